What follows belongs to an exercise in optimizing a design on an open flow for small area and a short achievable clock period; a production flow would make more cautious choices. Where RTL was checked, it was by simulation tests only, not by an equivalence proof against the original. Order is by start time. A run may have started before the one above it ended, and the first run may already hold edits. The series may have gaps, and a smaller design here may also do less where the tests do not look. The RTL of runs 3 to 10 was laid out without a check of its function. The flow treats the clock pin as an ideal source, which a real chip does not have.

==> design/flow/design.v <==
module mdu_ctrl #(
  parameter int MULT_CYCLES = 5,
  parameter int DIV_CYCLES  = 10
) (
  input  logic        clk,
  input  logic        reset,
  input  logic [3:0]  op,
  input  logic        valid,
  input  logic        flush,
  input  logic [31:0] A,
  input  logic [31:0] B,
  output logic        start,
  output logic        busy,
  output logic [31:0] out,
  output logic [31:0] HI,
  output logic [31:0] LO
);
  localparam logic [0:0] S_IDLE = 1'b0;
  localparam logic [0:0] S_RUN  = 1'b1;
  localparam int CNT_MAX = (MULT_CYCLES > DIV_CYCLES) ? MULT_CYCLES : DIV_CYCLES;
  localparam int CW      = $clog2(CNT_MAX + 1);
  localparam logic [3:0] OP_MULT  = 4'd1;
  localparam logic [3:0] OP_MULTU = 4'd2;
  localparam logic [3:0] OP_DIV   = 4'd3;
  localparam logic [3:0] OP_DIVU  = 4'd4;
  localparam logic [3:0] OP_MTHI  = 4'd5;
  localparam logic [3:0] OP_MTLO  = 4'd6;
  localparam logic [3:0] OP_MFHI  = 4'd7;
  localparam logic [3:0] OP_MFLO  = 4'd8;
  logic [0:0]    state_q;
  logic [CW-1:0] cnt_q;
  logic [31:0]   hi_q, lo_q;
  logic [31:0]   phi_q, plo_q;
  logic          dz_q;
  logic          busy_q;
  logic          is_mul, is_div, is_signed;
  logic          start_int;
  logic          accept;
  logic          abort;
  logic [63:0]   mul_a, mul_b, product;
  logic          a_neg, b_neg;
  logic [31:0]   a_mag, b_mag, b_safe;
  logic [31:0]   q_mag, r_mag;
  logic [31:0]   quot, rem;
  logic [31:0]   res_hi, res_lo;
  assign busy_q    = (state_q == S_RUN);
  assign is_mul    = (op == OP_MULT) || (op == OP_MULTU);
  assign is_div    = (op == OP_DIV)  || (op == OP_DIVU);
  assign is_signed = (op == OP_MULT) || (op == OP_DIV);
  assign accept    = valid & ~flush & ~busy_q;
  assign start_int = accept & (is_mul | is_div);
  assign start = start_int;
  assign busy  = busy_q;
  assign HI    = hi_q;
  assign LO    = lo_q;
  always_comb begin
    out = 32'd0;
    if (op == OP_MFHI)
      out = hi_q;
    else if (op == OP_MFLO)
      out = lo_q;
  end
  assign mul_a   = is_signed ? {{32{A[31]}}, A} : {32'd0, A};
  assign mul_b   = is_signed ? {{32{B[31]}}, B} : {32'd0, B};
  assign product = mul_a * mul_b;
  assign a_neg  = is_signed & A[31];
  assign b_neg  = is_signed & B[31];
  assign a_mag  = a_neg ? (~A + 32'd1) : A;
  assign b_mag  = b_neg ? (~B + 32'd1) : B;
  assign b_safe = (B == 32'd0) ? 32'd1 : b_mag;
  assign q_mag  = a_mag / b_safe;
  assign r_mag  = a_mag % b_safe;
  assign quot   = (a_neg ^ b_neg) ? (~q_mag + 32'd1) : q_mag;
  assign rem    = a_neg ? (~r_mag + 32'd1) : r_mag;
  assign res_hi = is_div ? rem  : product[63:32];
  assign res_lo = is_div ? quot : product[31:0];
  assign abort = 1'b0;
  always_ff @(posedge clk or negedge reset) begin
    if (!reset) begin
      state_q <= S_IDLE;
      cnt_q   <= '0;
      hi_q    <= 32'd0;
      lo_q    <= 32'd0;
      phi_q   <= 32'd0;
      plo_q   <= 32'd0;
      dz_q    <= 1'b0;
    end else begin
      case (state_q)
        S_IDLE: begin
          if (start_int) begin
            phi_q   <= res_hi;
            plo_q   <= res_lo;
            dz_q    <= is_div & (B == 32'd0);
            cnt_q   <= is_div ? CW'(DIV_CYCLES) : CW'(MULT_CYCLES);
            state_q <= S_RUN;
          end else if (accept) begin
            if (op == OP_MTHI)
              hi_q <= A;
            if (op == OP_MTLO)
              lo_q <= A;
          end
        end
        S_RUN: begin
          if (cnt_q == CW'(1)) begin
            if (!dz_q) begin
              hi_q <= phi_q;
              lo_q <= plo_q;
            end
            cnt_q   <= '0;
            state_q <= S_IDLE;
          end else if (abort) begin
            cnt_q   <= '0;
            state_q <= S_IDLE;
          end else begin
            cnt_q <= cnt_q - CW'(1);
          end
        end
        default: begin
          cnt_q   <= '0;
          state_q <= S_IDLE;
        end
      endcase
    end
  end
endmodule
==> design/flow/run.sh <==
#!/bin/bash
# synth_recipe.tcl (not shown) runs the flow's synth.tcl, then flattens the netlist and writes it again
# the make line also repeats each setting of config.mk as NAME=value (left out here)
make -C /OpenROAD-flow-scripts/flow DESIGN_CONFIG=/design/flow/config.mk WORK_HOME=/design/flow/orfs CLKGATE_MAP_FILE= SYNTH_SCRIPT=/design/flow/synth_recipe.tcl finish
==> design/flow/config.mk <==
export PLATFORM = sky130hd
export DESIGN_NAME = mdu_ctrl
export DESIGN_NICKNAME = mdu_ctrl
export VERILOG_FILES = /design/flow/design.v
export SDC_FILE = /design/flow/constraint.sdc
export NUM_CORES = 4
export LEC_CHECK = 0
export CAP_MARGIN = 20
export CORE_MARGIN = 2
export CORE_UTILIZATION = 40
export SLEW_MARGIN = 20
==> design/flow/constraint.sdc <==
create_clock -name core_clock -period 150.0 [get_ports {clk}]
set_input_delay 30.0000 -clock core_clock [delete_from_list [all_inputs] [get_ports {clk}]]
set_output_delay 30.0000 -clock core_clock [all_outputs]
set_load 0.01 [all_outputs]
==> results of run 1 <==
## registers in the layout, summed over array words and instances, names as in the netlist
signal   flops
state_q      1
plo_q       32
phi_q       32
lo_q        32
cnt_q        4
dz_q         1
hi_q        32
## worst paths after layout
path | from | end | slack (ns)
worst max-delay path | B[24] | phi_q[28] | 17.66
worst min-delay path | plo_q[14] | plo_q[14] | 0.48
worst max register to register | state_q | hi_q[29] | 146.79
worst min register to register | plo_q[14] | plo_q[14] | 0.48
max in group asynchronous | reset | hi_q[24] | 118.97
min in group asynchronous | reset | lo_q[14] | 29.57
## through the flow
stage               setup WS, ns  utilization  area, um^2  hold WS [ns]
detailed placement         20.41        0.427       92900         0.471
global placement           18.65        0.427       92800         0.468
finish                     17.66        0.430       93600         0.483
floorplan                  39.22            -       87500         0.446
global route               13.36        0.430       93500         0.506
CTS                        20.68        0.430       93500         0.486
## logic make-up after synthesis
kind of cell,synth area share
compound gates,0.167
xor+xnor,0.0595
fa+ha+maj,0.448
buf+inv,0.0893
flops,0.0383
mux,0.00758
simple gates,0.189
## cells in the mapped netlist (44+ instances only)
library cell,n
fa_1,1442
ha_1,829
a211oi_1,75
nand4_1,81
o211ai_1,71
clkbuf_1,391
xnor2_1,367
nand3_1,199
nor2_1,682
inv_1,1565
and2_1,387
and3_1,66
nor3_1,183
nand2b_1,60
o21a_1,142
or3_1,86
a22o_1,44
o21bai_1,51
a21o_1,198
a21oi_1,679
nor2b_1,84
dfrtp_1,134
xor2_1,227
nor4_1,51
buf_1,73
nand2_1,1454
o21ai_0,440
o31ai_1,61
a31oi_1,96
## critical path, delay by kind of cell
family / cells / cell delay, ns
multiplexers: 3 / 1.78
AO/OA/AOI/OAI: 154 / 48.02
buffers and inverters: 27 / 6.44
AND/OR/NAND/NOR: 119 / 35.89
adder cells (fa/ha/maj): 31 / 10.16
## routing by layer
layer  global-route usage  part of all wire  up-vias
met5                    0           0.00015        -
met4                0.228             0.071       10
met3               0.0599             0.077      934
met2                0.613              0.45     4079
met1                0.497              0.40    42400
li1                     -                 -    35900
## area by class of cell
cell class | instances | share of cell area
clock buffers | 18 | 0.00469
well taps | 2854 | 0.0382
diodes | 20 | 0.000535
multi-input cells | 8707 | 0.822
inverters | 1571 | 0.0630
clock inverters | 13 | 0.00155
repair buffers | 415 | 0.0346
flip-flops and latches | 134 | 0.0359
==> flow_summary.yaml, run 1 <==
setup_path:
  reg2regPathDepth: 9
  worst-endpoint-required_ns: 150.35
  start_kind: "primary input"
  worstSetupEndpointType: "flop"
  path_max_fanout: 48
  slowest_stage: "nor3_1"
  path_class: "in -> reg"
  critical_path_arrival_ns: 132.69
  cpMostUsedCell: "ha_1"
  critical_path.max_stage_delay_ns: 0.98
routing:
  wirelength_mm: 434
  drtIter0Drc: 8617
  viasPerCell: 6.07
  antenna_left: 0
  drc: 0
  vias: 83400
  wire_per_inst_um: 31.6
  dr.pass1.iters: 6
clocking:
  cts_sinks: 134
  cts_tree: "done"
  clkTransAtPathRegs_ns: 0.08
  htreeDepth: 4
  insertion_delay_ns: 0.49
  cts_resized: 0
  root_buffer: "clkbuf_16"
  cts_buffers: 17
  cts_setup_buffers: 0
  cts_buffer_depth: 2
  cts_hold_buffers: 0
yosys:
  syn_nets: 13300
  synth.distinct_cells: 110
  synth.area.top_cells: "fa_1 33%, ha_1 12%, inv_1 6.7%"
  synth_area_um2: 87500
  synth_flop_cell: "dfrtp_1"
  synth_top_area_share: 0.330
  synthCells: 10900
  syn_area_per_cell_um2: 8.02
  ys_warn_count: 1
  async_flop_share: 1.00
  synth-edff-count: 0
  ys_seq_area_frac: 0.0383
  synth_seq_cells: 134
  synth_area_leader_cell: "fa_1"
grt:
  grt_max_degree: 74
  grt_usage: 0.386
  antenna_found_initial: 39
  grt_overflow: 0
  grt_pass1_wl_mm: 619
  grt_pass1_vias: 84100
layout:
  mostFrequentLayoutCells: "1,562 x inv_1, 1,453 x nand2_1, 1,441 x fa_1, 829 x ha_1"
  seqCellArea_um2: 3360
  instances_no_fill: 13700
  areaGrowthSynthToFinish_pct: 6.95
  multi_input_area_um2: 76900
  mostFrequentLayoutCell: "inv_1"
  fillers: 22100
  final_layout_size_suffix_gt1_frac: 0.0531
  nNetsFinal: 13200
sta:
  timing.fmax_mhz: 7.56
  tns_ns: 0
  min_period_ns: 132.34
  clock_skew_ns: 0.0200
  slew_headroom: 0.192
  worst_slew_pin_slew_ns: 1.21
  setup_viol: 0
  hold_viol: 0
  slew_violations: 0
  rsz0062_at_grt: "false"
  fin_crit_sh: 0.882
flow_run:
  max_cap_violations: 0
placed_design:
  dp.final_hpwl_mm: 351
  place_inst: 13700
  numPortBuffers: 169
  place_congestion: 1.08
floorplanning:
  initial_core_util: 0.402
  dieArea_um2: 222000
  io_pins: 170
  core_area_um2: 217000
  die_y_um: 472
  rows: 171
  chipWidth_um: 472
worst_hold_path:
  holdCritPathClass: "reg -> reg"
  holdPathStages: 2
run_status:
  status: "complete, no violations"
Power of run 1 is not shown: default switching activity piles up to over one toggle a cycle in this logic, so the estimate is an artifact.
==> run 2: changes to the inputs <==
==> design/flow/design.v (replaced) <==
module mdu_ctrl (
  input  logic        clk,
  input  logic        reset,
  input  logic [3:0]  op,
  input  logic        valid,
  input  logic        flush,
  input  logic [31:0] A,
  input  logic [31:0] B,
  output logic        start,
  output logic        busy,
  output logic [31:0] out,
  output logic [31:0] HI,
  output logic [31:0] LO
);
  localparam int W = 35;
  logic        busy_q;
  logic [3:0]  cnt_q;            
  logic        md_q;             
  logic        sg_q;             
  logic        sd_q;             
  logic        nr_q, nq_q;       
  logic        dz_q;             
  logic        qp_q;             
  logic [31:0] hi_q, lo_q;
  logic [32:0] m_q;              
  logic [31:0] q_q;              
  logic [W-1:0] r_q;             
  wire is_mul = (op == 4'd1) | (op == 4'd2);
  wire is_div = (op == 4'd3) | (op == 4'd4);
  wire is_sg  = (op == 4'd1) | (op == 4'd3);
  wire accept = valid & ~flush & ~busy_q;
  assign start = accept & (is_mul | is_div);
  assign busy  = busy_q;
  assign HI    = hi_q;
  assign LO    = lo_q;
  always_comb begin
    out = 32'd0;
    if (op == 4'd7)      out = hi_q;
    else if (op == 4'd8) out = lo_q;
  end
  wire last  = md_q ? (cnt_q == 4'd9) : (cnt_q == 4'd4);
  wire first = md_q ? (cnt_q == 4'd1) : (cnt_q == 4'd0);
  wire mfix  = ~md_q & (cnt_q == 4'd4);
  wire dfix  =  md_q & (cnt_q == 4'd9);
  wire dstep =  md_q & ~dfix & (cnt_q != 4'd0);
  logic [W-1:0] ain [4];
  logic [W-1:0] s   [4];
  logic [W-1:0] xv  [4];
  logic [W:0]   cy  [4];
  logic         r_one[4], r_two[4], r_neg[4], r_inv[4];
  logic         selL[4], selT[4], selU[4], dbit[4];
  logic         qb[4];
  logic [W-1:0] mx;
  assign mx = {{(W-33){m_q[32]}}, m_q};
  always_comb begin
    for (int i = 0; i < 4; i++) begin
      r_one[i] = 1'b0; r_two[i] = 1'b0; r_neg[i] = 1'b0; r_inv[i] = 1'b0;
      selL[i] = 1'b0; selT[i] = 1'b0; selU[i] = 1'b0; dbit[i] = 1'b0;
    end
    if (~md_q) begin
      if (~mfix) begin
        for (int i = 0; i < 4; i++) begin
          logic x0, x1, x2;
          x0 = (i == 0) ? qp_q : q_q[2*i-1];
          x1 = q_q[2*i];
          x2 = q_q[2*i+1];
          r_one[i] = x1 ^ x0;
          r_two[i] = (x2 & ~x1 & ~x0) | (~x2 & x1 & x0);
          r_neg[i] = x2;
          selT[i]  = (i != 0) | ~first;
        end
      end else begin
        selT[0] = 1'b1; r_one[0] = ~sg_q & qp_q;
        selL[1] = 1'b1; selL[2] = 1'b1; selT[3] = 1'b1;
      end
    end else begin
      if (~dfix) begin
        for (int i = 0; i < 4; i++) begin
          selL[i] = (i != 0) | ~first;
          dbit[i] = q_q[31-i];
          r_one[i] = 1'b1;
        end
      end else begin
        selU[0] = 1'b1; r_one[0] = r_q[32]; r_neg[0] = r_q[32] & sd_q;
        selL[1] = 1'b1; r_inv[1] = nr_q;
        selL[2] = 1'b1; selT[3] = 1'b1;
      end
    end
  end
  logic sprev[4];
  assign sprev[0] = first ? 1'b0 : r_q[32];
  assign sprev[1] = s[0][32];
  assign sprev[2] = s[1][32];
  assign sprev[3] = s[2][32];
  genvar gi, gj;
  generate
    for (gi = 0; gi < 4; gi++) begin : g_row
      logic [W-1:0] prev;
      logic neg_e, cin;
      if (gi == 0) begin : g_p0
        assign prev = r_q;
      end else begin : g_pn
        assign prev = s[gi-1];
      end
      assign neg_e = dstep ? ~(sprev[gi] ^ sd_q) : r_neg[gi];
      assign cin   = neg_e | r_inv[gi];
      for (gj = 0; gj < W; gj++) begin : g_bit
        logic l_in, t_in, a0;
        assign t_in = prev[(gj + 2 < W) ? gj + 2 : W-1];
        if (gj == 0) begin : g_l0
          assign a0 = dbit[gi] | (selT[gi] & t_in) | (selU[gi] & prev[gj]);
        end else begin : g_ln
          assign a0 = (selL[gi] & prev[gj-1]) | (selT[gi] & t_in) | (selU[gi] & prev[gj]);
        end
        assign ain[gi][gj] = a0 ^ r_inv[gi];
        if (gj == 0) begin : g_x0
          assign xv[gi][gj] = (r_one[gi] & mx[gj]) ^ neg_e;
        end else begin : g_xn
          assign xv[gi][gj] = ((r_one[gi] & mx[gj]) | (r_two[gi] & mx[gj-1])) ^ neg_e;
        end
      end
      assign cy[gi][0] = cin;
      for (gj = 0; gj < W; gj++) begin : g_fa
        assign s[gi][gj]    = ain[gi][gj] ^ xv[gi][gj] ^ cy[gi][gj];
        assign cy[gi][gj+1] = (ain[gi][gj] & xv[gi][gj]) | (cy[gi][gj] & (ain[gi][gj] ^ xv[gi][gj]));
      end
      assign qb[gi] = ~s[gi][32];
    end
  endgenerate
  wire [31:0] a_neg = ~A + 32'd1;
  wire        a_n   = (op == 4'd3) & A[31];
  wire [31:0] res_lo = nq_q ? (~q_q + 32'd1) : q_q;
  always_ff @(posedge clk) begin
    r_q <= s[3];
    if (~busy_q) begin
      cnt_q <= 4'd0;
      md_q  <= is_div;
      sg_q  <= is_sg;
      sd_q  <= (op == 4'd3) & B[31];
      nr_q  <= a_n;
      nq_q  <= (op == 4'd3) & (A[31] ^ B[31]);
      dz_q  <= (B == 32'd0);
      qp_q  <= 1'b0;
      m_q   <= {is_sg & B[31], B};
      q_q   <= a_n ? a_neg : A;
    end else begin
      cnt_q <= cnt_q + 4'd1;
      if (~md_q) begin
        if (~mfix) begin
          q_q  <= {s[3][1:0], s[2][1:0], s[1][1:0], s[0][1:0], q_q[31:8]};
          qp_q <= q_q[7];
        end
      end else if (dstep) begin
        q_q <= {q_q[27:0], qb[0], qb[1], qb[2], qb[3]};
      end
    end
  end
  always_ff @(posedge clk or negedge reset) begin
    if (!reset) begin
      busy_q <= 1'b0;
      hi_q   <= 32'd0;
      lo_q   <= 32'd0;
    end else begin
      if (~busy_q) begin
        busy_q <= start;
        if (accept & (op == 4'd5)) hi_q <= A;
        if (accept & (op == 4'd6)) lo_q <= A;
      end else if (last) begin
        busy_q <= 1'b0;
        if (~(md_q & dz_q)) begin
          hi_q <= s[3][31:0];
          lo_q <= res_lo;
        end
      end
    end
  end
endmodule
==> run 2 against run 1 <==
  * Die area is 81% lower
  * Routed wire length is 88% lower
  * First-iteration DRC count is 85% lower
  * Register-to-register slack worse by 56 ns
  * Critical endpoint is now out[15]
  * Global-route usage is 13 points lower
  * Synthesized area is 81% lower
  * Highest routed layer unchanged
  * Clock-buffer cell count is 1 lower
  * Critical path depth is 328 lower
  * Still clean on timing, DRC and antenna
==> flow_summary.yaml, run 2 <==
floorplanning:
  die_y_um: 206
  core_area_um2: 39900
  initial_core_util: 0.407
  dieArea_um2: 42200
  chipWidth_um: 206
  io_pins: 170
  rows: 73
sta:
  rsz0062_at_grt: "false"
  clock_skew_ns: 0.0143
  hold_viol: 0
  fin_crit_sh: 0.415
  slew_violations: 0
  timing.fmax_mhz: 16.1
  min_period_ns: 62.26
  setup_viol: 0
  worst_slew_pin_slew_ns: 0.928
  tns_ns: 0
  slew_headroom: 0.380
yosys:
  synth-edff-count: 71
  synth_area_um2: 16200
  yosysMostFrequentCell: "nand2_1"
  synth.distinct_cells: 68
  synth_area_leader_cell: "fa_1"
  synthCells: 1753
  async_flop_share: 0.369
  ys_seq_area_frac: 0.281
  synth_flop_cell: "edfxtp_1"
  syn_nets: 1968
  synth_common_cells: "254 x nand2_1, 160 x a22oi_1, 141 x xnor2_1"
  synth_seq_cells: 176
  synth_top_area_share: 0.164
  ys_warn_count: 15
  syn_area_per_cell_um2: 9.27
  synth.area.top_cells: "fa_1 16%, edfxtp_1 13%, dfrtp_1 10%"
setup_path:
  cp_cell_sequence: "clkdlybuf4s50_1 -> inv_1 -> nor4b_2 -> buf_4 -> a22o_1 -> clkdlybuf4s50_1"
  worst-endpoint-required_ns: 120.00
  worstSetupEndpointType: "output port"
  start_kind: "primary input"
  reg2regPathDepth: 159
  crit_buf_inv: 4
  path_max_fanout: 32
  critical_path.max_stage_delay_ns: 0.65
  cpMostUsedCell: "clkdlybuf4s50_1"
  rrSetupSlack_ns: 91.04
  reg2reg_from: "md_q"
  r2r_end: "q_q[0]"
  critPathTopFamily: "buffers and inverters"
  path_class: "in -> out"
  slowest_stage: "clkdlybuf4s50_1"
  critical_path_arrival_ns: 32.26
grt:
  grt_max_degree: 71
  grt_pass1_vias: 13500
  grt_pass1_wl_mm: 80.3
  grt_overflow: 0
  antenna_found_initial: 2
  grt_usage: 0.252
layout:
  nNetsFinal: 2033
  largest_reg_flops: 35
  final_layout_size_suffix_gt1_frac: 0.0557
  top_register: "r_q"
  mostFrequentLayoutCells: "251 x nand2_1, 168 x clkdlybuf4s50_1, 160 x a22oi_1, 141 x xnor2_1, 133 x fa_1"
  mostFrequentLayoutCell: "nand2_1"
  largestRegisters: "r_q (35), m_q (33)"
  areaGrowthSynthToFinish_pct: 16.2
  fillers: 3830
placed_design:
  place_congestion: 0.921
  dp.final_hpwl_mm: 39.1
  numPortBuffers: 169
worst_hold_path:
  min_from: "cnt_q[0]"
  holdPathEnd: "cnt_q[0]"
  holdPathStages: 1
  holdCritPathClass: "reg -> reg"
routing:
  drc: 0
  viasPerCell: 5.81
  drtIter0Drc: 1284
  dr.pass1.iters: 6
  antenna_left: 0
  wirelength_mm: 52.5
  vias: 13700
  wire_per_inst_um: 22.3
clocking:
  cts_tree: "done"
  insertion_delay_ns: 0.47
  htreeDepth: 4
  root_buffer: "clkbuf_16"
  cts_setup_buffers: 0
  cts_buffers: 17
  cts_hold_buffers: 0
  clkTransAtPathRegs_ns: 0.08
  cts_sinks: 176
  cts_buffer_depth: 2
  cts_resized: 0
flow_run:
  max_cap_violations: 0
run_status:
  status: "complete, no violations"
## run 2: how the worst max path moves through the flow
stage | from | endpoint | slack (ns) | cells after the start
global placement | op[1] | out[24] | 87.88 | 6
global route | op[1] | out[15] | 87.66 | 6
floorplan | op[1] | out[0] | 88.88 | 4
finish | op[1] | out[15] | 87.74 | 6
detailed placement | op[1] | out[15] | 87.74 | 6
CTS | op[1] | out[15] | 87.74 | 6
## run 2: metal layers
metal | up-vias | track usage | part of all wire
met1 | 6793 | 0.338 | 0.43
met3 | 89 | 0.0440 | 0.069
met5 | - | 0 | 0.00015
met2 | 554 | 0.408 | 0.47
li1 | 6256 | - | -
met4 | 2 | 0.0907 | 0.032
## run 2: stage by stage
stage / instance area, um^2 / setup slack, ns / hold slack [ns] / instances / util
global placement: 18300 / 87.88 / 0.464 / 2324 / 0.458
detailed placement: 18300 / 87.74 / 0.487 / 2324 / 0.458
floorplan: 16200 / 88.88 / 0.445 / 1753 / -
CTS: 18900 / 87.74 / 0.505 / 2356 / 0.473
global route: 18900 / 87.66 / 0.520 / 2356 / 0.473
finish: 18900 / 87.74 / 0.494 / 2359 / 0.473
## run 2: area by class of cell
type | count | area [um^2] | share of cell area
repair buffers | 200 | 1920 | 0.102
diodes | 3 | 7.51 | 0.000398
clock buffers | 17 | 425 | 0.0225
inverters | 64 | 240 | 0.0127
clock inverters | 15 | 160 | 0.00848
multi-input cells | 1359 | 10900 | 0.578
flip-flops and latches | 176 | 4560 | 0.242
well taps | 525 | 657 | 0.0348
## run 2: cell families (layout without fill, tap and decap cells)
group,after synthesis,in the layout,share of synthesized area
xor gates and xnor gates,235,235,0.127
adders and majority gates,143,143,0.172
muxes,94,94,0.0582
DFF,176,176,0.281
AOI/OAI and AO/OA,462,462,0.195
and+or+nand+nor,425,425,0.114
buffers and inverters,218,296,0.0538
other,0,3,0
Power of run 2 is left out for the same reason.
==> run 3: changes to the inputs <==
--- a/design/flow/design.v
+++ b/design/flow/design.v
@@ -18,11 +18,9 @@
   logic        md_q;             
   logic        sg_q;             
-  logic        sd_q;             
-  logic        nr_q, nq_q;       
-  logic        dz_q;             
+  logic        nr_q;             
   logic        qp_q;             
   logic [31:0] hi_q, lo_q;
-  logic [32:0] m_q;              
-  logic [31:0] q_q;              
+  logic [31:0] m_q;              
+  logic [35:0] q_q;              
   logic [W-1:0] r_q;             
   wire is_mul = (op == 4'd1) | (op == 4'd2);
@@ -40,8 +38,11 @@
   end
   wire last  = md_q ? (cnt_q == 4'd9) : (cnt_q == 4'd4);
-  wire first = md_q ? (cnt_q == 4'd1) : (cnt_q == 4'd0);
+  wire first = (cnt_q == 4'd0);
   wire mfix  = ~md_q & (cnt_q == 4'd4);
   wire dfix  =  md_q & (cnt_q == 4'd9);
-  wire dstep =  md_q & ~dfix & (cnt_q != 4'd0);
+  wire dstep =  md_q & ~dfix;
+  wire sd    = sg_q & m_q[31];             
+  wire nq    = md_q & (sd ^ nr_q);         
+  wire dz    = (m_q == 32'd0);
   logic [W-1:0] ain [4];
   logic [W-1:0] s   [4];
@@ -52,5 +53,5 @@
   logic         qb[4];
   logic [W-1:0] mx;
-  assign mx = {{(W-33){m_q[32]}}, m_q};
+  assign mx = {{(W-32){sd}}, m_q};
   always_comb begin
     for (int i = 0; i < 4; i++) begin
@@ -78,9 +79,9 @@
         for (int i = 0; i < 4; i++) begin
           selL[i] = (i != 0) | ~first;
-          dbit[i] = q_q[31-i];
+          dbit[i] = q_q[35-i];
           r_one[i] = 1'b1;
         end
       end else begin
-        selU[0] = 1'b1; r_one[0] = r_q[32]; r_neg[0] = r_q[32] & sd_q;
+        selU[0] = 1'b1; r_one[0] = r_q[32]; r_neg[0] = r_q[32] & sd;
         selL[1] = 1'b1; r_inv[1] = nr_q;
         selL[2] = 1'b1; selT[3] = 1'b1;
@@ -103,5 +104,5 @@
         assign prev = s[gi-1];
       end
-      assign neg_e = dstep ? ~(sprev[gi] ^ sd_q) : r_neg[gi];
+      assign neg_e = dstep ? ~(sprev[gi] ^ sd) : r_neg[gi];
       assign cin   = neg_e | r_inv[gi];
       for (gj = 0; gj < W; gj++) begin : g_bit
@@ -130,5 +131,5 @@
   wire [31:0] a_neg = ~A + 32'd1;
   wire        a_n   = (op == 4'd3) & A[31];
-  wire [31:0] res_lo = nq_q ? (~q_q + 32'd1) : q_q;
+  wire [31:0] res_lo = nq ? (~q_q[31:0] + 32'd1) : q_q[31:0];
   always_ff @(posedge clk) begin
     r_q <= s[3];
@@ -137,21 +138,16 @@
       md_q  <= is_div;
       sg_q  <= is_sg;
-      sd_q  <= (op == 4'd3) & B[31];
       nr_q  <= a_n;
-      nq_q  <= (op == 4'd3) & (A[31] ^ B[31]);
-      dz_q  <= (B == 32'd0);
       qp_q  <= 1'b0;
-      m_q   <= {is_sg & B[31], B};
-      q_q   <= a_n ? a_neg : A;
+      m_q   <= B;
+      q_q   <= {4'd0, a_n ? a_neg : A};
     end else begin
       cnt_q <= cnt_q + 4'd1;
-      if (~md_q) begin
-        if (~mfix) begin
-          q_q  <= {s[3][1:0], s[2][1:0], s[1][1:0], s[0][1:0], q_q[31:8]};
-          qp_q <= q_q[7];
-        end
-      end else if (dstep) begin
-        q_q <= {q_q[27:0], qb[0], qb[1], qb[2], qb[3]};
-      end
+      qp_q  <= q_q[7];
+      q_q[35:32] <= q_q[31:28];
+      if (~md_q)
+        q_q[31:0] <= {s[3][1:0], s[2][1:0], s[1][1:0], s[0][1:0], q_q[31:8]};
+      else
+        q_q[31:0] <= {q_q[27:0], qb[0], qb[1], qb[2], qb[3]};
     end
   end
@@ -168,5 +164,5 @@
       end else if (last) begin
         busy_q <= 1'b0;
-        if (~(md_q & dz_q)) begin
+        if (~(md_q & dz)) begin
           hi_q <= s[3][31:0];
           lo_q <= res_lo;
==> design/flow/flow/run.sh (new file) <==
#!/bin/bash
# The standard ORFS layout, with the smallest buffer on the ports.
set -euo pipefail
bash standard.sh BUFFER_PORTS_ARGS="-buffer_cell sky130_fd_sc_hd__buf_1" finish > standard_flow.log 2>&1
==> design/flow/standard.sh (new file) <==
#!/bin/bash
# synth_recipe.tcl (not shown) runs the flow's synth.tcl, then flattens the netlist and writes it again
# the make line also repeats each setting of config.mk as NAME=value (left out here)
make -C /OpenROAD-flow-scripts/flow DESIGN_CONFIG=/design/flow/config.mk WORK_HOME=/design/flow/orfs CLKGATE_MAP_FILE= SYNTH_SCRIPT=/design/flow/synth_recipe.tcl "${@:-finish}"
removed: design/flow/run.sh
==> run 3 against run 2 <==
  * Clock skew shrank 0.0037 ns
  * Global-route usage shrank 0.33 points
  * Die area shrank 2.5%
  * Via count shrank 2.9%
  * Synthesized area shrank 2.5%
  * Clock-buffer cell count grew 3
  * Non-clock buffer count shrank 2
  * Critical endpoint is now out[23]
  * Highest routed layer unchanged
==> flow_summary.yaml, run 3 <==
clocking:
  root_buffer: "clkbuf_16"
  cts_setup_buffers: 0
  cts_buffers: 17
  cts_buffer_depth: 2
  cts_tree: "done"
  cts_resized: 0
  clkTransAtPathRegs_ns: 0.07
  cts_hold_buffers: 0
  cts_sinks: 176
  htreeDepth: 4
  insertion_delay_ns: 0.46
run_status:
  status: "complete, no violations"
yosys:
  synth_common_cells: "201 x nand2_1, 133 x fa_1, 132 x xnor2_1"
  async_flop_share: 0.369
  synth_seq_cells: 176
  syn_nets: 1961
  synth-edff-count: 35
  yosysMostFrequentCell: "nand2_1"
  synth_area_um2: 15800
  synthCells: 1746
  ys_warn_count: 15
  ys_seq_area_frac: 0.265
  syn_area_per_cell_um2: 9.07
  synth.area.top_cells: "fa_1 17%, dfrtp_1 10%, dfxtp_1 9.6%"
  synth_area_leader_cell: "fa_1"
  synth.distinct_cells: 58
  synth_flop_cell: "dfxtp_1"
  synth_top_area_share: 0.168
placed_design:
  numPortBuffers: 169
  dp.final_hpwl_mm: 37.4
  place_congestion: 0.917
  placed_area_um2: 16900
  dp_slack_ns: 88.71
grt:
  antenna_found_initial: 1
  grt_util_met1: 0.333
  met2_usage: 0.410
  use_met3: 0.0361
  grt_pass1_vias: 13500
  grt_usage: 0.248
  grt_overflow: 0
  grt_pass1_wl_mm: 79.2
  grt_max_degree: 92
  busiest_layer: "met2"
setup_path:
  r2r_end: "r_q[34]"
  path_class: "in -> out"
  critical_path_arrival_ns: 31.26
  worstSetupStartpoint: "op[0]"
  reg2regPathDepth: 159
  path_max_fanout: 32
  endpoint: "out[23]"
  worstSetupEndpointType: "output port"
  start_kind: "primary input"
  rrSetupSlack_ns: 91.34
  worst-endpoint-required_ns: 120.00
  reg2reg_from: "cnt_q[2]"
routing:
  wire_per_inst_um: 21.5
  drc: 0
  wirelength_mm: 50.1
  viasPerCell: 5.69
  dr.pass1.iters: 9
  drtIter0Drc: 1307
  vias: 13300
  antenna_left: 0
sta:
  slew_headroom: 0.392
  tns_ns: 0
  clock_skew_ns: 0.0106
  hold_viol: 0
  fin_crit_sh: 0.408
  timing.fmax_mhz: 16.3
  slew_violations: 0
  setup_slack_ns: 88.74
  rsz0062_at_grt: "false"
  worst_slew_pin_slew_ns: 0.910
  min_period_ns: 61.26
  setup_viol: 0
floorplanning:
  chipWidth_um: 203
  initial_core_util: 0.408
  io_pins: 170
  dieArea_um2: 41200
  die_y_um: 203
  core_area_um2: 38800
  rows: 72
flow_run:
  max_cap_violations: 0
layout:
  top_register: "q_q"
  largestRegisters: "q_q (36), r_q (35)"
  largest_reg_flops: 36
  final_layout_size_suffix_gt1_frac: 0.0479
  mostFrequentLayoutCells: "199 x nand2_1, 168 x buf_1, 133 x fa_1, 132 x xnor2_1, 127 x a22oi_1"
  mostFrequentLayoutCell: "nand2_1"
  antenna_cells: 0
  nNetsFinal: 2021
  finish.instance_area_um2: 17500
  areaGrowthSynthToFinish_pct: 10.2
worst_hold_path:
  holdCritPathClass: "reg -> reg"
## run 3: cell type report
class                   count  area [um^2]
well taps                 518          648
inverters                  91          343
repair buffers            198          861
multi-input cells        1322        10800
flip-flops and latches    176         4200
fillers                  3833        21400
clock buffers              20          457
clock inverters            11          130
## run 3: how the worst min path moves through the flow
| stage | start | slack (ns) | cells after the start | endpoint |
|---|---|---|---|---|
| 4_1_cts | cnt_q[0] | 0.49 | 1 | cnt_q[0] |
| 6_report | cnt_q[0] | 0.48 | 1 | cnt_q[0] |
| 3_3_place_gp | cnt_q[0] | 0.46 | 1 | cnt_q[0] |
| 2_1_floorplan | cnt_q[0] | 0.44 | 1 | cnt_q[0] |
| 5_1_grt | cnt_q[0] | 0.53 | 1 | cnt_q[0] |
| 3_5_place_dp | cnt_q[0] | 0.47 | 1 | cnt_q[0] |
## run 3: kinds of logic (layout without fill, tap and decap cells)
family,Yosys count,in the layout,share of synthesized area
AO/OA/AOI/OAI,461,461,0.200
AND/OR/NAND/NOR,388,388,0.110
buffers and inverters,248,320,0.0590
XOR/XNOR,236,236,0.131
flip-flops,176,176,0.265
adder cells (fa/ha/maj),143,143,0.176
multiplexers,94,94,0.0596
## run 3: per-layer routing
layer,wire length [um],up-vias
li1,-,6180
met1,21900,6516
met2,23500,517
met3,3210,85
met4,1580,2
met5,13,-
## run 3: critical path: stages
cell and delay [ns]:
buf_1 0.19, nand2_1 0.15, nor3b_2 0.18, buf_4 0.35, a22o_1 0.21, buf_1 0.15
## run 3: through the flow
step / instances / hold WS, ns / util
floorplan: 1746 / 0.445 / -
global placement: 2304 / 0.460 / 0.434
detailed placement: 2304 / 0.471 / 0.434
CTS: 2335 / 0.487 / 0.449
global route: 2336 / 0.527 / 0.450
finish: 2336 / 0.482 / 0.450
Power of run 3 is left out for the same reason.
==> run 4: changes to the inputs <==
--- a/design/flow/config.mk
+++ b/design/flow/config.mk
@@ -8,4 +8,6 @@
 export CAP_MARGIN = 20
 export CORE_MARGIN = 2
-export CORE_UTILIZATION = 40
+export CORE_UTILIZATION = 60
+export CTS_BUF_LIST = sky130_fd_sc_hd__clkbuf_8
+export CTS_CLUSTER_SIZE = 30
 export SLEW_MARGIN = 20
==> run 4 against run 3 <==
  * Still clean
  * Via count is 1.9% higher
  * Fmax hardly changed
  * Synthesized cell count stayed put
  * Flip-flop and latch count stayed put
  * Global-route usage is 9.9 points higher
  * Clock-buffer cell count is 3 lower
  * Setup slack better by 0.012 ns
  * Sequential share of layout area is 0.59 points higher
  * Highest routed layer is now met4
==> flow_summary.yaml, run 4 <==
clocking:
  cts_setup_buffers: 0
  cts_buffer_depth: 2
  cts_buffers: 17
  cts_hold_buffers: 0
  root_buffer: "clkbuf_8"
  cts_tree: "done"
  cts_sinks: 176
  htreeDepth: 4
  cts_resized: 0
  insertion_delay_ns: 0.51
  clkTransAtPathRegs_ns: 0.11
routing:
  dr.pass1.iters: 9
  wirelength_mm: 48.1
  drtIter0Drc: 1580
  antenna_left: 0
  drc: 0
  wire_per_inst_um: 22.3
  viasPerCell: 6.29
  vias: 13600
sta:
  setup_slack_ns: 88.75
  tns_ns: 0
  hold_viol: 0
  slew_violations: 0
  fin_crit_sh: 0.408
  whs_ns: 0.499
  min_period_ns: 61.25
  slew_headroom: 0.434
  clock_skew_ns: 0.0266
  timing.fmax_mhz: 16.3
  setup_viol: 0
  rsz0062_at_grt: "false"
  worst_slew_pin_slew_ns: 0.849
grt:
  grt_pass1_vias: 13500
  grt_usage: 0.348
  grt_pass1_wl_mm: 76.0
  antenna_found_initial: 0
  grt_max_degree: 84
  grt_overflow: 0
yosys:
  ys_warn_count: 15
  synth_common_cells: "201 x nand2_1, 133 x fa_1, 132 x xnor2_1"
  synth_area_leader_cell: "fa_1"
  synth.area.top_cells: "fa_1 17%, dfrtp_1 10%, dfxtp_1 9.6%"
  async_flop_share: 0.369
  synthCells: 1746
  synth_flop_cell: "dfxtp_1"
  synth_area_um2: 15800
  yosysMostFrequentCell: "nand2_1"
  synth-edff-count: 35
  synth.distinct_cells: 58
  syn_nets: 1961
  ys_seq_area_frac: 0.265
  syn_area_per_cell_um2: 9.07
  synth_top_area_share: 0.168
  synth_seq_cells: 176
worst_hold_path:
  holdCritPathClass: "reg -> reg"
layout:
  mostFrequentLayoutCell: "nand2_1"
  nNetsFinal: 2022
  top_register: "q_q"
  mostFrequentLayoutCells: "199 x nand2_1, 168 x buf_1, 133 x fa_1, 132 x xnor2_1, 127 x a22oi_1"
  final_layout_size_suffix_gt1_frac: 0.0495
  antenna_cells: 0
  areaGrowthSynthToFinish_pct: 7.59
  largest_reg_flops: 36
  largestRegisters: "q_q (36), r_q (35)"
floorplanning:
  die_y_um: 166
  rows: 59
  dieArea_um2: 27700
  chipWidth_um: 166
  initial_core_util: 0.609
  io_pins: 170
  core_area_um2: 26000
setup_path:
  worstSetupEndpointType: "output port"
  worst-endpoint-required_ns: 120.00
  critical_path_arrival_ns: 31.25
  path_max_fanout: 32
  path_class: "in -> out"
  start_kind: "primary input"
placed_design:
  place_congestion: 0.928
  dp.final_hpwl_mm: 34.8
  dp_slack_ns: 88.74
  numPortBuffers: 169
run_status:
  status: "complete, no violations"
flow_run:
  max_cap_violations: 0
-- run 4: cell counts after synthesis --
Identical to the previous run, type by type.
-- run 4: cell families (layout without fill, tap and decap cells) --
family                     Yosys count  count (layout)  share of synthesized area
and+or+nand+nor                    388             388                      0.110
adders and majority gates          143             143                      0.176
muxes                               94              94                     0.0596
buffers and inverters              248             322                     0.0590
xor gates and xnor gates           236             236                      0.131
AOI/OAI and AO/OA                  461             461                      0.200
DFF                                176             176                      0.265
-- run 4: worst max-delay path, stage by stage --
cell and delay, ns:
buf_1 0.28, nor3b_2 0.23, buf_4 0.35, a22o_1 0.20
buf_1 0.16
-- run 4: worst paths after layout --
path,start,end,slack (ns),depth (start not counted)
worst max-delay path,op[2],out[25],88.75,5
worst min-delay path,cnt_q[0],cnt_q[0],0.50,1
worst max register to register,cnt_q[2],r_q[33],91.21,157
worst min register to register,cnt_q[0],cnt_q[0],0.50,1
max in group asynchronous,reset,busy_q,119.74,2
min in group asynchronous,reset,lo_q[3],29.64,2
-- run 4: layer usage --
metal / vias up / GRT usage / wire length (um)
met1: 6623 / 0.460 / 19600
li1: 6180 / - / -
met2: 646 / 0.595 / 23600
met3: 104 / 0.0452 / 3390
met4: 0 / 0.117 / 1550
met5: - / 0 / 0
-- run 4: through the flow --
stage | cell area [um^2] | cells | util
5_1_grt | 17000 | 2155 | 0.656
3_3_place_gp | 16600 | 2123 | 0.640
2_1_floorplan | 15800 | 1746 | -
3_5_place_dp | 16600 | 2123 | 0.640
4_1_cts | 17000 | 2155 | 0.656
6_report | 17000 | 2155 | 0.656
-- run 4: cell type report --
cell class | count | area [um^2]
inverters | 91 | 342
multi-input cells | 1322 | 10800
well taps | 335 | 419
clock inverters | 15 | 166
clock buffers | 17 | 234
fillers | 2265 | 8950
repair buffers | 199 | 861
flip-flops and latches | 176 | 4200
Power of run 4 is left out for the same reason.
==> run 5: changes to the inputs <==
==> design/flow/design.v (replaced) <==
module mdu_ctrl (
  input  logic        clk,
  input  logic        reset,
  input  logic [3:0]  op,
  input  logic        valid,
  input  logic        flush,
  input  logic [31:0] A,
  input  logic [31:0] B,
  output logic        start,
  output logic        busy,
  output logic [31:0] out,
  output logic [31:0] HI,
  output logic [31:0] LO
);
  localparam int W = 35;
  logic        busy_q;
  logic [3:0]  cnt_q;       
  logic        md_q;        
  logic        sg_q;        
  logic        nr_q;        
  logic        qp_q;        
  logic [31:0] hi_q, lo_q;
  logic [31:0] m_q;         
  logic [35:0] q_q;         
  logic [W-1:0] r_q;        
  wire is_mul = (op == 4'd1) | (op == 4'd2);
  wire is_div = (op == 4'd3) | (op == 4'd4);
  wire is_sg  = (op == 4'd1) | (op == 4'd3);
  wire accept = valid & ~flush & ~busy_q;
  assign start = accept & (is_mul | is_div);
  assign busy  = busy_q;
  assign HI    = hi_q;
  assign LO    = lo_q;
  always_comb begin
    out = 32'd0;
    if (op == 4'd7)      out = hi_q;
    else if (op == 4'd8) out = lo_q;
  end
  wire first = (cnt_q == 4'd0);
  wire c4    = (cnt_q == 4'd4);
  wire c9    = (cnt_q == 4'd9);
  wire mfix  = ~md_q & c4;                 
  wire dfix  =  md_q & c9;                 
  wire last  = md_q ? c9 : c4;
  wire dstep =  md_q & ~c9;
  wire sd    = sg_q & m_q[31];             
  wire nq    = md_q & (sd ^ nr_q);         
  wire dz    = (m_q == 32'd0);
  wire [W-1:0] mx = {{(W-32){sd}}, m_q};
  logic       tsel [4];
  logic       r0u, r0l;
  logic       one [4], two [4], bneg [4];
  logic       dbit [4];
  logic       inv1;
  logic [W-1:0] s [4];
  always_comb begin
    for (int i = 0; i < 4; i++) begin
      one[i] = 1'b0; two[i] = 1'b0; bneg[i] = 1'b0; dbit[i] = 1'b0;
      tsel[i] = 1'b0;
    end
    r0u = 1'b0; r0l = 1'b0; inv1 = 1'b0;
    if (~md_q) begin
      if (~c4) begin
        for (int i = 0; i < 4; i++) begin
          logic x0, x1, x2;
          x0 = (i == 0) ? qp_q : q_q[2*i-1];
          x1 = q_q[2*i];
          x2 = q_q[2*i+1];
          one[i]  = x1 ^ x0;
          two[i]  = (x2 & ~x1 & ~x0) | (~x2 & x1 & x0);
          bneg[i] = x2;
          tsel[i] = 1'b1;
        end
        tsel[0] = ~first;
      end else begin
        tsel[0] = 1'b1; one[0] = ~sg_q & qp_q;
        tsel[3] = 1'b1;
      end
    end else begin
      if (~c9) begin
        for (int i = 0; i < 4; i++) begin
          dbit[i] = q_q[35-i];
          one[i]  = 1'b1;
        end
        r0l = ~first;
      end else begin
        r0u = 1'b1; one[0] = r_q[32]; bneg[0] = r_q[32] & sd;
        inv1 = nr_q;
        tsel[3] = 1'b1;
      end
    end
  end
  logic sprev [4];
  assign sprev[0] = first ? 1'b0 : r_q[32];
  assign sprev[1] = s[0][32];
  assign sprev[2] = s[1][32];
  assign sprev[3] = s[2][32];
  genvar gi, gj;
  generate
    for (gi = 0; gi < 4; gi++) begin : g_row
      logic [W-1:0] prev, ain, xv;
      logic [W:0]   cy;
      logic         neg, ivt;
      if (gi == 0) begin : g_p0
        assign prev = r_q;
      end else begin : g_pn
        assign prev = s[gi-1];
      end
      assign neg = dstep ? ~(sprev[gi] ^ sd) : bneg[gi];
      assign ivt = (gi == 1) ? inv1 : 1'b0;
      for (gj = 0; gj < W; gj++) begin : g_bit
        wire t_in = prev[(gj + 2 < W) ? gj + 2 : W-1];
        wire l_in = (gj == 0) ? dbit[gi] : prev[(gj > 0) ? gj-1 : 0];
        wire a0;
        if (gi == 0) begin : g_r0
          assign a0 = r0u ? prev[gj] : tsel[0] ? t_in : (r0l | (gj == 0)) ? l_in : 1'b0;
        end else begin : g_rn
          assign a0 = tsel[gi] ? t_in : l_in;
        end
        assign ain[gj] = a0 ^ ivt;
        if (gj == 0) begin : g_x0
          assign xv[gj] = (one[gi] & mx[gj]) ^ neg;
        end else begin : g_xn
          assign xv[gj] = ((one[gi] & mx[gj]) | (two[gi] & mx[gj-1])) ^ neg;
        end
        assign s[gi][gj]  = ain[gj] ^ xv[gj] ^ cy[gj];
        assign cy[gj+1]   = (ain[gj] & xv[gj]) | (cy[gj] & (ain[gj] ^ xv[gj]));
      end
      assign cy[0] = neg | ivt;
    end
  endgenerate
  wire        a_n    = (op == 4'd3) & A[31];
  wire [31:0] a_abs  = a_n ? (~A + 32'd1) : A;
  wire [31:0] res_lo = nq ? (~q_q[31:0] + 32'd1) : q_q[31:0];
  always_ff @(posedge clk) begin
    r_q <= s[3];
    if (~busy_q) begin
      cnt_q <= 4'd0;
      md_q  <= is_div;
      sg_q  <= is_sg;
      nr_q  <= a_n;
      qp_q  <= 1'b0;
      m_q   <= B;
      q_q   <= {4'd0, a_abs};
    end else begin
      cnt_q <= cnt_q + 4'd1;
      qp_q  <= q_q[7];
      q_q[35:32] <= q_q[31:28];
      if (~md_q)
        q_q[31:0] <= {s[3][1:0], s[2][1:0], s[1][1:0], s[0][1:0], q_q[31:8]};
      else
        q_q[31:0] <= {q_q[27:0], ~s[0][32], ~s[1][32], ~s[2][32], ~s[3][32]};
    end
  end
  always_ff @(posedge clk or negedge reset) begin
    if (!reset) begin
      busy_q <= 1'b0;
      hi_q   <= 32'd0;
      lo_q   <= 32'd0;
    end else if (~busy_q) begin
      busy_q <= start;
      if (accept & (op == 4'd5)) hi_q <= A;
      if (accept & (op == 4'd6)) lo_q <= A;
    end else if (last) begin
      busy_q <= 1'b0;
      if (~(md_q & dz)) begin
        hi_q <= s[3][31:0];
        lo_q <= res_lo;
      end
    end
  end
endmodule
--- a/design/flow/config.mk
+++ b/design/flow/config.mk
@@ -9,5 +9,3 @@
 export CORE_MARGIN = 2
 export CORE_UTILIZATION = 60
-export CTS_BUF_LIST = sky130_fd_sc_hd__clkbuf_8
-export CTS_CLUSTER_SIZE = 30
 export SLEW_MARGIN = 20
==> run 5 against run 4 <==
  * Non-clock buffer count decreased by 2
  * Global-route usage rose by 0.59 points
  * Die area about the same
  * Synthesized cell count down 1.5%
  * Fmax about the same
  * Critical endpoint is now out[27]
  * Largest cell class unchanged
==> flow_summary.yaml, run 5 <==
yosys:
  synth_area_leader_cell: "fa_1"
  async_flop_share: 0.369
  synth_flop_cell: "dfxtp_1"
  syn_nets: 1935
  synth_top_area_share: 0.168
  synthCells: 1720
  synth_seq_cells: 176
  synth-edff-count: 35
  synth.area.top_cells: "fa_1 17%, dfrtp_1 10%, dfxtp_1 9.6%"
  synth_area_um2: 15800
  yosysMostFrequentCell: "nand2_1"
  ys_warn_count: 8
  synth.distinct_cells: 67
  ys_seq_area_frac: 0.265
  syn_area_per_cell_um2: 9.21
  synth_common_cells: "180 x nand2_1, 168 x xnor2_1, 133 x fa_1"
grt:
  grt_pass1_vias: 13600
  grt_pass1_wl_mm: 76.7
  grt_usage: 0.354
  antenna_found_initial: 1
  grt_overflow: 0
  grt_max_degree: 105
sta:
  slew_headroom: 0.299
  hold_viol: 0
  min_period_ns: 61.28
  setup_viol: 0
  rsz0062_at_grt: "false"
  slew_violations: 0
  worst_slew_pin_slew_ns: 1.05
  tns_ns: 0
  clock_skew_ns: 0.0155
  timing.fmax_mhz: 16.3
  fin_crit_sh: 0.409
setup_path:
  path_max_fanout: 32
  critPathTopFamily: "buffers and inverters"
  path_class: "in -> out"
  start_kind: "primary input"
  crit_buf_inv: 3
  critical_path.max_stage_delay_ns: 0.35
  critical_path_arrival_ns: 31.28
  cpMostUsedCell: "buf_1"
  worstSetupEndpointType: "output port"
  cp_cell_sequence: "buf_1 -> nand2_1 -> nor3b_2 -> buf_4 -> a22o_1 -> buf_1"
  slowest_stage: "buf_4"
  worst-endpoint-required_ns: 120.00
clocking:
  insertion_delay_ns: 0.45
  htreeDepth: 4
  root_buffer: "clkbuf_16"
  cts_buffer_depth: 2
  cts_hold_buffers: 0
  clkTransAtPathRegs_ns: 0.08
  cts_sinks: 176
  cts_buffers: 17
  cts_tree: "done"
  cts_setup_buffers: 0
  cts_resized: 0
run_status:
  status: "complete, no violations"
routing:
  viasPerCell: 6.42
  drc: 0
  vias: 13700
  dr.pass1.iters: 7
  antenna_left: 0
  wire_per_inst_um: 22.9
  wirelength_mm: 48.8
  drtIter0Drc: 1408
layout:
  top_register: "q_q"
  areaGrowthSynthToFinish_pct: 8.81
  mostFrequentLayoutCells: "177 x nand2_1, 168 x xnor2_1, 168 x buf_1, 133 x fa_1, 126 x a22oi_1"
  fillers: 2229
  largestRegisters: "q_q (36), r_q (35)"
  nNetsFinal: 1994
  mostFrequentLayoutCell: "nand2_1"
  final_layout_size_suffix_gt1_frac: 0.0519
  largest_reg_flops: 36
worst_hold_path:
  holdCritPathClass: "reg -> reg"
floorplanning:
  dieArea_um2: 27700
  die_y_um: 166
  initial_core_util: 0.609
  rows: 59
  core_area_um2: 26000
  io_pins: 170
  chipWidth_um: 166
placed_design:
  place_congestion: 0.930
  numPortBuffers: 169
  dp.final_hpwl_mm: 34.6
flow_run:
  max_cap_violations: 0
==> run 5: stage by stage <==
stage / setup slack, ns / util / instances / area [um^2] / hold WS [ns]
6_report: 88.72 / 0.663 / 2128 / 17200 / 0.490
5_1_grt: 87.20 / 0.663 / 2127 / 17200 / 0.526
4_1_cts: 88.73 / 0.663 / 2127 / 17200 / 0.494
3_5_place_dp: 88.73 / 0.640 / 2095 / 16600 / 0.475
3_3_place_gp: 88.83 / 0.640 / 2095 / 16600 / 0.465
2_1_floorplan: 88.74 / - / 1720 / 15800 / 0.445
==> run 5: logic make-up (layout without fill, tap and decap cells) <==
family | after synthesis | count (layout) | synth area share
AO/OA/AOI/OAI | 446 | 446 | 0.190
AND/OR/NAND/NOR | 401 | 401 | 0.116
XOR/XNOR | 243 | 243 | 0.139
buffers and inverters | 214 | 286 | 0.0522
flip-flops | 176 | 176 | 0.265
adder cells (fa/ha/maj) | 143 | 143 | 0.176
multiplexers | 97 | 97 | 0.0616
other | 0 | 1 | 0
==> run 5: per-layer routing <==
layer  track usage  wire length (um)  vias up
met5             0                 0        -
met4         0.126              1510        0
met3        0.0713              4180      125
met2         0.582             23300      689
met1         0.469             19800     6722
li1              -                 -     6126
==> run 5: path summary, 6_finish.rpt <==
path / from / cells after the start / end / slack [ns]
min: cnt_q[0] / 1 / cnt_q[0] / 0.49
max: op[0] / 6 / out[27] / 88.72
min in group asynchronous: reset / 2 / lo_q[3] / 29.71
max in group asynchronous: reset / 2 / busy_q / 119.68
min reg2reg: cnt_q[0] / 1 / cnt_q[0] / 0.49
max reg2reg: md_q / 161 / r_q[34] / 88.98
==> run 5: final cells by class <==
cell class / instances / area [um^2] / share of cell area
clock inverter: 14 / 161 / 0.00937
tap: 335 / 419 / 0.0243
inverter: 57 / 214 / 0.0124
clock buffer: 18 / 439 / 0.0255
multi-input combinational: 1330 / 10900 / 0.635
sequential: 176 / 4200 / 0.244
antenna: 1 / 2.50 / 0.000145
timing repair buffer: 197 / 846 / 0.0491
==> run 5: worst reg2reg max path, delay by kind of cell, from the launching register on <==
| family | cells | cell delay (ns) |
|---|---|---|
| xor+xnor | 8 | 1.88 |
| flops | 1 | 0.33 |
| simple gates | 4 | 1.28 |
| fa+ha+maj | 130 | 52.70 |
| compound gates | 6 | 0.94 |
| buf+inv | 13 | 3.82 |
Power of run 5 is left out for the same reason.
==> run 6: changes to the inputs <==
==> design/flow/flow/run.sh (replaced) <==
#!/bin/bash
# The standard ORFS layout, with the smallest buffer on the ports and a clock tree
# without dummy loads.
set -euo pipefail
bash standard.sh \
  BUFFER_PORTS_ARGS="-buffer_cell sky130_fd_sc_hd__buf_1" \
  CTS_ARGS="-sink_clustering_enable -repair_clock_nets -dont_use_dummy_load" \
  finish > standard_flow.log 2>&1
==> run 6 against run 5 <==
  * Via count decreased by 0.75%
  * Routed wire length decreased by 0.62%
  * Utilization decreased by 0.68 points
  * Fmax about the same
  * Largest cell class unchanged
  * Register-to-register slack improved by 0.14 ns
  * Still clean
  * Critical endpoint unchanged
  * Die area unchanged
  * Hold slack got worse by 0.0046 ns
  * Global-route usage decreased by 0.16 points
  * Sequential share of layout area increased by 0.25 points
  * Non-clock buffer count unchanged
==> flow_summary.yaml, run 6 <==
layout:
  final_layout_size_suffix_gt1_frac: 0.0439
  mostFrequentLayoutCell: "nand2_1"
  largest_reg_flops: 36
  top_register: "q_q"
  mostFrequentLayoutCells: "177 x nand2_1, 168 x xnor2_1, 168 x buf_1, 133 x fa_1, 126 x a22oi_1"
  nNetsFinal: 1994
  largestRegisters: "q_q (36), r_q (35)"
  fillers: 2240
  antenna_cells: 0
  areaGrowthSynthToFinish_pct: 7.69
worst_hold_path:
  holdCritPathClass: "reg -> reg"
clocking:
  cts_setup_buffers: 0
  cts_tree: "done"
  cts_buffer_depth: 2
  cts_sinks: 176
  clkTransAtPathRegs_ns: 0.06
  htreeDepth: 4
  insertion_delay_ns: 0.44
  root_buffer: "clkbuf_16"
  cts_resized: 0
  cts_hold_buffers: 0
  cts_buffers: 17
yosys:
  synth_flop_cell: "dfxtp_1"
  async_flop_share: 0.369
  synth.area.top_cells: "fa_1 17%, dfrtp_1 10%, dfxtp_1 9.6%"
  yosys.area_share.adder: 0.176
  synthCells: 1720
  synthMuxAreaShare: 0.0616
  yosys.area_share.simple: 0.116
  synth-edff-count: 35
  synth.distinct_cells: 67
  synth_common_cells: "180 x nand2_1, 168 x xnor2_1, 133 x fa_1"
  synth_xor_area_frac: 0.139
  synth_area_um2: 15800
  ys_seq_area_frac: 0.265
  synth_top_area_share: 0.168
  synth_comb_area_leader: "compound AO/OA/AOI/OAI gates"
  synth_compound_area_frac: 0.190
  yosysMostFrequentCell: "nand2_1"
  syn_area_per_cell_um2: 9.21
  ys_warn_count: 8
  synth_seq_cells: 176
  synth_area_leader_cell: "fa_1"
  syn_nets: 1935
routing:
  viasPerCell: 6.42
  drtIter0Drc: 1363
  vias: 13600
  antenna_left: 0
  dr.pass1.iters: 7
  drc: 0
  wire_per_inst_um: 22.9
  wirelength_mm: 48.5
setup_path:
  cp_cell_sequence: "buf_1 -> nand2_1 -> nor3b_2 -> buf_4 -> a22o_1 -> buf_1"
  rrSetupSlack_ns: 89.12
  path_max_fanout: 32
  cpMostUsedCell: "buf_1"
  start_kind: "primary input"
  critical_path.max_stage_delay_ns: 0.35
  path_class: "in -> out"
  worstSetupEndpointType: "output port"
  slowest_stage: "buf_4"
  critical_path_arrival_ns: 31.29
  worst-endpoint-required_ns: 120.00
grt:
  grt_overflow: 0
  grt_pass1_vias: 13500
  grt_max_degree: 105
  grt_usage: 0.352
  grt_pass1_wl_mm: 76.3
  antenna_found_initial: 1
placed_design:
  numPortBuffers: 169
  place_congestion: 0.930
  dp.final_hpwl_mm: 34.6
floorplanning:
  io_pins: 170
  chipWidth_um: 166
  dieArea_um2: 27700
  initial_core_util: 0.609
  core_area_um2: 26000
  rows: 59
  die_y_um: 166
sta:
  tns_ns: 0
  min_period_ns: 61.29
  clock_skew_ns: 0.0284
  slew_violations: 0
  rsz0062_at_grt: "false"
  setup_viol: 0
  slew_headroom: 0.287
  whs_ns: 0.485
  hold_viol: 0
  worst_slew_pin_slew_ns: 1.07
  timing.fmax_mhz: 16.3
  fin_crit_sh: 0.409
flow_run:
  max_cap_violations: 0
run_status:
  status: "complete, no violations"
==> run 6: changes by cell type in the layout (fill, tap and decap cells not counted), sizes merged <==
cell	change
clkbuf	-1
inv	-9
clkinv	-4
clkinvlp	-1
diode	-1
==> run 6: area by class of cell <==
| type | instances | area [um^2] | share of cell area |
|---|---|---|---|
| timing repair buffer | 197 | 846 | 0.0496 |
| tap | 335 | 419 | 0.0246 |
| sequential | 176 | 4200 | 0.246 |
| inverter | 57 | 214 | 0.0125 |
| clock buffer | 17 | 425 | 0.0249 |
| multi-input combinational | 1330 | 10900 | 0.642 |
==> run 6: stage by stage <==
step	setup slack, ns	area, um^2	util	instances
after floorplan	88.74	15800	-	1720
after global placement	88.83	16600	0.640	2095
after detailed placement	88.73	16600	0.640	2095
after CTS	88.73	17000	0.656	2112
after global routing	87.26	17100	0.656	2112
final	88.71	17100	0.656	2112
==> run 6: cells by family (layout without fill, tap and decap cells) <==
logic type	after synthesis	after routing
fa+ha+maj	143	143
xor+xnor	243	243
compound gates	446	446
flops	176	176
mux	97	97
buf+inv	214	271
simple gates	401	401
==> run 6: worst max-delay path, delay by kind of cell <==
family          cells  cell delay (ns)
buf+inv             3             0.72
simple gates        2             0.33
compound gates      1             0.21
==> run 6: worst paths after layout <==
check / depth (start not counted) / from / endpoint
max reg2reg: 161 / md_q / r_q[34]
min in group asynchronous: 2 / reset / lo_q[3]
min reg2reg: 1 / cnt_q[0] / cnt_q[0]
max in group asynchronous: 2 / reset / busy_q
max: 6 / op[0] / out[27]
min: 1 / cnt_q[0] / cnt_q[0]
==> run 6: layer usage <==
metal	vias up	track usage	routed length [um]
met5	-	0	0
met4	0	0.120	1330
met3	108	0.0635	3980
met2	664	0.579	23300
met1	6689	0.474	19900
li1	6099	-	-
Power of run 6 is left out for the same reason.
==> run 7: changes to the inputs <==
--- a/design/flow/design.v
+++ b/design/flow/design.v
@@ -52,5 +52,5 @@
   logic       one [4], two [4], bneg [4];
   logic       dbit [4];
-  logic       inv1;
+  logic       inv0;
   logic [W-1:0] s [4];
   always_comb begin
@@ -59,5 +59,5 @@
       tsel[i] = 1'b0;
     end
-    r0u = 1'b0; r0l = 1'b0; inv1 = 1'b0;
+    r0u = 1'b0; r0l = 1'b0; inv0 = 1'b0;
     if (~md_q) begin
       if (~c4) begin
@@ -85,6 +85,6 @@
         r0l = ~first;
       end else begin
-        r0u = 1'b1; one[0] = r_q[32]; bneg[0] = r_q[32] & sd;
-        inv1 = nr_q;
+        r0u = 1'b1; inv0 = nr_q;
+        two[1] = r_q[32]; bneg[1] = r_q[32] & (sd ^ nr_q);
         tsel[3] = 1'b1;
       end
@@ -108,5 +108,5 @@
       end
       assign neg = dstep ? ~(sprev[gi] ^ sd) : bneg[gi];
-      assign ivt = (gi == 1) ? inv1 : 1'b0;
+      assign ivt = (gi == 0) ? inv0 : 1'b0;
       for (gj = 0; gj < W; gj++) begin : g_bit
         wire t_in = prev[(gj + 2 < W) ? gj + 2 : W-1];
@@ -131,6 +131,9 @@
   endgenerate
   wire        a_n    = (op == 4'd3) & A[31];
-  wire [31:0] a_abs  = a_n ? (~A + 32'd1) : A;
-  wire [31:0] res_lo = nq ? (~q_q[31:0] + 32'd1) : q_q[31:0];
+  wire [31:0] ng_in  = busy_q ? q_q[31:0] : A;
+  wire        ng_en  = busy_q ? nq : a_n;
+  wire [31:0] ng_out = ng_en ? (~ng_in + 32'd1) : ng_in;
+  wire [31:0] a_abs  = ng_out;
+  wire [31:0] res_lo = ng_out;
   always_ff @(posedge clk) begin
     r_q <= s[3];
@@ -153,4 +156,9 @@
     end
   end
+  wire wr_hi  = accept & (op == 4'd5);
+  wire wr_lo  = accept & (op == 4'd6);
+  wire commit = busy_q & last & ~(md_q & dz);
+  wire [31:0] hi_d = ({32{wr_hi}} & A) | ({32{commit}} & s[3][31:0]) | ({32{~wr_hi & ~commit}} & hi_q);
+  wire [31:0] lo_d = ({32{wr_lo}} & A) | ({32{commit}} & res_lo) | ({32{~wr_lo & ~commit}} & lo_q);
   always_ff @(posedge clk or negedge reset) begin
     if (!reset) begin
@@ -158,14 +166,8 @@
       hi_q   <= 32'd0;
       lo_q   <= 32'd0;
-    end else if (~busy_q) begin
-      busy_q <= start;
-      if (accept & (op == 4'd5)) hi_q <= A;
-      if (accept & (op == 4'd6)) lo_q <= A;
-    end else if (last) begin
-      busy_q <= 1'b0;
-      if (~(md_q & dz)) begin
-        hi_q <= s[3][31:0];
-        lo_q <= res_lo;
-      end
+    end else begin
+      busy_q <= busy_q ? ~last : start;
+      hi_q   <= hi_d;
+      lo_q   <= lo_d;
     end
   end
==> design/flow/flow/run.sh (replaced) <==
#!/bin/bash
# The standard ORFS layout, with the smallest buffer on the ports and a smaller
# clock tree (clkbuf_8 only, no dummy loads).
set -euo pipefail
bash standard.sh \
  BUFFER_PORTS_ARGS="-buffer_cell sky130_fd_sc_hd__buf_1" \
  CTS_ARGS="-sink_clustering_enable -repair_clock_nets -dont_use_dummy_load -root_buf sky130_fd_sc_hd__clkbuf_8 -buf_list sky130_fd_sc_hd__clkbuf_8" \
  finish > standard_flow.log 2>&1
--- a/design/flow/config.mk
+++ b/design/flow/config.mk
@@ -8,4 +8,4 @@
 export CAP_MARGIN = 20
 export CORE_MARGIN = 2
-export CORE_UTILIZATION = 60
+export CORE_UTILIZATION = 70
 export SLEW_MARGIN = 20
==> run 7 against run 6 <==
  * First-iteration DRC count is 54% higher
  * Synthesized area is 2.1% lower
  * Cell area is 3.7% lower
  * Utilization is 9.9 points higher
  * Clock-buffer cell count stayed put
  * Clock skew is 0.029 ns higher
  * Register-to-register slack worse by 0.83 ns
  * Global-route usage is 6.9 points higher
==> flow_summary.yaml, run 7 <==
sta:
  rsz0062_at_grt: "false"
  hold_viol: 0
  tns_ns: 0
  fin_crit_sh: 0.411
  clock_skew_ns: 0.0572
  min_period_ns: 61.71
  timing.fmax_mhz: 16.2
  slew_headroom: 0.253
  setup_viol: 0
  slew_violations: 0
  worst_slew_pin_slew_ns: 1.11
  setup_slack_ns: 88.29
clocking:
  clkTransAtPathRegs_ns: 0.08
  root_buffer: "clkbuf_8"
  cts_sinks: 176
  cts_buffers: 17
  cts_tree: "done"
  insertion_delay_ns: 0.50
  cts_hold_buffers: 0
  cts_resized: 0
  cts_buffer_depth: 2
  htreeDepth: 4
  cts_setup_buffers: 0
floorplanning:
  rows: 54
  die_y_um: 153
  io_pins: 170
  initial_core_util: 0.713
  dieArea_um2: 23400
  chipWidth_um: 153
  core_area_um2: 21800
routing:
  drtIter0Drc: 2102
  wirelength_mm: 49.1
  viasPerCell: 6.89
  vias: 14100
  drc: 0
  antenna_left: 0
  wire_per_inst_um: 24.1
  dr.pass1.iters: 9
grt:
  grt_max_degree: 85
  grt_pass1_wl_mm: 77.2
  grt_usage: 0.422
  antenna_found_initial: 1
  grt_pass1_vias: 13500
  grt_overflow: 0
yosys:
  synth_seq_cells: 176
  synth_area_um2: 15500
  synthCells: 1700
  synth.distinct_cells: 71
  synth_flop_cell: "dfxtp_1"
  syn_nets: 1909
  synth_area_leader_cell: "fa_1"
  yosysMostFrequentCell: "nand2_1"
  async_flop_share: 0.369
  synth_common_cells: "317 x nand2_1, 186 x a22oi_1, 133 x fa_1"
  ys_warn_count: 8
  ys_seq_area_frac: 0.271
  synth_top_area_share: 0.172
  syn_area_per_cell_um2: 9.12
  synth-edff-count: 35
  synth.area.top_cells: "fa_1 17%, dfrtp_1 10%, dfxtp_1 9.8%"
layout:
  mostFrequentLayoutCells: "316 x nand2_1, 185 x a22oi_1, 168 x buf_1, 133 x fa_1, 123 x xnor2_1"
  areaGrowthSynthToFinish_pct: 5.92
  largest_reg_flops: 36
  largestRegisters: "q_q (36), r_q (35)"
  top_register: "q_q"
  final_layout_size_suffix_gt1_frac: 0.0523
  antenna_cells: 0
  fillers: 1654
  mostFrequentLayoutCell: "nand2_1"
  nNetsFinal: 1970
setup_path:
  reg2regPathDepth: 162
  reg2reg_from: "md_q"
  worst-endpoint-required_ns: 150.40
  critical_path.max_stage_delay_ns: 0.75
  r2r_end: "r_q[34]"
  critical_path_arrival_ns: 62.11
  slowest_stage: "o221ai_1"
  path_class: "reg -> reg"
  start_kind: "flop"
  path_max_fanout: 58
  worstSetupEndpointType: "flop"
  rrSetupSlack_ns: 88.29
  cpMostUsedCell: "fa_1"
flow_run:
  max_cap_violations: 0
worst_hold_path:
  holdPathEnd: "cnt_q[0]"
  holdCritPathClass: "reg -> reg"
  min_from: "cnt_q[0]"
  holdPathStages: 1
placed_design:
  numPortBuffers: 169
  place_congestion: 0.977
  dp.final_hpwl_mm: 34.6
  dp_slack_ns: 88.69
run_status:
  status: "complete, no violations"
run 7: cell count changes in the layout (fill, tap and decap cells not counted), moves of 22 or more:
cell | previous run | this run
nor2_1 | 104 | 50
xnor2_1 | 168 | 123
nand2_1 | 177 | 316
mux2i_1 | 94 | 72
a21oi_1 | 113 | 46
a22oi_1 | 126 | 185
a222oi_1 | 31 | 9
inv_1 | 55 | 26
run 7: worst max-delay path by stage:
| stage | end | from | cells past startpoint |
|---|---|---|---|
| after global routing | r_q[34] | md_q | 162 |
| after floorplan | out[0] | op[2] | 3 |
| after detailed placement | r_q[34] | md_q | 162 |
| after CTS | r_q[34] | md_q | 162 |
| after global placement | out[22] | op[2] | 6 |
| final | r_q[34] | md_q | 162 |
run 7: critical path: cells and delay by family (launching register included):
family | cells | cell delay, ns
xor+xnor | 9 | 1.87
compound gates | 5 | 1.60
simple gates | 1 | 0.60
buf+inv | 18 | 3.07
fa+ha+maj | 129 | 54.06
flops | 1 | 0.36
run 7: metal layers:
| layer | vias up | track usage | share of wire |
|---|---|---|---|
| met3 | 153 | 0.0859 | 0.13 |
| met4 | 2 | 0.162 | 0.043 |
| met2 | 1116 | 0.625 | 0.44 |
| met5 | - | 0 | 0.00024 |
| li1 | 6067 | - | - |
| met1 | 6713 | 0.616 | 0.39 |
run 7: cell families (layout without fill, tap and decap cells):
| family | after synthesis | after routing | share of synthesized area |
|---|---|---|---|
| buf+inv | 188 | 247 | 0.0487 |
| flops | 176 | 176 | 0.271 |
| compound gates | 448 | 448 | 0.204 |
| xor+xnor | 214 | 214 | 0.122 |
| fa+ha+maj | 137 | 137 | 0.175 |
| mux | 77 | 77 | 0.0501 |
| simple gates | 460 | 460 | 0.129 |
run 7: final cells by class:
cell class	count	area, um^2	area share
Sequential cell	176	4200	0.256
Timing Repair Buffer	203	891	0.0542
Inverter	27	101	0.00617
Clock buffer	17	234	0.0142
Multi-Input combinational cell	1336	10600	0.648
Tap cell	280	350	0.0213
run 7: per-stage QoR:
| stage | utilization | cell area [um^2] | hold WS (ns) | std cells |
|---|---|---|---|---|
| finish | 0.755 | 16400 | 0.490 | 2039 |
| floorplan | - | 15500 | 0.430 | 1700 |
| global placement | 0.744 | 16200 | 0.455 | 2022 |
| CTS | 0.755 | 16400 | 0.490 | 2039 |
| detailed placement | 0.744 | 16200 | 0.468 | 2022 |
| global route | 0.755 | 16400 | 0.501 | 2039 |
Power of run 7 is left out for the same reason.
==> run 8: changes to the inputs <==
==> design/flow/flow/run.sh (replaced) <==
#!/bin/bash
# The standard ORFS layout with three changes:
#  - synthesis skips the quick ABC pass inside Yosys's synth command (SYNTH_ARGS=-noabc), so the
#    full adders are extracted from the written ripple-carry logic with clean carry chains;
#    registers and the final ABC mapping are unchanged;
#  - the ports get the smallest buffer;
#  - the clock tree uses no dummy loads.
set -euo pipefail
bash standard.sh \
  SYNTH_ARGS="-noabc" \
  BUFFER_PORTS_ARGS="-buffer_cell sky130_fd_sc_hd__buf_1" \
  CTS_ARGS="-sink_clustering_enable -repair_clock_nets -dont_use_dummy_load" \
  finish > standard_flow.log 2>&1
--- a/design/flow/config.mk
+++ b/design/flow/config.mk
@@ -8,4 +8,4 @@
 export CAP_MARGIN = 20
 export CORE_MARGIN = 2
-export CORE_UTILIZATION = 70
+export CORE_UTILIZATION = 65
 export SLEW_MARGIN = 20
==> run 8 against run 7 <==
  * Still clean
  * Flip-flop and latch count unchanged
  * Clock skew down 0.024 ns
  * Setup slack worse by 0.66 ns
  * Hold slack lost 0.015 ns
  * Clock-buffer cell count unchanged
  * Synthesized cell count is 2.7% higher
  * Critical path type unchanged
  * Largest cell class unchanged
==> flow_summary.yaml, run 8 <==
routing:
  dr.pass1.iters: 7
  drtIter0Drc: 1470
  wire_per_inst_um: 22.2
  vias: 13700
  wirelength_mm: 46.9
  antenna_left: 0
  drc: 0
  viasPerCell: 6.49
floorplanning:
  die_y_um: 159
  io_pins: 170
  core_area_um2: 23500
  rows: 56
  chipWidth_um: 159
  dieArea_um2: 25200
  initial_core_util: 0.664
layout:
  largestRegisters: "q_q (36), r_q (35)"
  final_layout_size_suffix_gt1_frac: 0.0584
  mostFrequentLayoutCell: "nand2_1"
  seqCellArea_um2: 4200
  multi_input_area_um2: 10700
  fillers: 1945
  largest_reg_flops: 36
  areaGrowthSynthToFinish_pct: 7.43
  mostFrequentLayoutCells: "420 x nand2_1, 188 x a22oi_1, 168 x buf_1, 147 x xnor2_1, 136 x fa_1"
  nNetsFinal: 2011
  top_register: "q_q"
setup_path:
  slowest_stage: "nor2_4"
  path_class: "reg -> reg"
  r2r_end: "r_q[34]"
  path_max_fanout: 41
  rrSetupSlack_ns: 87.63
  reg2regPathDepth: 152
  critical_path.max_stage_delay_ns: 0.75
  critical_path_arrival_ns: 62.71
  worst-endpoint-required_ns: 150.34
  start_kind: "flop"
  cpMostUsedCell: "fa_1"
  reg2reg_from: "cnt_q[0]"
  worstSetupEndpointType: "flop"
placed_design:
  place_congestion: 0.942
  dp.final_hpwl_mm: 33.8
  numPortBuffers: 169
sta:
  tns_ns: 0
  setup_viol: 0
  hold_viol: 0
  timing.fmax_mhz: 16.0
  slew_violations: 0
  worst_slew_pin_slew_ns: 0.960
  slew_headroom: 0.358
  fin_crit_sh: 0.416
  min_period_ns: 62.37
  clock_skew_ns: 0.0330
  rsz0062_at_grt: "false"
grt:
  grt_pass1_vias: 13300
  antenna_found_initial: 1
  grt_pass1_wl_mm: 74.7
  grt_max_degree: 78
  grt_overflow: 0
  grt_usage: 0.373
yosys:
  synth_flop_cell: "dfxtp_1"
  synth.distinct_cells: 73
  syn_area_per_cell_um2: 8.93
  synth_area_um2: 15600
  synth_seq_cells: 176
  async_flop_share: 0.369
  ys_seq_area_frac: 0.269
  synth_area_leader_cell: "fa_1"
  synth.area.top_cells: "fa_1 17%, dfrtp_1 10%, nand2_1 10%"
  synth_top_area_share: 0.175
  yosysMostFrequentCell: "nand2_1"
  ys_warn_count: 8
  synth-edff-count: 35
  synthCells: 1746
  syn_nets: 1958
  synth_common_cells: "421 x nand2_1, 189 x a22oi_1, 147 x xnor2_1"
clocking:
  htreeDepth: 4
  root_buffer: "clkbuf_16"
  cts_tree: "done"
  cts_setup_buffers: 0
  cts_sinks: 176
  cts_hold_buffers: 0
  cts_resized: 0
  cts_buffers: 17
  insertion_delay_ns: 0.44
  clkTransAtPathRegs_ns: 0.05
  cts_buffer_depth: 2
worst_hold_path:
  holdPathStages: 1
  min_from: "cnt_q[0]"
  holdCritPathClass: "reg -> reg"
  holdPathEnd: "cnt_q[0]"
run_status:
  status: "complete, no violations"
flow_run:
  max_cap_violations: 0
## run 8: cell types whose count changed after synthesis, sizes merged, moves of 11 or more
cell	before	now
mux2	5	23
nor2	57	38
a221oi	3	15
xnor2	123	148
mux2i	72	34
xor2	90	68
nand2	319	421
o21ai	99	77
a21oi	48	35
a221o	23	1
buf	52	63
## run 8: cell type report
| type | count | share of cell area |
|---|---|---|
| Multi-Input combinational cell | 1375 | 0.641 |
| Sequential cell | 176 | 0.251 |
| Timing Repair Buffer | 202 | 0.0528 |
| Clock buffer | 17 | 0.0254 |
| Tap cell | 319 | 0.0238 |
| Inverter | 27 | 0.00605 |
| Antenna cell | 1 | 0.000149 |
## run 8: per-layer routing
layer	GRT usage	share of wire	up-vias
met5	0	0	-
met4	0.107	0.024	0
met3	0.0750	0.10	97
met2	0.611	0.48	806
met1	0.506	0.40	6708
li1	-	-	6128
## run 8: stage by stage
step / util / hold slack [ns] / area [um^2] / std cells / setup slack (ns)
floorplan: - / 0.430 / 15600 / 1746 / 88.76
global placement: 0.695 / 0.450 / 16300 / 2099 / 88.45
detailed placement: 0.695 / 0.464 / 16300 / 2099 / 87.64
CTS: 0.713 / 0.474 / 16700 / 2116 / 87.53
global route: 0.713 / 0.511 / 16700 / 2116 / 85.71
finish: 0.713 / 0.475 / 16700 / 2117 / 87.63
## run 8: how the worst max path moves through the flow
stage | start | endpoint | slack, ns | depth (start not counted)
CTS | cnt_q[0] | r_q[34] | 87.53 | 152
global placement | cnt_q[0] | r_q[34] | 88.45 | 152
global route | cnt_q[0] | r_q[34] | 85.71 | 152
finish | cnt_q[0] | r_q[34] | 87.63 | 152
detailed placement | cnt_q[0] | r_q[34] | 87.64 | 152
floorplan | op[2] | out[10] | 88.76 | 4
## run 8: logic make-up (layout without fill, tap and decap cells)
family,count (synthesis),after routing,synth area share
flip-flops,176,176,0.269
AND/OR/NAND/NOR,545,545,0.149
XOR/XNOR,219,219,0.126
buffers and inverters,195,246,0.0493
adder cells (fa/ha/maj),140,140,0.178
other,0,1,0
multiplexers,57,57,0.0387
AO/OA/AOI/OAI,414,414,0.189
## run 8: critical path, delay by kind of cell (launching register included)
family,cells,cell delay [ns]
simple gates,2,1.03
fa+ha+maj,134,57.45
flops,1,0.40
xor+xnor,8,1.35
compound gates,4,0.66
buf+inv,4,1.29
Power of run 8 is left out for the same reason.
==> run 9: changes to the inputs <==
--- a/design/flow/flow/run.sh
+++ b/design/flow/flow/run.sh
@@ -5,9 +5,9 @@
 #    registers and the final ABC mapping are unchanged;
 #  - the ports get the smallest buffer;
-#  - the clock tree uses no dummy loads.
+#  - the clock tree uses no dummy loads and clkbuf_8 below the root.
 set -euo pipefail
 bash standard.sh \
   SYNTH_ARGS="-noabc" \
   BUFFER_PORTS_ARGS="-buffer_cell sky130_fd_sc_hd__buf_1" \
-  CTS_ARGS="-sink_clustering_enable -repair_clock_nets -dont_use_dummy_load" \
+  CTS_ARGS="-sink_clustering_enable -repair_clock_nets -dont_use_dummy_load -root_buf sky130_fd_sc_hd__clkbuf_16 -buf_list sky130_fd_sc_hd__clkbuf_8 -sink_clustering_max_diameter 40" \
   finish > standard_flow.log 2>&1
==> run 9 against run 8 <==
  * Still clean
  * Critical path depth unchanged
  * Clock skew up 0.014 ns
  * Synthesized cell count unchanged
  * Hold slack about the same
  * Cell count about the same
  * Register-to-register slack better by 0.05 ns
  * Fmax about the same
  * Die area unchanged
  * Via count up 0.17%
  * Synthesized area unchanged
  * Clock-buffer cell count unchanged
  * Global-route usage down 0.11 points
  * Critical endpoint unchanged
==> flow_summary.yaml, run 9 <==
routing:
  antenna_left: 0
  dr.pass1.iters: 8
  drc: 0
  viasPerCell: 6.50
  drtIter0Drc: 1548
  wirelength_mm: 46.6
  wire_per_inst_um: 22.0
  vias: 13800
yosys:
  synth_flop_cell: "dfxtp_1"
  synth_area_um2: 15600
  synth_seq_cells: 176
  yosysMostFrequentCell: "nand2_1"
  synth_area_leader_cell: "fa_1"
  synth_common_cells: "421 x nand2_1, 189 x a22oi_1, 147 x xnor2_1"
  async_flop_share: 0.369
  synth.distinct_cells: 73
  synth_top_area_share: 0.175
  syn_area_per_cell_um2: 8.93
  syn_nets: 1958
  synth-edff-count: 35
  ys_warn_count: 8
  synth.area.top_cells: "fa_1 17%, dfrtp_1 10%, nand2_1 10%"
  synthCells: 1746
  ys_seq_area_frac: 0.269
floorplanning:
  io_pins: 170
  initial_core_util: 0.664
  chipWidth_um: 159
  dieArea_um2: 25200
  core_area_um2: 23500
  rows: 56
  die_y_um: 159
placed_design:
  place_congestion: 0.942
  dp_slack_ns: 87.64
  dp.final_hpwl_mm: 33.8
  numPortBuffers: 169
sta:
  timing.fmax_mhz: 16.0
  clock_skew_ns: 0.0470
  hold_viol: 0
  setup_viol: 0
  min_period_ns: 62.32
  tns_ns: 0
  slew_violations: 0
  fin_crit_sh: 0.415
  worst_slew_pin_slew_ns: 0.947
  slew_headroom: 0.367
  setup_slack_ns: 87.68
  rsz0062_at_grt: "false"
layout:
  mostFrequentLayoutCell: "nand2_1"
  mostFrequentLayoutCells: "420 x nand2_1, 188 x a22oi_1, 168 x buf_1, 147 x xnor2_1, 136 x fa_1"
  nNetsFinal: 2011
  largestRegisters: "q_q (36), r_q (35)"
  largest_reg_flops: 36
  antenna_cells: 0
  top_register: "q_q"
  areaGrowthSynthToFinish_pct: 6.25
  final_layout_size_suffix_gt1_frac: 0.0584
grt:
  grt_overflow: 0
  grt_max_degree: 78
  grt_pass1_vias: 13300
  grt_pass1_wl_mm: 74.4
  grt_usage: 0.372
  antenna_found_initial: 1
clocking:
  clkTransAtPathRegs_ns: 0.06
  cts_resized: 0
  cts_buffers: 17
  cts_hold_buffers: 0
  insertion_delay_ns: 0.41
  root_buffer: "clkbuf_16"
  htreeDepth: 4
  cts_buffer_depth: 2
  cts_setup_buffers: 0
  cts_sinks: 176
  cts_tree: "done"
setup_path:
  critical_path_arrival_ns: 62.61
  worstSetupEndpointType: "flop"
  path_class: "reg -> reg"
  worst-endpoint-required_ns: 150.30
  slowest_stage: "nor2_4"
  cpMostUsedCell: "fa_1"
  path_max_fanout: 41
  critical_path.max_stage_delay_ns: 0.74
  start_kind: "flop"
worst_hold_path:
  holdCritPathClass: "reg -> reg"
flow_run:
  max_cap_violations: 0
run_status:
  status: "complete, no violations"
## run 9: cell counts after synthesis
No cell type changed its count.
## run 9: metal layers
| metal | up-vias | part of all wire | wire length [um] | GRT usage |
|---|---|---|---|---|
| li1 | 6129 | - | - | - |
| met1 | 6721 | 0.40 | 18700 | 0.506 |
| met2 | 807 | 0.47 | 21900 | 0.602 |
| met3 | 105 | 0.098 | 4560 | 0.0718 |
| met4 | 0 | 0.030 | 1420 | 0.121 |
| met5 | - | 0 | 0 | 0 |
## run 9: logic make-up (layout without fill, tap and decap cells)
logic type      Yosys count  in the layout  synth area share
buf+inv                 195            246            0.0493
flops                   176            176             0.269
fa+ha+maj               140            140             0.178
mux                      57             57            0.0387
compound gates          414            414             0.189
xor+xnor                219            219             0.126
simple gates            545            545             0.149
## run 9: critical path: cells and delay by family, from the launching register on
kind                     cells  cell delay (ns)
AO/OA/AOI/OAI                4             0.66
flip-flops                   1             0.40
AND/OR/NAND/NOR              2             1.02
adder cells (fa/ha/maj)    134            57.39
buffers and inverters        4             1.27
XOR/XNOR                     8             1.35
## run 9: metrics by stage
stage | cells | hold WS [ns] | cell area (um^2) | utilization
after global routing | 2116 | 0.514 | 16600 | 0.705
after floorplan | 1746 | 0.430 | 15600 | -
after CTS | 2116 | 0.477 | 16600 | 0.705
after global placement | 2099 | 0.450 | 16300 | 0.695
after detailed placement | 2099 | 0.464 | 16300 | 0.695
final | 2116 | 0.475 | 16600 | 0.705
## run 9: layout make-up
type | instances | area, um^2
multi-input cells | 1375 | 10700
fillers | 1979 | 6910
flip-flops and latches | 176 | 4200
repair buffers | 202 | 883
well taps | 319 | 399
clock buffers | 17 | 245
inverters | 27 | 101
## run 9: worst paths after layout
kind,from,cells past startpoint,to,slack [ns]
min in group asynchronous,reset,2,hi_q[27],29.76
min,cnt_q[0],1,cnt_q[0],0.48
max,cnt_q[0],152,r_q[34],87.68
max reg2reg,cnt_q[0],152,r_q[34],87.68
min reg2reg,cnt_q[0],1,cnt_q[0],0.48
max in group asynchronous,reset,2,busy_q,119.58
Power of run 9 is left out for the same reason.
==> run 10: changes to the inputs <==
--- a/design/flow/design.v
+++ b/design/flow/design.v
@@ -37,11 +37,8 @@
     else if (op == 4'd8) out = lo_q;
   end
-  wire first = (cnt_q == 4'd0);
-  wire c4    = (cnt_q == 4'd4);
-  wire c9    = (cnt_q == 4'd9);
-  wire mfix  = ~md_q & c4;                 
-  wire dfix  =  md_q & c9;                 
-  wire last  = md_q ? c9 : c4;
-  wire dstep =  md_q & ~c9;
+  logic first, mfix, dstep, dfix;
+  wire  c4   = mfix;
+  wire  c9   = dfix;
+  wire  last = mfix | dfix;
   wire sd    = sg_q & m_q[31];             
   wire nq    = md_q & (sd ^ nr_q);         
@@ -137,4 +134,8 @@
   wire [31:0] res_lo = ng_out;
   always_ff @(posedge clk) begin
+    first <= ~busy_q;
+    mfix  <= busy_q ? (~md_q & (cnt_q == 4'd3)) : 1'b0;
+    dfix  <= busy_q ? ( md_q & (cnt_q == 4'd8)) : 1'b0;
+    dstep <= busy_q ? ( md_q & (cnt_q != 4'd8) & (cnt_q != 4'd9)) : is_div;
     r_q <= s[3];
     if (~busy_q) begin
@@ -160,5 +161,5 @@
   wire commit = busy_q & last & ~(md_q & dz);
   wire [31:0] hi_d = ({32{wr_hi}} & A) | ({32{commit}} & s[3][31:0]) | ({32{~wr_hi & ~commit}} & hi_q);
-  wire [31:0] lo_d = ({32{wr_lo}} & A) | ({32{commit}} & res_lo) | ({32{~wr_lo & ~commit}} & lo_q);
+  wire [31:0] lo_d = (wr_lo | commit) ? res_lo : lo_q;
   always_ff @(posedge clk or negedge reset) begin
     if (!reset) begin
==> design/flow/flow/run.sh (replaced) <==
#!/bin/bash
# The standard ORFS layout, with the smallest buffer on the ports and a clock tree
# without dummy loads.
set -euo pipefail
bash standard.sh \
  BUFFER_PORTS_ARGS="-buffer_cell sky130_fd_sc_hd__buf_1" \
  CTS_ARGS="-sink_clustering_enable -repair_clock_nets -dont_use_dummy_load" \
  finish > standard_flow.log 2>&1
==> run 10 against run 9 <==
  * Clock-buffer cell count is the same
  * Fmax grew 1.6%
  * Synthesized cell count shrank 2.4%
  * Cell area grew 1.6%
  * Largest cell class unchanged
==> flow_summary.yaml, run 10 <==
run_status:
  status: "complete, no violations"
layout:
  mostFrequentLayoutCell: "nand2_1"
  largest_reg_flops: 36
  fin_util: 0.715
  largestRegisters: "q_q (36), r_q (35)"
  top_register: "q_q"
  nNetsFinal: 1972
  antenna_cells: 0
  final_layout_size_suffix_gt1_frac: 0.0579
  areaGrowthSynthToFinish_pct: 7.63
  mostFrequentLayoutCells: "291 x nand2_1, 168 x buf_1, 159 x a22oi_1, 135 x xnor2_1, 133 x fa_1"
sta:
  setup_viol: 0
  tns_ns: 0
  min_period_ns: 61.35
  timing.fmax_mhz: 16.3
  fin_crit_sh: 0.409
  hold_viol: 0
  worst_slew_pin_slew_ns: 1.11
  whs_ns: 0.480
  slew_headroom: 0.256
  clock_skew_ns: 0.0360
  rsz0062_at_grt: "false"
  slew_violations: 0
  setup_slack_ns: 88.65
placed_design:
  dp_slack_ns: 88.72
  numPortBuffers: 169
  dp.final_hpwl_mm: 34.6
  place_congestion: 0.955
setup_path:
  rrSetupSlack_ns: 90.17
  reg2regPathDepth: 164
  path_class: "in -> out"
  worst-endpoint-required_ns: 120.00
  critical_path_arrival_ns: 31.35
  reg2reg_from: "md_q"
  r2r_end: "r_q[34]"
  cpMostUsedCell: "buf_1"
  path_max_fanout: 32
  cp_cell_sequence: "buf_1 -> nand2_1 -> nor3b_2 -> buf_4 -> a22o_1 -> buf_1"
  critical_path.max_stage_delay_ns: 0.36
  slowest_stage: "buf_4"
  start_kind: "primary input"
  worstSetupEndpointType: "output port"
worst_hold_path:
  holdPathEnd: "cnt_q[0]"
  min_from: "cnt_q[0]"
  holdCritPathClass: "reg -> reg"
  holdPathStages: 1
yosys:
  synth-edff-count: 35
  synth_common_cells: "291 x nand2_1, 159 x a22oi_1, 135 x xnor2_1"
  synthCells: 1704
  synth_seq_cells: 180
  synth.distinct_cells: 64
  yosysMostFrequentCell: "nand2_1"
  synth_top_area_share: 0.170
  async_flop_share: 0.361
  synth_flop_cell: "dfxtp_1"
  ys_warn_count: 8
  syn_nets: 1913
  synth_area_um2: 15600
  syn_area_per_cell_um2: 9.18
  synth_area_leader_cell: "fa_1"
  ys_seq_area_frac: 0.274
  synth.area.top_cells: "fa_1 17%, dfrtp_1 10%, dfxtp_1 10%"
floorplanning:
  chipWidth_um: 159
  die_y_um: 159
  dieArea_um2: 25300
  core_area_um2: 23500
  io_pins: 170
  rows: 56
  initial_core_util: 0.664
routing:
  drtIter0Drc: 1681
  dr.pass1.iters: 6
  wire_per_inst_um: 23.3
  drc: 0
  antenna_left: 0
  vias: 13600
  wirelength_mm: 48.6
  viasPerCell: 6.55
clocking:
  cts_hold_buffers: 0
  root_buffer: "clkbuf_16"
  insertion_delay_ns: 0.45
  clkTransAtPathRegs_ns: 0.08
  cts_sinks: 180
  htreeDepth: 4
  cts_tree: "done"
  cts_buffers: 17
  cts_setup_buffers: 0
  cts_buffer_depth: 2
  cts_resized: 0
grt:
  antenna_found_initial: 0
  grt_max_degree: 89
  grt_usage: 0.384
  grt_overflow: 0
  grt_pass1_vias: 12900
  grt_pass1_wl_mm: 75.8
flow_run:
  max_cap_violations: 0
## run 10: cells by family (layout without fill, tap and decap cells)
logic type | after synthesis | in the layout | share of synthesized area
AOI/OAI and AO/OA | 434 | 434 | 0.192
xor gates and xnor gates | 232 | 232 | 0.134
adders and majority gates | 137 | 137 | 0.173
buffers and inverters | 189 | 246 | 0.0471
DFF | 180 | 180 | 0.274
muxes | 82 | 82 | 0.0542
and+or+nand+nor | 450 | 450 | 0.126
## run 10: routing by layer
layer / vias to the layer above / share of wire / GRT usage
met5: - / 0 / 0
met4: 0 / 0.038 / 0.135
met3: 112 / 0.11 / 0.0680
met2: 816 / 0.44 / 0.570
met1: 6668 / 0.42 / 0.569
li1: 6038 / - / -
## run 10: layout make-up
type	count	area, um^2
timing repair buffer	202	883
sequential	180	4280
clock buffer	17	425
inverter	27	101
tap	319	399
multi-input combinational	1335	10700
fill	1889	6720
## run 10: through the flow
step                      cell area (um^2)  instances
after floorplan                      15600       1704
after global placement               16400       2063
after detailed placement             16400       2063
after CTS                            16800       2080
after global routing                 16800       2080
final                                16800       2080
## run 10: worst max path at each step
| stage | slack [ns] | endpoint | depth (start not counted) | startpoint |
|---|---|---|---|---|
| finish | 88.65 | out[24] | 6 | op[1] |
| global route | 88.02 | r_q[34] | 164 | md_q |
| CTS | 88.72 | out[28] | 6 | op[1] |
| detailed placement | 88.72 | out[28] | 6 | op[1] |
| global placement | 88.80 | out[13] | 6 | op[1] |
| floorplan | 88.92 | out[0] | 3 | op[2] |
## run 10: worst max-delay path: cells and delay by family
| kind | cells | cell delay, ns |
|---|---|---|
| and+or+nand+nor | 2 | 0.32 |
| AOI/OAI and AO/OA | 1 | 0.20 |
| buffers and inverters | 3 | 0.80 |
Power of run 10 is left out for the same reason.
==> run 11: changes to the inputs <==
--- a/design/flow/design.v
+++ b/design/flow/design.v
@@ -37,8 +37,11 @@
     else if (op == 4'd8) out = lo_q;
   end
-  logic first, mfix, dstep, dfix;
-  wire  c4   = mfix;
-  wire  c9   = dfix;
-  wire  last = mfix | dfix;
+  wire first = (cnt_q == 4'd0);
+  wire c4    = (cnt_q == 4'd4);
+  wire c9    = (cnt_q == 4'd9);
+  wire mfix  = ~md_q & c4;                 
+  wire dfix  =  md_q & c9;                 
+  wire last  = md_q ? c9 : c4;
+  wire dstep =  md_q & ~c9;
   wire sd    = sg_q & m_q[31];             
   wire nq    = md_q & (sd ^ nr_q);         
@@ -134,8 +137,4 @@
   wire [31:0] res_lo = ng_out;
   always_ff @(posedge clk) begin
-    first <= ~busy_q;
-    mfix  <= busy_q ? (~md_q & (cnt_q == 4'd3)) : 1'b0;
-    dfix  <= busy_q ? ( md_q & (cnt_q == 4'd8)) : 1'b0;
-    dstep <= busy_q ? ( md_q & (cnt_q != 4'd8) & (cnt_q != 4'd9)) : is_div;
     r_q <= s[3];
     if (~busy_q) begin
==> run 11 against run 10 <==
  * Via count is 2.2% lower
  * Register-to-register slack better by 0.14 ns
  * Cell area is 1.3% lower
  * Utilization is 0.51 points lower
  * Synthesized area is 1.0% lower
  * Non-clock buffer count is 1 higher
  * Highest routed layer unchanged
==> flow_summary.yaml, run 11 <==
routing:
  dr.pass1.iters: 10
  drtIter0Drc: 1195
  dr_wl_met3_mm: 4.33
  wire_per_inst_um: 22.5
  antenna_left: 0
  viasPerCell: 6.47
  vias: 13300
  top_layer_used: "met4"
  wl_met1_mm: 17.9
  wirelength_mm: 46.3
  drc: 0
  met2_length_mm: 22.3
sta:
  whs_ns: 0.469
  slew_violations: 0
  clock_skew_ns: 0.0394
  setup_slack_ns: 88.74
  slew_headroom: 0.432
  worst_slew_pin_slew_ns: 0.852
  min_period_ns: 61.26
  setup_viol: 0
  timing.fmax_mhz: 16.3
  hold_viol: 0
  tns_ns: 0
  rsz0062_at_grt: "false"
  fin_crit_sh: 0.408
yosys:
  synth-edff-count: 35
  synth.area.top_cells: "fa_1 17%, dfrtp_1 11%, dfxtp_1 9.8%"
  synth_area_um2: 15500
  synth.distinct_cells: 78
  yosysMostFrequentCell: "nand2_1"
  synth_flop_cell: "dfxtp_1"
  synth_common_cells: "339 x nand2_1, 155 x a22oi_1, 133 x fa_1"
  syn_area_per_cell_um2: 9.20
  ys_warn_count: 8
  synth_area_leader_cell: "fa_1"
  synth_top_area_share: 0.172
  syn_nets: 1890
  synthCells: 1681
  synth_seq_cells: 176
  async_flop_share: 0.369
  ys_seq_area_frac: 0.271
layout:
  largest_reg_flops: 36
  top_register: "q_q"
  mostFrequentLayoutCells: "338 x nand2_1, 168 x buf_1, 155 x a22oi_1, 133 x fa_1, 113 x xor2_1"
  fillers: 1890
  seqCellArea_um2: 4200
  mostFrequentLayoutCell: "nand2_1"
  nNetsFinal: 1953
  final_layout_size_suffix_gt1_frac: 0.0586
  antenna_cells: 0
  areaGrowthSynthToFinish_pct: 7.33
  multi_input_area_um2: 10600
  largestRegisters: "q_q (36), r_q (35)"
floorplanning:
  rows: 56
  io_pins: 170
  initial_core_util: 0.661
  core_area_um2: 23400
  chipWidth_um: 158
  die_y_um: 158
  dieArea_um2: 25100
setup_path:
  rrSetupSlack_ns: 90.31
  endpoint: "out[29]"
  critical_path_arrival_ns: 31.26
  path_max_fanout: 32
  worst-endpoint-required_ns: 120.00
  reg2regPathDepth: 163
  reg2reg_from: "md_q"
  worstSetupStartpoint: "op[0]"
  worstSetupEndpointType: "output port"
  start_kind: "primary input"
  r2r_end: "r_q[34]"
  path_class: "in -> out"
grt:
  grt_max_degree: 75
  grt_overflow: 0
  grt_pass1_vias: 13100
  grt_pass1_wl_mm: 72.0
  antenna_found_initial: 0
  grt_usage: 0.380
clocking:
  cts_buffer_depth: 2
  insertion_delay_ns: 0.45
  cts_hold_buffers: 0
  cts_resized: 0
  clkTransAtPathRegs_ns: 0.07
  cts_sinks: 176
  cts_buffers: 17
  root_buffer: "clkbuf_16"
  cts_setup_buffers: 0
  cts_tree: "done"
  htreeDepth: 4
placed_design:
  place_congestion: 0.910
  dp.final_hpwl_mm: 33.5
  numPortBuffers: 169
  dp_slack_ns: 88.77
run_status:
  status: "complete, no violations"
flow_run:
  max_cap_violations: 0
worst_hold_path:
  min_from: "cnt_q[0]"
  holdCritPathClass: "reg -> reg"
-- run 11: changes by cell type in the layout (fill, tap and decap cells not counted), sizes merged, moves of 8 or more --
cell and change:
nand2 +48, o21ai -44, xnor2 -29, xor2 +22, a222oi +17, mux2 -17, mux2i +17, a221o -14
nor2 +11, nand3 -10, a21oi +8
-- run 11: cell type report --
cell class                      instances  area share
Tap cell                              319      0.0240
Multi-Input combinational cell       1319       0.638
Clock buffer                           17      0.0256
Inverter                               27     0.00610
Sequential cell                       176       0.253
Timing Repair Buffer                  203      0.0536
-- run 11: worst min path at each step --
stage	endpoint	slack [ns]	cells after the start
after global placement	cnt_q[0]	0.45	1
after CTS	cnt_q[0]	0.48	1
after global routing	cnt_q[0]	0.50	1
final	cnt_q[0]	0.47	1
after floorplan	cnt_q[0]	0.43	1
after detailed placement	cnt_q[0]	0.46	1
-- run 11: stage by stage --
stage | utilization | std cells | instance area (um^2)
final | 0.710 | 2061 | 16600
after global routing | 0.710 | 2061 | 16600
after CTS | 0.710 | 2061 | 16600
after detailed placement | 0.691 | 2044 | 16200
after global placement | 0.691 | 2044 | 16200
after floorplan | - | 1681 | 15500
-- run 11: cells by family (layout without fill, tap and decap cells) --
| family | Yosys count | after routing | share of synthesized area |
|---|---|---|---|
| adder cells (fa/ha/maj) | 137 | 137 | 0.175 |
| multiplexers | 82 | 82 | 0.0549 |
| AND/OR/NAND/NOR | 488 | 488 | 0.139 |
| AO/OA/AOI/OAI | 389 | 389 | 0.180 |
| XOR/XNOR | 223 | 223 | 0.130 |
| buffers and inverters | 186 | 247 | 0.0496 |
| flip-flops | 176 | 176 | 0.271 |
-- run 11: layer usage --
layer	vias up	GRT usage
li1	5936	-
met2	744	0.626
met1	6499	0.500
met5	-	0
met3	154	0.0585
met4	0	0.168
-- run 11: critical path, cell delays in order --
cell and delay, ns:
buf_1 0.20, nand2b_1 0.18, nor2_2 0.15, buf_4 0.34
a22o_1 0.21, buf_1 0.16
Power of run 11 is left out for the same reason.
==> run 12: changes to the inputs <==
--- a/design/flow/config.mk
+++ b/design/flow/config.mk
@@ -6,6 +6,6 @@
 export NUM_CORES = 4
 export LEC_CHECK = 0
-export CAP_MARGIN = 20
+export CAP_MARGIN = 10
 export CORE_MARGIN = 2
-export CORE_UTILIZATION = 65
-export SLEW_MARGIN = 20
+export CORE_UTILIZATION = 75
+export SLEW_MARGIN = 10
==> run 12 against run 11 <==
  * Routed wire length increased by 1.7%
  * Setup slack got worse by 0.012 ns
  * Register-to-register slack better by 0.13 ns
  * Synthesized area unchanged
  * Cell count fell by 2.4%
  * Largest cell class unchanged
  * Highest routed layer unchanged
==> flow_summary.yaml, run 12 <==
yosys:
  synth_flop_cell: "dfxtp_1"
  synth-edff-count: 35
  synth_compound_area_frac: 0.180
  synthCells: 1681
  yosys.area_share.simple: 0.139
  ys_warn_count: 8
  ys_seq_area_frac: 0.271
  syn_area_per_cell_um2: 9.20
  synth_common_cells: "339 x nand2_1, 155 x a22oi_1, 133 x fa_1"
  synthMuxAreaShare: 0.0549
  yosysMostFrequentCell: "nand2_1"
  synth_top_area_share: 0.172
  syn_nets: 1890
  async_flop_share: 0.369
  synth.area.top_cells: "fa_1 17%, dfrtp_1 11%, dfxtp_1 9.8%"
  synth_comb_area_leader: "compound AO/OA/AOI/OAI gates"
  synth_seq_cells: 176
  synth_area_leader_cell: "fa_1"
  synth_area_um2: 15500
  yosys.area_share.adder: 0.175
  synth.distinct_cells: 78
  synth_xor_area_frac: 0.130
setup_path:
  cp_cell_sequence: "buf_1 -> nand2_1 -> nor2_2 -> buf_4 -> a22o_1 -> buf_1"
  start_kind: "primary input"
  reg2regPathDepth: 160
  slowest_stage: "buf_4"
  worst-endpoint-required_ns: 120.00
  worstSetupStartpoint: "op[2]"
  rrSetupSlack_ns: 90.44
  endpoint: "out[21]"
  path_class: "in -> out"
  path_max_fanout: 32
  critical_path.max_stage_delay_ns: 0.32
  worstSetupEndpointType: "output port"
  reg2reg_from: "md_q"
  critical_path_arrival_ns: 31.27
  cpMostUsedCell: "buf_1"
  r2r_end: "r_q[34]"
clocking:
  root_buffer: "clkbuf_16"
  cts_tree: "done"
  insertion_delay_ns: 0.44
  cts_sinks: 176
  cts_buffer_depth: 2
  cts_buffers: 17
  clkTransAtPathRegs_ns: 0.07
  cts_hold_buffers: 0
  cts_resized: 0
  htreeDepth: 4
  cts_setup_buffers: 0
routing:
  drc: 0
  viasPerCell: 6.88
  dr.pass1.iters: 9
  wirelength_mm: 47.1
  vias: 13800
  wire_per_inst_um: 23.4
  antenna_left: 0
  drtIter0Drc: 1566
layout:
  nNetsFinal: 1953
  top_register: "q_q"
  instances_no_fill: 2012
  areaGrowthSynthToFinish_pct: 6.94
  mostFrequentLayoutCells: "338 x nand2_1, 168 x buf_1, 155 x a22oi_1, 133 x fa_1, 113 x xor2_1"
  fillers: 1363
  antenna_cells: 0
  final_layout_size_suffix_gt1_frac: 0.0586
  largest_reg_flops: 36
  largestRegisters: "q_q (36), r_q (35)"
  mostFrequentLayoutCell: "nand2_1"
  finish.instance_area_um2: 16500
floorplanning:
  initial_core_util: 0.765
  rows: 52
  dieArea_um2: 21800
  chipWidth_um: 148
  core_area_um2: 20200
  die_y_um: 148
  io_pins: 170
flow_run:
  max_cap_violations: 0
grt:
  antenna_found_initial: 0
  grt_pass1_wl_mm: 73.8
  grt_overflow: 0
  grt_max_degree: 67
  grt_usage: 0.438
  grt_pass1_vias: 13700
sta:
  timing.fmax_mhz: 16.3
  slew_violations: 0
  fin_crit_sh: 0.408
  clock_skew_ns: 0.0270
  min_period_ns: 61.27
  setup_viol: 0
  worst_slew_pin_slew_ns: 0.851
  hold_viol: 0
  rsz0062_at_grt: "false"
  whs_ns: 0.472
  tns_ns: 0
  slew_headroom: 0.433
placed_design:
  numPortBuffers: 169
  place_inst: 1995
  placed_area_um2: 16100
  place_congestion: 0.949
  dp.final_hpwl_mm: 33.8
run_status:
  status: "complete, no violations"
worst_hold_path:
  holdCritPathClass: "reg -> reg"
==> run 12: cell counts in the layout (fill, tap and decap cells not counted) <==
No cell type changed its count.
==> run 12: layer usage <==
layer	vias to the layer above	track usage	wire, um
li1	5936	-	-
met2	1014	0.705	22200
met5	-	0	0
met4	0	0.199	1970
met1	6697	0.561	16900
met3	190	0.112	5970
==> run 12: worst min-delay path by stage <==
stage	start	end	slack, ns	depth (start not counted)
2_1_floorplan	cnt_q[0]	cnt_q[0]	0.43	1
3_3_place_gp	cnt_q[0]	cnt_q[0]	0.45	1
3_5_place_dp	cnt_q[0]	cnt_q[0]	0.46	1
4_1_cts	cnt_q[0]	cnt_q[0]	0.48	1
5_1_grt	cnt_q[0]	cnt_q[0]	0.50	1
6_report	cnt_q[0]	cnt_q[0]	0.47	1
==> run 12: worst max-delay path: cells and delay by family <==
family	cells	cell delay, ns
buffers and inverters	3	0.77
and+or+nand+nor	2	0.26
AOI/OAI and AO/OA	1	0.21
==> run 12: through the flow <==
stage | setup slack, ns | utilization
6_report | 88.73 | 0.818
3_3_place_gp | 88.88 | 0.797
4_1_cts | 88.75 | 0.818
3_5_place_dp | 88.76 | 0.797
2_1_floorplan | 88.92 | -
5_1_grt | 88.64 | 0.818
==> run 12: cell type report <==
cell class	instances	area [um^2]	area share
Sequential cell	176	4200	0.254
Tap cell	270	338	0.0204
Timing Repair Buffer	203	891	0.0538
Multi-Input combinational cell	1319	10600	0.640
Inverter	27	101	0.00613
Clock buffer	17	425	0.0257
==> run 12: cell families after synthesis <==
family | Yosys count
AO/OA/AOI/OAI | 389
XOR/XNOR | 223
adder cells (fa/ha/maj) | 137
buffers and inverters | 186
flip-flops | 176
multiplexers | 82
AND/OR/NAND/NOR | 488
Power of run 12 is left out for the same reason.
==> run 13: changes to the inputs <==
==> design/flow/flow/run.sh (replaced) <==
#!/bin/bash
# The standard ORFS layout, with the smallest buffer on the ports and a clock tree
# without dummy loads and with larger sink clusters (fewer clkbuf_16 leaves).
set -euo pipefail
bash standard.sh \
  BUFFER_PORTS_ARGS="-buffer_cell sky130_fd_sc_hd__buf_1" \
  CTS_ARGS="-sink_clustering_enable -repair_clock_nets -dont_use_dummy_load -sink_clustering_size 25 -sink_clustering_max_diameter 100" \
  finish > standard_flow.log 2>&1
--- a/design/flow/config.mk
+++ b/design/flow/config.mk
@@ -6,6 +6,6 @@
 export NUM_CORES = 4
 export LEC_CHECK = 0
-export CAP_MARGIN = 10
+export CAP_MARGIN = 20
 export CORE_MARGIN = 2
-export CORE_UTILIZATION = 75
-export SLEW_MARGIN = 10
+export CORE_UTILIZATION = 70
+export SLEW_MARGIN = 20
==> run 13 against run 12 <==
  * Still clean
  * Flip-flop and latch count is the same
  * Clock skew grew 0.0096 ns
  * Cell area is essentially flat
  * Cell count grew 0.45%
  * Routed wire length shrank 2.5%
  * Via count shrank 2.8%
  * Synthesized cell count is the same
  * Register-to-register slack lost 0.23 ns
  * Synthesized area is the same
  * Fmax is essentially flat
  * Setup slack gained 0.032 ns
  * Sequential share of layout area is essentially flat
==> flow_summary.yaml, run 13 <==
setup_path:
  worstSetupEndpointType: "output port"
  start_kind: "primary input"
  rrSetupSlack_ns: 90.21
  critPathTopFamily: "buffers and inverters"
  r2r_end: "r_q[34]"
  worstSetupPathDepth: 6
  slowest_stage: "buf_4"
  worst-endpoint-required_ns: 120.00
  cpMostUsedCell: "buf_1"
  path_class: "in -> out"
  path_max_fanout: 32
  crit_buf_inv: 3
  cp_cell_sequence: "buf_1 -> nand2_1 -> nor2_2 -> buf_4 -> a22o_1 -> buf_1"
  reg2reg_from: "md_q"
  reg2regPathDepth: 162
  critical_path_arrival_ns: 31.24
  critical_path.max_stage_delay_ns: 0.32
layout:
  top_register: "q_q"
  antenna_cells: 0
  final_layout_size_suffix_gt1_frac: 0.0580
  largest_reg_flops: 36
  mostFrequentLayoutCell: "nand2_1"
  largestRegisters: "q_q (36), r_q (35)"
  areaGrowthSynthToFinish_pct: 6.97
  mostFrequentLayoutCells: "338 x nand2_1, 168 x buf_1, 155 x a22oi_1, 133 x fa_1, 113 x xor2_1"
  nNetsFinal: 1952
  multi_input_area_um2: 10600
  fillers: 1657
  seqCellArea_um2: 4200
sta:
  worst_slew_pin_slew_ns: 0.852
  min_period_ns: 61.24
  setup_viol: 0
  fin_crit_sh: 0.408
  timing.fmax_mhz: 16.3
  rsz0062_at_grt: "false"
  tns_ns: 0
  hold_viol: 0
  slew_violations: 0
  clock_skew_ns: 0.0366
  slew_headroom: 0.427
clocking:
  cts_setup_buffers: 0
  cts_buffers: 17
  cts_resized: 0
  cts_tree: "done"
  htreeDepth: 4
  insertion_delay_ns: 0.44
  cts_buffer_depth: 2
  cts_hold_buffers: 0
  cts_sinks: 176
  root_buffer: "clkbuf_16"
  clkTransAtPathRegs_ns: 0.05
yosys:
  synth_seq_cells: 176
  syn_nets: 1890
  synth.area.top_cells: "fa_1 17%, dfrtp_1 11%, dfxtp_1 9.8%"
  synth-edff-count: 35
  async_flop_share: 0.369
  synth_flop_cell: "dfxtp_1"
  ys_seq_area_frac: 0.271
  synth_common_cells: "339 x nand2_1, 155 x a22oi_1, 133 x fa_1"
  synth_area_leader_cell: "fa_1"
  synthCells: 1681
  yosysMostFrequentCell: "nand2_1"
  synth.distinct_cells: 78
  ys_warn_count: 8
  synth_area_um2: 15500
  syn_area_per_cell_um2: 9.20
  synth_top_area_share: 0.172
routing:
  antenna_left: 0
  vias: 13500
  wire_per_inst_um: 22.7
  drc: 0
  wirelength_mm: 45.9
  viasPerCell: 6.66
  drtIter0Drc: 1727
  dr.pass1.iters: 8
placed_design:
  place_congestion: 0.960
  dp.final_hpwl_mm: 33.3
  numPortBuffers: 169
floorplanning:
  dieArea_um2: 23300
  initial_core_util: 0.711
  chipWidth_um: 153
  core_area_um2: 21800
  rows: 54
  io_pins: 170
  die_y_um: 153
grt:
  grt_overflow: 0
  grt_max_degree: 71
  antenna_found_initial: 0
  grt_pass1_vias: 13300
  grt_pass1_wl_mm: 72.6
  grt_usage: 0.396
run_status:
  status: "complete, no violations"
flow_run:
  max_cap_violations: 0
worst_hold_path:
  min_from: "cnt_q[0]"
  holdPathStages: 1
  holdPathEnd: "cnt_q[0]"
  holdCritPathClass: "reg -> reg"
run 13: cell count changes in the layout (fill, tap and decap cells not counted), sizes merged:
cell  change
buf       -1
run 13: final cells by class:
cell class,count,area share
Inverter,27,0.00612
Multi-Input combinational cell,1319,0.640
Clock buffer,17,0.0257
Tap cell,280,0.0212
Timing Repair Buffer,202,0.0534
Sequential cell,176,0.254
run 13: worst max path at each step:
stage                      from      end  slack (ns)
after global placement    op[1]  out[29]       88.87
final                     op[1]  out[25]       88.76
after global routing       md_q  r_q[34]       88.12
after floorplan           op[2]   out[0]       88.92
after CTS                 op[2]  out[19]       88.78
after detailed placement  op[1]  out[19]       88.77
run 13: logic make-up after synthesis:
group / Yosys count / share of synthesized area
simple gates: 488 / 0.139
compound gates: 389 / 0.180
xor+xnor: 223 / 0.130
buf+inv: 186 / 0.0496
flops: 176 / 0.271
fa+ha+maj: 137 / 0.175
mux: 82 / 0.0549
run 13: metrics by stage:
stage          cells  utilization  worst slack (ns)  cell area (um^2)  hold slack (ns)
3_3_place_gp    2004        0.741             88.87             16100            0.451
4_1_cts         2021        0.761             88.78             16600            0.492
6_report        2021        0.761             88.76             16600            0.489
2_1_floorplan   1681            -             88.92             15500            0.430
5_1_grt         2021        0.761             88.12             16600            0.527
3_5_place_dp    2004        0.741             88.77             16100            0.481
run 13: worst reg2reg max path: cells and delay by family (launching register included):
kind / cells / cell delay, ns
XOR/XNOR: 9 / 1.90
buffers and inverters: 19 / 3.90
AND/OR/NAND/NOR: 1 / 0.46
adder cells (fa/ha/maj): 129 / 52.28
flip-flops: 1 / 0.33
AO/OA/AOI/OAI: 4 / 0.81
run 13: routing by layer:
layer / global-route usage / up-vias / part of all wire / wire (um)
li1: - / 5940 / - / -
met1: 0.513 / 6563 / 0.37 / 17200
met2: 0.658 / 813 / 0.48 / 22100
met3: 0.0850 / 136 / 0.11 / 4990
met4: 0.151 / 0 / 0.036 / 1640
met5: 0 / - / 0 / 0
Power of run 13 is left out for the same reason.
==> run 14: changes to the inputs <==
--- a/design/flow/design.v
+++ b/design/flow/design.v
@@ -37,7 +37,7 @@
     else if (op == 4'd8) out = lo_q;
   end
-  wire first = (cnt_q == 4'd0);
-  wire c4    = (cnt_q == 4'd4);
-  wire c9    = (cnt_q == 4'd9);
+  wire first = (cnt_q == 4'h1);
+  wire c4    = (cnt_q == 4'h3);
+  wire c9    = (cnt_q == 4'hb);
   wire mfix  = ~md_q & c4;                 
   wire dfix  =  md_q & c9;                 
@@ -139,5 +139,5 @@
     r_q <= s[3];
     if (~busy_q) begin
-      cnt_q <= 4'd0;
+      cnt_q <= 4'h1;
       md_q  <= is_div;
       sg_q  <= is_sg;
@@ -147,5 +147,5 @@
       q_q   <= {4'd0, a_abs};
     end else begin
-      cnt_q <= cnt_q + 4'd1;
+      cnt_q <= {cnt_q[2:0], cnt_q[3] ^ cnt_q[2]};
       qp_q  <= q_q[7];
       q_q[35:32] <= q_q[31:28];
==> design/flow/flow/run.sh (replaced) <==
#!/bin/bash
# The standard ORFS layout, with the smallest buffer on the ports, a clock tree
# without dummy loads, and the clock tree's leaf buffers downsized after CTS
# (flow/cts_downsize.tcl) while flip-flop clock-pin slews stay under 100 ps.
set -euo pipefail
here=$(pwd)
bash standard.sh \
  BUFFER_PORTS_ARGS="-buffer_cell sky130_fd_sc_hd__buf_1" \
  CTS_ARGS="-sink_clustering_enable -repair_clock_nets -dont_use_dummy_load" \
  POST_CTS_TCL="$here/flow/cts_downsize.tcl" \
  finish > standard_flow.log 2>&1
==> design/flow/flow/cts_downsize.tcl (new file) <==
set my_slew_cap_ns 0.100

proc my_clk_pin_slew_max {} {
  set worst 0.0
  foreach pin [all_registers -clock_pins] {
    foreach edge {rise fall} {
      foreach an {min max} {
        set s [get_property $pin slew_${an}_$edge]
        if {$s > $worst} { set worst $s }
      }
    }
  }
  return $worst
}

estimate_parasitics -placement
puts "clock downsize: clock pin slew before [my_clk_pin_slew_max] ns"
foreach inst [[ord::get_db_block] getInsts] {
  if {[[$inst getMaster] getName] ne "sky130_fd_sc_hd__clkbuf_16"} { continue }
  set name [$inst getName]
  set onet [[$inst findITerm X] getNet]
  set inet [[$inst findITerm A] getNet]
  if {$onet eq "NULL" || $inet eq "NULL"} { continue }
  if {[$onet getSigType] ne "CLOCK"} { continue }
  # keep the root buffer, the one the clock port drives
  if {[llength [$inet getBTerms]] > 0} { continue }
  foreach cand {sky130_fd_sc_hd__clkbuf_4 sky130_fd_sc_hd__clkbuf_8} {
    replace_cell [get_cells $name] $cand
    estimate_parasitics -placement
    if {[my_clk_pin_slew_max] <= $my_slew_cap_ns} {
      puts "clock downsize: $name -> $cand"
      break
    }
    replace_cell [get_cells $name] sky130_fd_sc_hd__clkbuf_16
    estimate_parasitics -placement
  }
}
puts "clock downsize: clock pin slew after [my_clk_pin_slew_max] ns"
--- a/design/flow/config.mk
+++ b/design/flow/config.mk
@@ -8,4 +8,4 @@
 export CAP_MARGIN = 20
 export CORE_MARGIN = 2
-export CORE_UTILIZATION = 70
+export CORE_UTILIZATION = 65
 export SLEW_MARGIN = 20
==> run 14 against run 13 <==
  * First-iteration DRC count about the same
  * Fmax about the same
  * Cell count rose by 0.69%
  * Hold slack lost 0.017 ns
  * Sequential share of layout area grew 0.30 points
  * Synthesized area fell by 0.55%
  * Via count decreased by 0.65%
  * Clock-buffer cell count unchanged
  * Flip-flop and latch count unchanged
  * Critical path depth stayed put
  * Die area rose by 6.9%
==> flow_summary.yaml, run 14 <==
run_status:
  status: "complete, no violations"
routing:
  antenna_left: 0
  dr.pass1.iters: 8
  wire_per_inst_um: 22.8
  drc: 0
  wirelength_mm: 46.5
  viasPerCell: 6.57
  vias: 13400
  drtIter0Drc: 1726
sta:
  min_period_ns: 61.27
  clock_skew_ns: 0.0293
  slew_headroom: 0.277
  slew_violations: 0
  tns_ns: 0
  setup_viol: 0
  setup_slack_ns: 88.73
  rsz0062_at_grt: "false"
  fin_crit_sh: 0.408
  worst_slew_pin_slew_ns: 1.08
  timing.fmax_mhz: 16.3
  hold_viol: 0
layout:
  nNetsFinal: 1925
  final_layout_size_suffix_gt1_frac: 0.0671
  top_register: "q_q"
  mostFrequentLayoutCells: "293 x nand2_1, 168 x buf_1, 156 x a22oi_1, 133 x fa_1, 128 x xor2_1"
  mostFrequentLayoutCell: "nand2_1"
  largest_reg_flops: 36
  fin_util: 0.701
  largestRegisters: "q_q (36), r_q (35)"
  areaGrowthSynthToFinish_pct: 6.33
yosys:
  synth_flop_cell: "dfxtp_1"
  syn_nets: 1863
  synthCells: 1655
  synth_area_um2: 15400
  async_flop_share: 0.369
  syn_area_per_cell_um2: 9.30
  synth_common_cells: "293 x nand2_1, 157 x a22oi_1, 133 x fa_1"
  yosysMostFrequentCell: "nand2_1"
  synth.distinct_cells: 70
  synth_area_leader_cell: "fa_1"
  ys_warn_count: 8
  ys_seq_area_frac: 0.273
  synth.area.top_cells: "fa_1 17%, dfrtp_1 11%, dfxtp_1 9.9%"
  synth-edff-count: 35
  synth_seq_cells: 176
  synth_top_area_share: 0.173
clocking:
  insertion_delay_ns: 0.40
  cts_sinks: 176
  clkTransAtPathRegs_ns: 0.08
  cts_tree: "done"
placed_design:
  dp.final_hpwl_mm: 33.5
  place_congestion: 0.972
  dp_slack_ns: 88.78
  numPortBuffers: 169
setup_path:
  critical_path_arrival_ns: 31.27
  cp_cell_sequence: "buf_1 -> nand2_1 -> nor3b_2 -> buf_4 -> a22o_1 -> buf_1"
  worst-endpoint-required_ns: 120.00
  critPathTopFamily: "buffers and inverters"
  start_kind: "primary input"
  crit_buf_inv: 3
  slowest_stage: "buf_4"
  critical_path.max_stage_delay_ns: 0.36
  cpMostUsedCell: "buf_1"
  worstSetupEndpointType: "output port"
  path_class: "in -> out"
  path_max_fanout: 32
floorplanning:
  chipWidth_um: 158
  io_pins: 170
  initial_core_util: 0.659
  die_y_um: 158
  dieArea_um2: 24900
  rows: 56
  core_area_um2: 23300
worst_hold_path:
  holdCritPathClass: "reg -> reg"
grt:
  grt_usage: 0.380
  grt_overflow: 0
  grt_pass1_vias: 12400
  grt_pass1_wl_mm: 71.4
  grt_max_degree: 66
  antenna_found_initial: 2
flow_run:
  max_cap_violations: 0
==> run 14: path summary, 6_finish.rpt <==
path | from | to | slack, ns | cells after the start
min in group asynchronous | reset | lo_q[13] | 29.78 | 2
worst max register to register | md_q | r_q[34] | 90.42 | 167
worst min register to register | cnt_q[2] | cnt_q[3] | 0.47 | 2
worst max-delay path | op[1] | out[27] | 88.73 | 6
worst min-delay path | cnt_q[2] | cnt_q[3] | 0.47 | 2
max in group asynchronous | reset | busy_q | 119.58 | 2
==> run 14: per-stage QoR <==
stage | hold WS, ns | instances | area, um^2
floorplan | 0.438 | 1655 | 15400
global placement | 0.458 | 2017 | 16100
detailed placement | 0.466 | 2017 | 16100
global route | 0.502 | 2034 | 16400
finish | 0.473 | 2035 | 16400
==> run 14: area by class of cell <==
type	count	area, um^2
Sequential cell	176	4200
Fill cell	1912	6970
Inverter	24	90.1
Antenna cell	1	2.50
Multi-Input combinational cell	1298	10500
Clock buffer	17	249
Tap cell	319	399
Timing Repair Buffer	200	868
==> run 14: worst reg2reg max path, delay by kind of cell (launching register included) <==
kind / cells / cell delay [ns]
XOR/XNOR: 7 / 1.35
flip-flops: 1 / 0.37
adder cells (fa/ha/maj): 130 / 52.28
buffers and inverters: 20 / 4.04
AO/OA/AOI/OAI: 8 / 1.23
AND/OR/NAND/NOR: 2 / 0.27
==> run 14: metal layers <==
layer  vias to the layer above  routed length [um]  GRT usage
met5                         -                   0          0
met4                         0                1900      0.153
met3                       112                4750     0.0764
met2                       833               20300      0.558
met1                      6527               19500      0.551
li1                       5892                   -          -
==> run 14: cells by family after synthesis <==
logic type,count (synthesis),synth area share
flops,176,0.273
buf+inv,181,0.0476
simple gates,440,0.125
fa+ha+maj,136,0.175
mux,105,0.0709
compound gates,400,0.181
xor+xnor,217,0.126
Power of run 14 is left out for the same reason.
==> run 15: changes to the inputs <==
--- a/design/flow/config.mk
+++ b/design/flow/config.mk
@@ -9,3 +9,5 @@
 export CORE_MARGIN = 2
 export CORE_UTILIZATION = 65
+export GPL_ROUTABILITY_DRIVEN = 0
+export GPL_TIMING_DRIVEN = 0
 export SLEW_MARGIN = 20
==> run 15 against run 14 <==
  * Still clean
  * Hold slack better by 0.0033 ns
  * Via count is 7.9% higher
  * Register-to-register slack worse by 2.1 ns
  * Die area stayed put
  * Synthesized cell count stayed put
  * Cell count is 6.3% higher
  * Clock-buffer cell count stayed put
  * Clock skew is 0.011 ns higher
==> flow_summary.yaml, run 15 <==
setup_path:
  worst-endpoint-required_ns: 120.00
  start_kind: "primary input"
  worstSetupEndpointType: "output port"
  r2r_end: "r_q[34]"
  path_max_fanout: 10
  critical_path_arrival_ns: 31.91
  path_class: "in -> out"
  rrSetupSlack_ns: 88.30
  worstSetupStartpoint: "op[1]"
  reg2reg_from: "md_q"
  endpoint: "out[6]"
  reg2regPathDepth: 164
yosys:
  ys_warn_count: 8
  ys_seq_area_frac: 0.273
  synth_flop_cell: "dfxtp_1"
  async_flop_share: 0.369
  synth_top_area_share: 0.173
  syn_nets: 1863
  syn_area_per_cell_um2: 9.30
  synth_area_um2: 15400
  synth.distinct_cells: 70
  synth_common_cells: "293 x nand2_1, 157 x a22oi_1, 133 x fa_1"
  synth_seq_cells: 176
  synthCells: 1655
  yosysMostFrequentCell: "nand2_1"
  synth_area_leader_cell: "fa_1"
  synth.area.top_cells: "fa_1 17%, dfrtp_1 11%, dfxtp_1 9.9%"
  synth-edff-count: 35
grt:
  grt_pass1_vias: 13500
  grt_usage: 0.439
  antenna_found_initial: 1
  grt_pass1_wl_mm: 80.7
  grt_max_degree: 34
  grt_overflow: 0
sta:
  setup_viol: 0
  fin_crit_sh: 0.413
  min_period_ns: 61.91
  worst_slew_pin_slew_ns: 1.05
  slew_headroom: 0.301
  clock_skew_ns: 0.0405
  rsz0062_at_grt: "false"
  timing.fmax_mhz: 16.2
  slew_violations: 0
  hold_viol: 0
  tns_ns: 0
floorplanning:
  rows: 56
  dieArea_um2: 24900
  chipWidth_um: 158
  initial_core_util: 0.659
  io_pins: 170
  die_y_um: 158
  core_area_um2: 23300
layout:
  nNetsFinal: 2054
  antenna_cells: 0
  final_layout_size_suffix_gt1_frac: 0.0499
  largest_reg_flops: 36
  areaGrowthSynthToFinish_pct: 8.98
  mostFrequentLayoutCell: "nand2_1"
  mostFrequentLayoutCells: "293 x nand2_1, 213 x buf_1, 157 x a22oi_1, 133 x fa_1, 128 x xor2_1"
  largestRegisters: "q_q (36), r_q (35)"
  top_register: "q_q"
  fillers: 1928
routing:
  wire_per_inst_um: 25.2
  dr_wl_met3_mm: 7.65
  wl_met1_mm: 21.3
  wirelength_mm: 54.5
  met2_length_mm: 22.2
  dr.pass1.iters: 12
  top_layer_used: "met4"
  viasPerCell: 6.67
  drtIter0Drc: 2143
  drc: 0
  vias: 14400
  antenna_left: 0
clocking:
  insertion_delay_ns: 0.43
  cts_sinks: 176
  clkTransAtPathRegs_ns: 0.07
  cts_tree: "done"
placed_design:
  dp.final_hpwl_mm: 41.7
  numPortBuffers: 168
worst_hold_path:
  holdPathStages: 2
  holdCritPathClass: "reg -> reg"
flow_run:
  max_cap_violations: 0
run_status:
  status: "complete, no violations"
==> run 15: cell counts after synthesis <==
No cell type changed its count.
==> run 15: worst min path at each step <==
stage               startpoint        to  slack, ns
floorplan             cnt_q[2]  cnt_q[3]       0.44
global placement      cnt_q[2]  cnt_q[3]       0.46
detailed placement    cnt_q[2]  cnt_q[3]       0.47
global route          cnt_q[2]  cnt_q[3]       0.51
finish                cnt_q[2]  cnt_q[3]       0.48
==> run 15: layer usage <==
| layer | track usage | vias up |
|---|---|---|
| met4 | 0.230 | 0 |
| li1 | - | 6143 |
| met5 | 0 | - |
| met2 | 0.602 | 1197 |
| met1 | 0.624 | 6856 |
| met3 | 0.133 | 223 |
==> run 15: through the flow <==
step | utilization | area, um^2 | cells | setup slack, ns | hold slack (ns)
finish | 0.719 | 16800 | 2163 | 88.09 | 0.476
global route | 0.719 | 16800 | 2163 | 86.89 | 0.508
detailed placement | 0.707 | 16500 | 2146 | 88.24 | 0.471
global placement | 0.704 | 16400 | 2142 | 87.56 | 0.455
floorplan | - | 15400 | 1655 | 88.75 | 0.438
==> run 15: cells by family after synthesis <==
group / share of synthesized area
AO/OA/AOI/OAI: 0.181
buffers and inverters: 0.0476
AND/OR/NAND/NOR: 0.125
flip-flops: 0.273
XOR/XNOR: 0.126
adder cells (fa/ha/maj): 0.175
multiplexers: 0.0709
==> run 15: area by class of cell <==
| type | instances | area [um^2] | share of cell area |
|---|---|---|---|
| plain buffers | 157 | 644 | 0.0384 |
| clock buffers | 17 | 267 | 0.0159 |
| inverters | 24 | 90.1 | 0.00537 |
| multi-input cells | 1298 | 10500 | 0.624 |
| flip-flops and latches | 176 | 4200 | 0.250 |
| well taps | 319 | 399 | 0.0238 |
| repair buffers | 172 | 699 | 0.0417 |
==> run 15: worst max-delay path: stages <==
cell,delay [ns]
buf_1,0.24
nand2_1,0.13
nor3b_2,0.70
clkbuf_1,0.46
a22o_1,0.23
buf_1,0.15
Power of run 15 is left out for the same reason.
==> run 16: changes to the inputs <==
==> design/flow/flow/run.sh (replaced) <==
#!/bin/bash
# The standard ORFS layout with these changes:
#  - synthesis is the standard flow's own script, except that ABC maps the logic with an area-oriented
#    script (flow/abc_amap.script, written by flow/synth_patch.py); registers are unchanged;
#  - the ports get the smallest buffer;
#  - the clock tree uses no dummy loads, and its leaf buffers are downsized after CTS
#    (flow/cts_downsize.tcl) while flip-flop clock-pin slews stay under 100 ps.
set -euo pipefail
here=$(pwd)
python3 flow/synth_patch.py > synth_patch.log 2>&1
bash standard.sh \
  SYNTH_SCRIPT="$here/synth_recipe_amap.tcl" \
  BUFFER_PORTS_ARGS="-buffer_cell sky130_fd_sc_hd__buf_1" \
  CTS_ARGS="-sink_clustering_enable -repair_clock_nets -dont_use_dummy_load" \
  POST_CTS_TCL="$here/flow/cts_downsize.tcl" \
  finish > standard_flow.log 2>&1
==> design/flow/flow/abc_amap.script (new file) <==
strash
dch
amap
topo
stime -c
buffer -c
upsize -c
dnsize -c
==> design/flow/flow/synth_patch.py (new file) <==
"""Writes this flow's synthesis scripts into the work folder: bench's synth_recipe.tcl with ORFS's
synth.tcl replaced by a copy whose only change is that ABC's technology mapping runs
flow/abc_amap.script (area-oriented mapping) instead of ORFS's delay-oriented script.
Registers are not touched by that ABC call, so they come out as in the standard synthesis."""
import os, sys

work = os.getcwd()
flow_home = os.environ["FLOW_HOME"]
abc_script = os.path.join(work, "flow", "abc_amap.script")

src = open(os.path.join(flow_home, "scripts", "synth.tcl")).read()
anchor = "source $::env(SCRIPTS_DIR)/synth_preamble.tcl\n"
if src.count(anchor) != 1:
    sys.exit("synth.tcl: preamble line not found")
src = src.replace(
    anchor,
    anchor + "set abc_args [lreplace $abc_args 1 1 {%s}]\nputs \"abc args: $abc_args\"\n" % abc_script,
)
open(os.path.join(work, "synth_amap.tcl"), "w").write(src)

bench = open(os.path.join(work, "synth_recipe.tcl")).read()
line = "source $::env(SCRIPTS_DIR)/synth.tcl\n"
if bench.count(line) != 1:
    sys.exit("synth_recipe.tcl: synth.tcl line not found")
bench = bench.replace(line, "source {%s}\n" % os.path.join(work, "synth_amap.tcl"))
open(os.path.join(work, "synth_recipe_amap.tcl"), "w").write(bench)
--- a/design/flow/config.mk
+++ b/design/flow/config.mk
@@ -9,5 +9,3 @@
 export CORE_MARGIN = 2
 export CORE_UTILIZATION = 65
-export GPL_ROUTABILITY_DRIVEN = 0
-export GPL_TIMING_DRIVEN = 0
 export SLEW_MARGIN = 20
==> run 16 against run 15 <==
  * Cell area fell by 8.3%
  * Clock skew shrank 0.0050 ns
  * Cell count down 3.2%
  * Still clean on timing, DRC and antenna
  * Routed wire length fell by 15%
==> flow_summary.yaml, run 16 <==
layout:
  multi_input_area_um2: 9030
  final_layout_size_suffix_gt1_frac: 0.0546
  nNetsFinal: 2023
  top_register: "q_q"
  antenna_cells: 0
  largest_reg_flops: 36
  mostFrequentLayoutCell: "o22ai_1"
  areaGrowthSynthToFinish_pct: 7.05
  largestRegisters: "q_q (36), r_q (35)"
  mostFrequentLayoutCells: "281 x o22ai_1, 181 x nor2_1, 168 x buf_1, 160 x inv_1, 143 x a21oi_1"
  fillers: 1813
  seqCellArea_um2: 4200
yosys:
  synth.distinct_cells: 57
  yosysMostFrequentCell: "o22ai_1"
  yosys.area_share.adder: 0.188
  synth_xor_area_frac: 0.00427
  synthMuxAreaShare: 0
  synth_comb_area_leader: "compound AO/OA/AOI/OAI gates"
  ys_warn_count: 8
  yosys.area_share.simple: 0.105
  synthCells: 1733
  async_flop_share: 0.369
  synth_common_cells: "281 x o22ai_1, 183 x nor2_1, 160 x inv_1"
  synth.area.top_cells: "fa_1 19%, o22ai_1 12%, dfrtp_1 11%"
  ys_seq_area_frac: 0.292
  synth_area_um2: 14400
  syn_area_per_cell_um2: 8.29
  synth_top_area_share: 0.185
  synth_area_leader_cell: "fa_1"
  synth_compound_area_frac: 0.326
  synth_seq_cells: 176
  syn_nets: 1941
  synth_flop_cell: "dfxtp_1"
  synth-edff-count: 35
setup_path:
  path_class: "in -> out"
  reg2regPathDepth: 167
  start_kind: "primary input"
  critical_path_arrival_ns: 31.05
  r2r_end: "q_q[0]"
  slowest_stage: "buf_4"
  reg2reg_from: "md_q"
  cpMostUsedCell: "buf_1"
  critical_path.max_stage_delay_ns: 0.32
  path_max_fanout: 32
  worstSetupEndpointType: "output port"
  cp_cell_sequence: "buf_1 -> nor2_1 -> nand3_1 -> buf_4 -> o22ai_1 -> buf_1"
  rrSetupSlack_ns: 89.08
  worst-endpoint-required_ns: 120.00
floorplanning:
  initial_core_util: 0.660
  die_y_um: 153
  chipWidth_um: 153
  rows: 54
  core_area_um2: 21800
  io_pins: 170
  dieArea_um2: 23300
worst_hold_path:
  holdPathEnd: "cnt_q[2]"
  min_from: "cnt_q[1]"
  holdPathStages: 2
  holdCritPathClass: "reg -> reg"
routing:
  wirelength_mm: 46.4
  antenna_left: 0
  viasPerCell: 6.83
  drtIter0Drc: 2073
  drc: 0
  wire_per_inst_um: 22.2
  dr.pass1.iters: 7
  vias: 14300
grt:
  grt_usage: 0.399
  grt_max_degree: 79
  antenna_found_initial: 0
  busiest_layer: "met2"
  grt_overflow: 0
  met2_usage: 0.578
  grt_util_met1: 0.578
  grt_pass1_vias: 13400
  use_met3: 0.101
  grt_pass1_wl_mm: 73.4
clocking:
  clkTransAtPathRegs_ns: 0.09
  insertion_delay_ns: 0.40
  cts_tree: "done"
  cts_sinks: 176
sta:
  whs_ns: 0.478
  clock_skew_ns: 0.0355
  tns_ns: 0
  worst_slew_pin_slew_ns: 1.05
  rsz0062_at_grt: "false"
  timing.fmax_mhz: 16.4
  setup_viol: 0
  slew_violations: 0
  slew_headroom: 0.302
  fin_crit_sh: 0.407
  hold_viol: 0
  min_period_ns: 61.05
run_status:
  status: "complete, no violations"
flow_run:
  max_cap_violations: 0
placed_design:
  numPortBuffers: 169
  place_congestion: 0.950
  dp.final_hpwl_mm: 33.5
==> run 16: worst max-delay path by stage <==
stage | start | endpoint | slack [ns] | cells after the start
after floorplan | op[1] | out[0] | 89.26 | 4
after global placement | op[1] | out[29] | 89.03 | 6
after detailed placement | op[1] | out[6] | 88.95 | 6
after global routing | md_q | q_q[0] | 86.92 | 167
final | op[1] | out[15] | 88.95 | 6
==> run 16: cell type report <==
class	instances	area share
well taps	280	0.0228
multi-input cells	1241	0.588
clock buffers	17	0.0158
flip-flops and latches	176	0.273
inverters	178	0.0436
repair buffers	201	0.0570
==> run 16: per-layer routing <==
| metal | up-vias | wire (um) |
|---|---|---|
| met5 | - | 0 |
| met2 | 1038 | 19700 |
| met1 | 6663 | 18300 |
| li1 | 6453 | - |
| met3 | 147 | 6300 |
| met4 | 0 | 2070 |
==> run 16: kinds of logic (layout without fill, tap and decap cells) <==
group / after synthesis / after routing
compound gates: 736 / 736
simple gates: 362 / 362
buf+inv: 316 / 396
flops: 176 / 176
fa+ha+maj: 136 / 136
xor+xnor: 7 / 7
==> run 16: metrics by stage <==
stage	cells	util	setup slack, ns	area (um^2)
5_1_grt	2093	0.707	86.92	15400
2_1_floorplan	1733	-	89.26	14400
6_report	2093	0.707	88.95	15400
3_5_place_dp	2076	0.695	88.95	15100
3_3_place_gp	2076	0.695	89.03	15100
==> run 16: critical path, delay by kind of cell <==
family	cells	cell delay, ns
AO/OA/AOI/OAI	1	0.13
buffers and inverters	3	0.69
AND/OR/NAND/NOR	2	0.21
Power of run 16 is left out for the same reason.
==> run 17: changes to the inputs <==
--- a/design/flow/flow/run.sh
+++ b/design/flow/flow/run.sh
@@ -5,5 +5,6 @@
 #  - the ports get the smallest buffer;
 #  - the clock tree uses no dummy loads, and its leaf buffers are downsized after CTS
-#    (flow/cts_downsize.tcl) while flip-flop clock-pin slews stay under 100 ps.
+#    (flow/cts_downsize.tcl) while flip-flop clock-pin slews stay under 100 ps;
+#  - timing repair after CTS aims for 88.8 ns of setup slack (a 61.2 ns period) instead of 0.
 set -euo pipefail
 here=$(pwd)
@@ -14,3 +15,4 @@
   CTS_ARGS="-sink_clustering_enable -repair_clock_nets -dont_use_dummy_load" \
   POST_CTS_TCL="$here/flow/cts_downsize.tcl" \
+  SETUP_SLACK_MARGIN=88.8 \
   finish > standard_flow.log 2>&1
==> run 17 against run 16 <==
  * Fmax about the same
  * Still clean
  * Critical endpoint is now out[14]
  * Routed wire length up 1.4%
  * Critical path type unchanged
  * Largest cell class unchanged
  * Flip-flop and latch count unchanged
  * Cell area up 0.93%
  * First-iteration DRC count down 0.19%
  * Critical path depth unchanged
  * Global-route usage unchanged
  * Setup slack better by 0.037 ns
==> flow_summary.yaml, run 17 <==
setup_path:
  path_max_fanout: 32
  start_kind: "primary input"
  reg2reg_from: "md_q"
  worstSetupEndpointType: "output port"
  worstSetupStartpoint: "op[1]"
  r2r_end: "q_q[0]"
  rrSetupSlack_ns: 90.54
  critical_path_arrival_ns: 31.02
  endpoint: "out[14]"
  worst-endpoint-required_ns: 120.00
  path_class: "in -> out"
  reg2regPathDepth: 171
yosys:
  synth_area_leader_cell: "fa_1"
  syn_area_per_cell_um2: 8.29
  synth-edff-count: 35
  ys_seq_area_frac: 0.292
  synth.distinct_cells: 57
  synth_area_um2: 14400
  yosysMostFrequentCell: "o22ai_1"
  synth_top_area_share: 0.185
  syn_nets: 1941
  synthMuxAreaShare: 0
  synth.area.top_cells: "fa_1 19%, o22ai_1 12%, dfrtp_1 11%"
  async_flop_share: 0.369
  synth_seq_cells: 176
  ys_warn_count: 8
  synth_common_cells: "281 x o22ai_1, 183 x nor2_1, 160 x inv_1"
  synth_flop_cell: "dfxtp_1"
  yosys.area_share.adder: 0.188
  synthCells: 1733
  synth_comb_area_leader: "compound AO/OA/AOI/OAI gates"
  synth_compound_area_frac: 0.326
  synth_xor_area_frac: 0.00427
  yosys.area_share.simple: 0.105
clocking:
  clkTransAtPathRegs_ns: 0.08
  insertion_delay_ns: 0.41
  cts_sinks: 176
  cts_tree: "done"
grt:
  grt_util_met1: 0.578
  met2_usage: 0.578
  use_met3: 0.101
  busiest_layer: "met2"
  grt_max_degree: 79
  grt_overflow: 0
  antenna_found_initial: 0
  grt_pass1_wl_mm: 73.4
  grt_usage: 0.399
  grt_pass1_vias: 13400
layout:
  areaGrowthSynthToFinish_pct: 8.04
  mostFrequentLayoutCell: "o22ai_1"
  antenna_cells: 0
  mostFrequentLayoutCells: "280 x o22ai_1, 181 x nor2_1, 168 x buf_1, 158 x inv_1, 143 x a21oi_1"
  final_layout_size_suffix_gt1_frac: 0.0620
  top_register: "q_q"
  largest_reg_flops: 36
  nNetsFinal: 2033
  largestRegisters: "q_q (36), r_q (35)"
flow_run:
  max_cap_violations: 0
run_status:
  status: "complete, no violations"
floorplanning:
  chipWidth_um: 153
  core_area_um2: 21800
  dieArea_um2: 23300
  die_y_um: 153
  initial_core_util: 0.660
  rows: 54
  io_pins: 170
sta:
  worst_slew_pin_slew_ns: 0.946
  setup_viol: 0
  timing.fmax_mhz: 16.4
  clock_skew_ns: 0.0391
  min_period_ns: 61.02
  tns_ns: 0
  hold_viol: 0
  fin_crit_sh: 0.407
  slew_headroom: 0.361
  rsz0062_at_grt: "true"
  slew_violations: 0
routing:
  drc: 0
  drtIter0Drc: 2069
  viasPerCell: 6.82
  dr.pass1.iters: 9
  vias: 14300
  wirelength_mm: 47.1
  wire_per_inst_um: 22.4
  antenna_left: 0
placed_design:
  place_congestion: 0.950
  dp.final_hpwl_mm: 33.5
  numPortBuffers: 169
worst_hold_path:
  holdCritPathClass: "reg -> reg"
  holdPathStages: 2
[run 17: changes by cell type in the layout (fill, tap and decap cells not counted), moves of 2 or more]
cell	delta
buf_6	+6
clkinvlp_2	+2
clkinvlp_4	+2
inv_1	-2
inv_2	-2
inv_4	+2
[run 17: worst min-delay path by stage]
stage               startpoint       end  slack, ns
floorplan              q_q[30]   q_q[34]       0.42
global placement      cnt_q[0]  cnt_q[1]       0.45
detailed placement    cnt_q[0]  cnt_q[1]       0.47
global route          cnt_q[1]  cnt_q[2]       0.48
finish                cnt_q[1]  cnt_q[2]       0.47
[run 17: area by class of cell]
class,instances,area (um^2)
Timing Repair Buffer,209,982
Tap cell,280,350
Sequential cell,176,4200
Fill cell,1793,6240
Inverter,178,683
Clock buffer,17,243
Timing Repair inverter,2,10.0
Multi-Input combinational cell,1241,9050
[run 17: cells by family (layout without fill, tap and decap cells)]
| logic type | Yosys count | after routing |
|---|---|---|
| compound gates | 736 | 736 |
| simple gates | 362 | 362 |
| buf+inv | 316 | 406 |
| flops | 176 | 176 |
| fa+ha+maj | 136 | 136 |
| xor+xnor | 7 | 7 |
[run 17: worst max-delay path, cell delays in order]
cell and delay (ns):
buf_1 0.15, nor2_1 0.21, nand3_1 0.12, buf_6 0.20, o22ai_1 0.15, buf_1 0.17
[run 17: metrics by stage]
stage                      util  std cells  area, um^2  hold slack, ns  worst slack, ns
after global placement    0.695       2076       15100           0.452            89.03
after global routing      0.713       2103       15500           0.481            88.65
after floorplan               -       1733       14400           0.422            89.26
after detailed placement  0.695       2076       15100           0.470            88.95
final                     0.713       2103       15500           0.473            88.98
[run 17: metal layers]
| metal | part of all wire | up-vias |
|---|---|---|
| met5 | 0 | - |
| met4 | 0.047 | 0 |
| met3 | 0.14 | 150 |
| met2 | 0.42 | 1048 |
| met1 | 0.39 | 6669 |
| li1 | - | 6477 |
Power of run 17 is left out for the same reason.
==> run 18: changes to the inputs <==
==> design/flow/flow/abc_amap.script (replaced) <==
strash
dch
amap
strash
dch
amap
topo
stime -c
buffer -c
upsize -c
dnsize -c
==> run 18 against run 17 <==
  * Global-route usage increased by 0.68 points
  * Critical path type unchanged
  * Cell area increased by 0.15%
  * Non-clock buffer count decreased by 3
  * Highest routed layer unchanged
  * Register-to-register slack improved by 0.14 ns
==> flow_summary.yaml, run 18 <==
sta:
  hold_viol: 0
  rsz0062_at_grt: "true"
  slew_headroom: 0.277
  setup_viol: 0
  slew_violations: 0
  timing.fmax_mhz: 16.3
  worst_slew_pin_slew_ns: 1.08
  clock_skew_ns: 0.0291
  fin_crit_sh: 0.408
  min_period_ns: 61.17
  tns_ns: 0
grt:
  grt_max_degree: 80
  grt_pass1_vias: 13700
  grt_overflow: 0
  antenna_found_initial: 2
  grt_pass1_wl_mm: 74.4
  grt_usage: 0.406
setup_path:
  critical_path_arrival_ns: 31.17
  reg2regPathDepth: 169
  rrSetupSlack_ns: 90.68
  slowest_stage: "or3_4"
  critical_path.max_stage_delay_ns: 0.44
  worst-endpoint-required_ns: 120.00
  start_kind: "primary input"
  path_class: "in -> out"
  cpMostUsedCell: "buf_2"
  worstSetupEndpointType: "output port"
  cp_cell_sequence: "buf_2 -> nor2_4 -> inv_2 -> or3_4 -> o22ai_1 -> buf_2"
  path_max_fanout: 8
layout:
  top_register: "q_q"
  final_layout_size_suffix_gt1_frac: 0.0728
  finish.instance_area_um2: 15500
  mostFrequentLayoutCells: "272 x o22ai_1, 160 x nor2_1, 156 x o21ai_0, 151 x buf_1, 148 x inv_1"
  areaGrowthSynthToFinish_pct: 9.24
  nNetsFinal: 2022
  fin_util: 0.719
  fillers: 1744
  largest_reg_flops: 36
  largestRegisters: "q_q (36), r_q (35)"
  mostFrequentLayoutCell: "o22ai_1"
clocking:
  clkTransAtPathRegs_ns: 0.08
  cts_sinks: 176
  insertion_delay_ns: 0.40
  cts_tree: "done"
routing:
  wirelength_mm: 48.2
  dr.pass1.iters: 7
  wire_per_inst_um: 23.0
  drtIter0Drc: 1932
  drc: 0
  antenna_left: 0
  viasPerCell: 6.94
  vias: 14500
floorplanning:
  initial_core_util: 0.658
  io_pins: 170
  die_y_um: 152
  core_area_um2: 21600
  chipWidth_um: 152
  dieArea_um2: 23100
  rows: 54
yosys:
  synth_area_um2: 14200
  async_flop_share: 0.369
  synth_top_area_share: 0.187
  ys_warn_count: 8
  ys_seq_area_frac: 0.295
  synth_seq_cells: 176
  synth.distinct_cells: 49
  syn_area_per_cell_um2: 8.27
  synth-edff-count: 35
  synthCells: 1720
  synth_area_leader_cell: "fa_1"
  synth_flop_cell: "dfxtp_1"
  yosysMostFrequentCell: "o22ai_1"
  syn_nets: 1928
  synth_common_cells: "281 x o22ai_1, 164 x nor2_1, 156 x o21ai_0"
  synth.area.top_cells: "fa_1 19%, o22ai_1 12%, dfrtp_1 11%"
placed_design:
  placed_area_um2: 15000
  dp.final_hpwl_mm: 33.9
  place_congestion: 0.954
  numPortBuffers: 169
worst_hold_path:
  holdCritPathClass: "reg -> reg"
  holdPathStages: 2
run_status:
  status: "complete, no violations"
flow_run:
  max_cap_violations: 0
[run 18: path summary, 6_finish.rpt]
path / end / start
worst min-delay path: cnt_q[1] / cnt_q[0]
worst max register to register: q_q[0] / md_q
worst min register to register: cnt_q[1] / cnt_q[0]
worst max-delay path: out[26] / op[0]
min in group asynchronous: busy_q / reset
max in group asynchronous: hi_q[13] / reset
[run 18: cells by family after synthesis]
| group | count (synthesis) | synth area share |
|---|---|---|
| adders and majority gates | 136 | 0.190 |
| AOI/OAI and AO/OA | 754 | 0.332 |
| buffers and inverters | 305 | 0.0807 |
| DFF | 176 | 0.295 |
| xor gates and xnor gates | 4 | 0.00246 |
| and+or+nand+nor | 345 | 0.100 |
[run 18: final cells by class]
class | instances | area (um^2) | share of cell area
Clock buffer | 17 | 249 | 0.0160
Sequential cell | 176 | 4200 | 0.270
Multi-Input combinational cell | 1244 | 9120 | 0.587
Tap cell | 280 | 350 | 0.0225
Timing Repair Buffer | 206 | 971 | 0.0625
Inverter | 168 | 638 | 0.0411
Timing Repair inverter | 1 | 5.00 | 0.000322
Antenna cell | 1 | 2.50 | 0.000161
[run 18: routing by layer]
| layer | up-vias | wire length, um | GRT usage |
|---|---|---|---|
| met5 | - | 0 | 0 |
| met4 | 0 | 2650 | 0.175 |
| met3 | 210 | 5570 | 0.0790 |
| met2 | 1053 | 22200 | 0.654 |
| met1 | 6804 | 17800 | 0.540 |
| li1 | 6453 | - | - |
[run 18: through the flow]
stage          instances  hold WS (ns)  setup slack, ns
3_5_place_dp        2063         0.442            88.37
5_1_grt             2092         0.489            88.76
3_3_place_gp        2063         0.438            88.48
6_report            2093         0.461            88.83
2_1_floorplan       1720         0.422            88.96
[run 18: worst max-delay path, delay by kind of cell]
family	cells	cell delay (ns)
and+or+nand+nor	2	0.58
buffers and inverters	3	0.41
AOI/OAI and AO/OA	1	0.16
Power of run 18 is left out for the same reason.
==> run 19: changes to the inputs <==
--- a/design/flow/flow/run.sh
+++ b/design/flow/flow/run.sh
@@ -5,5 +5,5 @@
 #  - the ports get the smallest buffer;
 #  - the clock tree uses no dummy loads, and its leaf buffers are downsized after CTS
-#    (flow/cts_downsize.tcl) while flip-flop clock-pin slews stay under 100 ps;
+#    (flow/cts_downsize.tcl) while flip-flop clock-pin slews stay under 110 ps (placement estimate);
 #  - timing repair after CTS aims for 88.8 ns of setup slack (a 61.2 ns period) instead of 0.
 set -euo pipefail
--- a/design/flow/flow/cts_downsize.tcl
+++ b/design/flow/flow/cts_downsize.tcl
@@ -1,3 +1,3 @@
-set my_slew_cap_ns 0.100
+set my_slew_cap_ns 0.110
 
 proc my_clk_pin_slew_max {} {
==> run 19 against run 18 <==
  * Still clean
  * Fmax about the same
  * Critical endpoint is now out[30]
  * Die area unchanged
  * Global-route usage about the same
  * Register-to-register slack worse by 0.03 ns
  * Clock-buffer cell count unchanged
  * Critical path depth unchanged
  * Critical path type unchanged
  * Flip-flop and latch count unchanged
  * Cell count about the same
  * Via count about the same
  * Sequential share of layout area about the same
  * Setup slack better by 0.0025 ns
==> flow_summary.yaml, run 19 <==
setup_path:
  worst-endpoint-required_ns: 120.00
  start_kind: "primary input"
  critical_path_arrival_ns: 31.16
  r2r_end: "q_q[0]"
  slowest_stage: "or3_4"
  reg2reg_from: "md_q"
  reg2regPathDepth: 169
  cp_cell_sequence: "buf_2 -> nor2_4 -> inv_2 -> or3_4 -> o22ai_1 -> buf_1"
  worstSetupEndpointType: "output port"
  critPathTopFamily: "simple AND/OR/NAND/NOR gates"
  path_class: "in -> out"
  critical_path.max_stage_delay_ns: 0.45
  path_max_fanout: 8
  crit_buf_inv: 3
  rrSetupSlack_ns: 90.65
grt:
  grt_usage: 0.406
  grt_max_degree: 80
  grt_overflow: 0
  grt_pass1_wl_mm: 74.5
  antenna_found_initial: 3
  grt_pass1_vias: 13700
yosys:
  synth_flop_cell: "dfxtp_1"
  ys_seq_area_frac: 0.295
  synth_common_cells: "281 x o22ai_1, 164 x nor2_1, 156 x o21ai_0"
  ys_warn_count: 8
  synth.area.top_cells: "fa_1 19%, o22ai_1 12%, dfrtp_1 11%"
  yosysMostFrequentCell: "o22ai_1"
  synth_area_um2: 14200
  synth-edff-count: 35
  syn_area_per_cell_um2: 8.27
  async_flop_share: 0.369
  synth_area_leader_cell: "fa_1"
  synth.distinct_cells: 49
  synth_seq_cells: 176
  syn_nets: 1928
  synth_top_area_share: 0.187
  synthCells: 1720
layout:
  final_layout_size_suffix_gt1_frac: 0.0728
  areaGrowthSynthToFinish_pct: 9.09
  mostFrequentLayoutCells: "272 x o22ai_1, 160 x nor2_1, 156 x o21ai_0, 151 x buf_1, 148 x inv_1"
  fillers: 1748
  largest_reg_flops: 36
  top_register: "q_q"
  largestRegisters: "q_q (36), r_q (35)"
  mostFrequentLayoutCell: "o22ai_1"
  nNetsFinal: 2022
floorplanning:
  io_pins: 170
  chipWidth_um: 152
  core_area_um2: 21600
  rows: 54
  dieArea_um2: 23100
  initial_core_util: 0.658
  die_y_um: 152
routing:
  vias: 14500
  dr.pass1.iters: 6
  wire_per_inst_um: 23.0
  antenna_left: 0
  wirelength_mm: 48.1
  drc: 0
  viasPerCell: 6.93
  drtIter0Drc: 1898
sta:
  fin_crit_sh: 0.408
  hold_viol: 0
  setup_viol: 0
  slew_violations: 0
  min_period_ns: 61.16
  tns_ns: 0
  clock_skew_ns: 0.0366
  slew_headroom: 0.263
  worst_slew_pin_slew_ns: 1.11
  rsz0062_at_grt: "true"
  timing.fmax_mhz: 16.3
clocking:
  cts_tree: "done"
  clkTransAtPathRegs_ns: 0.09
  insertion_delay_ns: 0.40
  cts_sinks: 176
placed_design:
  place_congestion: 0.954
  dp.final_hpwl_mm: 33.9
  numPortBuffers: 169
flow_run:
  max_cap_violations: 0
worst_hold_path:
  holdPathEnd: "q_q[33]"
  min_from: "q_q[29]"
  holdPathStages: 2
  holdCritPathClass: "reg -> reg"
run_status:
  status: "complete, no violations"
run 19: cell counts after synthesis:
No cell type changed its count.
run 19: cell families after synthesis:
kind of cell | synth area share
AOI/OAI and AO/OA | 0.332
and+or+nand+nor | 0.100
buffers and inverters | 0.0807
DFF | 0.295
adders and majority gates | 0.190
xor gates and xnor gates | 0.00246
run 19: stage by stage:
stage / std cells / setup WS [ns] / hold slack [ns] / utilization / instance area, um^2
6_report: 2094 / 88.84 / 0.458 / 0.718 / 15500
5_1_grt: 2092 / 88.76 / 0.486 / 0.717 / 15500
3_5_place_dp: 2063 / 88.37 / 0.442 / 0.695 / 15000
3_3_place_gp: 2063 / 88.48 / 0.438 / 0.695 / 15000
2_1_floorplan: 1720 / 88.96 / 0.422 / - / 14200
run 19: layout make-up:
cell class	count	area [um^2]	share of cell area
Timing Repair Buffer	206	971	0.0626
Tap cell	280	350	0.0226
Clock buffer	17	225	0.0145
Antenna cell	2	5.00	0.000323
Timing Repair inverter	1	5.00	0.000323
Inverter	168	638	0.0411
Sequential cell	176	4200	0.271
Multi-Input combinational cell	1244	9120	0.588
run 19: tightest hold or removal path, stage by stage (launching register included):
cell     delay [ns]
dfxtp_1        0.30
inv_1          0.06
nor2_1         0.05
run 19: per-layer routing:
layer / up-vias / wire length, um / track usage
li1: 6453 / - / -
met1: 6797 / 17600 / 0.538
met2: 1067 / 22400 / 0.655
met3: 199 / 5740 / 0.0807
met4: 0 / 2440 / 0.175
met5: - / 0 / 0
run 19: worst max path at each step:
stage          start      end  slack [ns]  cells after the start
5_1_grt         md_q   q_q[0]       88.76                    171
2_1_floorplan  op[1]   out[0]       88.96                      6
3_3_place_gp   op[1]  out[14]       88.48                      6
3_5_place_dp   op[1]  out[20]       88.37                      6
6_report       op[0]  out[30]       88.84                      6
Power of run 19 is left out for the same reason.
==> run 20: changes to the inputs <==
--- a/design/flow/flow/run.sh
+++ b/design/flow/flow/run.sh
@@ -5,6 +5,5 @@
 #  - the ports get the smallest buffer;
 #  - the clock tree uses no dummy loads, and its leaf buffers are downsized after CTS
-#    (flow/cts_downsize.tcl) while flip-flop clock-pin slews stay under 110 ps (placement estimate);
-#  - timing repair after CTS aims for 88.8 ns of setup slack (a 61.2 ns period) instead of 0.
+#    (flow/cts_downsize.tcl) while flip-flop clock-pin slews stay under 100 ps.
 set -euo pipefail
 here=$(pwd)
@@ -15,4 +14,3 @@
   CTS_ARGS="-sink_clustering_enable -repair_clock_nets -dont_use_dummy_load" \
   POST_CTS_TCL="$here/flow/cts_downsize.tcl" \
-  SETUP_SLACK_MARGIN=88.8 \
   finish > standard_flow.log 2>&1
--- a/design/flow/flow/cts_downsize.tcl
+++ b/design/flow/flow/cts_downsize.tcl
@@ -1,3 +1,3 @@
-set my_slew_cap_ns 0.110
+set my_slew_cap_ns 0.100
 
 proc my_clk_pin_slew_max {} {
==> run 20 against run 19 <==
  * Non-clock buffer count fell by 6
  * Cell area fell by 1.5%
  * Setup slack got worse by 0.39 ns
  * Global-route usage fell by 0.66 points
  * Critical endpoint is now out[12]
  * Clock-buffer cell count did not move
  * Utilization fell by 1.1 points
  * Synthesized cell count did not move
  * Highest routed layer unchanged
  * Die area did not move
==> flow_summary.yaml, run 20 <==
grt:
  grt_util_met1: 0.537
  use_met3: 0.0787
  grt_pass1_wl_mm: 73.4
  busiest_layer: "met2"
  grt_overflow: 0
  grt_usage: 0.399
  grt_pass1_vias: 13600
  grt_max_degree: 80
  antenna_found_initial: 2
  met2_usage: 0.637
layout:
  largest_reg_flops: 36
  areaGrowthSynthToFinish_pct: 7.49
  largestRegisters: "q_q (36), r_q (35)"
  nNetsFinal: 2010
  fillers: 1781
  final_layout_size_suffix_gt1_frac: 0.0494
  mostFrequentLayoutCells: "279 x o22ai_1, 168 x buf_1, 162 x nor2_1, 156 x o21ai_0, 150 x inv_1"
  mostFrequentLayoutCell: "o22ai_1"
  top_register: "q_q"
  instances_no_fill: 2081
yosys:
  synth_area_leader_cell: "fa_1"
  synthCells: 1720
  synth_common_cells: "281 x o22ai_1, 164 x nor2_1, 156 x o21ai_0"
  synth_area_um2: 14200
  synth_top_area_share: 0.187
  synth.distinct_cells: 49
  ys_seq_area_frac: 0.295
  synth_seq_cells: 176
  syn_nets: 1928
  async_flop_share: 0.369
  synth_flop_cell: "dfxtp_1"
  ys_warn_count: 8
  synth.area.top_cells: "fa_1 19%, o22ai_1 12%, dfrtp_1 11%"
  synth-edff-count: 35
  syn_area_per_cell_um2: 8.27
  yosysMostFrequentCell: "o22ai_1"
placed_design:
  place_inst: 2063
  place_congestion: 0.954
  numPortBuffers: 169
  dp.final_hpwl_mm: 33.9
routing:
  wirelength_mm: 46.1
  dr.pass1.iters: 6
  drtIter0Drc: 1803
  antenna_left: 0
  drc: 0
  wire_per_inst_um: 22.2
  vias: 14300
  viasPerCell: 6.86
clocking:
  cts_sinks: 176
  insertion_delay_ns: 0.39
  cts_tree: "done"
  clkTransAtPathRegs_ns: 0.08
setup_path:
  worstSetupEndpointType: "output port"
  worst-endpoint-required_ns: 120.00
  critical_path.max_stage_delay_ns: 0.75
  critPathTopFamily: "simple AND/OR/NAND/NOR gates"
  crit_buf_inv: 3
  path_class: "in -> out"
  start_kind: "primary input"
  cp_cell_sequence: "buf_1 -> nor2_1 -> inv_1 -> or3_2 -> o22ai_1 -> buf_1"
  critical_path_arrival_ns: 31.55
  cpMostUsedCell: "buf_1"
  path_max_fanout: 32
  slowest_stage: "or3_2"
sta:
  hold_viol: 0
  min_period_ns: 61.55
  clock_skew_ns: 0.0264
  worst_slew_pin_slew_ns: 1.00
  rsz0062_at_grt: "false"
  slew_violations: 0
  setup_viol: 0
  slew_headroom: 0.327
  timing.fmax_mhz: 16.2
  tns_ns: 0
  fin_crit_sh: 0.410
floorplanning:
  core_area_um2: 21600
  io_pins: 170
  rows: 54
  dieArea_um2: 23100
  initial_core_util: 0.658
  chipWidth_um: 152
  die_y_um: 152
run_status:
  status: "complete, no violations"
flow_run:
  max_cap_violations: 0
worst_hold_path:
  holdCritPathClass: "reg -> reg"
run 20: worst paths after layout:
| kind | start | endpoint | slack, ns | depth (start not counted) |
|---|---|---|---|---|
| max in group asynchronous | reset | hi_q[12] | 119.70 | 2 |
| hold reg to reg | cnt_q[0] | cnt_q[1] | 0.46 | 2 |
| setup reg to reg | md_q | q_q[0] | 88.93 | 167 |
| hold / removal | cnt_q[0] | cnt_q[1] | 0.46 | 2 |
| min in group asynchronous | reset | busy_q | 29.76 | 2 |
| setup / recovery | op[1] | out[12] | 88.45 | 6 |
run 20: cell families (layout without fill, tap and decap cells):
| logic type | count (synthesis) | count (layout) | synth area share |
|---|---|---|---|
| buf+inv | 305 | 385 | 0.0807 |
| other cells | 0 | 1 | 0 |
| flops | 176 | 176 | 0.295 |
| xor+xnor | 4 | 4 | 0.00246 |
| simple gates | 345 | 345 | 0.100 |
| fa+ha+maj | 136 | 136 | 0.190 |
| compound gates | 754 | 754 | 0.332 |
run 20: layout make-up:
type                            instances  area, um^2  share of cell area
Antenna cell                            1        2.50            0.000164
Clock buffer                           17         249              0.0163
Inverter                              168         632              0.0413
Multi-Input combinational cell       1239        8990               0.588
Sequential cell                       176        4200               0.275
Tap cell                              280         350              0.0229
Timing Repair Buffer                  200         868              0.0568
run 20: metrics by stage:
step	instance area (um^2)	hold slack [ns]	setup WS [ns]	util
after floorplan	14200	0.422	88.96	-
after global placement	15000	0.438	88.48	0.695
after detailed placement	15000	0.442	88.37	0.695
after global routing	15300	0.489	86.82	0.707
final	15300	0.461	88.45	0.707
run 20: per-layer routing:
metal | wire length, um | vias to the layer above | share of wire
met5 | 0 | - | 0
li1 | - | 6419 | -
met4 | 2210 | 0 | 0.048
met2 | 21100 | 1016 | 0.46
met3 | 5390 | 188 | 0.12
met1 | 17400 | 6644 | 0.38
run 20: worst register-to-register path: cells and delay by family (launching register included):
family	cells	cell delay, ns
AOI/OAI and AO/OA	12	2.26
adders and majority gates	129	52.28
buffers and inverters	22	4.64
DFF	1	0.34
and+or+nand+nor	4	1.35
Power of run 20 is left out for the same reason.
==> run 21: changes to the inputs <==
--- a/design/flow/config.mk
+++ b/design/flow/config.mk
@@ -9,3 +9,4 @@
 export CORE_MARGIN = 2
 export CORE_UTILIZATION = 65
+export PLACE_DENSITY = 0.75
 export SLEW_MARGIN = 20
==> run 21 against run 20 <==
  * Synthesized area unchanged
  * Clock-buffer cell count unchanged
  * Register-to-register slack about the same
  * Flip-flop and latch count unchanged
==> flow_summary.yaml, run 21 <==
run_status:
  status: "complete, no violations"
setup_path:
  cpMostUsedCell: "buf_1"
  r2r_end: "q_q[0]"
  worstSetupEndpointType: "output port"
  path_class: "in -> out"
  slowest_stage: "or3_2"
  rrSetupSlack_ns: 88.93
  reg2regPathDepth: 167
  worstSetupStartpoint: "op[1]"
  critical_path_arrival_ns: 31.55
  cp_cell_sequence: "buf_1 -> nor2_1 -> inv_1 -> or3_2 -> o22ai_1 -> buf_1"
  start_kind: "primary input"
  path_max_fanout: 32
  reg2reg_from: "md_q"
  critical_path.max_stage_delay_ns: 0.75
  worst-endpoint-required_ns: 120.00
floorplanning:
  core_area_um2: 21600
  rows: 54
  io_pins: 170
  chipWidth_um: 152
  die_y_um: 152
  dieArea_um2: 23100
  initial_core_util: 0.658
sta:
  hold_viol: 0
  slew_headroom: 0.327
  clock_skew_ns: 0.0264
  slew_violations: 0
  tns_ns: 0
  timing.fmax_mhz: 16.2
  setup_viol: 0
  rsz0062_at_grt: "false"
  worst_slew_pin_slew_ns: 1.00
  fin_crit_sh: 0.410
  min_period_ns: 61.55
clocking:
  cts_tree: "done"
  cts_sinks: 176
  insertion_delay_ns: 0.39
  clkTransAtPathRegs_ns: 0.08
routing:
  wirelength_mm: 46.1
  drtIter0Drc: 1803
  viasPerCell: 6.86
  vias: 14300
  antenna_left: 0
  dr.pass1.iters: 6
  drc: 0
  wire_per_inst_um: 22.2
worst_hold_path:
  holdPathStages: 2
  holdPathEnd: "cnt_q[1]"
  holdCritPathClass: "reg -> reg"
  min_from: "cnt_q[0]"
layout:
  fillers: 1781
  nNetsFinal: 2010
  instances_no_fill: 2081
  largestRegisters: "q_q (36), r_q (35)"
  multi_input_area_um2: 8990
  fin_util: 0.707
  areaGrowthSynthToFinish_pct: 7.49
  mostFrequentLayoutCell: "o22ai_1"
  mostFrequentLayoutCells: "279 x o22ai_1, 168 x buf_1, 162 x nor2_1, 156 x o21ai_0, 150 x inv_1"
  final_layout_size_suffix_gt1_frac: 0.0494
  finish.instance_area_um2: 15300
  largest_reg_flops: 36
  top_register: "q_q"
  seqCellArea_um2: 4200
placed_design:
  dp.final_hpwl_mm: 33.9
  numPortBuffers: 169
  place_inst: 2063
  place_congestion: 0.954
  placed_area_um2: 15000
yosys:
  ys_warn_count: 8
  synth.area.top_cells: "fa_1 19%, o22ai_1 12%, dfrtp_1 11%"
  async_flop_share: 0.369
  yosysMostFrequentCell: "o22ai_1"
  syn_nets: 1928
  synth.distinct_cells: 49
  synthCells: 1720
  synth_common_cells: "281 x o22ai_1, 164 x nor2_1, 156 x o21ai_0"
  syn_area_per_cell_um2: 8.27
  synth_seq_cells: 176
  synth_area_leader_cell: "fa_1"
  synth-edff-count: 35
  synth_flop_cell: "dfxtp_1"
  synth_area_um2: 14200
  synth_top_area_share: 0.187
  ys_seq_area_frac: 0.295
grt:
  grt_usage: 0.399
  antenna_found_initial: 2
  grt_pass1_wl_mm: 73.4
  grt_pass1_vias: 13600
  grt_overflow: 0
  grt_max_degree: 80
flow_run:
  max_cap_violations: 0
[run 21: cell counts after synthesis]
Identical to the previous run, type by type.
[run 21: worst max-delay path, delay by kind of cell]
| kind | cells | cell delay, ns |
|---|---|---|
| and+or+nand+nor | 2 | 0.91 |
| buffers and inverters | 3 | 0.38 |
| AOI/OAI and AO/OA | 1 | 0.24 |
[run 21: kinds of logic (layout without fill, tap and decap cells)]
kind of cell	count (synthesis)	count (layout)	synth area share
other cells	0	1	0
xor+xnor	4	4	0.00246
flops	176	176	0.295
buf+inv	305	385	0.0807
compound gates	754	754	0.332
simple gates	345	345	0.100
fa+ha+maj	136	136	0.190
[run 21: worst max path at each step]
stage / end / slack (ns) / depth (start not counted)
after detailed placement: out[20] / 88.37 / 6
after floorplan: out[0] / 88.96 / 6
final: out[12] / 88.45 / 6
after global routing: q_q[0] / 86.82 / 167
after global placement: out[14] / 88.48 / 6
[run 21: per-stage QoR]
stage	hold WS (ns)	worst slack, ns
2_1_floorplan	0.422	88.96
3_3_place_gp	0.438	88.48
3_5_place_dp	0.442	88.37
5_1_grt	0.489	86.82
6_report	0.461	88.45
[run 21: final cells by class]
type	count	area share
Antenna cell	1	0.000164
Clock buffer	17	0.0163
Inverter	168	0.0413
Multi-Input combinational cell	1239	0.588
Sequential cell	176	0.275
Tap cell	280	0.0229
Timing Repair Buffer	200	0.0568
[run 21: layer usage]
layer  global-route usage  wire (um)
met5                    0          0
met4                0.171       2210
met3               0.0787       5390
met2                0.637      21100
met1                0.537      17400
Power of run 21 is left out for the same reason.
==> run 22: changes to the inputs <==
--- a/design/flow/config.mk
+++ b/design/flow/config.mk
@@ -9,4 +9,4 @@
 export CORE_MARGIN = 2
 export CORE_UTILIZATION = 65
-export PLACE_DENSITY = 0.75
+export PLACE_DENSITY = 0.85
 export SLEW_MARGIN = 20
==> run 22 against run 21 <==
  * Flip-flop and latch count did not move
  * Hold slack improved by 0.0040 ns
  * Sequential share of layout area barely moved
  * Clock-buffer cell count did not move
  * Setup slack got worse by 0.018 ns
  * Synthesized cell count did not move
  * Cell area barely moved
  * First-iteration DRC count fell by 5.2%
  * Cell count did not move
  * Routed wire length barely moved
  * Via count rose by 0.48%
  * Critical endpoint is now out[1]
  * Highest routed layer is now met5
==> flow_summary.yaml, run 22 <==
layout:
  instances_no_fill: 2081
  largest_reg_flops: 36
  largestRegisters: "q_q (36), r_q (35)"
  finish.instance_area_um2: 15300
  fillers: 1697
  areaGrowthSynthToFinish_pct: 7.53
  nNetsFinal: 2010
  multi_input_area_um2: 8990
  mostFrequentLayoutCells: "279 x o22ai_1, 168 x buf_1, 162 x nor2_1, 156 x o21ai_0, 150 x inv_1"
  final_layout_size_suffix_gt1_frac: 0.0494
  mostFrequentLayoutCell: "o22ai_1"
  seqCellArea_um2: 4200
  top_register: "q_q"
setup_path:
  reg2regPathDepth: 167
  r2r_end: "r_q[34]"
  path_class: "in -> out"
  cpMostUsedCell: "buf_1"
  worst-endpoint-required_ns: 120.00
  path_max_fanout: 32
  slowest_stage: "or3_2"
  critical_path.max_stage_delay_ns: 0.75
  critical_path_arrival_ns: 31.57
  rrSetupSlack_ns: 89.56
  worstSetupEndpointType: "output port"
  cp_cell_sequence: "buf_1 -> nor2_1 -> inv_1 -> or3_2 -> o22ai_1 -> buf_1"
  reg2reg_from: "md_q"
  start_kind: "primary input"
yosys:
  synth_area_leader_cell: "fa_1"
  synth-edff-count: 35
  synth_area_um2: 14200
  yosys.area_share.adder: 0.190
  synth_flop_cell: "dfxtp_1"
  ys_warn_count: 8
  synth_seq_cells: 176
  synthCells: 1720
  synth_compound_area_frac: 0.332
  synth_top_area_share: 0.187
  synth.area.top_cells: "fa_1 19%, o22ai_1 12%, dfrtp_1 11%"
  ys_seq_area_frac: 0.295
  synth_comb_area_leader: "compound AO/OA/AOI/OAI gates"
  synth.distinct_cells: 49
  synth_common_cells: "281 x o22ai_1, 164 x nor2_1, 156 x o21ai_0"
  syn_area_per_cell_um2: 8.27
  async_flop_share: 0.369
  yosysMostFrequentCell: "o22ai_1"
  synthMuxAreaShare: 0
  syn_nets: 1928
  synth_xor_area_frac: 0.00246
  yosys.area_share.simple: 0.100
placed_design:
  dp.final_hpwl_mm: 33.6
  placed_area_um2: 15000
  place_inst: 2063
  numPortBuffers: 169
  dp_slack_ns: 88.31
  place_congestion: 0.965
sta:
  slew_violations: 0
  clock_skew_ns: 0.0344
  fin_crit_sh: 0.410
  rsz0062_at_grt: "false"
  setup_viol: 0
  timing.fmax_mhz: 16.2
  setup_slack_ns: 88.43
  min_period_ns: 61.57
  slew_headroom: 0.228
  worst_slew_pin_slew_ns: 1.16
  hold_viol: 0
  tns_ns: 0
grt:
  use_met3: 0.0830
  met2_usage: 0.635
  busiest_layer: "met2"
  grt_usage: 0.392
  grt_pass1_vias: 13600
  grt_pass1_wl_mm: 72.2
  grt_overflow: 0
  grt_max_degree: 69
  antenna_found_initial: 4
  grt_util_met1: 0.510
floorplanning:
  initial_core_util: 0.658
  core_area_um2: 21600
  rows: 54
  dieArea_um2: 23100
  io_pins: 170
  chipWidth_um: 152
  die_y_um: 152
routing:
  viasPerCell: 6.89
  wirelength_mm: 46.1
  drtIter0Drc: 1709
  drc: 0
  vias: 14300
  wire_per_inst_um: 22.2
  antenna_left: 0
  dr.pass1.iters: 9
run_status:
  status: "complete, no violations"
worst_hold_path:
  holdPathEnd: "cnt_q[1]"
  min_from: "cnt_q[0]"
  holdPathStages: 2
  holdCritPathClass: "reg -> reg"
clocking:
  cts_sinks: 176
  cts_tree: "done"
  insertion_delay_ns: 0.42
  clkTransAtPathRegs_ns: 0.08
flow_run:
  max_cap_violations: 0
-- run 22: cell counts after synthesis --
Identical to the previous run, type by type.
-- run 22: worst max path at each step --
stage | from | endpoint | slack, ns | depth (start not counted)
floorplan | op[1] | out[0] | 88.96 | 6
global placement | op[1] | out[2] | 88.45 | 6
detailed placement | op[1] | out[1] | 88.31 | 5
global route | md_q | r_q[34] | 87.59 | 167
finish | op[1] | out[1] | 88.43 | 6
-- run 22: critical path, delay by kind of cell --
family / cells / cell delay (ns)
compound gates: 1 / 0.24
simple gates: 2 / 0.92
buf+inv: 3 / 0.40
-- run 22: metrics by stage --
| stage | utilization | hold slack [ns] |
|---|---|---|
| final | 0.707 | 0.465 |
| after global routing | 0.707 | 0.494 |
| after detailed placement | 0.695 | 0.456 |
| after global placement | 0.695 | 0.440 |
| after floorplan | - | 0.422 |
-- run 22: cells by family (layout without fill, tap and decap cells) --
| family | count (synthesis) | in the layout |
|---|---|---|
| compound gates | 754 | 754 |
| simple gates | 345 | 345 |
| buf+inv | 305 | 385 |
| flops | 176 | 176 |
| fa+ha+maj | 136 | 136 |
| xor+xnor | 4 | 4 |
| other cells | 0 | 1 |
-- run 22: final cells by class --
type,count,area share
tap,280,0.0229
sequential,176,0.275
antenna,1,0.000164
inverter,168,0.0413
multi-input combinational,1239,0.588
timing repair buffer,200,0.0568
clock buffer,17,0.0167
-- run 22: per-layer routing --
metal,wire length [um],up-vias
li1,-,6422
met1,17000,6624
met2,21000,1087
met3,5710,198
met4,2290,4
met5,29,-
Power of run 22 is left out for the same reason.

afterwards: timing with drivers on the ports:
How much do the figures lean on ideal ports? The routed layouts below were timed once more, with nothing changed but the port constraints.
Step 1 assumes that a clkbuf_16 drives the clock port and a buf_2 every other input.
Step 2 moves the port delays by t, midway between the first and last clock arrival at a register: inputs arrive t later, outputs are due t later. That takes back most of the time a late clock gives input paths.
Slacks: ideal / step 1 / step 2; pairs: ideal / step 1.
| run | shift t [ns] | setup WS [ns] | hold slack, ns |
|---|---|---|---|
| run 1 | 0.547 | 17.663 / 17.711 / 17.164 | 0.483 / 0.483 / 0.483 |
| run 2 | 0.519 | 87.744 / 87.721 / 87.721 | 0.494 / 0.494 / 0.494 |
| run 3 | 0.512 | 88.740 / 88.718 / 88.718 | 0.482 / 0.482 / 0.482 |
| run 4 | 0.541 | 88.753 / 88.729 / 88.729 | 0.499 / 0.499 / 0.499 |
| run 5 | 0.498 | 88.721 / 88.697 / 88.697 | 0.490 / 0.490 / 0.490 |
| run 6 | 0.482 | 88.714 / 88.690 / 88.690 | 0.485 / 0.485 / 0.485 |
| run 7 | 0.516 | 88.286 / 88.286 / 88.286 | 0.490 / 0.490 / 0.490 |
| run 8 | 0.475 | 87.629 / 87.629 / 87.629 | 0.475 / 0.475 / 0.475 |
| run 9 | 0.434 | 87.683 / 87.683 / 87.683 | 0.475 / 0.475 / 0.475 |
| run 10 | 0.485 | 88.653 / 88.599 / 88.599 | 0.480 / 0.480 / 0.480 |
| run 11 | 0.482 | 88.742 / 88.713 / 88.713 | 0.469 / 0.469 / 0.469 |
| run 12 | 0.479 | 88.730 / 88.669 / 88.669 | 0.472 / 0.472 / 0.472 |
| run 13 | 0.480 | 88.762 / 88.740 / 88.740 | 0.489 / 0.489 / 0.489 |
| run 14 | 0.434 | 88.735 / 88.707 / 88.707 | 0.473 / 0.473 / 0.473 |
| run 15 | 0.458 | 88.094 / 88.068 / 88.068 | 0.476 / 0.476 / 0.476 |
| run 16 | 0.436 | 88.947 / 88.923 / 88.923 | 0.478 / 0.478 / 0.478 |
| run 17 | 0.439 | 88.983 / 88.962 / 88.962 | 0.473 / 0.473 / 0.473 |
| run 18 | 0.441 | 88.835 / 88.810 / 88.810 | 0.461 / 0.461 / 0.461 |
| run 19 | 0.437 | 88.837 / 88.819 / 88.819 | 0.458 / 0.458 / 0.458 |
| run 20 | 0.432 | 88.449 / 88.422 / 88.422 | 0.461 / 0.461 / 0.461 |
| run 21 | 0.432 | 88.449 / 88.422 / 88.422 | 0.461 / 0.461 / 0.461 |
| run 22 | 0.448 | 88.432 / 88.410 / 88.410 | 0.465 / 0.465 / 0.465 |
After both steps every run listed still meets setup and hold. The setup slack of run 1, which loses most, moves by +0.048 ns with the drivers and by -0.499 ns with both steps.
